This design comes from an exercise in tuning for small area, a short achievable clock period and few clock cycles per item on the open sky130 flow, not from production work. In this exercise RTL edits were held to simulation tests only and were not proved equivalent to the original. Runs are listed by start time; runs that overlapped did not see each other's results, and the first one shown may already differ from the original design. Some runs may be left out. An edit can pass the tests and still lose a function that they never use. Power figures rest on the tool's default switching activity, not on a simulated workload.

### flow/run.sh
#!/bin/bash
# synth_recipe.tcl (not shown) runs the flow's synth.tcl, then flattens the netlist and writes it again
# the make line also repeats each setting of config.mk as NAME=value (left out here)
make -C /OpenROAD-flow-scripts/flow DESIGN_CONFIG=/design/flow/config.mk WORK_HOME=/design/flow/orfs CLKGATE_MAP_FILE= SYNTH_SCRIPT=/design/flow/synth_recipe.tcl finish
### flow/config.mk
export PLATFORM = sky130hd
export DESIGN_NAME = set_assoc_cache_lru_tags
export DESIGN_NICKNAME = set_assoc_cache_lru_tags
export VERILOG_FILES = /design/flow/design.v
export SDC_FILE = /design/flow/constraint.sdc
export NUM_CORES = 4
export LEC_CHECK = 0
export CAP_MARGIN = 20
export CORE_MARGIN = 2
export CORE_UTILIZATION = 40
export SLEW_MARGIN = 20
### flow/constraint.sdc
create_clock -name core_clock -period 6.0 [get_ports {clk}]
set_input_delay 1.2000 -clock core_clock [delete_from_list [all_inputs] [get_ports {clk}]]
set_output_delay 1.2000 -clock core_clock [all_outputs]
set_load 0.01 [all_outputs]
### flow/design.v
package sacl_pkg;
  localparam int ADDR_W = 24;
  localparam int CNT_W  = 32;
  typedef enum logic [1:0] {
    OUT_HIT   = 2'd0,
    OUT_COLD  = 2'd1,
    OUT_CLEAN = 2'd2,
    OUT_DIRTY = 2'd3
  } outcome_t;
  typedef struct packed {
    logic [ADDR_W-1:0] address;
    logic              write_op;
  } sacl_in_t;
  typedef struct packed {
    outcome_t          outcome;
    logic [1:0]        way_used;
    logic [CNT_W-1:0]  hit_total;
    logic [CNT_W-1:0]  replace_miss_total;
    logic [CNT_W-1:0]  compulsory_total;
    logic [CNT_W-1:0]  dirty_replace_total;
  } sacl_out_t;
endpackage
module sacl_ram (
  input  logic        clk,
  input  logic        rst,
  input  logic [5:0]  rd_set,
  output logic [55:0] rd_tags,
  output logic [5:0]  rd_code,
  output logic [3:0]  rd_dirty,
  input  logic        wr_en,
  input  logic [5:0]  wr_set,
  input  logic [3:0]  wr_tag_way,
  input  logic [13:0] wr_tag,
  input  logic [5:0]  wr_code,
  input  logic [3:0]  wr_dirty
);
  logic [63:0][55:0] tag_q;
  logic [63:0][5:0]  code_q;
  logic [63:0][3:0]  dirty_q;
  for (genvar r = 0; r < 64; r++) begin : g_row
    logic row_we;
    assign row_we = wr_en && (wr_set == 6'(r));
    always_ff @(posedge clk) begin
      if (rst) begin
        code_q[r] <= '0;
      end else if (row_we) begin
        code_q[r] <= wr_code;
      end
    end
    always_ff @(posedge clk) begin
      if (row_we) begin
        dirty_q[r] <= wr_dirty;
      end
    end
    for (genvar w = 0; w < 4; w++) begin : g_way
      always_ff @(posedge clk) begin
        if (row_we && wr_tag_way[w]) begin
          tag_q[r][w*14 +: 14] <= wr_tag;
        end
      end
    end
  end
  assign rd_tags  = tag_q[rd_set];
  assign rd_code  = code_q[rd_set];
  assign rd_dirty = dirty_q[rd_set];
endmodule
module sacl_ctrl (
  input  logic [5:0] code,
  input  logic [1:0] way,
  output logic [3:0] valid,
  output logic       full,
  output logic [1:0] victim,
  output logic [5:0] next_code
);
  always_comb begin
    case (code)
      6'd0: begin valid = 4'b0000; full = 1'b0; victim = 2'd0; end
      6'd1: begin valid = 4'b0001; full = 1'b0; victim = 2'd1; end
      6'd2: begin valid = 4'b0011; full = 1'b0; victim = 2'd2; end
      6'd3: begin valid = 4'b0011; full = 1'b0; victim = 2'd2; end
      6'd4: begin valid = 4'b0111; full = 1'b0; victim = 2'd3; end
      6'd5: begin valid = 4'b0111; full = 1'b0; victim = 2'd3; end
      6'd6: begin valid = 4'b0111; full = 1'b0; victim = 2'd3; end
      6'd7: begin valid = 4'b0111; full = 1'b0; victim = 2'd3; end
      6'd8: begin valid = 4'b0111; full = 1'b0; victim = 2'd3; end
      6'd9: begin valid = 4'b0111; full = 1'b0; victim = 2'd3; end
      6'd10: begin valid = 4'b1111; full = 1'b1; victim = 2'd0; end
      6'd11: begin valid = 4'b1111; full = 1'b1; victim = 2'd0; end
      6'd12: begin valid = 4'b1111; full = 1'b1; victim = 2'd0; end
      6'd13: begin valid = 4'b1111; full = 1'b1; victim = 2'd0; end
      6'd14: begin valid = 4'b1111; full = 1'b1; victim = 2'd0; end
      6'd15: begin valid = 4'b1111; full = 1'b1; victim = 2'd0; end
      6'd16: begin valid = 4'b1111; full = 1'b1; victim = 2'd1; end
      6'd17: begin valid = 4'b1111; full = 1'b1; victim = 2'd1; end
      6'd18: begin valid = 4'b1111; full = 1'b1; victim = 2'd2; end
      6'd19: begin valid = 4'b1111; full = 1'b1; victim = 2'd3; end
      6'd20: begin valid = 4'b1111; full = 1'b1; victim = 2'd2; end
      6'd21: begin valid = 4'b1111; full = 1'b1; victim = 2'd3; end
      6'd22: begin valid = 4'b1111; full = 1'b1; victim = 2'd1; end
      6'd23: begin valid = 4'b1111; full = 1'b1; victim = 2'd1; end
      6'd24: begin valid = 4'b1111; full = 1'b1; victim = 2'd2; end
      6'd25: begin valid = 4'b1111; full = 1'b1; victim = 2'd3; end
      6'd26: begin valid = 4'b1111; full = 1'b1; victim = 2'd2; end
      6'd27: begin valid = 4'b1111; full = 1'b1; victim = 2'd3; end
      6'd28: begin valid = 4'b1111; full = 1'b1; victim = 2'd1; end
      6'd29: begin valid = 4'b1111; full = 1'b1; victim = 2'd1; end
      6'd30: begin valid = 4'b1111; full = 1'b1; victim = 2'd2; end
      6'd31: begin valid = 4'b1111; full = 1'b1; victim = 2'd3; end
      6'd32: begin valid = 4'b1111; full = 1'b1; victim = 2'd2; end
      6'd33: begin valid = 4'b1111; full = 1'b1; victim = 2'd3; end
      default: begin valid = 4'b0000; full = 1'b0; victim = 2'd0; end
    endcase
  end
  always_comb begin
    case ({code, way})
      {6'd0, 2'd0}: next_code = 6'd1;
      {6'd1, 2'd0}: next_code = 6'd1;
      {6'd1, 2'd1}: next_code = 6'd2;
      {6'd2, 2'd0}: next_code = 6'd3;
      {6'd2, 2'd1}: next_code = 6'd2;
      {6'd2, 2'd2}: next_code = 6'd4;
      {6'd3, 2'd0}: next_code = 6'd3;
      {6'd3, 2'd1}: next_code = 6'd2;
      {6'd3, 2'd2}: next_code = 6'd6;
      {6'd4, 2'd0}: next_code = 6'd8;
      {6'd4, 2'd1}: next_code = 6'd5;
      {6'd4, 2'd2}: next_code = 6'd4;
      {6'd4, 2'd3}: next_code = 6'd10;
      {6'd5, 2'd0}: next_code = 6'd9;
      {6'd5, 2'd1}: next_code = 6'd5;
      {6'd5, 2'd2}: next_code = 6'd4;
      {6'd5, 2'd3}: next_code = 6'd12;
      {6'd6, 2'd0}: next_code = 6'd8;
      {6'd6, 2'd1}: next_code = 6'd5;
      {6'd6, 2'd2}: next_code = 6'd6;
      {6'd6, 2'd3}: next_code = 6'd16;
      {6'd7, 2'd0}: next_code = 6'd9;
      {6'd7, 2'd1}: next_code = 6'd7;
      {6'd7, 2'd2}: next_code = 6'd4;
      {6'd7, 2'd3}: next_code = 6'd18;
      {6'd8, 2'd0}: next_code = 6'd8;
      {6'd8, 2'd1}: next_code = 6'd7;
      {6'd8, 2'd2}: next_code = 6'd6;
      {6'd8, 2'd3}: next_code = 6'd22;
      {6'd9, 2'd0}: next_code = 6'd9;
      {6'd9, 2'd1}: next_code = 6'd7;
      {6'd9, 2'd2}: next_code = 6'd6;
      {6'd9, 2'd3}: next_code = 6'd24;
      {6'd10, 2'd0}: next_code = 6'd28;
      {6'd10, 2'd1}: next_code = 6'd14;
      {6'd10, 2'd2}: next_code = 6'd11;
      {6'd10, 2'd3}: next_code = 6'd10;
      {6'd11, 2'd0}: next_code = 6'd29;
      {6'd11, 2'd1}: next_code = 6'd15;
      {6'd11, 2'd2}: next_code = 6'd11;
      {6'd11, 2'd3}: next_code = 6'd10;
      {6'd12, 2'd0}: next_code = 6'd30;
      {6'd12, 2'd1}: next_code = 6'd14;
      {6'd12, 2'd2}: next_code = 6'd11;
      {6'd12, 2'd3}: next_code = 6'd12;
      {6'd13, 2'd0}: next_code = 6'd31;
      {6'd13, 2'd1}: next_code = 6'd15;
      {6'd13, 2'd2}: next_code = 6'd13;
      {6'd13, 2'd3}: next_code = 6'd10;
      {6'd14, 2'd0}: next_code = 6'd32;
      {6'd14, 2'd1}: next_code = 6'd14;
      {6'd14, 2'd2}: next_code = 6'd13;
      {6'd14, 2'd3}: next_code = 6'd12;
      {6'd15, 2'd0}: next_code = 6'd33;
      {6'd15, 2'd1}: next_code = 6'd15;
      {6'd15, 2'd2}: next_code = 6'd13;
      {6'd15, 2'd3}: next_code = 6'd12;
      {6'd16, 2'd0}: next_code = 6'd28;
      {6'd16, 2'd1}: next_code = 6'd14;
      {6'd16, 2'd2}: next_code = 6'd17;
      {6'd16, 2'd3}: next_code = 6'd16;
      {6'd17, 2'd0}: next_code = 6'd29;
      {6'd17, 2'd1}: next_code = 6'd15;
      {6'd17, 2'd2}: next_code = 6'd17;
      {6'd17, 2'd3}: next_code = 6'd16;
      {6'd18, 2'd0}: next_code = 6'd30;
      {6'd18, 2'd1}: next_code = 6'd20;
      {6'd18, 2'd2}: next_code = 6'd11;
      {6'd18, 2'd3}: next_code = 6'd18;
      {6'd19, 2'd0}: next_code = 6'd31;
      {6'd19, 2'd1}: next_code = 6'd21;
      {6'd19, 2'd2}: next_code = 6'd19;
      {6'd19, 2'd3}: next_code = 6'd10;
      {6'd20, 2'd0}: next_code = 6'd32;
      {6'd20, 2'd1}: next_code = 6'd20;
      {6'd20, 2'd2}: next_code = 6'd13;
      {6'd20, 2'd3}: next_code = 6'd18;
      {6'd21, 2'd0}: next_code = 6'd33;
      {6'd21, 2'd1}: next_code = 6'd21;
      {6'd21, 2'd2}: next_code = 6'd19;
      {6'd21, 2'd3}: next_code = 6'd12;
      {6'd22, 2'd0}: next_code = 6'd28;
      {6'd22, 2'd1}: next_code = 6'd20;
      {6'd22, 2'd2}: next_code = 6'd17;
      {6'd22, 2'd3}: next_code = 6'd22;
      {6'd23, 2'd0}: next_code = 6'd29;
      {6'd23, 2'd1}: next_code = 6'd21;
      {6'd23, 2'd2}: next_code = 6'd23;
      {6'd23, 2'd3}: next_code = 6'd16;
      {6'd24, 2'd0}: next_code = 6'd30;
      {6'd24, 2'd1}: next_code = 6'd20;
      {6'd24, 2'd2}: next_code = 6'd17;
      {6'd24, 2'd3}: next_code = 6'd24;
      {6'd25, 2'd0}: next_code = 6'd31;
      {6'd25, 2'd1}: next_code = 6'd21;
      {6'd25, 2'd2}: next_code = 6'd25;
      {6'd25, 2'd3}: next_code = 6'd16;
      {6'd26, 2'd0}: next_code = 6'd32;
      {6'd26, 2'd1}: next_code = 6'd26;
      {6'd26, 2'd2}: next_code = 6'd19;
      {6'd26, 2'd3}: next_code = 6'd18;
      {6'd27, 2'd0}: next_code = 6'd33;
      {6'd27, 2'd1}: next_code = 6'd27;
      {6'd27, 2'd2}: next_code = 6'd19;
      {6'd27, 2'd3}: next_code = 6'd18;
      {6'd28, 2'd0}: next_code = 6'd28;
      {6'd28, 2'd1}: next_code = 6'd26;
      {6'd28, 2'd2}: next_code = 6'd23;
      {6'd28, 2'd3}: next_code = 6'd22;
      {6'd29, 2'd0}: next_code = 6'd29;
      {6'd29, 2'd1}: next_code = 6'd27;
      {6'd29, 2'd2}: next_code = 6'd23;
      {6'd29, 2'd3}: next_code = 6'd22;
      {6'd30, 2'd0}: next_code = 6'd30;
      {6'd30, 2'd1}: next_code = 6'd26;
      {6'd30, 2'd2}: next_code = 6'd23;
      {6'd30, 2'd3}: next_code = 6'd24;
      {6'd31, 2'd0}: next_code = 6'd31;
      {6'd31, 2'd1}: next_code = 6'd27;
      {6'd31, 2'd2}: next_code = 6'd25;
      {6'd31, 2'd3}: next_code = 6'd22;
      {6'd32, 2'd0}: next_code = 6'd32;
      {6'd32, 2'd1}: next_code = 6'd26;
      {6'd32, 2'd2}: next_code = 6'd25;
      {6'd32, 2'd3}: next_code = 6'd24;
      {6'd33, 2'd0}: next_code = 6'd33;
      {6'd33, 2'd1}: next_code = 6'd27;
      {6'd33, 2'd2}: next_code = 6'd25;
      {6'd33, 2'd3}: next_code = 6'd24;
      default: next_code = 6'd0;
    endcase
  end
endmodule
module sacl_datapath (
  input  logic                clk,
  input  logic                rst,
  input  logic                in_valid,
  output logic                in_ready,
  input  sacl_pkg::sacl_in_t  in_data,
  output logic                out_valid,
  input  logic                out_ready,
  output sacl_pkg::sacl_out_t out_data
);
  logic v1, v2, skid_v;
  logic adv2, s1_go, s1_free, acc;
  assign adv2     = v2 && (!out_valid || out_ready);
  assign s1_go    = v1 && (!v2 || adv2);
  assign s1_free  = !v1 || s1_go;
  assign in_ready = !skid_v;
  assign acc      = in_valid && !skid_v;
  always_ff @(posedge clk) begin
    if (rst) begin
      v1        <= 1'b0;
      v2        <= 1'b0;
      skid_v    <= 1'b0;
      out_valid <= 1'b0;
    end else begin
      if (s1_free) begin
        v1 <= skid_v || in_valid;
      end
      if (s1_free) begin
        skid_v <= 1'b0;
      end else if (acc) begin
        skid_v <= 1'b1;
      end
      if (s1_go) begin
        v2 <= 1'b1;
      end else if (adv2) begin
        v2 <= 1'b0;
      end
      if (adv2) begin
        out_valid <= 1'b1;
      end else if (out_ready) begin
        out_valid <= 1'b0;
      end
    end
  end
  logic [5:0]  in_set, s1_set, sk_set;
  logic [13:0] in_tag, s1_tag, sk_tag;
  logic        s1_wr, sk_wr;
  assign in_set = in_data.address[9:4];
  assign in_tag = in_data.address[23:10];
  always_ff @(posedge clk) begin
    if (!s1_free && acc) begin
      sk_set <= in_set;
      sk_tag <= in_tag;
      sk_wr  <= in_data.write_op;
    end
    if (s1_free) begin
      if (skid_v) begin
        s1_set <= sk_set;
        s1_tag <= sk_tag;
        s1_wr  <= sk_wr;
      end else begin
        s1_set <= in_set;
        s1_tag <= in_tag;
        s1_wr  <= in_data.write_op;
      end
    end
  end
  logic [55:0] rd_tags;
  logic [5:0]  rd_code;
  logic [3:0]  rd_dirty;
  logic [3:0]  fill_way;
  logic [5:0]  next_code;
  logic [3:0]  next_dirty;
  logic [5:0]  s2_set;
  logic [13:0] s2_tag;
  logic        s2_wr;
  sacl_ram u_ram (
    .clk        (clk),
    .rst        (rst),
    .rd_set     (s1_set),
    .rd_tags    (rd_tags),
    .rd_code    (rd_code),
    .rd_dirty   (rd_dirty),
    .wr_en      (v2),
    .wr_set     (s2_set),
    .wr_tag_way (fill_way),
    .wr_tag     (s2_tag),
    .wr_code    (next_code),
    .wr_dirty   (next_dirty)
  );
  logic [3:0] m_rd, m_byp;
  logic       same, tag_eq;
  logic [3:0] s2_match, s2_dirty;
  logic [5:0] s2_code;
  assign same   = v2 && (s2_set == s1_set);
  assign tag_eq = (s2_tag == s1_tag);
  always_comb begin
    for (int w = 0; w < 4; w++) begin
      m_rd[w]  = (rd_tags[w*14 +: 14] == s1_tag);
      m_byp[w] = fill_way[w] ? tag_eq : m_rd[w];
    end
  end
  always_ff @(posedge clk) begin
    if (s1_go) begin
      s2_set   <= s1_set;
      s2_tag   <= s1_tag;
      s2_wr    <= s1_wr;
      s2_match <= same ? m_byp : m_rd;
      s2_code  <= same ? next_code : rd_code;
      s2_dirty <= same ? next_dirty : rd_dirty;
    end
  end
  logic [3:0] valid, hv;
  logic       full, hit, vdirty;
  logic [1:0] victim, hit_way, way;
  logic [1:0] outcome;
  sacl_ctrl u_lru (
    .code      (s2_code),
    .way       (way),
    .valid     (valid),
    .full      (full),
    .victim    (victim),
    .next_code (next_code)
  );
  assign hv      = s2_match & valid;
  assign hit     = |hv;
  assign hit_way = {hv[3] | hv[2], hv[3] | hv[1]};
  assign way     = hit ? hit_way : victim;
  assign vdirty  = s2_dirty[victim];
  always_comb begin
    for (int w = 0; w < 4; w++) begin
      fill_way[w]   = !hit && (victim == 2'(w));
      next_dirty[w] = s2_dirty[w];
      if (way == 2'(w)) begin
        next_dirty[w] = s2_wr || (hit && s2_dirty[w]);
      end
    end
    if (hit) begin
      outcome = sacl_pkg::OUT_HIT;
    end else if (!full) begin
      outcome = sacl_pkg::OUT_COLD;
    end else if (vdirty) begin
      outcome = sacl_pkg::OUT_DIRTY;
    end else begin
      outcome = sacl_pkg::OUT_CLEAN;
    end
  end
  function automatic logic [31:0] sat_inc(input logic [31:0] v);
    logic [31:0] n;
    n[0] = ~v[0];
    for (int i = 1; i < 32; i++) begin
      n[i] = v[i] ^ (&(v | ~((32'd1 << i) - 32'd1)));
    end
    sat_inc = (&v) ? v : n;
  endfunction
  logic [31:0] hit_inc, repl_inc, cold_inc, dirty_inc;
  assign hit_inc   = sat_inc(out_data.hit_total);
  assign repl_inc  = sat_inc(out_data.replace_miss_total);
  assign cold_inc  = sat_inc(out_data.compulsory_total);
  assign dirty_inc = sat_inc(out_data.dirty_replace_total);
  always_ff @(posedge clk) begin
    if (adv2) begin
      out_data.outcome  <= sacl_pkg::outcome_t'(outcome);
      out_data.way_used <= way;
    end
  end
  always_ff @(posedge clk) begin
    if (rst) begin
      out_data.hit_total           <= '0;
      out_data.replace_miss_total  <= '0;
      out_data.compulsory_total    <= '0;
      out_data.dirty_replace_total <= '0;
    end else if (adv2) begin
      if (hit) begin
        out_data.hit_total <= hit_inc;
      end
      if (!hit && full) begin
        out_data.replace_miss_total <= repl_inc;
      end
      if (!hit && !full) begin
        out_data.compulsory_total <= cold_inc;
      end
      if (!hit && full && vdirty) begin
        out_data.dirty_replace_total <= dirty_inc;
      end
    end
  end
endmodule
module set_assoc_cache_lru_tags #(
  parameter int SETS         = 64,
  parameter int WAYS         = 4,
  parameter int OFFSET_BITS  = 4,
  parameter int ADDRESS_BITS = 24
) (
  input  logic      clk,
  input  logic      rst,
  input  logic      in_valid,
  output logic      in_ready,
  input  sacl_pkg::sacl_in_t  in_data,
  output logic      out_valid,
  input  logic      out_ready,
  output sacl_pkg::sacl_out_t out_data
);
  sacl_datapath u_datapath (
    .clk       (clk),
    .rst       (rst),
    .in_valid  (in_valid),
    .in_ready  (in_ready),
    .in_data   (in_data),
    .out_valid (out_valid),
    .out_ready (out_ready),
    .out_data  (out_data)
  );
endmodule
==> flow_results.org, run 1 <==
** Power
- Of the total power, the share spent switching nets is 0.219.
- Switching pwr :: 14.2 mW
- Share of power burned in the clock network :: 0.431
- VDD sags by at most 0.298 mV.
- Leakage power summed over all cells :: 63.1 nW
- Cell internal power was estimated by the tool at 51.0 mW.
- Part of the power in combinational logic :: 0.052
- Pwr per Cell Area :: 326 mW/mm²
- Of the total power, registers draw 0.516.

** Logic synthesis
- For this run, the number of Yosys warnings is 3.
- Leading post-synthesis cells by instance count :: sky130_fd_sc_hd__edfxtp_1, sky130_fd_sc_hd__mux4_2, sky130_fd_sc_hd__nor2_1
- In this run, distinct cell masters in the synthesized netlist total 83.
- Synthesis produced a netlist whose cell count is 9575.
- Netlist area before placement :: 0.175 mm²
- Mean instance size in the synthesized netlist :: 18.2 µm²
- Most used flip-flop cell after synthesis :: sky130_fd_sc_hd__edfxtp_1
- Flops & latches, synth :: 4443
- Yosys mapped a number of flops with a built-in enable equal to 3921.
- Most used standard cell by instance count after synthesis :: sky130_fd_sc_hd__edfxtp_1
- Seq/Total Area, Yosys :: 0.734
- Top-area cell type share of the netlist area :: 0.675
- Net Count, Synth :: 9632
- Largest area contributor in the synthesized netlist :: sky130_fd_sc_hd__edfxtp_1
- In the post-synthesis netlist, the biggest area contributors are sky130_fd_sc_hd__edfxtp_1, sky130_fd_sc_hd__mux4_2, sky130_fd_sc_hd__dfxtp_1.
- Of all flip-flops after synthesis, the portion carrying an async set or reset was 0.

** CTS
- The number of setup buffers added after CTS is 0.
- The clock reaches the later pin of the worst-skew pair after 1.03 ns.
- TritonCTS built the clock tree.
- After clock tree synthesis, the clock-pin slew on the worst setup and hold paths is 0.06 ns.
- The number of gates resized after CTS was 0.
- CTS HTree Levels :: 5
- The root buffer cell chosen for the clock tree is sky130_fd_sc_hd__clkbuf_16.
- TritonCTS created 439 clock buffers.
- In this run the deepest clock path goes through 4 buffers.
- The number of hold buffers added after CTS was 0.
- Total clock sinks :: 4443

** Detailed routing
- Once detail routing completed, the nets flagged for antenna violations numbered 0.
- Residual DRC :: 0
- In the routed layout, each cell is associated on average with a via count of 5.86.
- The final layout contains routed wiring with a total length of 492 mm.
- Dividing the detail-routed wire length by the instance count gives 30.3 µm.
- The detailed router finished its first iteration with 11800 violations.
- Count of TritonRoute iterations in the first routing pass :: 6
- Via count :: 95200

** Finish
- Share of post-route cells with drive strength above 1 :: 0.218
- Post-route design area :: 0.200 mm²
- Relative to the synthesized area, the layout overhead comes to 14.7%.
- Post-layout util :: 0.461
- Excluding fillers, the count of instances in the completed layout stands at 16200.
- In the final design database the tool counted 10200 nets.

** Timing
- The total count of max-transition violations in the final report was 0.
- Min Hold Slack :: 0.438 ns
- RSZ-0062 raised after global routing :: false
- The clock period could shrink to 5.44 ns.
- For this run, the top clock speed supported by timing is 184 MHz.
- The worst pin sits at a relative slew slack of 0.216.
- Worst-Margin Slew :: 1.18 ns
- Setup violations remaining at the end of the flow were counted as 0.
- Clk_skew :: 0.0987 ns
- The count of endpoints failing hold in the final timing report was 0.
- Period Utilization, post-route :: 0.907

** Floorplanning
- For this configuration, the core starts out at a cell density of 0.402.
- The core region is 0.435 mm².
- Area of the die :: 0.442 mm²
- Number of I/O pins :: 163
- In this run the core area contains 242 standard-cell rows.
- DIE WIDTH :: 665 µm
- Die outline height :: 665 µm

** Worst setup path
- CP endpoint kind :: register
- Setup slack of the most critical reg-to-reg path :: 0.56 ns
- The worst setup path is of the reg2reg kind.
- Critical path fanouts, max :: 12
- Arrival @ worst endpoint :: 6.27 ns
- Launching element type of the critical path :: register
- Data required time of the critical path :: 6.83 ns

** Worst hold path
- Class of the most critical hold timing path :: reg2reg

** Global routing
- Via count of the first global-routing pass :: 94200
- Initial antenna violation count :: 21
- Entering global routing, the biggest net connects 209 pins.
- Global router's overall resource usage :: 0.217
- The first global-routing pass estimated 696 mm of wire.
- Aggregate global routing overflow :: 0

** Flow run
- Number of violations of the max-capacitance limit :: 0

** Placed design
- Routability-driven placement finished with a final weighted congestion of 0.847.
- Once detailed placement completed, the half-perimeter wirelength came to 303 mm.
- Standard cell area after detailed placement :: 0.185 mm²
- Count of input and output buffers :: 158
- Once placement completed, the tool counted placed cells totaling 15400.

** Outcome
- The flow ran to the end and the layout has no timing, DRC or antenna violations.
[worst max-delay path: stages, from the launching register on]
cell,delay (ns)
sky130_fd_sc_hd__edfxtp_1,0.95
sky130_fd_sc_hd__nand3b_1,0.80
sky130_fd_sc_hd__buf_4,0.31
sky130_fd_sc_hd__o22a_1,0.18
sky130_fd_sc_hd__o221ai_1,0.22
sky130_fd_sc_hd__nor3_1,0.59
sky130_fd_sc_hd__xnor2_1,0.12
sky130_fd_sc_hd__o41ai_1,1.03
sky130_fd_sc_hd__nand4_1,0.19
sky130_fd_sc_hd__a211oi_1,0.51
sky130_fd_sc_hd__buf_4,0.21
sky130_fd_sc_hd__o21bai_1,0.10
[stage by stage]
step                total power, mW  worst slack [ns]  setup TNS (ns)
CTS                            65.5             0.348               0
finish                         65.2             0.556               0
floorplan                      36.5              1.65               0
global placement               37.6           -0.0325         -0.0325
global route                   66.9             0.473               0
detailed placement             37.7             0.421               0
[cell usage in the layout, fill, tap and decap left out, types with 36 or more instances in the layout]
master | synthesis | layout
sky130_fd_sc_hd__edfxtp_1 | 3921 | 3921
sky130_fd_sc_hd__mux4_2 | 966 | 966
sky130_fd_sc_hd__nor2_1 | 786 | 741
sky130_fd_sc_hd__nand2_1 | 568 | 567
sky130_fd_sc_hd__dfxtp_1 | 522 | 522
sky130_fd_sc_hd__buf_4 | 97 | 475
sky130_fd_sc_hd__clkbuf_16 | 0 | 453
sky130_fd_sc_hd__mux2i_1 | 338 | 338
sky130_fd_sc_hd__a21oi_1 | 267 | 264
sky130_fd_sc_hd__a211oi_1 | 207 | 207
sky130_fd_sc_hd__a22oi_1 | 157 | 157
sky130_fd_sc_hd__clkdlybuf4s50_1 | 0 | 157
sky130_fd_sc_hd__o22ai_1 | 154 | 154
sky130_fd_sc_hd__clkinv_1 | 68 | 140
sky130_fd_sc_hd__xnor2_1 | 131 | 130
sky130_fd_sc_hd__xor2_1 | 111 | 111
sky130_fd_sc_hd__nand3_1 | 93 | 90
sky130_fd_sc_hd__clkbuf_1 | 244 | 85
sky130_fd_sc_hd__clkinv_2 | 0 | 79
sky130_fd_sc_hd__nor4_1 | 60 | 59
sky130_fd_sc_hd__nor3_1 | 56 | 52
sky130_fd_sc_hd__nand4_1 | 51 | 51
sky130_fd_sc_hd__bufinv_16 | 0 | 50
sky130_fd_sc_hd__and3_1 | 45 | 45
sky130_fd_sc_hd__buf_12 | 0 | 45
sky130_fd_sc_hd__mux2_2 | 44 | 44
sky130_fd_sc_hd__o21ai_0 | 37 | 36
[power groups by stage]
stage | combinational [mW] | clock [mW] | sequential, mW
floorplan | 1.98 | 0 | 34.5
global placement | 3.32 | 0 | 34.3
detailed placement | 3.38 | 0 | 34.3
CTS | 3.39 | 28.5 | 33.7
global route | 3.58 | 29.7 | 33.7
finish | 3.40 | 28.1 | 33.7
[area by class of cell]
type	count	area [µm²]
Tap cell	5734	7170
Clock inverter	254	2890
Inverter	99	379
Sequential cell	4443	128000
Multi-Input combinational cell	4469	43500
Antenna cell	6	15.0
Fill cell	36200	234000
Clock buffer	555	11900
Timing Repair Buffer	688	6210
[kinds of logic (layout without fill, tap and decap cells)]
family                   count (synthesis)  in the layout  share of synthesized area
buffers and inverters                  663           1596                     0.0187
XOR/XNOR                               242            242                     0.0121
flip-flops                            4443           4443                      0.734
AND/OR/NAND/NOR                       1753           1753                     0.0428
AO/OA/AOI/OAI                         1097           1097                     0.0429
adder cells (fa/ha/maj)                 28             28                    0.00201
multiplexers                          1349           1349                      0.147
other                                    0              6                          0
[registers in the layout, indices dropped and copies added (netlist names)]
name,flops
u_datapath.out_valid,1
u_datapath.s2_wr,1
u_datapath.s2_tag,14
u_datapath.out_data,132
u_datapath.s2_set,6
u_datapath.s1_tag,14
u_datapath.s2_dirty,4
u_datapath.s2_match,4
u_datapath.u_ram.tag_q,3584
u_datapath.valid,3
u_datapath.s1_wr,1
u_datapath.victim,2
u_datapath.s1_set,6
u_datapath.v2,1
u_datapath.skid_v,1
u_datapath.full,1
u_datapath.s2_code,6
u_datapath.sk_tag,14
u_datapath.sk_set,6
u_datapath.v1,1
u_datapath.sk_wr,1
u_datapath.u_ram.code_q,384
u_datapath.u_ram.dirty_q,256
[final timing paths]
check,depth (start not counted),to,from
setup reg to reg,11,u_datapath.s2_match[3]$_DFFE_PP_,u_datapath.s1_set[2]$_DFFE_PP_
hold / removal,0,u_datapath.s2_wr$_DFFE_PP_,u_datapath.s1_wr$_DFFE_PP_
setup / recovery,11,u_datapath.s2_match[3]$_DFFE_PP_,u_datapath.s1_set[2]$_DFFE_PP_
hold reg to reg,0,u_datapath.s2_wr$_DFFE_PP_,u_datapath.s1_wr$_DFFE_PP_
[metal layers]
| metal | vias to the layer above | part of all wire | GRT usage |
|---|---|---|---|
| li1 | 39600 | - | - |
| met3 | 904 | 0.085 | 0.0409 |
| met5 | - | 0.00010 | 0 |
| met1 | 50200 | 0.39 | 0.292 |
| met4 | 8 | 0.040 | 0.0773 |
| met2 | 4479 | 0.48 | 0.355 |
Testbench counts, summed over its fixed seeds: cycles 12,024, items 12,000.
==> inputs of run 2 (changes only) <==
--- a/flow/design.v
+++ b/flow/design.v
@@ -62,5 +62,14 @@
   end
-  assign rd_tags  = tag_q[rd_set];
-  assign rd_code  = code_q[rd_set];
-  assign rd_dirty = dirty_q[rd_set];
+  always_comb begin
+    rd_tags  = '0;
+    rd_code  = '0;
+    rd_dirty = '0;
+    for (int r = 0; r < 64; r++) begin
+      if (rd_set == 6'(r)) begin
+        rd_tags  = rd_tags  | tag_q[r];
+        rd_code  = rd_code  | code_q[r];
+        rd_dirty = rd_dirty | dirty_q[r];
+      end
+    end
+  end
 endmodule
@@ -258,25 +267,13 @@
 );
-  logic v1, v2, skid_v;
-  logic adv2, s1_go, s1_free, acc;
+  logic v2;
+  logic adv2, acc;
   assign adv2     = v2 && (!out_valid || out_ready);
-  assign s1_go    = v1 && (!v2 || adv2);
-  assign s1_free  = !v1 || s1_go;
-  assign in_ready = !skid_v;
-  assign acc      = in_valid && !skid_v;
+  assign in_ready = !v2 || adv2;
+  assign acc      = in_valid && in_ready;
   always_ff @(posedge clk) begin
     if (rst) begin
-      v1        <= 1'b0;
       v2        <= 1'b0;
-      skid_v    <= 1'b0;
       out_valid <= 1'b0;
     end else begin
-      if (s1_free) begin
-        v1 <= skid_v || in_valid;
-      end
-      if (s1_free) begin
-        skid_v <= 1'b0;
-      end else if (acc) begin
-        skid_v <= 1'b1;
-      end
-      if (s1_go) begin
+      if (acc) begin
         v2 <= 1'b1;
@@ -292,25 +289,8 @@
   end
-  logic [5:0]  in_set, s1_set, sk_set;
-  logic [13:0] in_tag, s1_tag, sk_tag;
-  logic        s1_wr, sk_wr;
-  assign in_set = in_data.address[9:4];
-  assign in_tag = in_data.address[23:10];
-  always_ff @(posedge clk) begin
-    if (!s1_free && acc) begin
-      sk_set <= in_set;
-      sk_tag <= in_tag;
-      sk_wr  <= in_data.write_op;
-    end
-    if (s1_free) begin
-      if (skid_v) begin
-        s1_set <= sk_set;
-        s1_tag <= sk_tag;
-        s1_wr  <= sk_wr;
-      end else begin
-        s1_set <= in_set;
-        s1_tag <= in_tag;
-        s1_wr  <= in_data.write_op;
-      end
-    end
-  end
+  logic [5:0]  s1_set;
+  logic [13:0] s1_tag;
+  logic        s1_wr;
+  assign s1_set = in_data.address[9:4];
+  assign s1_tag = in_data.address[23:10];
+  assign s1_wr  = in_data.write_op;
   logic [55:0] rd_tags;
@@ -351,3 +331,3 @@
   always_ff @(posedge clk) begin
-    if (s1_go) begin
+    if (acc) begin
       s2_set   <= s1_set;
--- a/flow/config.mk
+++ b/flow/config.mk
@@ -9,3 +9,4 @@
 export CORE_MARGIN = 2
-export CORE_UTILIZATION = 40
+export CORE_UTILIZATION = 55
+export SETUP_SLACK_MARGIN = 3.0
 export SLEW_MARGIN = 20
==> flow_results.org, run 2 <==
** Finish
- The post-synthesis to final-layout area growth is 26.1% (was 14.7%).
- The total of fill cells in the finished design was 19800 (was 36200).
- Leading registers by flop count: u_datapath.u_ram.tag_q: 3584 flops, u_datapath.u_ram.code_q: 384 flops, u_datapath.u_ram.dirty_q: 256 flops (unchanged).
- The register name with the most flops is u_datapath.u_ram.tag_q (unchanged).
- The number of flip-flops in the largest register was 3584 (unchanged).
- Share of post-route cells with drive strength above 1 :: 0.254 (was 0.218)
- Final nets :: 12600 (was 10200)
- Most frequent standard cell in the layout excluding fill and tap cells :: sky130_fd_sc_hd__edfxtp_1 (unchanged)
- Leading cell types in the layout, fill and taps excluded :: sky130_fd_sc_hd__edfxtp_1, sky130_fd_sc_hd__a22oi_1, sky130_fd_sc_hd__nand2_1, sky130_fd_sc_hd__nand3_1, sky130_fd_sc_hd__buf_4 (was sky130_fd_sc_hd__edfxtp_1, sky130_fd_sc_hd__mux4_2, sky130_fd_sc_hd__nor2_1, sky130_fd_sc_hd__nand2_1, sky130_fd_sc_hd__dfxtp_1)

** Logic synthesis
- The distinct cell type count of the synthesized netlist came to 80 (was 83).
- Number of synthesis warnings :: 3 (unchanged)
- Net Count, Synth :: 11400 (was 9632)
- The netlist area before placement is 0.166 mm² (was 0.175 mm²).
- The average cell area after synthesis came to 14.7 µm² (was 18.2 µm²).
- The share of Yosys cell area claimed by the top area cell type is 0.702 (was 0.675).
- Leading post-synthesis cells by instance count: sky130_fd_sc_hd__edfxtp_1, sky130_fd_sc_hd__a22oi_1, sky130_fd_sc_hd__nand2_1 (was sky130_fd_sc_hd__edfxtp_1, sky130_fd_sc_hd__mux4_2, sky130_fd_sc_hd__nor2_1).
- The total of flip-flops plus latches after synthesis is 4399 (was 4443).
- Number of enable-type register cells in the synthesized netlist :: 3879 (was 3921)
- The sequential-to-total area share from yosys stat is 0.765 (was 0.734).
- The leading cell type by number of instances after synthesis is sky130_fd_sc_hd__edfxtp_1 (unchanged).
- The primary flip-flop cell chosen by synthesis mapping is sky130_fd_sc_hd__edfxtp_1 (unchanged).
- Async S/R FF share, synth :: 0 (unchanged)
- Largest area contributor in the synthesized netlist :: sky130_fd_sc_hd__edfxtp_1 (unchanged)
- The cell count after synthesis is 11300 (was 9575).
- Largest cells by area after synthesis :: sky130_fd_sc_hd__edfxtp_1, sky130_fd_sc_hd__a22oi_1, sky130_fd_sc_hd__dfxtp_1 (was sky130_fd_sc_hd__edfxtp_1, sky130_fd_sc_hd__mux4_2, sky130_fd_sc_hd__dfxtp_1)

** Detailed routing
- The number of DRC violations after detailed routing was 0 (unchanged).
- Via count :: 131000 (was 95200)
- The first-pass detailed-route iteration total came to 13 (was 6).
- ANT nets after route :: 0 (unchanged)
- Via density per instance :: 7.70 (was 5.86)
- The number of DRC violations after detailed-routing iteration 0 came to 29600 (was 11800).
- Final Routed Wirelength :: 809 mm (was 492 mm)
- Wirelength per Cell :: 47.6 µm (was 30.3 µm)

** Placed design
- The estimated wirelength of the detail-placed design is 450 mm (was 303 mm).
- The port buffer count was 158 (unchanged).
- Routability congestion estimate :: 1.00 (was 0.847)

** Worst setup path
- The critical path startpoint category is an input port (was register).
- Setup slack of the most critical reg-to-reg path :: 2.19 ns (was 0.56 ns)
- The cell at the slowest stage of the critical path is sky130_fd_sc_hd__or4_4 (was sky130_fd_sc_hd__o41ai_1).
- The data arrival time at the worst-slack endpoint came to 4.89 ns (was 6.27 ns).
- CP endpoint kind :: register (unchanged)
- Critical path, cell by cell: buf_12 > buf_16 > buf_12 > nand4b_1 > buf_4 > nor2_4 > buf_8 > a22oi_1 > nand4_1 > nor4_4 > and3_1 > or4_4 > nor4_4 > nand4_1 > o21ai_1 (was nand3b_1 > buf_4 > o22a_1 > o221ai_1 > nor3_1 > xnor2_1 > o41ai_1 > nand4_1 > a211oi_1 > buf_4 > o21bai_1).
- Maximum cell stage delay along the critical path :: 0.55 ns (was 1.03 ns)
- The required time reported for the critical path endpoint was 6.86 ns (was 6.83 ns).
- The critical path class is in2reg (was reg2reg).
- The largest driver fanout on the critical path is 18 (was 12).

** Power
- Switching pwr :: 15.0 mW (was 14.2 mW)
- The part of the total power dissipated in combinational logic was 0.058 (was 0.052).
- P_int :: 49.9 mW (was 51.0 mW)
- The fraction of power consumed by the clock network is 0.426 (was 0.431).
- Max VDD drop :: 0.252 mV (was 0.298 mV)
- Total power consumption of the routed design :: 64.8 mW (was 65.2 mW)
- The fraction of power consumed by sequential logic was 0.517 (was 0.516).
- Leakage power summed over all cells :: 71.9 nW (was 63.1 nW)
- Switching Share :: 0.231 (was 0.219)
- Pwr per Cell Area :: 310 mW/mm² (was 326 mW/mm²)

** Timing
- Max Freq :: 248 MHz (was 184 MHz)
- Clk_skew :: 0.0984 ns (was 0.0987 ns)
- Min Hold Slack :: 0.452 ns (was 0.438 ns)
- Period Utilization, post-route :: 0.671 (was 0.907)
- Final hold violation count :: 0 (unchanged)
- Tmin final :: 4.03 ns (was 5.44 ns)
- The transition time at the pin with the least slew margin is 1.30 ns (was 1.18 ns).
- Final count of pins violating max slew :: 0 (unchanged)
- Relative slew margins :: 0.128 (was 0.216)
- RSZ-0062 raised after global routing: true (was false).
- The number of setup violations in the final report is 0 (unchanged).

** Floorplanning
- Number of I/O pins :: 163 (unchanged)
- The initial cell density of the core was 0.553 (was 0.402).
- Die outline height :: 553 µm (was 665 µm)
- Area of the die :: 0.306 mm² (was 0.442 mm²)
- Core area :: 0.300 mm² (was 0.435 mm²)
- The number of rows created at floorplan was 201 (was 242).
- The x dimension of the die was 553 µm (was 665 µm).

** Global routing
- Pin count of the biggest net entering global routing :: 193 (was 209)
- Initial antenna violation count :: 76 (was 21)
- Global-route wire length before repair :: 1050 mm (was 696 mm)
- Via count of the first global-routing pass :: 116000 (was 94200)
- The aggregate global routing overflow came to 0 (unchanged).
- The overall fraction of global-route tracks in use was 0.516 (was 0.217).

** CTS
- The number of buffers inserted during clock tree synthesis was 439 (unchanged).
- Number of hold buffers added after cts :: 0 (unchanged)
- The clock edge transition at the registers on the reported setup and hold paths was 0.06 ns (about the same).
- The number of clock sinks seen by CTS came to 4399 (was 4443).
- The TritonCTS clock tree was done (unchanged).
- The largest buffer count on any clock path was 4 (unchanged).
- Latest clock arrival within the worst-skew pair :: 1.09 ns (was 1.03 ns)
- CTS HTree Levels :: 5 (unchanged)
- The clock root buffer was sky130_fd_sc_hd__clkbuf_16 (unchanged).

** Worst hold path
- Class of the most critical hold timing path :: reg2reg (unchanged)

** Flow run
- The max-capacitance violation count is 0 (unchanged).

** Outcome
- Run status: complete, no violations (unchanged).
## run 2: cell count changes after synthesis, moves of 230 or more
cell and delta:
sky130_fd_sc_hd__nand2_1 +535, sky130_fd_sc_hd__clkbuf_1 +230, sky130_fd_sc_hd__a22oi_1 +1342, sky130_fd_sc_hd__mux2i_1 -312, sky130_fd_sc_hd__nand3_1 +769, sky130_fd_sc_hd__mux4_2 -965, sky130_fd_sc_hd__and3_1 +297, sky130_fd_sc_hd__nand4_1 +292
## run 2: worst paths after layout
check,depth (start not counted),endpoint,start
max,15,u_datapath.s2_match[0]$_DFFE_PP_,in_data[10]
min,2,u_datapath.u_ram.code_q[89]$_SDFFE_PP0P_,u_datapath.u_ram.code_q[89]$_SDFFE_PP0P_
max reg2reg,8,u_datapath.u_ram.tag_q[3290]$_DFFE_PP_,u_datapath.s2_match[3]$_DFFE_PP_
min reg2reg,2,u_datapath.u_ram.code_q[89]$_SDFFE_PP0P_,u_datapath.u_ram.code_q[89]$_SDFFE_PP0P_
## run 2: worst max-delay path: cells and delay by family
family / cells / cell delay, ns
AO/OA/AOI/OAI: 2 / 0.25
buffers and inverters: 5 / 1.06
AND/OR/NAND/NOR: 8 / 2.28
## run 2: per-stage QoR
step / worst slack [ns] / TNS (ns) / util / cell area, µm² / std cells
after floorplan: 1.76 / 0 / - / 167000 / 11300
after global placement: -0.498 / -2.59 / 0.593 / 178000 / 15400
after detailed placement: -0.165 / -0.602 / 0.594 / 178000 / 15400
after CTS: 2.28 / 0 / 0.685 / 206000 / 16800
after global routing: 2.04 / 0 / 0.697 / 209000 / 16900
final: 1.97 / 0 / 0.697 / 209000 / 17000
## run 2: layout make-up
| cell class | instances | area, µm² | area share |
|---|---|---|---|
| Clock buffer | 571 | 11800 | 0.0563 |
| Timing Repair Buffer | 1587 | 19500 | 0.0932 |
| Tap cell | 3958 | 4950 | 0.0237 |
| Clock inverter | 238 | 2400 | 0.0115 |
| Inverter | 95 | 438 | 0.00209 |
| Sequential cell | 4399 | 127000 | 0.607 |
| Antenna cell | 79 | 198 | 0.000945 |
| Multi-Input combinational cell | 6071 | 43000 | 0.206 |
## run 2: per-layer routing
metal	part of all wire	track usage
met5	0.0023	0.0227
met4	0.096	0.373
met3	0.19	0.263
met2	0.39	0.686
met1	0.32	0.642
## run 2: cells by family after synthesis
kind of cell | share of synthesized area
buffers and inverters | 0.0202
and+or+nand+nor | 0.106
AOI/OAI and AO/OA | 0.0956
adders and majority gates | 0.00204
muxes | 0.00252
DFF | 0.765
xor gates and xnor gates | 0.00834
## run 2: power groups by stage
| stage | Combinational [mW] | Clock [mW] | Sequential [mW] |
|---|---|---|---|
| after global routing | 3.69 | 28.5 | 33.5 |
| after global placement | 2.41 | 0 | 34.1 |
| final | 3.74 | 27.6 | 33.5 |
| after detailed placement | 2.45 | 0 | 34.1 |
| after floorplan | 0.984 | 0 | 34.4 |
| after CTS | 3.34 | 27.3 | 33.5 |
## run 2: timing repair
item | in CTS | in global routing
cloned | 73 | 5
gates resized for setup | 1291 | 534
setup buffers | 526 | 85
endpoints found under the hold margin | 0 | 0
setup endpoints to repair | 4888 | 3029
pin swaps | 459 | 355
Testbench counts for the RTL of run 2, summed over its fixed seeds: cycles 12,016, items 12,000.
==> inputs of run 3 (changes only) <==
==> flow/design.v (replaced) <==
package sacl_pkg;
  localparam int ADDR_W = 24;
  localparam int CNT_W  = 32;
  typedef enum logic [1:0] {
    OUT_HIT   = 2'd0,
    OUT_COLD  = 2'd1,
    OUT_CLEAN = 2'd2,
    OUT_DIRTY = 2'd3
  } outcome_t;
  typedef struct packed {
    logic [ADDR_W-1:0] address;
    logic              write_op;
  } sacl_in_t;
  typedef struct packed {
    outcome_t          outcome;
    logic [1:0]        way_used;
    logic [CNT_W-1:0]  hit_total;
    logic [CNT_W-1:0]  replace_miss_total;
    logic [CNT_W-1:0]  compulsory_total;
    logic [CNT_W-1:0]  dirty_replace_total;
  } sacl_out_t;
endpackage
module sacl_ram (
  input  logic        clk,
  input  logic        rst,
  input  logic [5:0]  rd_set,
  output logic [55:0] rd_tags,
  output logic [5:0]  rd_code,
  output logic [3:0]  rd_dirty,
  input  logic        wr_en,
  input  logic [5:0]  wr_set,
  input  logic [3:0]  wr_tag_way,
  input  logic [13:0] wr_tag,
  input  logic [5:0]  wr_code,
  input  logic [3:0]  wr_dirty
);
  logic [63:0][55:0] tag_q;
  logic [63:0][5:0]  code_q;
  logic [63:0][3:0]  dirty_q;
  logic [5:0] code_wd;
  assign code_wd = rst ? 6'd0 : wr_code;
  for (genvar r = 0; r < 64; r++) begin : g_row
    logic row_we;
    assign row_we = wr_en && (wr_set == 6'(r));
    always_ff @(posedge clk) begin
      if (rst || row_we) begin
        code_q[r] <= code_wd;
      end
    end
    always_ff @(posedge clk) begin
      if (row_we) begin
        dirty_q[r] <= wr_dirty;
      end
    end
    for (genvar w = 0; w < 4; w++) begin : g_way
      always_ff @(posedge clk) begin
        if (row_we && wr_tag_way[w]) begin
          tag_q[r][w*14 +: 14] <= wr_tag;
        end
      end
    end
  end
  logic [7:0] rd_hi, rd_lo;
  assign rd_hi = 8'd1 << rd_set[5:3];
  assign rd_lo = 8'd1 << rd_set[2:0];
  always_comb begin
    rd_tags  = '0;
    rd_code  = '0;
    rd_dirty = '0;
    for (int r = 0; r < 64; r++) begin
      if (rd_hi[r / 8] && rd_lo[r % 8]) begin
        rd_tags  = rd_tags  | tag_q[r];
        rd_code  = rd_code  | code_q[r];
        rd_dirty = rd_dirty | dirty_q[r];
      end
    end
  end
endmodule
module sacl_ctrl (
  input  logic [5:0] code,
  output logic [3:0] valid,
  output logic       full,
  output logic [1:0] victim,
  output logic [5:0] next_0,
  output logic [5:0] next_1,
  output logic [5:0] next_2,
  output logic [5:0] next_3
);
  assign valid[0] =
      (code == 6'd1) |
      (code == 6'd2) |
      (code == 6'd3) |
      (code == 6'd4) |
      (code == 6'd5) |
      (code == 6'd6) |
      (code == 6'd7) |
      (code == 6'd8) |
      (code == 6'd9) |
      (code == 6'd10) |
      (code == 6'd11) |
      (code == 6'd12) |
      (code == 6'd13) |
      (code == 6'd14) |
      (code == 6'd15) |
      (code == 6'd16) |
      (code == 6'd17) |
      (code == 6'd18) |
      (code == 6'd19) |
      (code == 6'd20) |
      (code == 6'd21) |
      (code == 6'd22) |
      (code == 6'd23) |
      (code == 6'd24) |
      (code == 6'd25) |
      (code == 6'd26) |
      (code == 6'd27) |
      (code == 6'd28) |
      (code == 6'd29) |
      (code == 6'd30) |
      (code == 6'd31) |
      (code == 6'd32) |
      (code == 6'd33);
  assign valid[1] =
      (code == 6'd2) |
      (code == 6'd3) |
      (code == 6'd4) |
      (code == 6'd5) |
      (code == 6'd6) |
      (code == 6'd7) |
      (code == 6'd8) |
      (code == 6'd9) |
      (code == 6'd10) |
      (code == 6'd11) |
      (code == 6'd12) |
      (code == 6'd13) |
      (code == 6'd14) |
      (code == 6'd15) |
      (code == 6'd16) |
      (code == 6'd17) |
      (code == 6'd18) |
      (code == 6'd19) |
      (code == 6'd20) |
      (code == 6'd21) |
      (code == 6'd22) |
      (code == 6'd23) |
      (code == 6'd24) |
      (code == 6'd25) |
      (code == 6'd26) |
      (code == 6'd27) |
      (code == 6'd28) |
      (code == 6'd29) |
      (code == 6'd30) |
      (code == 6'd31) |
      (code == 6'd32) |
      (code == 6'd33);
  assign valid[2] =
      (code == 6'd4) |
      (code == 6'd5) |
      (code == 6'd6) |
      (code == 6'd7) |
      (code == 6'd8) |
      (code == 6'd9) |
      (code == 6'd10) |
      (code == 6'd11) |
      (code == 6'd12) |
      (code == 6'd13) |
      (code == 6'd14) |
      (code == 6'd15) |
      (code == 6'd16) |
      (code == 6'd17) |
      (code == 6'd18) |
      (code == 6'd19) |
      (code == 6'd20) |
      (code == 6'd21) |
      (code == 6'd22) |
      (code == 6'd23) |
      (code == 6'd24) |
      (code == 6'd25) |
      (code == 6'd26) |
      (code == 6'd27) |
      (code == 6'd28) |
      (code == 6'd29) |
      (code == 6'd30) |
      (code == 6'd31) |
      (code == 6'd32) |
      (code == 6'd33);
  assign valid[3] =
      (code == 6'd10) |
      (code == 6'd11) |
      (code == 6'd12) |
      (code == 6'd13) |
      (code == 6'd14) |
      (code == 6'd15) |
      (code == 6'd16) |
      (code == 6'd17) |
      (code == 6'd18) |
      (code == 6'd19) |
      (code == 6'd20) |
      (code == 6'd21) |
      (code == 6'd22) |
      (code == 6'd23) |
      (code == 6'd24) |
      (code == 6'd25) |
      (code == 6'd26) |
      (code == 6'd27) |
      (code == 6'd28) |
      (code == 6'd29) |
      (code == 6'd30) |
      (code == 6'd31) |
      (code == 6'd32) |
      (code == 6'd33);
  assign full =
      (code == 6'd10) |
      (code == 6'd11) |
      (code == 6'd12) |
      (code == 6'd13) |
      (code == 6'd14) |
      (code == 6'd15) |
      (code == 6'd16) |
      (code == 6'd17) |
      (code == 6'd18) |
      (code == 6'd19) |
      (code == 6'd20) |
      (code == 6'd21) |
      (code == 6'd22) |
      (code == 6'd23) |
      (code == 6'd24) |
      (code == 6'd25) |
      (code == 6'd26) |
      (code == 6'd27) |
      (code == 6'd28) |
      (code == 6'd29) |
      (code == 6'd30) |
      (code == 6'd31) |
      (code == 6'd32) |
      (code == 6'd33);
  assign victim[0] =
      (code == 6'd1) |
      (code == 6'd4) |
      (code == 6'd5) |
      (code == 6'd6) |
      (code == 6'd7) |
      (code == 6'd8) |
      (code == 6'd9) |
      (code == 6'd16) |
      (code == 6'd17) |
      (code == 6'd19) |
      (code == 6'd21) |
      (code == 6'd22) |
      (code == 6'd23) |
      (code == 6'd25) |
      (code == 6'd27) |
      (code == 6'd28) |
      (code == 6'd29) |
      (code == 6'd31) |
      (code == 6'd33);
  assign victim[1] =
      (code == 6'd2) |
      (code == 6'd3) |
      (code == 6'd4) |
      (code == 6'd5) |
      (code == 6'd6) |
      (code == 6'd7) |
      (code == 6'd8) |
      (code == 6'd9) |
      (code == 6'd18) |
      (code == 6'd19) |
      (code == 6'd20) |
      (code == 6'd21) |
      (code == 6'd24) |
      (code == 6'd25) |
      (code == 6'd26) |
      (code == 6'd27) |
      (code == 6'd30) |
      (code == 6'd31) |
      (code == 6'd32) |
      (code == 6'd33);
  assign next_0[0] =
      (code == 6'd0) |
      (code == 6'd1) |
      (code == 6'd2) |
      (code == 6'd3) |
      (code == 6'd5) |
      (code == 6'd7) |
      (code == 6'd9) |
      (code == 6'd11) |
      (code == 6'd13) |
      (code == 6'd15) |
      (code == 6'd17) |
      (code == 6'd19) |
      (code == 6'd21) |
      (code == 6'd23) |
      (code == 6'd25) |
      (code == 6'd27) |
      (code == 6'd29) |
      (code == 6'd31) |
      (code == 6'd33);
  assign next_0[1] =
      (code == 6'd2) |
      (code == 6'd3) |
      (code == 6'd12) |
      (code == 6'd13) |
      (code == 6'd18) |
      (code == 6'd19) |
      (code == 6'd24) |
      (code == 6'd25) |
      (code == 6'd30) |
      (code == 6'd31);
  assign next_0[2] =
      (code == 6'd10) |
      (code == 6'd11) |
      (code == 6'd12) |
      (code == 6'd13) |
      (code == 6'd16) |
      (code == 6'd17) |
      (code == 6'd18) |
      (code == 6'd19) |
      (code == 6'd22) |
      (code == 6'd23) |
      (code == 6'd24) |
      (code == 6'd25) |
      (code == 6'd28) |
      (code == 6'd29) |
      (code == 6'd30) |
      (code == 6'd31);
  assign next_0[3] =
      (code == 6'd4) |
      (code == 6'd5) |
      (code == 6'd6) |
      (code == 6'd7) |
      (code == 6'd8) |
      (code == 6'd9) |
      (code == 6'd10) |
      (code == 6'd11) |
      (code == 6'd12) |
      (code == 6'd13) |
      (code == 6'd16) |
      (code == 6'd17) |
      (code == 6'd18) |
      (code == 6'd19) |
      (code == 6'd22) |
      (code == 6'd23) |
      (code == 6'd24) |
      (code == 6'd25) |
      (code == 6'd28) |
      (code == 6'd29) |
      (code == 6'd30) |
      (code == 6'd31);
  assign next_0[4] =
      (code == 6'd10) |
      (code == 6'd11) |
      (code == 6'd12) |
      (code == 6'd13) |
      (code == 6'd16) |
      (code == 6'd17) |
      (code == 6'd18) |
      (code == 6'd19) |
      (code == 6'd22) |
      (code == 6'd23) |
      (code == 6'd24) |
      (code == 6'd25) |
      (code == 6'd28) |
      (code == 6'd29) |
      (code == 6'd30) |
      (code == 6'd31);
  assign next_0[5] =
      (code == 6'd14) |
      (code == 6'd15) |
      (code == 6'd20) |
      (code == 6'd21) |
      (code == 6'd26) |
      (code == 6'd27) |
      (code == 6'd32) |
      (code == 6'd33);
  assign next_1[0] =
      (code == 6'd4) |
      (code == 6'd5) |
      (code == 6'd6) |
      (code == 6'd7) |
      (code == 6'd8) |
      (code == 6'd9) |
      (code == 6'd11) |
      (code == 6'd13) |
      (code == 6'd15) |
      (code == 6'd17) |
      (code == 6'd19) |
      (code == 6'd21) |
      (code == 6'd23) |
      (code == 6'd25) |
      (code == 6'd27) |
      (code == 6'd29) |
      (code == 6'd31) |
      (code == 6'd33);
  assign next_1[1] =
      (code == 6'd1) |
      (code == 6'd2) |
      (code == 6'd3) |
      (code == 6'd7) |
      (code == 6'd8) |
      (code == 6'd9) |
      (code == 6'd10) |
      (code == 6'd11) |
      (code == 6'd12) |
      (code == 6'd13) |
      (code == 6'd14) |
      (code == 6'd15) |
      (code == 6'd16) |
      (code == 6'd17) |
      (code == 6'd26) |
      (code == 6'd27) |
      (code == 6'd28) |
      (code == 6'd29) |
      (code == 6'd30) |
      (code == 6'd31) |
      (code == 6'd32) |
      (code == 6'd33);
  assign next_1[2] =
      (code == 6'd4) |
      (code == 6'd5) |
      (code == 6'd6) |
      (code == 6'd7) |
      (code == 6'd8) |
      (code == 6'd9) |
      (code == 6'd10) |
      (code == 6'd11) |
      (code == 6'd12) |
      (code == 6'd13) |
      (code == 6'd14) |
      (code == 6'd15) |
      (code == 6'd16) |
      (code == 6'd17) |
      (code == 6'd18) |
      (code == 6'd19) |
      (code == 6'd20) |
      (code == 6'd21) |
      (code == 6'd22) |
      (code == 6'd23) |
      (code == 6'd24) |
      (code == 6'd25);
  assign next_1[3] =
      (code == 6'd10) |
      (code == 6'd11) |
      (code == 6'd12) |
      (code == 6'd13) |
      (code == 6'd14) |
      (code == 6'd15) |
      (code == 6'd16) |
      (code == 6'd17) |
      (code == 6'd26) |
      (code == 6'd27) |
      (code == 6'd28) |
      (code == 6'd29) |
      (code == 6'd30) |
      (code == 6'd31) |
      (code == 6'd32) |
      (code == 6'd33);
  assign next_1[4] =
      (code == 6'd18) |
      (code == 6'd19) |
      (code == 6'd20) |
      (code == 6'd21) |
      (code == 6'd22) |
      (code == 6'd23) |
      (code == 6'd24) |
      (code == 6'd25) |
      (code == 6'd26) |
      (code == 6'd27) |
      (code == 6'd28) |
      (code == 6'd29) |
      (code == 6'd30) |
      (code == 6'd31) |
      (code == 6'd32) |
      (code == 6'd33);
  assign next_1[5] = 1'b0;
  assign next_2[0] =
      (code == 6'd10) |
      (code == 6'd11) |
      (code == 6'd12) |
      (code == 6'd13) |
      (code == 6'd14) |
      (code == 6'd15) |
      (code == 6'd16) |
      (code == 6'd17) |
      (code == 6'd18) |
      (code == 6'd19) |
      (code == 6'd20) |
      (code == 6'd21) |
      (code == 6'd22) |
      (code == 6'd23) |
      (code == 6'd24) |
      (code == 6'd25) |
      (code == 6'd26) |
      (code == 6'd27) |
      (code == 6'd28) |
      (code == 6'd29) |
      (code == 6'd30) |
      (code == 6'd31) |
      (code == 6'd32) |
      (code == 6'd33);
  assign next_2[1] =
      (code == 6'd3) |
      (code == 6'd6) |
      (code == 6'd8) |
      (code == 6'd9) |
      (code == 6'd10) |
      (code == 6'd11) |
      (code == 6'd12) |
      (code == 6'd18) |
      (code == 6'd19) |
      (code == 6'd21) |
      (code == 6'd23) |
      (code == 6'd26) |
      (code == 6'd27) |
      (code == 6'd28) |
      (code == 6'd29) |
      (code == 6'd30);
  assign next_2[2] =
      (code == 6'd2) |
      (code == 6'd3) |
      (code == 6'd4) |
      (code == 6'd5) |
      (code == 6'd6) |
      (code == 6'd7) |
      (code == 6'd8) |
      (code == 6'd9) |
      (code == 6'd13) |
      (code == 6'd14) |
      (code == 6'd15) |
      (code == 6'd20) |
      (code == 6'd23) |
      (code == 6'd28) |
      (code == 6'd29) |
      (code == 6'd30);
  assign next_2[3] =
      (code == 6'd10) |
      (code == 6'd11) |
      (code == 6'd12) |
      (code == 6'd13) |
      (code == 6'd14) |
      (code == 6'd15) |
      (code == 6'd18) |
      (code == 6'd20) |
      (code == 6'd25) |
      (code == 6'd31) |
      (code == 6'd32) |
      (code == 6'd33);
  assign next_2[4] =
      (code == 6'd16) |
      (code == 6'd17) |
      (code == 6'd19) |
      (code == 6'd21) |
      (code == 6'd22) |
      (code == 6'd23) |
      (code == 6'd24) |
      (code == 6'd25) |
      (code == 6'd26) |
      (code == 6'd27) |
      (code == 6'd28) |
      (code == 6'd29) |
      (code == 6'd30) |
      (code == 6'd31) |
      (code == 6'd32) |
      (code == 6'd33);
  assign next_2[5] = 1'b0;
  assign next_3[0] = 1'b0;
  assign next_3[1] =
      (code == 6'd4) |
      (code == 6'd7) |
      (code == 6'd8) |
      (code == 6'd10) |
      (code == 6'd11) |
      (code == 6'd13) |
      (code == 6'd18) |
      (code == 6'd19) |
      (code == 6'd20) |
      (code == 6'd22) |
      (code == 6'd26) |
      (code == 6'd27) |
      (code == 6'd28) |
      (code == 6'd29) |
      (code == 6'd31);
  assign next_3[2] =
      (code == 6'd5) |
      (code == 6'd8) |
      (code == 6'd12) |
      (code == 6'd14) |
      (code == 6'd15) |
      (code == 6'd21) |
      (code == 6'd22) |
      (code == 6'd28) |
      (code == 6'd29) |
      (code == 6'd31);
  assign next_3[3] =
      (code == 6'd4) |
      (code == 6'd5) |
      (code == 6'd9) |
      (code == 6'd10) |
      (code == 6'd11) |
      (code == 6'd12) |
      (code == 6'd13) |
      (code == 6'd14) |
      (code == 6'd15) |
      (code == 6'd19) |
      (code == 6'd21) |
      (code == 6'd24) |
      (code == 6'd30) |
      (code == 6'd32) |
      (code == 6'd33);
  assign next_3[4] =
      (code == 6'd6) |
      (code == 6'd7) |
      (code == 6'd8) |
      (code == 6'd9) |
      (code == 6'd16) |
      (code == 6'd17) |
      (code == 6'd18) |
      (code == 6'd20) |
      (code == 6'd22) |
      (code == 6'd23) |
      (code == 6'd24) |
      (code == 6'd25) |
      (code == 6'd26) |
      (code == 6'd27) |
      (code == 6'd28) |
      (code == 6'd29) |
      (code == 6'd30) |
      (code == 6'd31) |
      (code == 6'd32) |
      (code == 6'd33);
  assign next_3[5] = 1'b0;
endmodule
module sacl_datapath (
  input  logic                clk,
  input  logic                rst,
  input  logic                in_valid,
  output logic                in_ready,
  input  sacl_pkg::sacl_in_t  in_data,
  output logic                out_valid,
  input  logic                out_ready,
  output sacl_pkg::sacl_out_t out_data
);
  logic v2;
  logic adv2, acc;
  assign adv2     = v2 && (!out_valid || out_ready);
  assign in_ready = !v2 || adv2;
  assign acc      = in_valid && in_ready;
  always_ff @(posedge clk) begin
    if (rst) begin
      v2        <= 1'b0;
      out_valid <= 1'b0;
    end else begin
      if (acc) begin
        v2 <= 1'b1;
      end else if (adv2) begin
        v2 <= 1'b0;
      end
      if (adv2) begin
        out_valid <= 1'b1;
      end else if (out_ready) begin
        out_valid <= 1'b0;
      end
    end
  end
  logic [5:0]  in_set;
  logic [13:0] in_tag;
  assign in_set = in_data.address[9:4];
  assign in_tag = in_data.address[23:10];
  logic [55:0] rd_tags;
  logic [5:0]  rd_code;
  logic [3:0]  rd_dirty;
  logic [3:0]  fill_way;
  logic [55:0] next_tags;
  logic [5:0]  next_code;
  logic [3:0]  next_dirty;
  logic [5:0]  s2_set;
  logic [13:0] s2_tag;
  logic        s2_wr;
  sacl_ram u_ram (
    .clk        (clk),
    .rst        (rst),
    .rd_set     (in_set),
    .rd_tags    (rd_tags),
    .rd_code    (rd_code),
    .rd_dirty   (rd_dirty),
    .wr_en      (v2),
    .wr_set     (s2_set),
    .wr_tag_way (fill_way),
    .wr_tag     (s2_tag),
    .wr_code    (next_code),
    .wr_dirty   (next_dirty)
  );
  logic        same;
  logic [55:0] s2_tags;
  logic [3:0]  s2_dirty;
  logic [5:0]  s2_code;
  assign same = v2 && (s2_set == in_set);
  always_ff @(posedge clk) begin
    if (acc) begin
      s2_set   <= in_set;
      s2_tag   <= in_tag;
      s2_wr    <= in_data.write_op;
      s2_tags  <= same ? next_tags : rd_tags;
      s2_code  <= same ? next_code : rd_code;
      s2_dirty <= same ? next_dirty : rd_dirty;
    end
  end
  logic [3:0] valid, hv, sel;
  logic       full, hit, vdirty;
  logic [1:0] victim, hit_way, way;
  logic [1:0] outcome;
  logic [5:0] nxt [4];
  logic [3:0] s2_match;
  always_comb begin
    for (int w = 0; w < 4; w++) begin
      s2_match[w] = (s2_tags[w*14 +: 14] == s2_tag);
    end
  end
  sacl_ctrl u_lru (
    .code   (s2_code),
    .valid  (valid),
    .full   (full),
    .victim (victim),
    .next_0 (nxt[0]),
    .next_1 (nxt[1]),
    .next_2 (nxt[2]),
    .next_3 (nxt[3])
  );
  assign hv      = s2_match & valid;
  assign hit     = |hv;
  assign hit_way = {hv[3] | hv[2], hv[3] | hv[1]};
  assign way     = hit ? hit_way : victim;
  assign vdirty  = s2_dirty[victim];
  always_comb begin
    next_code = '0;
    for (int w = 0; w < 4; w++) begin
      sel[w]        = hit ? hv[w] : (victim == 2'(w));
      fill_way[w]   = !hit && (victim == 2'(w));
      next_tags[w*14 +: 14] = fill_way[w] ? s2_tag : s2_tags[w*14 +: 14];
      next_dirty[w] = sel[w] ? (s2_wr || (hit && s2_dirty[w])) : s2_dirty[w];
      next_code     = next_code | (sel[w] ? nxt[w] : 6'd0);
    end
    if (hit) begin
      outcome = sacl_pkg::OUT_HIT;
    end else if (!full) begin
      outcome = sacl_pkg::OUT_COLD;
    end else if (vdirty) begin
      outcome = sacl_pkg::OUT_DIRTY;
    end else begin
      outcome = sacl_pkg::OUT_CLEAN;
    end
  end
  function automatic logic [31:0] sat_inc(input logic [31:0] v);
    logic [31:0] n;
    n[0] = ~v[0];
    for (int i = 1; i < 32; i++) begin
      n[i] = v[i] ^ (&(v | ~((32'd1 << i) - 32'd1)));
    end
    sat_inc = (&v) ? v : n;
  endfunction
  logic [31:0] hit_inc, repl_inc, cold_inc, dirty_inc;
  assign hit_inc   = sat_inc(out_data.hit_total);
  assign repl_inc  = sat_inc(out_data.replace_miss_total);
  assign cold_inc  = sat_inc(out_data.compulsory_total);
  assign dirty_inc = sat_inc(out_data.dirty_replace_total);
  always_ff @(posedge clk) begin
    if (adv2) begin
      out_data.outcome  <= sacl_pkg::outcome_t'(outcome);
      out_data.way_used <= way;
    end
  end
  always_ff @(posedge clk) begin
    if (rst) begin
      out_data.hit_total           <= '0;
      out_data.replace_miss_total  <= '0;
      out_data.compulsory_total    <= '0;
      out_data.dirty_replace_total <= '0;
    end else if (adv2) begin
      if (hit) begin
        out_data.hit_total <= hit_inc;
      end
      if (!hit && full) begin
        out_data.replace_miss_total <= repl_inc;
      end
      if (!hit && !full) begin
        out_data.compulsory_total <= cold_inc;
      end
      if (!hit && full && vdirty) begin
        out_data.dirty_replace_total <= dirty_inc;
      end
    end
  end
endmodule
module set_assoc_cache_lru_tags #(
  parameter int SETS         = 64,
  parameter int WAYS         = 4,
  parameter int OFFSET_BITS  = 4,
  parameter int ADDRESS_BITS = 24
) (
  input  logic      clk,
  input  logic      rst,
  input  logic      in_valid,
  output logic      in_ready,
  input  sacl_pkg::sacl_in_t  in_data,
  output logic      out_valid,
  input  logic      out_ready,
  output sacl_pkg::sacl_out_t out_data
);
  sacl_datapath u_datapath (
    .clk       (clk),
    .rst       (rst),
    .in_valid  (in_valid),
    .in_ready  (in_ready),
    .in_data   (in_data),
    .out_valid (out_valid),
    .out_ready (out_ready),
    .out_data  (out_data)
  );
endmodule
--- a/flow/config.mk
+++ b/flow/config.mk
@@ -7,6 +7,9 @@
 export LEC_CHECK = 0
-export CAP_MARGIN = 20
+export CAP_MARGIN = 40
 export CORE_MARGIN = 2
-export CORE_UTILIZATION = 55
-export SETUP_SLACK_MARGIN = 3.0
-export SLEW_MARGIN = 20
+export CORE_UTILIZATION = 45
+export CTS_CLUSTER_DIAMETER = 100
+export CTS_CLUSTER_SIZE = 20
+export SETUP_SLACK_MARGIN = 2.9
+export SLEW_MARGIN = 60
+export TNS_END_PERCENT = 0
==> flow_results.org, run 3 <==
** Logic synthesis
- The post-synthesis compound-gate area fraction was 0.106 (was 0.0956).
- The combinational family with the most area after synthesis is compound AO/OA/AOI/OAI gates (was simple AND/OR/NAND/NOR gates).
- Post-synthesis simple-gate area fraction :: 0.0618 (was 0.106)
- The leading cell type by number of instances after synthesis is sky130_fd_sc_hd__edfxtp_1 (unchanged).
- The count of flip-flops with a built-in enable after synthesis was 4315 (was 3879).
- Xor/xnor cell area share of the yosys netlist :: 0.00700 (was 0.00834)
- The share of synthesized flip-flops with an asynchronous set or reset came to 0 (unchanged).
- Largest cells by area after synthesis: sky130_fd_sc_hd__edfxtp_1, sky130_fd_sc_hd__a22oi_1, sky130_fd_sc_hd__nand2_1 (was sky130_fd_sc_hd__edfxtp_1, sky130_fd_sc_hd__a22oi_1, sky130_fd_sc_hd__dfxtp_1).
- Synth cell types :: 78 (was 80)
- The sequential-to-total area share from yosys stat is 0.806 (was 0.765).
- Number of instances in the synthesized netlist :: 9848 (was 11300)
- The primary flip-flop cell chosen by synthesis mapping is sky130_fd_sc_hd__edfxtp_1 (unchanged).
- The total of warnings raised by yosys is 3 (unchanged).
- The average cell area after synthesis came to 16.6 µm² (was 14.7 µm²).
- Flops & latches, synth :: 4445 (was 4399)
- The share of cell area taken by muxes after synthesis is 0.00139 (was 0.00252).
- Leading post-synthesis cells by instance count :: sky130_fd_sc_hd__edfxtp_1, sky130_fd_sc_hd__a22oi_1, sky130_fd_sc_hd__nand2_1 (unchanged)
- The share of Yosys cell area claimed by the top area cell type is 0.790 (was 0.702).
- Net Count, Synth :: 9897 (was 11400)
- Largest area contributor in the synthesized netlist :: sky130_fd_sc_hd__edfxtp_1 (unchanged)
- The netlist area before placement was 0.164 mm² (was 0.166 mm²).
- Share of synthesized cell area in full adder, half adder and majority cells :: 0.00153 (was 0.00204)

** Detailed routing
- The total wirelength of the detailed-routed design is 715 mm (was 809 mm).
- The average wire length per cell after detail routing was 45.9 µm (was 47.6 µm).
- Starting DRC count in detailed routing :: 25200 (was 29600)
- The number of DRC violations after detailed routing came to 0 (unchanged).
- Via count :: 111000 (was 131000)
- The number of vias per cell is 7.17 (was 7.70).
- The first-pass detailed-route iteration total is 10 (was 13).
- The post-route antenna net violation count came to 0 (unchanged).

** Power
- The post-layout total power is 56.4 mW (was 64.8 mW).
- The worst ir drop on vdd is 0.318 mV (was 0.252 mV).
- Pwr per Cell Area :: 297 mW/mm² (was 310 mW/mm²)
- Leakage power summed over all cells :: 62.8 nW (was 71.9 nW)

** Floorplanning
- The x dimension of the die was 608 µm (was 553 µm).
- The die area was 0.369 mm² (was 0.306 mm²).
- The placeable core area came to 0.363 mm² (was 0.300 mm²).
- The number of rows created at floorplan was 221 (was 201).
- Starting utilization of the core area :: 0.452 (was 0.553)
- Number of I/O pins :: 163 (unchanged)
- The die boundary height was 608 µm (was 553 µm).

** Finish
- The number of flip-flops in the largest register was 3584 (unchanged).
- The multi-input gate area in the final layout was 0.0319 mm² (was 0.0430 mm²).
- Area Growth Syn to Fin :: 15.8% (was 26.1%)
- The register area came to 0.132 mm² (was 0.127 mm²).
- Register name with the most flops :: u_datapath.u_ram.tag_q (unchanged)
- The most common cell after layout, fill and taps aside is sky130_fd_sc_hd__edfxtp_1 (unchanged).
- Leading cell types in the layout, fill and taps excluded :: sky130_fd_sc_hd__edfxtp_1, sky130_fd_sc_hd__a22oi_1, sky130_fd_sc_hd__nand2_1, sky130_fd_sc_hd__buf_4, sky130_fd_sc_hd__clkbuf_16 (was sky130_fd_sc_hd__edfxtp_1, sky130_fd_sc_hd__a22oi_1, sky130_fd_sc_hd__nand2_1, sky130_fd_sc_hd__nand3_1, sky130_fd_sc_hd__buf_4)
- The count of nets after finishing is 10700 (was 12600).
- Leading registers by flop count :: u_datapath.u_ram.tag_q: 3584 flops, u_datapath.u_ram.code_q: 384 flops, u_datapath.u_ram.dirty_q: 256 flops (unchanged)
- Post-route design area :: 0.190 mm² (was 0.209 mm²)
- Count of fill cells added during filler insertion :: 28800 (was 19800)
- Share of post-route cells with drive strength above 1 :: 0.174 (was 0.254)

** Global routing
- The number of antenna violations at the first check in global routing was 36 (was 76).
- The met2 layer usage reported by global route was 0.546 (was 0.686).
- The most utilized layer in the global route result was met2 (unchanged).
- Global-route wire length before repair :: 926 mm (was 1050 mm)
- The maximum number of pins on one net before global-route repair was 108 (was 193).
- GR met1 Demand/Resource :: 0.474 (was 0.642)
- Met3 Usage GRT :: 0.133 (was 0.263)
- Via count of the first global-routing pass :: 102000 (was 116000)
- Aggregate global routing overflow :: 0 (unchanged)
- Global router's overall resource usage :: 0.375 (was 0.516)

** Placed design
- The cell area after placement came to 0.181 mm² (was 0.178 mm²).
- The estimated wirelength of the detail-placed design is 432 mm (was 450 mm).
- Count of input and output buffers :: 158 (unchanged)
- Routability congestion estimate :: 0.968 (was 1.00)

** CTS
- TritonCTS clock tree :: done (unchanged)
- The clock root buffer is sky130_fd_sc_hd__clkbuf_16 (unchanged).
- The largest buffer count on any clock path was 4 (unchanged).
- The insertion delay to the later sink of the worst-skew pair was 1.05 ns (was 1.09 ns).
- Clock-pin slew of the registers on the worst-case setup and hold paths :: 0.09 ns (was 0.06 ns)
- CTS HTree Levels :: 4 (was 5)
- Number of hold buffers added after cts :: 0 (unchanged)
- The number of buffers inserted during clock tree synthesis is 244 (was 439).
- The number of clock sinks seen by CTS came to 4445 (was 4399).

** Worst setup path
- Cell with the most instances on the worst path :: sky130_fd_sc_hd__buf_6
- The end of the worst register-to-register path is u_datapath.u_ram.tag_q[188]$_DFFE_PP_ (was u_datapath.u_ram.tag_q[3290]$_DFFE_PP_).
- The path depth of the worst reg2reg path came to 13 (was 8).
- Arrival @ worst endpoint :: 4.45 ns (was 4.89 ns)
- Critical path type :: reg2reg (was in2reg)
- The cell at the slowest stage of the critical path is sky130_fd_sc_hd__edfxtp_1 (was sky130_fd_sc_hd__or4_4).
- CP endpoint kind :: register (unchanged)
- The largest driver fanout on the critical path was 16 (was 18).
- Launching element type of the critical path :: register (was input port)
- The register-to-register setup slack came to 2.18 ns (was 2.19 ns).
- The critical path's largest stage delay is 0.55 ns (about the same).
- Critical path, cell by cell :: buf_6 > buf_6 > buf_4 > xor2_1 > nor4_1 > nand4_1 > o2111ai_2 > buf_6 > or3_4 > buf_12 > buf_12 > nor2_2 > buf_4 (was buf_12 > buf_16 > buf_12 > nand4b_1 > buf_4 > nor2_4 > buf_8 > a22oi_1 > nand4_1 > nor4_4 > and3_1 > or4_4 > nor4_4 > nand4_1 > o21ai_1)
- Reg-to-Reg Start :: u_datapath.s2_tag[9]$_DFFE_PP_ (was u_datapath.s2_match[3]$_DFFE_PP_)
- The required time reported for the critical path endpoint came to 6.63 ns (was 6.86 ns).

** Timing
- Final hold violation count :: 0 (unchanged)
- Tmin final :: 3.82 ns (was 4.03 ns)
- The total count of max-transition violations in the final report came to 0 (unchanged).
- RSZ-0062 raised after global routing: true (unchanged).
- Clk_skew :: 0.0833 ns (was 0.0984 ns)
- Period Utilization, post-route :: 0.637 (was 0.671)
- The top achievable clock speed was 261 MHz (was 248 MHz).
- Worst-Margin Slew :: 0.709 ns (was 1.30 ns)
- The number of setup violations in the final report was 0 (unchanged).
- The final hold slack came to 0.493 ns (was 0.452 ns).
- Relative slew margins :: 0.526 (was 0.128)

** Worst hold path
- Hold Startpoint :: u_datapath.out_data[65]$_SDFFE_PP0P_ (was u_datapath.u_ram.code_q[89]$_SDFFE_PP0P_)
- The type of the most critical hold path is reg2reg (unchanged).
- Endpoint of the worst hold path :: u_datapath.out_data[65]$_SDFFE_PP0P_ (was u_datapath.u_ram.code_q[89]$_SDFFE_PP0P_)
- Number of stages on the worst hold path :: 2 (unchanged)

** Flow run
- Number of violations of the max-capacitance limit :: 0 (unchanged)

** Outcome
- Run status: complete, no violations (unchanged).
run 3: cell types whose count changed after synthesis, sizes merged, moves of 239 or more:
| cell | delta |
|---|---|
| a21oi | -239 |
| edfxtp | +436 |
| a22oi | +393 |
| dfxtp | -390 |
| nand3 | -738 |
| and3 | -319 |
run 3: final cells by class:
cell class | count | share of cell area
well taps | 4794 | 0.0316
multi-input cells | 4724 | 0.168
clock inverters | 10 | 0.000877
flip-flops and latches | 4445 | 0.696
diodes | 36 | 0.000475
repair buffers | 1186 | 0.0676
clock buffers | 267 | 0.0329
inverters | 96 | 0.00195
run 3: worst max-delay path by stage:
stage | depth (start not counted) | start | to
floorplan | 10 | u_datapath.s2_tag[11]$_DFFE_PP_ | u_datapath.u_ram.tag_q[616]$_DFFE_PP_
global placement | 11 | in_data[10] | u_datapath.s2_tags[53]$_DFFE_PP_
detailed placement | 13 | in_data[5] | u_datapath.s2_tags[25]$_DFFE_PP_
CTS | 15 | u_datapath.s2_code[3]$_DFFE_PP_ | u_datapath.u_ram.tag_q[312]$_DFFE_PP_
global route | 15 | in_data[8] | u_datapath.s2_tags[19]$_DFFE_PP_
finish | 13 | u_datapath.s2_tag[9]$_DFFE_PP_ | u_datapath.u_ram.tag_q[188]$_DFFE_PP_
run 3: layer usage:
metal  vias up  wire [µm]
li1      41000          -
met1     56200     234000
met2     11700     303000
met3      2563     119000
met4        22      58800
met5         -        317
run 3: cells by family after synthesis:
| family | after synthesis |
|---|---|
| AO/OA/AOI/OAI | 2292 |
| XOR/XNOR | 131 |
| adder cells (fa/ha/maj) | 20 |
| AND/OR/NAND/NOR | 2258 |
| buffers and inverters | 680 |
| flip-flops | 4445 |
| multiplexers | 22 |
run 3: metrics by stage:
| stage | utilization | std cells | worst slack (ns) | setup TNS [ns] |
|---|---|---|---|---|
| 5_1_grt | 0.523 | 15500 | 2.29 | 0 |
| 3_3_place_gp | 0.492 | 15000 | 0.104 | 0 |
| 4_1_cts | 0.521 | 15500 | 2.41 | 0 |
| 2_1_floorplan | - | 9848 | -0.229 | -792.25 |
| 6_report | 0.524 | 15600 | 2.18 | 0 |
| 3_5_place_dp | 0.499 | 15100 | 0.665 | 0 |
run 3: power breakdown:
group,internal (mW),switching [mW]
logic,1.15,2.92
registers,34.9,0.191
clock network,7.35,9.86
total,43.4,13.0
run 3: what timing repair did:
action / CTS / global route
gates resized for setup: 246 / 33
pin swaps: 30 / 12
gates cloned: 3 / 2
setup buffers: 57 / 26
endpoints found under the setup margin: 4607 / 4607
run 3: critical path, delay by kind of cell (launching register included):
family,cells,cell delay (ns)
xor+xnor,1,0.32
compound gates,1,0.13
simple gates,4,0.72
flops,1,0.55
buf+inv,7,1.58
Testbench counts for the RTL of run 3, summed over its fixed seeds: cycles 12,016, items 12,000.
==> inputs of run 4 (changes only) <==
--- a/flow/design.v
+++ b/flow/design.v
@@ -25,3 +25,3 @@
   input  logic        rst,
-  input  logic [5:0]  rd_set,
+  input  logic [63:0] rd_row,     
   output logic [55:0] rd_tags,
@@ -62,5 +62,2 @@
   end
-  logic [7:0] rd_hi, rd_lo;
-  assign rd_hi = 8'd1 << rd_set[5:3];
-  assign rd_lo = 8'd1 << rd_set[2:0];
   always_comb begin
@@ -70,3 +67,3 @@
     for (int r = 0; r < 64; r++) begin
-      if (rd_hi[r / 8] && rd_lo[r % 8]) begin
+      if (rd_row[r]) begin
         rd_tags  = rd_tags  | tag_q[r];
@@ -641,13 +638,25 @@
 );
-  logic v2;
-  logic adv2, acc;
+  logic v1, v2, skid_v;
+  logic adv2, s1_go, s1_free, acc;
   assign adv2     = v2 && (!out_valid || out_ready);
-  assign in_ready = !v2 || adv2;
-  assign acc      = in_valid && in_ready;
+  assign s1_go    = v1 && (!v2 || adv2);
+  assign s1_free  = !v1 || s1_go;
+  assign in_ready = !skid_v;
+  assign acc      = in_valid && !skid_v;
   always_ff @(posedge clk) begin
     if (rst) begin
+      v1        <= 1'b0;
       v2        <= 1'b0;
+      skid_v    <= 1'b0;
       out_valid <= 1'b0;
     end else begin
-      if (acc) begin
+      if (s1_free) begin
+        v1 <= skid_v || in_valid;
+      end
+      if (s1_free) begin
+        skid_v <= 1'b0;
+      end else if (acc) begin
+        skid_v <= 1'b1;
+      end
+      if (s1_go) begin
         v2 <= 1'b1;
@@ -663,6 +672,24 @@
   end
-  logic [5:0]  in_set;
-  logic [13:0] in_tag;
-  assign in_set = in_data.address[9:4];
-  assign in_tag = in_data.address[23:10];
+  logic [5:0]  sk_set, nx_set, s1_set;
+  logic [13:0] sk_tag, nx_tag, s1_tag;
+  logic        sk_wr, nx_wr, s1_wr;
+  logic [63:0] s1_row;
+  always_ff @(posedge clk) begin
+    if (acc && !s1_free) begin
+      sk_set <= in_data.address[9:4];
+      sk_tag <= in_data.address[23:10];
+      sk_wr  <= in_data.write_op;
+    end
+  end
+  assign nx_set = skid_v ? sk_set : in_data.address[9:4];
+  assign nx_tag = skid_v ? sk_tag : in_data.address[23:10];
+  assign nx_wr  = skid_v ? sk_wr  : in_data.write_op;
+  always_ff @(posedge clk) begin
+    if (s1_free) begin
+      s1_set <= nx_set;
+      s1_tag <= nx_tag;
+      s1_wr  <= nx_wr;
+      s1_row <= 64'd1 << nx_set;
+    end
+  end
   logic [55:0] rd_tags;
@@ -671,3 +698,2 @@
   logic [3:0]  fill_way;
-  logic [55:0] next_tags;
   logic [5:0]  next_code;
@@ -677,2 +703,8 @@
   logic        s2_wr;
+  logic        wb_v;
+  logic [5:0]  wb_set;
+  logic [13:0] wb_tag;
+  logic [3:0]  wb_fill;
+  logic [5:0]  wb_code;
+  logic [3:0]  wb_dirty;
   sacl_ram u_ram (
@@ -680,3 +712,3 @@
     .rst        (rst),
-    .rd_set     (in_set),
+    .rd_row     (s1_row),
     .rd_tags    (rd_tags),
@@ -684,22 +716,54 @@
     .rd_dirty   (rd_dirty),
-    .wr_en      (v2),
-    .wr_set     (s2_set),
-    .wr_tag_way (fill_way),
-    .wr_tag     (s2_tag),
-    .wr_code    (next_code),
-    .wr_dirty   (next_dirty)
+    .wr_en      (wb_v),
+    .wr_set     (wb_set),
+    .wr_tag_way (wb_fill),
+    .wr_tag     (wb_tag),
+    .wr_code    (wb_code),
+    .wr_dirty   (wb_dirty)
   );
-  logic        same;
-  logic [55:0] s2_tags;
+  logic        same, same_wb;
+  logic [13:0] tag_d, tag_dw;
+  logic [55:0] mis_rd, mis_fw, s2_mis;
   logic [3:0]  s2_dirty;
   logic [5:0]  s2_code;
-  assign same = v2 && (s2_set == in_set);
+  assign same    = v2 && (s2_set == s1_set);
+  assign same_wb = wb_v && (wb_set == s1_set);
+  assign tag_d   = s2_tag ^ s1_tag;
+  assign tag_dw  = wb_tag ^ s1_tag;
+  always_comb begin
+    for (int w = 0; w < 4; w++) begin
+      mis_rd[w*14 +: 14] = rd_tags[w*14 +: 14] ^ s1_tag;
+      if (same && fill_way[w]) begin
+        mis_fw[w*14 +: 14] = tag_d;
+      end else if (same_wb && wb_fill[w]) begin
+        mis_fw[w*14 +: 14] = tag_dw;
+      end else begin
+        mis_fw[w*14 +: 14] = mis_rd[w*14 +: 14];
+      end
+    end
+  end
+  always_ff @(posedge clk) begin
+    if (s1_go) begin
+      s2_set   <= s1_set;
+      s2_tag   <= s1_tag;
+      s2_wr    <= s1_wr;
+      s2_mis   <= mis_fw;
+      s2_code  <= same ? next_code : (same_wb ? wb_code : rd_code);
+      s2_dirty <= same ? next_dirty : (same_wb ? wb_dirty : rd_dirty);
+    end
+  end
+  always_ff @(posedge clk) begin
+    if (rst) begin
+      wb_v <= 1'b0;
+    end else begin
+      wb_v <= adv2;
+    end
+  end
   always_ff @(posedge clk) begin
-    if (acc) begin
-      s2_set   <= in_set;
-      s2_tag   <= in_tag;
-      s2_wr    <= in_data.write_op;
-      s2_tags  <= same ? next_tags : rd_tags;
-      s2_code  <= same ? next_code : rd_code;
-      s2_dirty <= same ? next_dirty : rd_dirty;
+    if (adv2) begin
+      wb_set   <= s2_set;
+      wb_tag   <= s2_tag;
+      wb_fill  <= fill_way;
+      wb_code  <= next_code;
+      wb_dirty <= next_dirty;
     end
@@ -714,3 +778,3 @@
     for (int w = 0; w < 4; w++) begin
-      s2_match[w] = (s2_tags[w*14 +: 14] == s2_tag);
+      s2_match[w] = !(|s2_mis[w*14 +: 14]);
     end
@@ -737,3 +801,2 @@
       fill_way[w]   = !hit && (victim == 2'(w));
-      next_tags[w*14 +: 14] = fill_way[w] ? s2_tag : s2_tags[w*14 +: 14];
       next_dirty[w] = sel[w] ? (s2_wr || (hit && s2_dirty[w])) : s2_dirty[w];
==> flow_results.org, run 4 <==
** Logic synthesis
- Flops & latches, synth :: 4588 (was 4445)
- The library cell with the largest summed area after synthesis was sky130_fd_sc_hd__edfxtp_1 (unchanged).
- Top-area cell type share of the netlist area :: 0.793 (was 0.790)
- Most used standard cell by instance count after synthesis :: sky130_fd_sc_hd__edfxtp_1 (unchanged)
- Netlist area before placement :: 0.169 mm² (was 0.164 mm²)
- The number of nets produced by synthesis is 9487 (was 9897).
- The primary flip-flop cell chosen by synthesis mapping is sky130_fd_sc_hd__edfxtp_1 (unchanged).
- The distinct cell type count of the synthesized netlist is 71 (was 78).
- The sequential-to-total area share from yosys stat was 0.808 (was 0.806).
- Largest cells by area after synthesis :: sky130_fd_sc_hd__edfxtp_1, sky130_fd_sc_hd__a22oi_1, sky130_fd_sc_hd__a22o_1 (was sky130_fd_sc_hd__edfxtp_1, sky130_fd_sc_hd__a22oi_1, sky130_fd_sc_hd__nand2_1)
- The share of synthesized flip-flops with an asynchronous set or reset was 0 (unchanged).
- The average cell area after synthesis is 17.9 µm² (was 16.6 µm²).
- Number of instances in the synthesized netlist :: 9438 (was 9848)
- The count of flip-flops with a built-in enable after synthesis came to 4455 (was 4315).
- The total of warnings raised by yosys is 3 (unchanged).
- Leading post-synthesis cells by instance count :: sky130_fd_sc_hd__edfxtp_1, sky130_fd_sc_hd__a22oi_1, sky130_fd_sc_hd__a22o_1 (was sky130_fd_sc_hd__edfxtp_1, sky130_fd_sc_hd__a22oi_1, sky130_fd_sc_hd__nand2_1)

** Worst hold path
- The type of the most critical hold path was reg2reg (unchanged).

** Finish
- The final cell count without fillers is 15000 (was 15600).
- Leading cell types in the layout, fill and taps excluded :: sky130_fd_sc_hd__edfxtp_1, sky130_fd_sc_hd__a22oi_1, sky130_fd_sc_hd__a22o_1, sky130_fd_sc_hd__a221oi_1, sky130_fd_sc_hd__buf_4 (was sky130_fd_sc_hd__edfxtp_1, sky130_fd_sc_hd__a22oi_1, sky130_fd_sc_hd__nand2_1, sky130_fd_sc_hd__buf_4, sky130_fd_sc_hd__clkbuf_16)
- Leading registers by flop count :: u_datapath.u_ram.tag_q: 3584 flops, u_datapath.u_ram.code_q: 384 flops, u_datapath.u_ram.dirty_q: 256 flops (unchanged)
- Max FFs per register :: 3584 (unchanged)
- The proportion of layout cells with a drive suffix above 1 is 0.145 (was 0.174).
- The most common cell after layout, fill and taps aside is sky130_fd_sc_hd__edfxtp_1 (unchanged).
- Final nets :: 10000 (was 10700)
- The post-synthesis to final-layout area growth was 13.1% (was 15.8%).
- The register name with the most flops was u_datapath.u_ram.tag_q (unchanged).

** Timing
- Min Hold Slack :: 0.464 ns (was 0.493 ns)
- Final setup violation count :: 0 (unchanged)
- Clk_skew :: 0.0554 ns (was 0.0833 ns)
- The post-route minimum period was 3.42 ns (was 3.82 ns).
- The transition time at the pin with the least slew margin was 0.743 ns (was 0.709 ns).
- Final hold violation count :: 0 (unchanged)
- Final total negative setup slack :: 0 ns (unchanged)
- The headroom to the max-slew limit came to 0.505 (was 0.526).
- RSZ-0062 raised after global routing :: true (unchanged)
- Period Utilization, post-route :: 0.570 (was 0.637)
- Final count of pins violating max slew :: 0 (unchanged)
- The top achievable clock speed was 293 MHz (was 261 MHz).

** Detailed routing
- The number of DRC violations after detailed-routing iteration 0 was 26100 (was 25200).
- The number of DRC violations after detailed routing is 0 (unchanged).
- Via density per instance :: 7.44 (was 7.17)
- The total wirelength of the detailed-routed design was 721 mm (was 715 mm).
- The average wire length per cell after detail routing is 48.0 µm (was 45.9 µm).
- The total number of vias came to 112000 (was 111000).
- The first-pass detailed-route iteration total is 9 (was 10).
- ANT nets after route :: 0 (unchanged)

** CTS
- Latest clock arrival within the worst-skew pair :: 0.98 ns (was 1.05 ns)
- The number of clock sinks seen by CTS came to 4588 (was 4445).
- The number of H-tree levels is 5 (was 4).
- The clock edge transition at the registers on the reported setup and hold paths is 0.09 ns (about the same).
- TritonCTS Buffers :: 269 (was 244)
- The largest buffer count on any clock path is 4 (unchanged).
- Number of hold buffers added after cts :: 0 (unchanged)
- TritonCTS clock tree :: done (unchanged)
- The clock root buffer is sky130_fd_sc_hd__clkbuf_16 (unchanged).

** Worst setup path
- Critical path fanouts, max :: 26 (was 16)
- The critical path class is reg2reg (unchanged).
- The family with the most delay on the worst path is simple AND/OR/NAND/NOR gates (was buffers and inverters).
- Data required time of the critical path :: 6.72 ns (was 6.63 ns)
- Critical path, cell by cell :: buf_6 > a22o_1 > a221oi_1 > nand3_1 > nor4_2 > and3_1 > nor3_1 > a21oi_2 > xnor2_1 (was buf_6 > buf_6 > buf_4 > xor2_1 > nor4_1 > nand4_1 > o2111ai_2 > buf_6 > or3_4 > buf_12 > buf_12 > nor2_2 > buf_4)
- The register-to-register setup slack was 2.58 ns (was 2.18 ns).
- Maximum cell stage delay along the critical path :: 0.57 ns (was 0.55 ns)
- Launching element type of the critical path :: register (unchanged)
- The endpoint class of the critical path is a register (unchanged).
- Arrival @ worst endpoint :: 4.14 ns (was 4.45 ns)
- The cell at the slowest stage of the critical path is sky130_fd_sc_hd__edfxtp_1 (unchanged).
- The number of buffer and inverter stages on the critical path came to 1 (was 7).

** Power
- Total power consumption of the routed design :: 56.4 mW (about the same)
- Switching pwr :: 12.2 mW (was 13.0 mW)
- The cell-internal power was 44.2 mW (was 43.4 mW).
- The worst ir drop on vdd was 0.232 mV (was 0.318 mV).
- The fraction of power spent switching nets is 0.217 (was 0.230).
- Pwr per Cell Area :: 296 mW/mm² (was 297 mW/mm²)
- The fraction of power consumed by sequential logic came to 0.625 (was 0.623).
- The fraction of power consumed by the clock network came to 0.335 (was 0.305).
- The part of the total power dissipated in combinational logic is 0.041 (was 0.072).
- Leakage power summed over all cells :: 59.9 nW (was 62.8 nW)

** Floorplanning
- Area of the die :: 0.380 mm² (was 0.369 mm²)
- DIE WIDTH :: 616 µm (was 608 µm)
- Starting utilization of the core area :: 0.453 (was 0.452)
- Number of placement rows :: 224 (was 221)
- Die outline height :: 616 µm (was 608 µm)
- The I/O pin count is 163 (unchanged).
- The placeable core area came to 0.373 mm² (was 0.363 mm²).

** Global routing
- Initial antenna violation count :: 52 (was 36)
- The via count of the first global-routing pass came to 101000 (was 102000).
- Aggregate global routing overflow :: 0 (unchanged)
- Global-route wire length before repair :: 932 mm (was 926 mm)
- The overall fraction of global-route tracks in use came to 0.368 (was 0.375).
- Pin count of the biggest net entering global routing :: 135 (was 108)

** Placed design
- Count of input and output buffers :: 158 (unchanged)
- Half-perimeter wire length after detailed placement :: 412 mm (was 432 mm)
- Routability congestion estimate :: 0.964 (was 0.968)
- The number of instances in the placed design was 14600 (was 15100).

** Outcome
- Run status :: complete, no violations (unchanged)

** Flow run
- Number of violations of the max-capacitance limit :: 0 (unchanged)
==> run 4: metrics by stage <==
step	utilization	cell area (µm²)	setup slack, ns
floorplan	-	169000	1.88
global placement	0.481	179000	1.87
detailed placement	0.488	182000	2.02
CTS	0.509	190000	2.69
global route	0.512	191000	2.63
finish	0.512	191000	2.58
==> run 4: path summary, 6_finish.rpt <==
check                                                          from                              end  cells past startpoint
worst max-delay path            u_datapath.s1_row[35]$_SDFFCE_PN0P_  u_datapath.s2_mis[18]$_DFFE_PP_                      9
worst min-delay path                 u_datapath.s2_set[0]$_DFFE_PP_   u_datapath.wb_set[0]$_DFFE_PP_                      0
worst max register to register  u_datapath.s1_row[35]$_SDFFCE_PN0P_  u_datapath.s2_mis[18]$_DFFE_PP_                      9
worst min register to register       u_datapath.s2_set[0]$_DFFE_PP_   u_datapath.wb_set[0]$_DFFE_PP_                      0
==> run 4: power by group through the flow <==
| stage | registers [mW] | logic, mW | clock network, mW |
|---|---|---|---|
| global placement | 36.0 | 1.87 | 0 |
| detailed placement | 36.0 | 2.06 | 0 |
| CTS | 35.2 | 2.09 | 18.7 |
| finish | 35.2 | 2.29 | 18.9 |
| floorplan | 36.1 | 0.897 | 0 |
| global route | 35.3 | 2.29 | 19.7 |
==> run 4: what timing repair did <==
action	in CTS	in global routing
endpoints found under the setup margin	342	397
setup buffers	18	21
pin swaps	4	21
gates resized for setup	33	66
gates cloned	1	3
==> run 4: layer usage <==
layer  part of all wire  up-vias  global-route usage
met2               0.42    12300               0.530
li1                   -    40100                   -
met3               0.17     2551               0.129
met4              0.075       20               0.226
met1               0.33    56700               0.479
met5            0.00057        -             0.00568
==> run 4: final cells by class <==
class                           count  area (µm²)
Antenna cell                       40         100
Clock buffer                      298        6990
Clock inverter                     25         335
Fill cell                       29900      182000
Inverter                           40         153
Multi-Input combinational cell   4219       31600
Sequential cell                  4588      136000
Tap cell                         4972        6220
Timing Repair Buffer              838        9110
==> run 4: logic make-up (layout without fill, tap and decap cells) <==
group           after synthesis  after routing  synth area share
fa+ha+maj                    20             20           0.00148
xor+xnor                    139            139           0.00721
mux                          49             49           0.00304
simple gates               1649           1650            0.0537
compound gates             2361           2361             0.112
other cells                   0             40                 0
flops                      4588           4588             0.808
buf+inv                     632           1201            0.0144
==> run 4: worst register-to-register path, delay by kind of cell (launching register included) <==
| kind | cells | cell delay [ns] |
|---|---|---|
| and+or+nand+nor | 4 | 1.22 |
| AOI/OAI and AO/OA | 3 | 1.03 |
| DFF | 1 | 0.57 |
| buffers and inverters | 1 | 0.29 |
| xor gates and xnor gates | 1 | 0.07 |
Testbench counts for the RTL of run 4, summed over its fixed seeds: cycles 12,024, items 12,000.
==> inputs of run 5 (changes only) <==
--- a/flow/config.mk
+++ b/flow/config.mk
@@ -12,2 +12,3 @@
 export CTS_CLUSTER_SIZE = 20
+export GPL_ROUTABILITY_DRIVEN = 0
 export SETUP_SLACK_MARGIN = 2.9
==> flow_results.org, run 5 <==
** Worst hold path
- Endpoint of the worst hold path :: u_datapath.s2_wr$_DFFE_PP_ (was u_datapath.wb_set[0]$_DFFE_PP_)
- Class of the most critical hold timing path :: reg2reg (unchanged)
- Number of stages on the worst hold path :: 0 (unchanged)
- Hold Startpoint :: u_datapath.s1_wr$_DFFE_PP_ (was u_datapath.s2_set[0]$_DFFE_PP_)

** Placed design
- Total instance count after detailed placement :: 14600 (about the same)
- Half-perimeter wire length after detailed placement :: 415 mm (was 412 mm)
- Worst-case setup slack after placement :: 2.01 ns (was 2.02 ns)
- Standard cell area after detailed placement :: 0.182 mm² (about the same)
- Count of input and output buffers :: 158 (unchanged)

** Logic synthesis
- Leading post-synthesis cells by instance count :: sky130_fd_sc_hd__edfxtp_1, sky130_fd_sc_hd__a22oi_1, sky130_fd_sc_hd__a22o_1 (unchanged)
- The distinct cell type count of the synthesized netlist is 71 (unchanged).
- Net Count, Synth :: 9487 (unchanged)
- The total of flip-flops plus latches after synthesis came to 4588 (unchanged).
- The netlist area before placement came to 0.169 mm² (unchanged).
- The average cell area after synthesis is 17.9 µm² (unchanged).
- The count of flip-flops with a built-in enable after synthesis was 4455 (unchanged).
- Main combinational cell family by area after synthesis :: compound AO/OA/AOI/OAI gates (unchanged)
- The share of Yosys cell area claimed by the top area cell type was 0.793 (unchanged).
- The sequential-to-total area share from yosys stat was 0.808 (unchanged).
- The adder-cell share of the synthesized area is 0.00148 (unchanged).
- Area fraction in compound gates after synthesis :: 0.112 (unchanged)
- The area fraction in and, or, nand and nor cells after synthesis was 0.0537 (unchanged).
- Most used standard cell by instance count after synthesis :: sky130_fd_sc_hd__edfxtp_1 (unchanged)
- The total of warnings raised by yosys came to 3 (unchanged).
- Number of instances in the synthesized netlist :: 9438 (unchanged)
- The share of cell area taken by muxes after synthesis is 0.00304 (unchanged).
- The library cell with the largest summed area after synthesis is sky130_fd_sc_hd__edfxtp_1 (unchanged).
- The primary flip-flop cell chosen by synthesis mapping is sky130_fd_sc_hd__edfxtp_1 (unchanged).
- The share of synthesized flip-flops with an asynchronous set or reset is 0 (unchanged).
- Xor/xnor cell area share of the yosys netlist :: 0.00721 (unchanged)
- Largest cells by area after synthesis: sky130_fd_sc_hd__edfxtp_1, sky130_fd_sc_hd__a22oi_1, sky130_fd_sc_hd__a22o_1 (unchanged).

** Worst setup path
- Cell with the most instances on the worst path :: sky130_fd_sc_hd__buf_4
- The largest driver fanout on the critical path is 16 (was 26).
- The family with the most delay on the worst path is simple AND/OR/NAND/NOR gates (unchanged).
- Data required time of the critical path :: 6.67 ns (was 6.72 ns)
- The source of the worst register-to-register timing path was u_datapath.wb_set[5]$_DFFE_PP_ (was u_datapath.s1_row[35]$_SDFFCE_PN0P_).
- The data arrival time at the worst-slack endpoint came to 4.05 ns (was 4.14 ns).
- Critical path, cell by cell :: or3b_4 > nor2_2 > buf_4 > and2_2 > buf_4 (was buf_6 > a22o_1 > a221oi_1 > nand3_1 > nor4_2 > and3_1 > nor3_1 > a21oi_2 > xnor2_1)
- Setup slack of the most critical reg-to-reg path :: 2.62 ns (was 2.58 ns)
- The path depth of the worst reg2reg path was 5 (was 9).
- Maximum cell stage delay along the critical path :: 0.67 ns (was 0.57 ns)
- The end of the worst register-to-register path was u_datapath.u_ram.tag_q[355]$_DFFE_PP_ (was u_datapath.s2_mis[18]$_DFFE_PP_).
- The number of buffer and inverter stages on the critical path is 2 (was 1).
- The endpoint class of the critical path is a register (unchanged).
- The cell at the slowest stage of the critical path is sky130_fd_sc_hd__edfxtp_1 (unchanged).
- The critical path startpoint category is a register (unchanged).
- The critical path class is reg2reg (unchanged).

** CTS
- The largest buffer count on any clock path is 4 (unchanged).
- TritonCTS clock tree :: done (unchanged)
- Number of hold buffers added after cts :: 0 (unchanged)
- The number of clock sinks seen by CTS is 4588 (unchanged).
- The number of buffers inserted during clock tree synthesis came to 270 (was 269).
- The clock root buffer is sky130_fd_sc_hd__clkbuf_16 (unchanged).
- Clock-pin slew of the registers on the worst-case setup and hold paths :: 0.08 ns (was 0.09 ns)
- Latest clock arrival within the worst-skew pair :: 1.00 ns (was 0.98 ns)
- The number of H-tree levels is 5 (unchanged).

** Detailed routing
- Via count :: 112000 (about the same)
- The average wire length per cell after detail routing was 47.8 µm (was 48.0 µm).
- Residual DRC :: 0 (unchanged)
- Final Routed Wirelength :: 719 mm (was 721 mm)
- Starting DRC count in detailed routing :: 25700 (was 26100)
- The first-pass detailed-route iteration total was 8 (was 9).
- ANT nets after route :: 0 (unchanged)
- Via density per instance :: 7.43 (was 7.44)

** Timing
- The summed negative setup slack over all endpoints came to 0 ns (unchanged).
- Final setup violation count :: 0 (unchanged)
- The top achievable clock speed was 296 MHz (was 293 MHz).
- The clock skew after layout is 0.0348 ns (was 0.0554 ns).
- Period Utilization, post-route :: 0.564 (was 0.570)
- The final hold slack was 0.442 ns (was 0.464 ns).
- Relative slew margins :: 0.495 (was 0.505)
- The post-route minimum period was 3.38 ns (was 3.42 ns).
- Setup slack after layout :: 2.62 ns (was 2.58 ns)
- Worst-Margin Slew :: 0.757 ns (was 0.743 ns)
- Final hold violation count :: 0 (unchanged)
- RSZ-0062 raised after global routing :: true (unchanged)
- The total count of max-transition violations in the final report came to 0 (unchanged).

** Finish
- The count of nets after finishing was 10000 (about the same).
- Register name with the most flops :: u_datapath.u_ram.tag_q (unchanged)
- Leading registers by flop count: u_datapath.u_ram.tag_q: 3584 flops, u_datapath.u_ram.code_q: 384 flops, u_datapath.u_ram.dirty_q: 256 flops (unchanged).
- Leading cell types in the layout, fill and taps excluded :: sky130_fd_sc_hd__edfxtp_1, sky130_fd_sc_hd__a22oi_1, sky130_fd_sc_hd__a22o_1, sky130_fd_sc_hd__a221oi_1, sky130_fd_sc_hd__buf_4 (unchanged)
- The post-route standard cell area excluding fillers came to 0.191 mm² (about the same).
- Area Growth Syn to Fin :: 13.2% (was 13.1%)
- Most frequent standard cell in the layout excluding fill and tap cells :: sky130_fd_sc_hd__edfxtp_1 (unchanged)
- Share of post-route cells with drive strength above 1 :: 0.148 (was 0.145)
- The final core utilization came to 0.513 (was 0.512).
- The final cell count without fillers was 15000 (about the same).
- The number of flip-flops in the largest register was 3584 (unchanged).

** Floorplanning
- DIE WIDTH :: 616 µm (unchanged)
- The I/O pin count was 163 (unchanged).
- Core area :: 0.373 mm² (unchanged)
- The initial cell density of the core is 0.453 (unchanged).
- Number of placement rows :: 224 (unchanged)
- Area of the die :: 0.380 mm² (unchanged)
- Die outline height :: 616 µm (unchanged)

** Power
- The power density over cell area came to 296 mW/mm² (about the same).
- Share of power burned in the clock network :: 0.336 (was 0.335)
- Switching Share :: 0.215 (was 0.217)
- Total power consumption of the routed design :: 56.5 mW (was 56.4 mW)
- Max VDD drop :: 0.227 mV (was 0.232 mV)
- The fraction of power consumed by sequential logic is 0.623 (was 0.625).
- The power dissipated by switching net loads is 12.1 mW (was 12.2 mW).
- The part of the total power dissipated in combinational logic is 0.040 (was 0.041).
- The static power due to leakage came to 60.0 nW (was 59.9 nW).
- P_int :: 44.4 mW (was 44.2 mW)

** Global routing
- The global-route wire length before repair was 931 mm (was 932 mm).
- Global router's overall resource usage :: 0.367 (was 0.368)
- Pin count of the biggest net entering global routing :: 103 (was 135)
- The aggregate global routing overflow is 0 (unchanged).
- Initial antenna violation count :: 44 (was 52)
- The via count of the first global-routing pass came to 101000 (about the same).

** Flow run
- Number of violations of the max-capacitance limit :: 0 (unchanged)

** Outcome
- Run status :: complete, no violations (unchanged)
-- run 5: power groups by stage --
stage	Combinational, mW	Sequential (mW)	Clock (mW)
floorplan	0.897	36.1	0
global placement	1.84	36.0	0
detailed placement	2.04	36.0	0
CTS	2.09	35.2	18.8
global route	2.28	35.3	19.9
finish	2.28	35.2	19.0
-- run 5: worst max-delay path by stage --
stage | from | end | slack (ns) | cells past startpoint
2_1_floorplan | u_datapath.wb_tag[0]$_DFFE_PP_ | u_datapath.u_ram.tag_q[0]$_DFFE_PP_ | 1.88 | 0
3_3_place_gp | u_datapath.s1_row[51]$_SDFFCE_PN0P_ | u_datapath.s2_mis[38]$_DFFE_PP_ | 1.58 | 9
3_5_place_dp | out_ready | u_datapath.out_data[13]$_SDFFE_PP0P_ | 2.01 | 9
4_1_cts | u_datapath.s1_row[31]$_SDFFCE_PP0P_ | u_datapath.s2_dirty[3]$_DFFE_PP_ | 2.73 | 10
5_1_grt | u_datapath.s2_code[3]$_DFFE_PP_ | u_datapath.s2_mis[34]$_DFFE_PP_ | 2.69 | 12
6_report | u_datapath.wb_set[5]$_DFFE_PP_ | u_datapath.u_ram.tag_q[355]$_DFFE_PP_ | 2.62 | 5
-- run 5: cells by family after synthesis --
group / Yosys count
buf+inv: 632
simple gates: 1649
flops: 4588
xor+xnor: 139
fa+ha+maj: 20
mux: 49
compound gates: 2361
-- run 5: what timing repair did --
item                       4_1_cts  5_1_grt
setup buffers                   20       12
hold endpoints to repair         0        0
setup endpoints to repair      464      368
cloned                           0        2
resized for setup               47       54
pin swaps                        8       22
-- run 5: area by class of cell --
type / instances / area, µm²
diodes: 29 / 72.6
clock buffers: 305 / 7210
clock inverters: 14 / 191
fillers: 29600 / 182000
inverters: 40 / 150
multi-input cells: 4219 / 31600
flip-flops and latches: 4588 / 136000
well taps: 4972 / 6220
repair buffers: 860 / 9140
-- run 5: layer usage --
layer | up-vias | GRT usage | part of all wire
met5 | - | 0.00215 | 0.00062
met4 | 28 | 0.229 | 0.080
met3 | 2638 | 0.131 | 0.17
met2 | 12100 | 0.525 | 0.42
met1 | 56700 | 0.476 | 0.33
li1 | 40100 | - | -
==> inputs of run 6 (changes only) <==
--- a/flow/config.mk
+++ b/flow/config.mk
@@ -12,5 +12,4 @@
 export CTS_CLUSTER_SIZE = 20
-export GPL_ROUTABILITY_DRIVEN = 0
 export SETUP_SLACK_MARGIN = 2.9
 export SLEW_MARGIN = 60
-export TNS_END_PERCENT = 0
+export TNS_END_PERCENT = 5
==> flow_results.org, run 6 <==
** Timing
- The post-route minimum period came to 3.30 ns (was 3.38 ns).
- The clock skew after layout was 0.0673 ns (was 0.0348 ns).
- RSZ-0062 raised after global routing: true (unchanged).
- The count of endpoints failing hold in the final timing report was 0 (unchanged).
- Period Utilization, post-route :: 0.550 (was 0.564)
- Final setup violation count :: 0 (unchanged)
- Relative slew margins :: 0.539 (was 0.495)
- The transition time at the pin with the least slew margin is 0.691 ns (was 0.757 ns).
- The smallest setup slack after layout is 2.70 ns (was 2.62 ns).
- The total count of max-transition violations in the final report is 0 (unchanged).
- The top achievable clock speed was 303 MHz (was 296 MHz).
- The final hold slack came to 0.428 ns (was 0.442 ns).
- The summed negative setup slack over all endpoints is 0 ns (unchanged).

** Power
- The cell-internal power came to 44.3 mW (was 44.4 mW).
- Total power consumption of the routed design :: 56.4 mW (was 56.5 mW)
- The power density over cell area is 295 mW/mm² (was 296 mW/mm²).
- Share of power burned in the clock network :: 0.334 (was 0.336)
- The fraction of power consumed by sequential logic came to 0.625 (was 0.623).
- The power dissipated by switching net loads is 12.1 mW (about the same).
- Part of the power in combinational logic :: 0.041 (was 0.040)
- Switching Share :: 0.215 (about the same)
- Leakage power summed over all cells :: 60.1 nW (was 60.0 nW)
- Max VDD drop :: 0.250 mV (was 0.227 mV)

** CTS
- The total of hold buffers inserted after clock tree synthesis came to 0 (unchanged).
- The number of buffers inserted during clock tree synthesis was 270 (unchanged).
- The TritonCTS clock tree is done (unchanged).
- The clock root buffer is sky130_fd_sc_hd__clkbuf_16 (unchanged).
- The number of H-tree levels came to 5 (unchanged).
- The number of clock sinks seen by CTS came to 4588 (unchanged).
- The largest buffer count on any clock path was 4 (unchanged).
- The insertion delay to the later sink of the worst-skew pair was 0.99 ns (was 1.00 ns).
- The clock edge transition at the registers on the reported setup and hold paths was 0.08 ns (about the same).

** Placed design
- Routability congestion estimate :: 0.953
- The number of instances in the placed design was 14600 (about the same).
- The port buffer count was 158 (unchanged).
- The estimated wirelength of the detail-placed design came to 411 mm (was 415 mm).
- The worst setup slack before clock tree synthesis was 1.82 ns (was 2.01 ns).
- Standard cell area after detailed placement :: 0.182 mm² (about the same)

** Floorplanning
- Core area :: 0.373 mm² (unchanged)
- The I/O pin count was 163 (unchanged).
- Die outline height :: 616 µm (unchanged)
- Number of placement rows :: 224 (unchanged)
- The x dimension of the die came to 616 µm (unchanged).
- The die area was 0.380 mm² (unchanged).
- Starting utilization of the core area :: 0.453 (unchanged)

** Global routing
- The via count of the first global-routing pass was 99900 (was 101000).
- The global-route wire length before repair came to 927 mm (was 931 mm).
- Initial antenna violation count :: 36 (was 44)
- Global router's overall resource usage :: 0.366 (was 0.367)
- The aggregate global routing overflow came to 0 (unchanged).
- Pin count of the biggest net entering global routing :: 135 (was 103)

** Worst hold path
- Class of the most critical hold timing path :: reg2reg (unchanged)
- The start point of the worst min-delay path is u_datapath.s1_wr$_DFFE_PP_ (unchanged).

** Detailed routing
- The routed length on met1 was 235 mm (about the same).
- Residual DRC :: 0 (unchanged)
- Via count :: 111000 (was 112000)
- The number of DRC violations after detailed-routing iteration 0 was 24800 (was 25700).
- The post-route antenna net violation count came to 0 (unchanged).
- Uppermost layer routed :: met5 (unchanged)
- Metal2 WL :: 305 mm (was 301 mm)
- Via density per instance :: 7.38 (was 7.43)
- Wirelength per Cell :: 47.7 µm (was 47.8 µm)
- The total wirelength of the detailed-routed design was 716 mm (was 719 mm).
- The routed wire length on met3 is 121 mm (was 124 mm).
- The first-pass detailed-route iteration total is 8 (unchanged).

** Logic synthesis
- The cell count after synthesis came to 9438 (unchanged).
- Mean instance size in the synthesized netlist :: 17.9 µm² (unchanged)
- The post-synthesis compound-gate area fraction is 0.112 (unchanged).
- Netlist area before placement :: 0.169 mm² (unchanged)
- Leading post-synthesis cells by instance count: sky130_fd_sc_hd__edfxtp_1, sky130_fd_sc_hd__a22oi_1, sky130_fd_sc_hd__a22o_1 (unchanged).
- Number of synthesis warnings :: 3 (unchanged)
- Async S/R FF share, synth :: 0 (unchanged)
- Synth cell types :: 71 (unchanged)
- The area fraction in and, or, nand and nor cells after synthesis was 0.0537 (unchanged).
- Largest cells by area after synthesis :: sky130_fd_sc_hd__edfxtp_1, sky130_fd_sc_hd__a22oi_1, sky130_fd_sc_hd__a22o_1 (unchanged)
- Most used flip-flop cell after synthesis :: sky130_fd_sc_hd__edfxtp_1 (unchanged)
- Net Count, Synth :: 9487 (unchanged)
- Number of enable-type register cells in the synthesized netlist :: 4455 (unchanged)
- Share of synthesized cell area in full adder, half adder and majority cells :: 0.00148 (unchanged)
- The library cell with the largest summed area after synthesis was sky130_fd_sc_hd__edfxtp_1 (unchanged).
- Main combinational cell family by area after synthesis :: compound AO/OA/AOI/OAI gates (unchanged)
- The leading cell type by number of instances after synthesis was sky130_fd_sc_hd__edfxtp_1 (unchanged).
- The xor and xnor area share after synthesis was 0.00721 (unchanged).
- Flops & latches, synth :: 4588 (unchanged)
- The share of cell area taken by muxes after synthesis was 0.00304 (unchanged).
- The sequential-to-total area share from yosys stat came to 0.808 (unchanged).
- The share of Yosys cell area claimed by the top area cell type was 0.793 (unchanged).

** Worst setup path
- Critical path fanouts, max :: 15 (was 16)
- The number of buffer and inverter stages on the critical path is 2 (unchanged).
- Maximum cell stage delay along the critical path :: 0.63 ns (was 0.67 ns)
- The cell at the slowest stage of the critical path was sky130_fd_sc_hd__edfxtp_1 (unchanged).
- The required time reported for the critical path endpoint came to 6.72 ns (was 6.67 ns).
- The endpoint class of the critical path is a register (unchanged).
- The critical path class is reg2reg (unchanged).
- The source of the worst register-to-register timing path is u_datapath.s1_row[31]$_SDFFCE_PP0P_ (was u_datapath.wb_set[5]$_DFFE_PP_).
- Worst setup path startpoint :: u_datapath.s1_row[31]$_SDFFCE_PP0P_ (was u_datapath.wb_set[5]$_DFFE_PP_)
- Critical path, cell by cell :: buf_4 > buf_12 > a22o_1 > a221oi_1 > nand4_1 > or4_4 > mux2i_4 > nor2_4 > a21o_1 (was or3b_4 > nor2_2 > buf_4 > and2_2 > buf_4)
- Launching element type of the critical path :: register (unchanged)
- The family with the most delay on the worst path is simple AND/OR/NAND/NOR gates (unchanged).
- The data arrival time at the worst-slack endpoint was 4.02 ns (was 4.05 ns).

** Finish
- The most common cell after layout, fill and taps aside is sky130_fd_sc_hd__edfxtp_1 (unchanged).
- Share of post-route cells with drive strength above 1 :: 0.150 (was 0.148)
- The register name with the most flops was u_datapath.u_ram.tag_q (unchanged).
- The post-route standard cell area excluding fillers came to 0.192 mm² (was 0.191 mm²).
- The count of nets after finishing was 10000 (about the same).
- Max FFs per register :: 3584 (unchanged)
- Leading cell types in the layout, fill and taps excluded :: sky130_fd_sc_hd__edfxtp_1, sky130_fd_sc_hd__a22oi_1, sky130_fd_sc_hd__a22o_1, sky130_fd_sc_hd__a221oi_1, sky130_fd_sc_hd__buf_4 (unchanged)
- The final core utilization was 0.514 (was 0.513).
- Leading registers by flop count: u_datapath.u_ram.tag_q: 3584 flops, u_datapath.u_ram.code_q: 384 flops, u_datapath.u_ram.dirty_q: 256 flops (unchanged).
- The post-synthesis to final-layout area growth came to 13.5% (was 13.2%).
- The final cell count without fillers came to 15000 (about the same).

** Flow run
- Number of violations of the max-capacitance limit :: 0 (unchanged)

** Outcome
- Run status: complete, no violations (unchanged).
run 6: changes by cell type in the layout (fill, tap and decap cells not counted), sizes merged, moves of 2 or more:
cell	change
clkbuf	-10
diode	+2
clkdlybuf4s50	-2
buf	-6
inv	+4
run 6: cells by family (layout without fill, tap and decap cells):
| kind of cell | after synthesis | in the layout |
|---|---|---|
| AO/OA/AOI/OAI | 2361 | 2361 |
| XOR/XNOR | 139 | 139 |
| adder cells (fa/ha/maj) | 20 | 20 |
| buffers and inverters | 632 | 1209 |
| flip-flops | 4588 | 4588 |
| multiplexers | 49 | 49 |
| other | 0 | 31 |
| AND/OR/NAND/NOR | 1649 | 1650 |
run 6: cell type report:
type / count / area, µm²
Antenna cell: 31 / 77.6
Timing Repair Buffer: 853 / 9540
Clock buffer: 297 / 7050
Tap cell: 4972 / 6220
Sequential cell: 4588 / 136000
Fill cell: 29700 / 181000
Clock inverter: 19 / 248
Inverter: 40 / 150
Multi-Input combinational cell: 4219 / 31800
run 6: final timing paths:
path	end	slack [ns]	cells past startpoint
min reg2reg	u_datapath.s2_wr$_DFFE_PP_	0.43	0
max	u_datapath.s2_dirty[3]$_DFFE_PP_	2.70	9
max reg2reg	u_datapath.s2_dirty[3]$_DFFE_PP_	2.70	9
min	u_datapath.s2_wr$_DFFE_PP_	0.43	0
run 6: power by group through the flow:
stage	sequential (mW)	combinational, mW	clock (mW)
after detailed placement	36.0	2.07	0
final	35.2	2.31	18.8
after floorplan	36.1	0.897	0
after global routing	35.3	2.32	19.7
after CTS	35.2	2.13	18.7
after global placement	36.0	1.89	0
run 6: timing repair:
item / in CTS / in global routing
gates cloned: 3 / 1
setup buffers: 27 / 12
pin swaps: 13 / 24
gates resized for setup: 65 / 111
setup endpoints to repair: 330 / 234
run 6: routing by layer:
layer | up-vias | global-route usage
li1 | 40100 | -
met1 | 56400 | 0.472
met2 | 11800 | 0.532
met3 | 2488 | 0.125
met4 | 26 | 0.223
met5 | - | 0.0107
==> inputs of run 7 (changes only) <==
--- a/flow/design.v
+++ b/flow/design.v
@@ -691,5 +691,7 @@
       s1_wr  <= nx_wr;
-      s1_row <= 64'd1 << nx_set;
     end
   end
+  always_ff @(posedge clk) begin
+    s1_row <= 64'd1 << (s1_free ? nx_set : s1_set);
+  end
   logic [55:0] rd_tags;
@@ -762,9 +764,7 @@
   always_ff @(posedge clk) begin
-    if (adv2) begin
-      wb_set   <= s2_set;
-      wb_tag   <= s2_tag;
-      wb_fill  <= fill_way;
-      wb_code  <= next_code;
-      wb_dirty <= next_dirty;
-    end
+    wb_set   <= s2_set;
+    wb_tag   <= s2_tag;
+    wb_fill  <= fill_way;
+    wb_code  <= next_code;
+    wb_dirty <= next_dirty;
   end
--- a/flow/config.mk
+++ b/flow/config.mk
@@ -14,2 +14,2 @@
 export SLEW_MARGIN = 60
-export TNS_END_PERCENT = 5
+export TNS_END_PERCENT = 0
==> flow_results.org, run 7 <==
** CTS
- The TritonCTS clock tree is done (unchanged).
- The insertion delay to the later sink of the worst-skew pair is 0.99 ns (about the same).
- The number of buffers inserted during clock tree synthesis came to 270 (unchanged).
- Clock tree root driver cell :: sky130_fd_sc_hd__clkbuf_16 (unchanged)
- Number of buffers on the longest clock path :: 4 (unchanged)
- The number of clock sinks seen by CTS is 4588 (unchanged).
- Number of hold buffers added after cts :: 0 (unchanged)
- The number of H-tree levels came to 5 (unchanged).
- Clock-pin slew of the registers on the worst-case setup and hold paths :: 0.09 ns (was 0.08 ns)

** Detailed routing
- The average wire length per cell after detail routing is 49.5 µm (was 47.7 µm).
- Via density per instance :: 7.52 (was 7.38)
- The post-route antenna net violation count is 0 (unchanged).
- The routed length on met1 is 241 mm (was 235 mm).
- The number of DRC violations after detailed routing was 0 (unchanged).
- The total wirelength of the detailed-routed design is 737 mm (was 716 mm).
- The number of DRC violations after detailed-routing iteration 0 is 26300 (was 24800).
- The highest metal layer with signal wires is met5 (unchanged).
- The total number of vias is 112000 (was 111000).
- The routed wire length on met3 was 135 mm (was 121 mm).
- Count of TritonRoute iterations in the first routing pass :: 9 (was 8)
- The detailed route wirelength on metal2 was 304 mm (was 305 mm).

** Placed design
- The port buffer count is 158 (unchanged).
- Routability congestion estimate :: 0.951 (was 0.953)
- The estimated wirelength of the detail-placed design was 429 mm (was 411 mm).
- The worst setup slack before clock tree synthesis came to 1.65 ns (was 1.82 ns).
- Total instance count after detailed placement :: 14300 (was 14600)
- Standard cell area after detailed placement :: 0.181 mm² (was 0.182 mm²)

** Worst setup path
- Capture instance of the worst register-to-register path :: u_datapath.s2_dirty[1]$_DFFE_PP_ (was u_datapath.s2_dirty[3]$_DFFE_PP_)
- Arrival @ worst endpoint :: 4.21 ns (was 4.02 ns)
- Library cell contributing the largest single delay on the critical path :: sky130_fd_sc_hd__or4_1 (was sky130_fd_sc_hd__edfxtp_1)
- The critical path's largest stage delay is 0.60 ns (was 0.63 ns).
- Reg-to-Reg Start :: u_datapath.s1_row[48]$_SDFF_PN0_ (was u_datapath.s1_row[31]$_SDFFCE_PP0P_)
- The family with the most delay on the worst path is simple AND/OR/NAND/NOR gates (unchanged).
- Critical path fanouts, max :: 23 (was 15)
- The number of buffer and inverter stages on the critical path was 2 (unchanged).
- The endpoint class of the critical path is a register (unchanged).
- The required time reported for the critical path endpoint came to 6.70 ns (was 6.72 ns).
- The startpoint of the most critical setup path is u_datapath.s1_row[48]$_SDFF_PN0_ (was u_datapath.s1_row[31]$_SDFFCE_PP0P_).
- Cells on worst reg2reg path :: 9 (unchanged)
- The critical path class is reg2reg (unchanged).
- The critical path startpoint category is a register (unchanged).
- Setup slack of the most critical reg-to-reg path :: 2.50 ns (was 2.70 ns)
- Critical path, cell by cell :: buf_16 > buf_4 > a22o_1 > a221oi_1 > nand4_1 > or4_1 > mux2_2 > nor2_1 > a31oi_1 (was buf_4 > buf_12 > a22o_1 > a221oi_1 > nand4_1 > or4_4 > mux2i_4 > nor2_4 > a21o_1)

** Logic synthesis
- The number of nets produced by synthesis came to 9228 (was 9487).
- The average cell area after synthesis was 18.3 µm² (was 17.9 µm²).
- The distinct cell type count of the synthesized netlist came to 70 (was 71).
- Largest cells by area after synthesis: sky130_fd_sc_hd__edfxtp_1, sky130_fd_sc_hd__a221oi_1, sky130_fd_sc_hd__a22o_1 (was sky130_fd_sc_hd__edfxtp_1, sky130_fd_sc_hd__a22oi_1, sky130_fd_sc_hd__a22o_1).
- Flops & latches, synth :: 4588 (unchanged)
- The count of flip-flops with a built-in enable after synthesis is 4351 (was 4455).
- The leading cell type by number of instances after synthesis was sky130_fd_sc_hd__edfxtp_1 (unchanged).
- Leading post-synthesis cells by instance count :: sky130_fd_sc_hd__edfxtp_1, sky130_fd_sc_hd__a221oi_1, sky130_fd_sc_hd__a22o_1 (was sky130_fd_sc_hd__edfxtp_1, sky130_fd_sc_hd__a22oi_1, sky130_fd_sc_hd__a22o_1)
- Netlist area before placement :: 0.168 mm² (was 0.169 mm²)
- Most used flip-flop cell after synthesis :: sky130_fd_sc_hd__edfxtp_1 (unchanged)
- The total of warnings raised by yosys came to 3 (unchanged).
- Top-area cell type share of the netlist area :: 0.776 (was 0.793)
- The share of synthesized flip-flops with an asynchronous set or reset came to 0 (unchanged).
- The cell count after synthesis came to 9179 (was 9438).
- The library cell with the largest summed area after synthesis is sky130_fd_sc_hd__edfxtp_1 (unchanged).
- The sequential-to-total area share from yosys stat came to 0.804 (was 0.808).

** Power
- Leakage power summed over all cells :: 61.4 nW (was 60.1 nW)
- Total power consumption of the routed design :: 57.2 mW (was 56.4 mW)
- The power density over cell area is 297 mW/mm² (was 295 mW/mm²).
- The worst ir drop on vdd is 0.245 mV (was 0.250 mV).

** Worst hold path
- The number of cells on the worst hold path was 0 (unchanged).
- The type of the most critical hold path is reg2reg (unchanged).
- Hold Startpoint :: u_datapath.s2_set[5]$_DFFE_PP_ (was u_datapath.s1_wr$_DFFE_PP_)
- Endpoint of the worst hold path :: u_datapath.wb_set[5]$_DFF_P_ (was u_datapath.s2_wr$_DFFE_PP_)

** Flow run
- Number of violations of the max-capacitance limit :: 0 (unchanged)

** Timing
- The total count of max-transition violations in the final report was 0 (unchanged).
- The number of setup violations in the final report is 0 (unchanged).
- RSZ-0062 raised after global routing :: true (unchanged)
- The final hold slack is 0.404 ns (was 0.428 ns).
- Tmin final :: 3.50 ns (was 3.30 ns)
- Clk_skew :: 0.0783 ns (was 0.0673 ns)
- The top achievable clock speed is 285 MHz (was 303 MHz).
- Worst-Margin Slew :: 0.738 ns (was 0.691 ns)
- The summed negative setup slack over all endpoints is 0 ns (unchanged).
- Period Utilization, post-route :: 0.584 (was 0.550)
- Final hold violation count :: 0 (unchanged)
- Relative slew margins :: 0.508 (was 0.539)
- Setup slack after layout :: 2.50 ns (was 2.70 ns)

** Floorplanning
- The die area is 0.379 mm² (was 0.380 mm²).
- The x dimension of the die was 616 µm (about the same).
- Starting utilization of the core area :: 0.452 (was 0.453)
- The placeable core area is 0.372 mm² (was 0.373 mm²).
- Number of placement rows :: 224 (unchanged)
- Die outline height :: 616 µm (about the same)
- Number of I/O pins :: 163 (unchanged)

** Global routing
- Global router's overall resource usage :: 0.376 (was 0.366)
- Via count of the first global-routing pass :: 99600 (was 99900)
- Aggregate global routing overflow :: 0 (unchanged)
- The number of antenna violations at the first check in global routing is 61 (was 36).
- Pin count of the biggest net entering global routing :: 105 (was 135)
- The global-route wire length before repair is 944 mm (was 927 mm).

** Finish
- The final core utilization came to 0.518 (was 0.514).
- The post-route standard cell area excluding fillers came to 0.193 mm² (was 0.192 mm²).
- Leading cell types in the layout, fill and taps excluded :: sky130_fd_sc_hd__edfxtp_1, sky130_fd_sc_hd__a22o_1, sky130_fd_sc_hd__a221oi_1, sky130_fd_sc_hd__buf_4, sky130_fd_sc_hd__nand4_1 (was sky130_fd_sc_hd__edfxtp_1, sky130_fd_sc_hd__a22oi_1, sky130_fd_sc_hd__a22o_1, sky130_fd_sc_hd__a221oi_1, sky130_fd_sc_hd__buf_4)
- The post-synthesis to final-layout area growth was 14.4% (was 13.5%).
- The count of nets after finishing is 9846 (was 10000).
- The register name with the most flops is u_datapath.u_ram.tag_q (unchanged).
- Leading registers by flop count :: u_datapath.u_ram.tag_q: 3584 flops, u_datapath.u_ram.code_q: 384 flops, u_datapath.u_ram.dirty_q: 256 flops (unchanged)
- The final cell count without fillers is 14900 (was 15000).
- The number of flip-flops in the largest register came to 3584 (unchanged).
- Share of post-route cells with drive strength above 1 :: 0.172 (was 0.150)
- Most frequent standard cell in the layout excluding fill and tap cells :: sky130_fd_sc_hd__edfxtp_1 (unchanged)

** Outcome
- Run status :: complete, no violations (unchanged)
==> run 7: cell count changes after synthesis, moves of 63 or more <==
| cell | before | now |
|---|---|---|
| sky130_fd_sc_hd__nand3_1 | 232 | 77 |
| sky130_fd_sc_hd__nor3_1 | 185 | 37 |
| sky130_fd_sc_hd__or4_1 | 19 | 82 |
| sky130_fd_sc_hd__a22o_1 | 558 | 1058 |
| sky130_fd_sc_hd__a22oi_1 | 1010 | 3 |
| sky130_fd_sc_hd__dfxtp_1 | 133 | 237 |
| sky130_fd_sc_hd__edfxtp_1 | 4455 | 4351 |
| sky130_fd_sc_hd__mux2_2 | 18 | 85 |
| sky130_fd_sc_hd__a221oi_1 | 554 | 1058 |
==> run 7: layer usage <==
metal	GRT usage	vias up
li1	-	39700
met1	0.484	56900
met2	0.527	12600
met3	0.156	2608
met4	0.232	58
met5	0.000884	-
==> run 7: timing repair <==
action | in CTS | in global routing
setup buffers | 110 | 45
hold endpoints to repair | 0 | 0
gates resized for setup | 207 | 87
cloned | 9 | 5
pin swaps | 67 | 62
endpoints found under the setup margin | 284 | 271
==> run 7: where the power goes <==
group / internal (mW) / total (mW) / switching [mW] / leakage, nW
combinational: 0.748 / 2.56 / 1.81 / 16.2
sequential: 35.3 / 35.6 / 0.256 / 41.6
clock: 8.53 / 19.0 / 10.5 / 3.60
==> run 7: worst max path at each step <==
stage	end	slack, ns	cells after the start
6_report	u_datapath.s2_dirty[1]$_DFFE_PP_	2.50	9
5_1_grt	u_datapath.out_data[13]$_SDFFE_PP0P_	2.66	10
4_1_cts	out_data[48]	2.72	1
3_5_place_dp	u_datapath.out_data[0]$_SDFFE_PP0P_	1.65	10
3_3_place_gp	u_datapath.out_data[0]$_SDFFE_PP0P_	1.38	10
2_1_floorplan	u_datapath.s2_mis[11]$_DFFE_PP_	1.54	3
==> run 7: logic make-up after synthesis <==
logic type	count (synthesis)	synth area share
buffers and inverters	607	0.0136
multiplexers	171	0.0108
XOR/XNOR	140	0.00728
AO/OA/AOI/OAI	2280	0.116
adder cells (fa/ha/maj)	20	0.00149
AND/OR/NAND/NOR	1373	0.0461
flip-flops	4588	0.804
==> run 7: area by class of cell <==
cell class                      count  area (µm²)
Timing Repair Buffer              932       10800
Sequential cell                  4588      136000
Clock buffer                      326        7200
Clock inverter                     15         180
Tap cell                         4972        6220
Antenna cell                       49         123
Fill cell                       29500      180000
Inverter                           20        75.1
Multi-Input combinational cell   3985       32300
Testbench counts for the RTL of run 7, summed over its fixed seeds: cycles 12,024, items 12,000.
==> inputs of run 8 (changes only) <==
--- a/flow/config.mk
+++ b/flow/config.mk
@@ -11,5 +11,5 @@
 export CTS_CLUSTER_DIAMETER = 100
-export CTS_CLUSTER_SIZE = 20
+export CTS_CLUSTER_SIZE = 24
 export SETUP_SLACK_MARGIN = 2.9
 export SLEW_MARGIN = 60
-export TNS_END_PERCENT = 0
+export TNS_END_PERCENT = 5
==> flow_results.org, run 8 <==
** CTS
- Number of buffers on the longest clock path :: 4 (unchanged)
- Clock-pin slew of the registers on the worst-case setup and hold paths :: 0.10 ns (was 0.09 ns)
- Latest clock arrival within the worst-skew pair :: 1.00 ns (was 0.99 ns)
- The number of clock sinks seen by CTS was 4588 (unchanged).
- The number of buffers inserted during clock tree synthesis is 215 (was 270).
- The number of H-tree levels came to 4 (was 5).
- The clock root buffer is sky130_fd_sc_hd__clkbuf_16 (unchanged).
- The TritonCTS clock tree is done (unchanged).

** Global routing
- Global router's overall resource usage :: 0.371 (was 0.376)
- The via count of the first global-routing pass is 98700 (was 99600).
- The maximum number of pins on one net before global-route repair is 131 (was 105).
- Initial antenna violation count :: 55 (was 61)
- The global-route wire length before repair is 933 mm (was 944 mm).
- The aggregate global routing overflow came to 0 (unchanged).

** Finish
- Post-route design area :: 0.192 mm² (was 0.193 mm²)
- Count of fill cells added during filler insertion :: 29400 (was 29500)
- The final cell count without fillers came to 14900 (about the same).
- The most common cell after layout, fill and taps aside is sky130_fd_sc_hd__edfxtp_1 (unchanged).
- Max FFs per register :: 3584 (unchanged)
- Leading cell types in the layout, fill and taps excluded: sky130_fd_sc_hd__edfxtp_1, sky130_fd_sc_hd__a22o_1, sky130_fd_sc_hd__a221oi_1, sky130_fd_sc_hd__buf_4, sky130_fd_sc_hd__nand4_1 (unchanged).
- The count of nets after finishing is 9838 (was 9846).
- Share of post-route cells with drive strength above 1 :: 0.171 (was 0.172)
- Leading registers by flop count: u_datapath.u_ram.tag_q: 3584 flops, u_datapath.u_ram.code_q: 384 flops, u_datapath.u_ram.dirty_q: 256 flops (unchanged).
- The register name with the most flops was u_datapath.u_ram.tag_q (unchanged).
- Area Growth Syn to Fin :: 14.3% (was 14.4%)

** Floorplanning
- Number of I/O pins :: 163 (unchanged)
- The placeable core area came to 0.372 mm² (unchanged).
- The x dimension of the die was 616 µm (unchanged).
- The initial cell density of the core is 0.452 (unchanged).
- Number of placement rows :: 224 (unchanged)
- Die outline height :: 616 µm (unchanged)
- Area of the die :: 0.379 mm² (unchanged)

** Power
- Total power consumption of the routed design :: 54.9 mW (was 57.2 mW)
- The fraction of power consumed by the clock network is 0.304 (was 0.333).
- Max VDD drop :: 0.233 mV (was 0.245 mV)
- The static power due to leakage came to 61.2 nW (was 61.4 nW).
- The cell-internal power came to 42.8 mW (was 44.6 mW).
- Part of the power in combinational logic :: 0.048 (was 0.045)
- Switching Share :: 0.221 (was 0.220)
- The fraction of power consumed by sequential logic is 0.648 (was 0.623).
- The power dissipated by switching net loads came to 12.1 mW (was 12.6 mW).
- Pwr per Cell Area :: 285 mW/mm² (was 297 mW/mm²)

** Worst setup path
- The endpoint class of the critical path was a register (unchanged).
- The data arrival time at the worst-slack endpoint is 4.22 ns (was 4.21 ns).
- Critical path type :: reg2reg (unchanged)
- Launching element type of the critical path :: register (unchanged)
- Data required time of the critical path :: 6.75 ns (was 6.70 ns)
- The largest driver fanout on the critical path came to 39 (was 23).

** Timing
- The final critical-path share of the clock period came to 0.578 (was 0.584).
- Worst-Margin Slew :: 0.709 ns (was 0.738 ns)
- Clk_skew :: 0.0445 ns (was 0.0783 ns)
- Final hold violation count :: 0 (unchanged)
- Relative slew margins :: 0.526 (was 0.508)
- Final setup violation count :: 0 (unchanged)
- The top achievable clock speed came to 288 MHz (was 285 MHz).
- Tmin final :: 3.47 ns (was 3.50 ns)
- Final total negative setup slack :: 0 ns (unchanged)
- The total count of max-transition violations in the final report is 0 (unchanged).
- RSZ-0062 raised after global routing: true (unchanged).

** Logic synthesis
- Netlist area before placement :: 0.168 mm² (unchanged)
- The share of Yosys cell area claimed by the top area cell type came to 0.776 (unchanged).
- The leading cell type by number of instances after synthesis is sky130_fd_sc_hd__edfxtp_1 (unchanged).
- The count of flip-flops with a built-in enable after synthesis was 4351 (unchanged).
- Most used flip-flop cell after synthesis :: sky130_fd_sc_hd__edfxtp_1 (unchanged)
- The number of nets produced by synthesis came to 9228 (unchanged).
- Number of instances in the synthesized netlist :: 9179 (unchanged)
- Number of synthesis warnings :: 3 (unchanged)
- Largest area contributor in the synthesized netlist :: sky130_fd_sc_hd__edfxtp_1 (unchanged)
- The sequential-to-total area share from yosys stat was 0.804 (unchanged).
- Mean instance size in the synthesized netlist :: 18.3 µm² (unchanged)
- Flops & latches, synth :: 4588 (unchanged)
- Largest cells by area after synthesis :: sky130_fd_sc_hd__edfxtp_1, sky130_fd_sc_hd__a221oi_1, sky130_fd_sc_hd__a22o_1 (unchanged)
- Synth cell types :: 70 (unchanged)
- The share of synthesized flip-flops with an asynchronous set or reset was 0 (unchanged).
- Leading post-synthesis cells by instance count :: sky130_fd_sc_hd__edfxtp_1, sky130_fd_sc_hd__a221oi_1, sky130_fd_sc_hd__a22o_1 (unchanged)

** Detailed routing
- Via count :: 112000 (about the same)
- The total wirelength of the detailed-routed design came to 739 mm (was 737 mm).
- Via density per instance :: 7.51 (was 7.52)
- The post-route antenna net violation count came to 0 (unchanged).
- The average wire length per cell after detail routing is 49.8 µm (was 49.5 µm).
- The first-pass detailed-route iteration total is 8 (was 9).
- Residual DRC :: 0 (unchanged)
- The number of DRC violations after detailed-routing iteration 0 was 25100 (was 26300).

** Placed design
- Standard cell area after detailed placement :: 0.181 mm² (about the same)
- The port buffer count was 158 (unchanged).
- Routability congestion estimate :: 0.927 (was 0.951)
- Half-perimeter wire length after detailed placement :: 413 mm (was 429 mm)
- Total instance count after detailed placement :: 14300 (about the same)

** Worst hold path
- The type of the most critical hold path is reg2reg (unchanged).

** Outcome
- Run status: complete, no violations (unchanged).

** Flow run
- The max-capacitance violation count was 0 (unchanged).
## run 8: per-layer routing
layer	share of wire	GRT usage	up-vias
met1	0.32	0.469	56700
met2	0.42	0.537	12300
met5	0.00050	0.00467	-
li1	-	-	39700
met4	0.082	0.238	18
met3	0.18	0.139	2765
## run 8: kinds of logic after synthesis
logic type      Yosys count  synth area share
xor+xnor                140           0.00728
fa+ha+maj                20           0.00149
buf+inv                 607            0.0136
compound gates         2280             0.116
simple gates           1373            0.0461
flops                  4588             0.804
mux                     171            0.0108
## run 8: per-stage QoR
step | util | worst slack [ns] | hold slack (ns)
CTS | 0.508 | 2.71 | 0.406
floorplan | - | 1.89 | 0.367
global placement | 0.478 | 1.41 | 0.376
global route | 0.517 | 2.67 | 0.414
finish | 0.517 | 2.53 | 0.405
detailed placement | 0.487 | 1.64 | 0.383
## run 8: final cells by class
cell class / count / area, µm² / share of cell area
Sequential cell: 4588 / 136000 / 0.705
Multi-Input combinational cell: 3985 / 32400 / 0.169
Timing Repair Buffer: 979 / 12200 / 0.0632
Tap cell: 4972 / 6220 / 0.0323
Clock buffer: 250 / 5620 / 0.0292
Clock inverter: 12 / 145 / 0.000754
Antenna cell: 44 / 110 / 0.000572
Inverter: 20 / 75.1 / 0.000390
## run 8: final timing paths
kind	from	endpoint	slack [ns]	cells past startpoint
max	u_datapath.s1_row[61]$_SDFF_PN0_	u_datapath.s2_mis[17]$_DFFE_PP_	2.53	8
min	u_datapath.s2_set[1]$_DFFE_PP_	u_datapath.wb_set[1]$_DFF_P_	0.41	0
max reg2reg	u_datapath.s1_row[61]$_SDFF_PN0_	u_datapath.s2_mis[17]$_DFFE_PP_	2.53	8
min reg2reg	u_datapath.s2_set[1]$_DFFE_PP_	u_datapath.wb_set[1]$_DFF_P_	0.41	0
## run 8: worst max-delay path, cell delays in order, from the launching register on
cell and delay [ns]:
sky130_fd_sc_hd__dfxtp_4 0.47, sky130_fd_sc_hd__buf_12 0.27, sky130_fd_sc_hd__a22o_1 0.31, sky130_fd_sc_hd__a221oi_1 0.31, sky130_fd_sc_hd__nand4_1 0.47, sky130_fd_sc_hd__or4_4 0.60
sky130_fd_sc_hd__mux2_2 0.38, sky130_fd_sc_hd__mux2i_1 0.19, sky130_fd_sc_hd__xnor2_1 0.08
## run 8: timing repair
action | CTS | global route
resized for setup | 176 | 196
endpoints found under the setup margin | 338 | 327
gates cloned | 12 | 22
setup buffers | 100 | 121
pin swaps | 57 | 51
hold buffers | 0 | 0
## run 8: power groups by stage
stage | Combinational, mW | Sequential [mW] | Clock (mW)
5_1_grt | 2.62 | 35.6 | 17.4
2_1_floorplan | 0.918 | 36.4 | 0
3_5_place_dp | 2.20 | 36.4 | 0
4_1_cts | 2.32 | 35.6 | 16.5
3_3_place_gp | 1.90 | 36.5 | 0
6_report | 2.65 | 35.6 | 16.7
==> inputs of run 9 (changes only) <==
--- a/flow/design.v
+++ b/flow/design.v
@@ -691,7 +691,5 @@
       s1_wr  <= nx_wr;
+      s1_row <= 64'd1 << nx_set;
     end
   end
-  always_ff @(posedge clk) begin
-    s1_row <= 64'd1 << (s1_free ? nx_set : s1_set);
-  end
   logic [55:0] rd_tags;
@@ -764,7 +762,9 @@
   always_ff @(posedge clk) begin
-    wb_set   <= s2_set;
-    wb_tag   <= s2_tag;
-    wb_fill  <= fill_way;
-    wb_code  <= next_code;
-    wb_dirty <= next_dirty;
+    if (adv2) begin
+      wb_set   <= s2_set;
+      wb_tag   <= s2_tag;
+      wb_fill  <= fill_way;
+      wb_code  <= next_code;
+      wb_dirty <= next_dirty;
+    end
   end
==> flow_results.org, run 9 <==
** Outcome
- Run status: complete, no violations (unchanged).

** Logic synthesis
- Seq/Total Area, Yosys :: 0.808 (was 0.804)
- The cell count after synthesis is 9438 (was 9179).
- Flops & latches, synth :: 4588 (unchanged)
- The primary flip-flop cell chosen by synthesis mapping is sky130_fd_sc_hd__edfxtp_1 (unchanged).
- Largest cells by area after synthesis: sky130_fd_sc_hd__edfxtp_1, sky130_fd_sc_hd__a22oi_1, sky130_fd_sc_hd__a22o_1 (was sky130_fd_sc_hd__edfxtp_1, sky130_fd_sc_hd__a221oi_1, sky130_fd_sc_hd__a22o_1).
- The library cell with the largest summed area after synthesis was sky130_fd_sc_hd__edfxtp_1 (unchanged).
- The share of Yosys cell area claimed by the top area cell type is 0.793 (was 0.776).
- Leading post-synthesis cells by instance count :: sky130_fd_sc_hd__edfxtp_1, sky130_fd_sc_hd__a22oi_1, sky130_fd_sc_hd__a22o_1 (was sky130_fd_sc_hd__edfxtp_1, sky130_fd_sc_hd__a221oi_1, sky130_fd_sc_hd__a22o_1)
- Main combinational cell family by area after synthesis :: compound AO/OA/AOI/OAI gates (unchanged)
- The average cell area after synthesis was 17.9 µm² (was 18.3 µm²).
- The total of warnings raised by yosys came to 3 (unchanged).
- The count of flip-flops with a built-in enable after synthesis came to 4455 (was 4351).
- The xor and xnor area share after synthesis came to 0.00721 (was 0.00728).
- The leading cell type by number of instances after synthesis was sky130_fd_sc_hd__edfxtp_1 (unchanged).
- Share of synthesized cell area in full adder, half adder and majority cells :: 0.00148 (was 0.00149)
- The post-synthesis compound-gate area fraction is 0.112 (was 0.116).
- Netlist area before placement :: 0.169 mm² (was 0.168 mm²)
- The number of nets produced by synthesis was 9487 (was 9228).
- The distinct cell type count of the synthesized netlist came to 71 (was 70).
- The share of cell area taken by muxes after synthesis is 0.00304 (was 0.0108).
- Post-synthesis simple-gate area fraction :: 0.0537 (was 0.0461)
- The share of synthesized flip-flops with an asynchronous set or reset came to 0 (unchanged).

** Finish
- The post-synthesis to final-layout area growth came to 12.7% (was 14.3%).
- The register name with the most flops was u_datapath.u_ram.tag_q (unchanged).
- The total of fill cells in the finished design came to 29700 (was 29400).
- Share of post-route cells with drive strength above 1 :: 0.146 (was 0.171)
- The most common cell after layout, fill and taps aside is sky130_fd_sc_hd__edfxtp_1 (unchanged).
- Reg area :: 0.136 mm² (about the same)
- The final cell count without fillers was 15000 (was 14900).
- The multi-input gate area in the final layout came to 0.0318 mm² (was 0.0324 mm²).
- Leading cell types in the layout, fill and taps excluded :: sky130_fd_sc_hd__edfxtp_1, sky130_fd_sc_hd__a22oi_1, sky130_fd_sc_hd__a22o_1, sky130_fd_sc_hd__a221oi_1, sky130_fd_sc_hd__buf_4 (was sky130_fd_sc_hd__edfxtp_1, sky130_fd_sc_hd__a22o_1, sky130_fd_sc_hd__a221oi_1, sky130_fd_sc_hd__buf_4, sky130_fd_sc_hd__nand4_1)
- Final nets :: 9994 (was 9838)
- Post-layout util :: 0.510 (was 0.517)
- Max FFs per register :: 3584 (unchanged)
- Leading registers by flop count: u_datapath.u_ram.tag_q: 3584 flops, u_datapath.u_ram.code_q: 384 flops, u_datapath.u_ram.dirty_q: 256 flops (unchanged).

** Global routing
- The via count of the first global-routing pass was 99200 (was 98700).
- The global-route wire length before repair is 924 mm (was 933 mm).
- Global router's overall resource usage :: 0.365 (was 0.371)
- The aggregate global routing overflow was 0 (unchanged).
- Pin count of the biggest net entering global routing :: 135 (was 131)
- The number of antenna violations at the first check in global routing came to 38 (was 55).

** Detailed routing
- The total number of vias was 111000 (was 112000).
- The first-pass detailed-route iteration total came to 7 (was 8).
- The average wire length per cell after detail routing is 47.8 µm (was 49.8 µm).
- The post-route antenna net violation count came to 0 (unchanged).
- Residual DRC :: 0 (unchanged)
- The number of DRC violations after detailed-routing iteration 0 is 25000 (was 25100).
- Via density per instance :: 7.39 (was 7.51)
- The total wirelength of the detailed-routed design is 717 mm (was 739 mm).

** Timing
- Tmin final :: 3.39 ns (was 3.47 ns)
- The transition time at the pin with the least slew margin was 0.718 ns (was 0.709 ns).
- RSZ-0062 raised after global routing :: true (unchanged)
- The total count of max-transition violations in the final report is 0 (unchanged).
- Clk_skew :: 0.0802 ns (was 0.0445 ns)
- The number of setup violations in the final report is 0 (unchanged).
- The count of endpoints failing hold in the final timing report came to 0 (unchanged).
- Max Freq :: 295 MHz (was 288 MHz)
- Period Utilization, post-route :: 0.565 (was 0.578)
- Relative slew margins :: 0.522 (was 0.526)
- The summed negative setup slack over all endpoints is 0 ns (unchanged).

** Power
- Pwr per Cell Area :: 285 mW/mm² (about the same)
- Max VDD drop :: 0.263 mV (was 0.233 mV)
- The post-layout total power came to 54.1 mW (was 54.9 mW).
- The static power due to leakage is 59.5 nW (was 61.2 nW).

** Worst setup path
- The critical path class was reg2reg (unchanged).
- The data arrival time at the worst-slack endpoint was 4.13 ns (was 4.22 ns).
- The critical path startpoint category is a register (unchanged).
- Data required time of the critical path :: 6.74 ns (was 6.75 ns)
- The largest driver fanout on the critical path is 27 (was 39).
- The endpoint class of the critical path is a register (unchanged).

** Placed design
- Half-perimeter wire length after detailed placement :: 411 mm (was 413 mm)
- The port buffer count was 158 (unchanged).
- The weighted congestion reported at the end of routability-driven placement is 0.953 (was 0.927).
- The number of instances in the placed design was 14600 (was 14300).

** CTS
- The clock edge transition at the registers on the reported setup and hold paths was 0.10 ns (about the same).
- TritonCTS Buffers :: 215 (unchanged)
- The TritonCTS clock tree is done (unchanged).
- Number of buffers on the longest clock path :: 4 (unchanged)
- The number of clock sinks seen by CTS was 4588 (unchanged).
- Latest clock arrival within the worst-skew pair :: 1.01 ns (was 1.00 ns)
- The total of hold buffers inserted after clock tree synthesis was 0 (unchanged).
- Clock tree root driver cell :: sky130_fd_sc_hd__clkbuf_16 (unchanged)
- The number of H-tree levels came to 4 (unchanged).

** Worst hold path
- The type of the most critical hold path is reg2reg (unchanged).

** Floorplanning
- Number of I/O pins :: 163 (unchanged)
- Area of the die :: 0.380 mm² (was 0.379 mm²)
- Starting utilization of the core area :: 0.453 (was 0.452)
- The x dimension of the die is 616 µm (about the same).
- The number of rows created at floorplan came to 224 (unchanged).
- The die boundary height came to 616 µm (about the same).
- The placeable core area is 0.373 mm² (was 0.372 mm²).

** Flow run
- The max-capacitance violation count came to 0 (unchanged).
-- run 9: cell types whose count changed after synthesis, moves of 148 or more --
cell and change:
sky130_fd_sc_hd__a22oi_1 +1007, sky130_fd_sc_hd__a221oi_1 -504, sky130_fd_sc_hd__a22o_1 -500, sky130_fd_sc_hd__nand3_1 +155, sky130_fd_sc_hd__nor3_1 +148
-- run 9: per-layer routing --
metal	wire length, µm	part of all wire	track usage	vias up
li1	-	-	-	40000
met1	237000	0.33	0.473	56600
met2	305000	0.43	0.530	11700
met3	120000	0.17	0.122	2482
met4	54200	0.076	0.225	24
met5	816	0.0011	0.0120	-
-- run 9: kinds of logic after synthesis --
family,count (synthesis)
buffers and inverters,632
adders and majority gates,20
DFF,4588
and+or+nand+nor,1649
AOI/OAI and AO/OA,2361
muxes,49
xor gates and xnor gates,139
-- run 9: per-stage QoR --
step	hold slack, ns	area, µm²	setup slack (ns)
2_1_floorplan	0.400	169000	1.88
3_3_place_gp	0.404	179000	1.83
3_5_place_dp	0.408	182000	1.82
4_1_cts	0.433	189000	2.70
5_1_grt	0.456	190000	2.70
6_report	0.436	190000	2.61
-- run 9: final timing paths --
kind	start	to	slack, ns	cells past startpoint
setup reg to reg	u_datapath.s1_row[11]$_SDFFCE_PP0P_	u_datapath.s2_dirty[3]$_DFFE_PP_	2.61	10
hold / removal	u_datapath.s1_wr$_DFFE_PP_	u_datapath.s2_wr$_DFFE_PP_	0.44	0
hold reg to reg	u_datapath.s1_wr$_DFFE_PP_	u_datapath.s2_wr$_DFFE_PP_	0.44	0
setup / recovery	u_datapath.s1_row[11]$_SDFFCE_PP0P_	u_datapath.s2_dirty[3]$_DFFE_PP_	2.61	10
-- run 9: critical path, stage by stage (launching register included) --
cell and delay [ns]:
sky130_fd_sc_hd__edfxtp_1 0.46, sky130_fd_sc_hd__buf_12 0.16, sky130_fd_sc_hd__buf_16 0.19, sky130_fd_sc_hd__buf_16 0.29, sky130_fd_sc_hd__a22o_1 0.22, sky130_fd_sc_hd__a221oi_1 0.25
sky130_fd_sc_hd__nand4_1 0.27, sky130_fd_sc_hd__or4_1 0.64, sky130_fd_sc_hd__mux2i_4 0.25, sky130_fd_sc_hd__nor2_4 0.11, sky130_fd_sc_hd__a21o_1 0.18
-- run 9: layout make-up --
class                           count  area share
Timing Repair Buffer              881      0.0518
Inverter                           40    0.000789
Multi-Input combinational cell   4219       0.167
Tap cell                         4972      0.0327
Clock inverter                     11    0.000743
Sequential cell                  4588       0.717
Clock buffer                      238      0.0293
Antenna cell                       43    0.000566
-- run 9: power breakdown --
part / internal, mW / switching, mW
Sequential: 35.1 / 0.114
Combinational: 0.711 / 1.63
Clock: 6.63 / 9.92
Total: 42.5 / 11.7
-- run 9: repair_timing --
action	4_1_cts	5_1_grt
resized for setup	71	110
gates cloned	3	6
setup buffers	38	28
pin swaps	14	28
setup endpoints to repair	343	246
endpoints found under the hold margin	0	0
Testbench counts for the RTL of run 9, summed over its fixed seeds: cycles 12,024, items 12,000.
==> inputs of run 10 (changes only) <==
--- a/flow/config.mk
+++ b/flow/config.mk
@@ -9,5 +9,5 @@
 export CORE_MARGIN = 2
-export CORE_UTILIZATION = 45
+export CORE_UTILIZATION = 40
 export CTS_CLUSTER_DIAMETER = 100
-export CTS_CLUSTER_SIZE = 24
+export CTS_CLUSTER_SIZE = 20
 export SETUP_SLACK_MARGIN = 2.9
==> flow_results.org, run 10 <==
** Power
- The power density over cell area is 293 mW/mm² (was 285 mW/mm²).
- Max VDD drop :: 0.266 mV (was 0.263 mV)
- The static power due to leakage is 60.5 nW (was 59.5 nW).

** Timing
- The transition time at the pin with the least slew margin came to 0.748 ns (was 0.718 ns).
- The clock skew after layout was 0.0478 ns (was 0.0802 ns).
- The smallest setup slack after layout was 2.54 ns (was 2.61 ns).
- The count of endpoints failing hold in the final timing report is 0 (unchanged).
- The headroom to the max-slew limit came to 0.501 (was 0.522).
- Final count of pins violating max slew :: 0 (unchanged)
- RSZ-0062 raised after global routing :: true (unchanged)
- Tmin final :: 3.46 ns (was 3.39 ns)
- Period Utilization, post-route :: 0.576 (was 0.565)
- The number of setup violations in the final report was 0 (unchanged).
- The top achievable clock speed is 289 MHz (was 295 MHz).
- The summed negative setup slack over all endpoints was 0 ns (unchanged).

** Flow run
- Number of violations of the max-capacitance limit :: 0 (unchanged)

** Detailed routing
- ANT nets after route :: 0 (unchanged)
- The first-pass detailed-route iteration total came to 10 (was 7).
- The average wire length per cell after detail routing came to 45.9 µm (was 47.8 µm).
- The number of vias per cell came to 7.10 (was 7.39).
- The total number of vias was 112000 (was 111000).
- Residual DRC :: 0 (unchanged)
- The total wirelength of the detailed-routed design was 725 mm (was 717 mm).
- Starting DRC count in detailed routing :: 24900 (was 25000)

** CTS
- The number of H-tree levels was 5 (was 4).
- The number of buffers inserted during clock tree synthesis was 270 (was 215).
- The number of clock sinks seen by CTS came to 4588 (unchanged).
- The insertion delay to the later sink of the worst-skew pair is 1.01 ns (about the same).
- Number of hold buffers added after cts :: 0 (unchanged)
- The largest buffer count on any clock path is 4 (unchanged).
- Clock tree root driver cell :: sky130_fd_sc_hd__clkbuf_16 (unchanged)
- The TritonCTS clock tree is done (unchanged).
- Clock-pin slew of the registers on the worst-case setup and hold paths :: 0.09 ns (was 0.10 ns)

** Worst setup path
- The library cell appearing most often on the critical path was sky130_fd_sc_hd__buf_4 (was sky130_fd_sc_hd__buf_16).
- The required time reported for the critical path endpoint is 6.64 ns (was 6.74 ns).
- Critical path, cell by cell :: nand3b_1 > buf_4 > buf_6 > buf_2 > nor2_2 > buf_4 > and2_1 > buf_4 (was buf_12 > buf_16 > buf_16 > a22o_1 > a221oi_1 > nand4_1 > or4_1 > mux2i_4 > nor2_4 > a21o_1)
- Worst setup path startpoint :: u_datapath.wb_set[5]$_DFFE_PP_ (was u_datapath.s1_row[11]$_SDFFCE_PP0P_)
- The critical path class is reg2reg (unchanged).
- Setup slack of the most critical reg-to-reg path :: 2.54 ns (was 2.61 ns)
- Arrival @ worst endpoint :: 4.10 ns (was 4.13 ns)
- The endpoint class of the critical path is a register (unchanged).
- The critical path startpoint category was a register (unchanged).
- Reg-to-Reg Start :: u_datapath.wb_set[5]$_DFFE_PP_ (was u_datapath.s1_row[11]$_SDFFCE_PP0P_)
- Library cell contributing the largest single delay on the critical path :: sky130_fd_sc_hd__edfxtp_1 (was sky130_fd_sc_hd__or4_1)
- Critical path fanouts, max :: 14 (was 27)
- Maximum cell stage delay along the critical path :: 0.68 ns (was 0.64 ns)

** Logic synthesis
- Mean instance size in the synthesized netlist :: 17.9 µm² (unchanged)
- The share of Yosys cell area claimed by the top area cell type was 0.793 (unchanged).
- The primary flip-flop cell chosen by synthesis mapping was sky130_fd_sc_hd__edfxtp_1 (unchanged).
- Net Count, Synth :: 9487 (unchanged)
- Number of synthesis warnings :: 3 (unchanged)
- The leading cell type by number of instances after synthesis was sky130_fd_sc_hd__edfxtp_1 (unchanged).
- Number of enable-type register cells in the synthesized netlist :: 4455 (unchanged)
- The sequential-to-total area share from yosys stat was 0.808 (unchanged).
- Largest cells by area after synthesis :: sky130_fd_sc_hd__edfxtp_1, sky130_fd_sc_hd__a22oi_1, sky130_fd_sc_hd__a22o_1 (unchanged)
- Netlist area before placement :: 0.169 mm² (unchanged)
- The library cell with the largest summed area after synthesis is sky130_fd_sc_hd__edfxtp_1 (unchanged).
- Leading post-synthesis cells by instance count: sky130_fd_sc_hd__edfxtp_1, sky130_fd_sc_hd__a22oi_1, sky130_fd_sc_hd__a22o_1 (unchanged).
- The cell count after synthesis is 9438 (unchanged).
- Async S/R FF share, synth :: 0 (unchanged)
- Synth cell types :: 71 (unchanged)
- The total of flip-flops plus latches after synthesis is 4588 (unchanged).

** Floorplanning
- The number of rows created at floorplan is 238 (was 224).
- The die area was 0.427 mm² (was 0.380 mm²).
- Core area :: 0.420 mm² (was 0.373 mm²)
- The x dimension of the die came to 654 µm (was 616 µm).
- Starting utilization of the core area :: 0.402 (was 0.453)
- The I/O pin count came to 163 (unchanged).
- The die boundary height came to 654 µm (was 616 µm).

** Finish
- Leading registers by flop count :: u_datapath.u_ram.tag_q: 3584 flops, u_datapath.u_ram.code_q: 384 flops, u_datapath.u_ram.dirty_q: 256 flops (unchanged)
- The count of nets after finishing is 10100 (was 9994).
- Leading cell types in the layout, fill and taps excluded :: sky130_fd_sc_hd__edfxtp_1, sky130_fd_sc_hd__a22oi_1, sky130_fd_sc_hd__a22o_1, sky130_fd_sc_hd__buf_4, sky130_fd_sc_hd__a221oi_1 (was sky130_fd_sc_hd__edfxtp_1, sky130_fd_sc_hd__a22oi_1, sky130_fd_sc_hd__a22o_1, sky130_fd_sc_hd__a221oi_1, sky130_fd_sc_hd__buf_4)
- The register name with the most flops was u_datapath.u_ram.tag_q (unchanged).
- The total of fill cells in the finished design came to 35200 (was 29700).
- The proportion of layout cells with a drive suffix above 1 was 0.159 (was 0.146).
- The post-synthesis to final-layout area growth came to 14.2% (was 12.7%).
- The most common cell after layout, fill and taps aside is sky130_fd_sc_hd__edfxtp_1 (unchanged).
- Max FFs per register :: 3584 (unchanged)

** Placed design
- The port buffer count is 158 (unchanged).
- Worst-case setup slack after placement :: 1.83 ns (was 1.82 ns)
- Half-perimeter wire length after detailed placement :: 421 mm (was 411 mm)
- Routability congestion estimate :: 0.965 (was 0.953)

** Global routing
- The maximum number of pins on one net before global-route repair was 117 (was 135).
- The overall fraction of global-route tracks in use is 0.327 (was 0.365).
- Via count of the first global-routing pass :: 102000 (was 99200)
- The number of antenna violations at the first check in global routing was 32 (was 38).
- Aggregate global routing overflow :: 0 (unchanged)
- The global-route wire length before repair is 936 mm (was 924 mm).

** Worst hold path
- The start point of the worst min-delay path was u_datapath.out_data[97]$_SDFFE_PP0P_ (was u_datapath.s1_wr$_DFFE_PP_).
- Class of the most critical hold timing path :: reg2reg (unchanged)

** Outcome
- Run status :: complete, no violations (unchanged)
==> run 10: cell counts after synthesis <==
No cell type changed its count.
==> run 10: worst paths after layout <==
kind / endpoint / depth (start not counted)
setup / recovery: u_datapath.u_ram.tag_q[2404]$_DFFE_PP_ / 8
hold / removal: u_datapath.out_data[97]$_SDFFE_PP0P_ / 2
setup reg to reg: u_datapath.u_ram.tag_q[2404]$_DFFE_PP_ / 8
hold reg to reg: u_datapath.out_data[97]$_SDFFE_PP0P_ / 2
==> run 10: cell families (layout without fill, tap and decap cells) <==
logic type	after synthesis	count (layout)	synth area share
adder cells (fa/ha/maj)	20	20	0.00148
AND/OR/NAND/NOR	1649	1653	0.0537
flip-flops	4588	4588	0.808
other	0	41	0
XOR/XNOR	139	139	0.00721
buffers and inverters	632	1307	0.0144
multiplexers	49	49	0.00304
AO/OA/AOI/OAI	2361	2361	0.112
==> run 10: what timing repair did <==
action	CTS	global route
resized for setup	85	128
gates cloned	4	6
pin swaps	26	49
setup buffers	15	51
endpoints found under the setup margin	388	467
==> run 10: per-stage QoR <==
step / power [mW] / hold WS (ns) / utilization / std cells / cell area, µm²
floorplan: 37.0 / 0.400 / - / 9438 / 169000
global placement: 37.9 / 0.457 / 0.429 / 15200 / 180000
detailed placement: 38.0 / 0.438 / 0.436 / 15300 / 183000
CTS: 56.2 / 0.481 / 0.455 / 15700 / 191000
global route: 57.4 / 0.481 / 0.459 / 15800 / 193000
finish: 56.6 / 0.481 / 0.459 / 15800 / 193000
==> run 10: where the power goes <==
group	leakage [nW]	internal, mW	switching [mW]
logic	15.1	0.697	1.65
clock network	3.60	8.49	10.5
registers	41.9	35.1	0.101
==> run 10: routing by layer <==
| layer | part of all wire | track usage | up-vias |
|---|---|---|---|
| met5 | 0.0014 | 0.00645 | - |
| met4 | 0.080 | 0.211 | 36 |
| met2 | 0.42 | 0.478 | 12000 |
| met3 | 0.17 | 0.116 | 2746 |
| met1 | 0.33 | 0.412 | 57000 |
| li1 | - | - | 40300 |
==> run 10: cell type report <==
cell class / count / area (µm²) / area share
diodes: 41 / 103 / 0.000532
clock buffers: 294 / 7020 / 0.0364
clock inverters: 24 / 328 / 0.00170
inverters: 40 / 159 / 0.000824
multi-input cells: 4222 / 32000 / 0.166
flip-flops and latches: 4588 / 136000 / 0.708
well taps: 5640 / 7060 / 0.0366
repair buffers: 949 / 9710 / 0.0504
==> run 10: critical path: cells and delay by family, from the launching register on <==
kind	cells	cell delay (ns)
flip-flops	1	0.68
AND/OR/NAND/NOR	3	1.03
buffers and inverters	5	1.36
==> inputs of run 11 (changes only) <==
--- a/flow/config.mk
+++ b/flow/config.mk
@@ -9,3 +9,3 @@
 export CORE_MARGIN = 2
-export CORE_UTILIZATION = 40
+export CORE_UTILIZATION = 45
 export CTS_CLUSTER_DIAMETER = 100
@@ -14,2 +14,2 @@
 export SLEW_MARGIN = 60
-export TNS_END_PERCENT = 5
+export TNS_END_PERCENT = 20
==> flow_results.org, run 11 <==
** Placed design
- The worst setup slack before clock tree synthesis was 1.99 ns (was 1.83 ns).
- Half-perimeter wire length after detailed placement :: 408 mm (was 421 mm)
- The port buffer count is 158 (unchanged).
- Routability congestion estimate :: 0.952 (was 0.965)
- The number of instances in the placed design came to 14600 (was 15300).

** Timing
- Clk_skew :: 0.0415 ns (was 0.0478 ns)
- The summed negative setup slack over all endpoints came to 0 ns (unchanged).
- The smallest setup slack after layout was 2.51 ns (was 2.54 ns).
- The transition time at the pin with the least slew margin came to 0.773 ns (was 0.748 ns).
- Tmin final :: 3.49 ns (was 3.46 ns)
- Period Utilization, post-route :: 0.582 (was 0.576)
- The headroom to the max-slew limit came to 0.485 (was 0.501).
- RSZ-0062 raised after global routing :: true (unchanged)
- The total count of max-transition violations in the final report is 0 (unchanged).
- Final hold violation count :: 0 (unchanged)
- The number of setup violations in the final report was 0 (unchanged).
- The top achievable clock speed is 286 MHz (was 289 MHz).
- The final hold slack came to 0.435 ns (was 0.481 ns).

** Logic synthesis
- Net Count, Synth :: 9487 (unchanged)
- Leading post-synthesis cells by instance count :: sky130_fd_sc_hd__edfxtp_1, sky130_fd_sc_hd__a22oi_1, sky130_fd_sc_hd__a22o_1 (unchanged)
- Largest area contributor in the synthesized netlist :: sky130_fd_sc_hd__edfxtp_1 (unchanged)
- Async S/R FF share, synth :: 0 (unchanged)
- Number of instances in the synthesized netlist :: 9438 (unchanged)
- Top-area cell type share of the netlist area :: 0.793 (unchanged)
- The count of flip-flops with a built-in enable after synthesis came to 4455 (unchanged).
- The leading cell type by number of instances after synthesis was sky130_fd_sc_hd__edfxtp_1 (unchanged).
- Number of synthesis warnings :: 3 (unchanged)
- Most used flip-flop cell after synthesis :: sky130_fd_sc_hd__edfxtp_1 (unchanged)
- The distinct cell type count of the synthesized netlist is 71 (unchanged).
- The average cell area after synthesis came to 17.9 µm² (unchanged).
- Largest cells by area after synthesis: sky130_fd_sc_hd__edfxtp_1, sky130_fd_sc_hd__a22oi_1, sky130_fd_sc_hd__a22o_1 (unchanged).
- The total of flip-flops plus latches after synthesis was 4588 (unchanged).
- The sequential-to-total area share from yosys stat was 0.808 (unchanged).
- Netlist area before placement :: 0.169 mm² (unchanged)

** Power
- Leakage power summed over all cells :: 60.9 nW (was 60.5 nW)
- The worst ir drop on vdd is 0.228 mV (was 0.266 mV).
- Pwr per Cell Area :: 294 mW/mm² (was 293 mW/mm²)

** Worst setup path
- Endpoint of the most critical setup path :: u_datapath.u_ram.tag_q[1543]$_DFFE_PP_ (was u_datapath.u_ram.tag_q[2404]$_DFFE_PP_)
- The source of the worst register-to-register timing path is u_datapath.wb_set[5]$_DFFE_PP_ (unchanged).
- Critical path, cell by cell: nand3b_1 > buf_4 > buf_4 > buf_4 > nor2_1 > buf_4 > and2_4 (was nand3b_1 > buf_4 > buf_6 > buf_2 > nor2_2 > buf_4 > and2_1 > buf_4).
- The cell count along the critical path came to 7 (was 8).
- CP top delay family :: simple AND/OR/NAND/NOR gates (was buffers and inverters)
- CP endpoint kind :: register (unchanged)
- The register-to-register setup slack came to 2.51 ns (was 2.54 ns).
- Library cell contributing the largest single delay on the critical path :: sky130_fd_sc_hd__edfxtp_1 (unchanged)
- The critical path's largest stage delay is 0.59 ns (was 0.68 ns).
- Critical path type :: reg2reg (unchanged)
- The largest driver fanout on the critical path was 14 (unchanged).
- The library cell appearing most often on the critical path is sky130_fd_sc_hd__buf_4 (unchanged).
- The number of buffer and inverter stages on the critical path is 4 (was 5).
- Arrival @ worst endpoint :: 4.09 ns (was 4.10 ns)
- Launching element type of the critical path :: register (unchanged)
- The end of the worst register-to-register path was u_datapath.u_ram.tag_q[1543]$_DFFE_PP_ (was u_datapath.u_ram.tag_q[2404]$_DFFE_PP_).
- The startpoint of the most critical setup path is u_datapath.wb_set[5]$_DFFE_PP_ (unchanged).
- The required time reported for the critical path endpoint is 6.59 ns (was 6.64 ns).
- The path depth of the worst reg2reg path is 7 (was 8).

** Detailed routing
- The average wire length per cell after detail routing was 47.8 µm (was 45.9 µm).
- Count of TritonRoute iterations in the first routing pass :: 9 (was 10)
- The total number of vias is 112000 (about the same).
- Residual DRC :: 0 (unchanged)
- The number of DRC violations after detailed-routing iteration 0 was 25000 (was 24900).
- Via density per instance :: 7.42 (was 7.10)
- Final Routed Wirelength :: 722 mm (was 725 mm)
- The post-route antenna net violation count came to 0 (unchanged).

** CTS
- CTS HTree Levels :: 5 (unchanged)
- Number of buffers on the longest clock path :: 4 (unchanged)
- The number of buffers inserted during clock tree synthesis is 269 (was 270).
- The number of clock sinks seen by CTS came to 4588 (unchanged).
- Clock tree root driver cell :: sky130_fd_sc_hd__clkbuf_16 (unchanged)
- Latest clock arrival within the worst-skew pair :: 0.97 ns (was 1.01 ns)
- The TritonCTS clock tree is done (unchanged).
- The clock edge transition at the registers on the reported setup and hold paths is 0.09 ns (about the same).

** Floorplanning
- The die boundary height was 616 µm (was 654 µm).
- The x dimension of the die came to 616 µm (was 654 µm).
- Number of I/O pins :: 163 (unchanged)
- Number of placement rows :: 224 (was 238)
- Core area :: 0.373 mm² (was 0.420 mm²)
- Starting utilization of the core area :: 0.453 (was 0.402)
- Area of the die :: 0.380 mm² (was 0.427 mm²)

** Global routing
- The overall fraction of global-route tracks in use came to 0.366 (was 0.327).
- The number of antenna violations at the first check in global routing came to 44 (was 32).
- Via count of the first global-routing pass :: 100000 (was 102000)
- The maximum number of pins on one net before global-route repair was 106 (was 117).
- The global-route wire length before repair came to 927 mm (was 936 mm).
- The aggregate global routing overflow came to 0 (unchanged).

** Finish
- The final cell count without fillers was 15100 (was 15800).
- The post-synthesis to final-layout area growth was 13.8% (was 14.2%).
- Register name with the most flops :: u_datapath.u_ram.tag_q (unchanged)
- The count of nets after finishing was 10100 (about the same).
- The proportion of layout cells with a drive suffix above 1 was 0.159 (about the same).
- Most frequent standard cell in the layout excluding fill and tap cells :: sky130_fd_sc_hd__edfxtp_1 (unchanged)
- Leading registers by flop count: u_datapath.u_ram.tag_q: 3584 flops, u_datapath.u_ram.code_q: 384 flops, u_datapath.u_ram.dirty_q: 256 flops (unchanged).
- Leading cell types in the layout, fill and taps excluded: sky130_fd_sc_hd__edfxtp_1, sky130_fd_sc_hd__a22oi_1, sky130_fd_sc_hd__a22o_1, sky130_fd_sc_hd__a221oi_1, sky130_fd_sc_hd__buf_4 (was sky130_fd_sc_hd__edfxtp_1, sky130_fd_sc_hd__a22oi_1, sky130_fd_sc_hd__a22o_1, sky130_fd_sc_hd__buf_4, sky130_fd_sc_hd__a221oi_1).
- The number of flip-flops in the largest register is 3584 (unchanged).
- The final core utilization came to 0.515 (was 0.459).

** Flow run
- Number of violations of the max-capacitance limit :: 0 (unchanged)

** Worst hold path
- Class of the most critical hold timing path :: reg2reg (unchanged)
- Hold Startpoint :: u_datapath.s1_wr$_DFFE_PP_ (was u_datapath.out_data[97]$_SDFFE_PP0P_)

** Outcome
- Run status: complete, no violations (unchanged).
-- run 11: cell types whose count changed in the layout (fill, tap and decap cells not counted), moves of 8 or more --
cell                              change
sky130_fd_sc_hd__buf_4               -22
sky130_fd_sc_hd__and3_2               +8
sky130_fd_sc_hd__buf_8                +8
sky130_fd_sc_hd__dlymetal6s2s_1      +16
sky130_fd_sc_hd__nor3_4               +9
sky130_fd_sc_hd__buf_12               +9
sky130_fd_sc_hd__and2_4               -8
sky130_fd_sc_hd__nand3_2              +8
sky130_fd_sc_hd__clkdlybuf4s50_1     -19
sky130_fd_sc_hd__buf_6                -8
sky130_fd_sc_hd__nand3_1              -8
-- run 11: worst min path at each step --
stage | to | slack [ns] | depth (start not counted)
after detailed placement | u_datapath.s2_wr$_DFFE_PP_ | 0.42 | 0
after global placement | u_datapath.s2_wr$_DFFE_PP_ | 0.40 | 0
final | u_datapath.s2_wr$_DFFE_PP_ | 0.43 | 0
after floorplan | u_datapath.s2_wr$_DFFE_PP_ | 0.40 | 0
after global routing | u_datapath.s2_wr$_DFFE_PP_ | 0.43 | 0
after CTS | u_datapath.s2_wr$_DFFE_PP_ | 0.43 | 0
-- run 11: cell type report --
class	instances	area (µm²)
Fill cell	29800	181000
Antenna cell	41	103
Sequential cell	4588	136000
Clock inverter	21	223
Clock buffer	301	7050
Timing Repair Buffer	932	9840
Inverter	40	155
Multi-Input combinational cell	4219	32000
Tap cell	4972	6220
-- run 11: per-layer routing --
layer  global-route usage  wire length [µm]  vias to the layer above
met1                0.479            237000                    57000
li1                     -                 -                    40300
met5                    0               184                        -
met4                0.210             54200                       24
met2                0.528            304000                    12200
met3                0.130            127000                     2623
-- run 11: power breakdown --
| group | internal, mW | leakage [nW] | switching [mW] |
|---|---|---|---|
| clock | 8.44 | 3.57 | 10.4 |
| combinational | 0.695 | 15.5 | 1.63 |
| sequential | 35.1 | 41.9 | 0.123 |
| total | 44.3 | 60.9 | 12.2 |
-- run 11: metrics by stage --
stage	area (µm²)	power [mW]
CTS	190000	56.1
finish	192000	56.5
detailed placement	182000	38.0
floorplan	169000	37.0
global route	192000	57.4
global placement	179000	37.9
-- run 11: cell families (layout without fill, tap and decap cells) --
| kind of cell | Yosys count | in the layout | synth area share |
|---|---|---|---|
| DFF | 4588 | 4588 | 0.808 |
| adders and majority gates | 20 | 20 | 0.00148 |
| other | 0 | 41 | 0 |
| AOI/OAI and AO/OA | 2361 | 2361 | 0.112 |
| xor gates and xnor gates | 139 | 139 | 0.00721 |
| buffers and inverters | 632 | 1294 | 0.0144 |
| and+or+nand+nor | 1649 | 1650 | 0.0537 |
| muxes | 49 | 49 | 0.00304 |
-- run 11: timing repair --
item / 4_1_cts / 5_1_grt
hold buffers: 0 / 0
resized for setup: 126 / 160
cloned: 3 / 9
setup buffers: 34 / 75
pin swaps: 29 / 57
setup endpoints to repair: 384 / 367

-- afterwards: timing with drivers on the ports --
Ports are ideal in the flow. The routed layouts listed here were re-timed in OpenROAD. Step 1, drivers: a clkbuf_16 drives clk and a buf_2 each remaining input, both assumed. Step 2 moves the port delays by t, midway between the first and last clock arrival at a register: inputs arrive t later, outputs are due t later. That takes back most of the time a late clock gives input paths. Slacks: ideal / step 1 / step 2; pairs: ideal / step 1.
run	shift t [ns]	setup slack, ns	pins driven straight from the clock port
run 1	1.099	0.556 / 0.556 / 0.556	1
run 2	1.149	1.974 / 1.822 / 0.673	1
run 3	1.133	2.176 / 2.155 / 1.022	1
run 4	1.076	2.581 / 2.581 / 2.120	1
run 5	1.095	2.617 / 2.605 / 2.121	1
run 6	1.067	2.702 / 2.632 / 2.049	1
run 7	1.058	2.496 / 2.496 / 1.893	1
run 8	1.088	2.532 / 2.532 / 2.116	1
run 9	1.094	2.610 / 2.610 / 1.950	1
run 10	1.093	2.544 / 2.544 / 2.073	1
run 11	1.082	2.507 / 2.507 / 2.137	1
After both steps every run listed still meets setup and hold. For run 2, which loses most, drivers alone change the setup slack by -0.152 ns; drivers and shift together by -1.301 ns.
